This design comes from an exercise in tuning for small area on the open sky130 flow, not from production work.
At most, simulation tests tie the RTL to the original design; equivalence was not proved.
The runs stand in the order in which they began. Some may have run side by side, so a run need not build on the results above it, and the first need not be the original design.
The series may have gaps, and a smaller design here may also do less where the tests do not look.
Function not checked in runs 1 to 7: the RTL went through the layout flow alone.
No activity file was given, so power comes from the tool's default toggle rates.

## flow/design.v

```verilog
`default_nettype none
package ecg_feature_pkg;
    typedef logic signed [12-1:0] amp_t;
    typedef logic signed [9-1:0] interval_t;
    typedef logic signed [16-1:0] feat_sum_t;
endpackage
`default_nettype wire
`timescale 1ns/1ps
`default_nettype none
module ecg_feature_top (
    input  wire                    wclk,
    input  wire                    rst_n,
    input  wire                    feature_rdy,
    input  wire                    mode,
    input  wire [4-1:0] cnt_lead,
    input  ecg_feature_pkg::interval_t              rr_pre,
    input  ecg_feature_pkg::interval_t              rr_post,
    input  ecg_feature_pkg::interval_t              q_loc,
    input  ecg_feature_pkg::interval_t              s_loc,
    input  ecg_feature_pkg::interval_t              r_loc,
    input  ecg_feature_pkg::interval_t              t_loc,
    input  ecg_feature_pkg::interval_t              st_loc,
    input  ecg_feature_pkg::amp_t                   r_amp,
    input  ecg_feature_pkg::amp_t                   q_amp,
    input  ecg_feature_pkg::amp_t                   s_amp,
    input  ecg_feature_pkg::amp_t                   p_amp,
    input  ecg_feature_pkg::amp_t                   t_amp,
    input  ecg_feature_pkg::amp_t                   st_amp,
    input  ecg_feature_pkg::amp_t                   st_amp_2,
    input  ecg_feature_pkg::amp_t                   st_amp_4,
    input  ecg_feature_pkg::amp_t                   st_amp_6,
    input  ecg_feature_pkg::amp_t                   iso_line,
    output ecg_feature_pkg::interval_t              rr_diff,
    output ecg_feature_pkg::interval_t              qrs,
    output ecg_feature_pkg::interval_t              rr_pre_rr_ave,
    output ecg_feature_pkg::interval_t              rr_post_rr_ave,
    output ecg_feature_pkg::interval_t              qrs_cur_qrs_ave,
    output ecg_feature_pkg::amp_t                   r_amp_r_amp_ave,
    output ecg_feature_pkg::amp_t                   q_amp_q_amp_ave,
    output ecg_feature_pkg::amp_t                   s_amp_s_amp_ave,
    output ecg_feature_pkg::amp_t                   p_amp_p_amp_ave,
    output ecg_feature_pkg::amp_t                   t_amp_t_amp_ave,
    output ecg_feature_pkg::amp_t                   q_amp_iso,
    output ecg_feature_pkg::amp_t                   s_amp_iso,
    output ecg_feature_pkg::amp_t                   t_amp_iso,
    output ecg_feature_pkg::amp_t                   st_amp_iso,
    output ecg_feature_pkg::amp_t                   st_slo,
    output ecg_feature_pkg::feat_sum_t              q_amp_iso_sum,
    output ecg_feature_pkg::feat_sum_t              s_amp_iso_sum,
    output ecg_feature_pkg::feat_sum_t              t_amp_iso_sum,
    output ecg_feature_pkg::feat_sum_t              st_amp_iso_sum,
    output ecg_feature_pkg::feat_sum_t              st_slo_sum,
    output logic                   feature_done,
    output logic                   init_features_end
);
    localparam logic [1:0] S_IDLE = 2'd0;
    localparam logic [1:0] S_WAIT = 2'd1;
    localparam logic [1:0] S_RUN  = 2'd2;
    localparam logic [1:0] S_DONE = 2'd3;
    function automatic logic b9(input logic [8:0] x, input logic [3:0] k);
        b9 = (k > 4'd8) ? x[8] : x[k];
    endfunction
    function automatic logic b12(input logic [11:0] x, input logic [3:0] k);
        b12 = (k > 4'd11) ? x[11] : x[k];
    endfunction
    logic [1:0] state;
    logic [3:0] ph;
    logic       ext;
    logic [3:0] beats;
    logic       zs;
    wire       run      = (state == S_RUN);
    wire [4:0] step     = {ext, ph};
    wire [3:0] k        = ph;
    wire       init     = beats[3];
    wire       lead0    = (cnt_lead == 4'd0);
    wire       do_avg   = !mode || lead0;
    wire       do_mi    = mode;
    wire       beat_end = !mode || (cnt_lead == 4'd11);
    wire w16 = run && !ext;
    wire w9  = w16 && (ph <= 4'd8);
    wire w12 = w16 && (ph <= 4'd11);
    assign feature_done      = (state == S_DONE);
    assign init_features_end = beats[3];
    always_ff @(posedge wclk or negedge rst_n) begin
        if (!rst_n) begin
            state <= S_IDLE;
            ph    <= 4'd0;
            ext   <= 1'b0;
            beats <= 4'd0;
            zs    <= 1'b1;
        end else begin
            ph <= ph + 4'd1;
            case (state)
                S_IDLE: if (feature_rdy) state <= (ph == 4'd15) ? S_RUN : S_WAIT;
                S_WAIT: if (ph == 4'd15) state <= S_RUN;
                S_RUN: begin
                    if (ph == 4'd15) ext <= 1'b1;
                    if (ext && ph == 4'd1) begin
                        ext   <= 1'b0;
                        state <= S_DONE;
                    end
                end
                default: begin
                    state <= S_IDLE;
                    if (beat_end && !init) beats <= beats + 4'd1;
                    if (do_avg && !init) zs <= 1'b0;
                end
            endcase
        end
    end
    logic c_rd, c_qr;
    wire [1:0] f_rd = b9(rr_post, k) + {1'b0, !b9(rr_pre, k)} + {1'b0, c_rd};
    wire [1:0] f_qr = b9(s_loc, k) + {1'b0, !b9(q_loc, k)} + {1'b0, c_qr};
    wire       qbit = (k <= 4'd8) ? f_qr[0] : qrs[8];
    always_ff @(posedge wclk) begin
        c_rd <= w9 ? f_rd[1] : 1'b1;
        c_qr <= w9 ? f_qr[1] : 1'b1;
    end
    always_ff @(posedge wclk) begin
        if (!rst_n) begin
            rr_diff <= '0;
            qrs     <= '0;
        end else if (w9 && do_avg) begin
            rr_diff <= {f_rd[0], rr_diff[8:1]};
            qrs     <= {f_qr[0], qrs[8:1]};
        end
    end
    wire en_acc = w16 && do_avg;
    wire en_d9  = w9 && do_avg;
    wire en_d12 = w12 && do_avg;
    logic [15:0] sum_rr;
    logic [15:0] sum_qrs;
    logic [15:0] sum_r;
    logic [15:0] sum_q;
    logic [15:0] sum_s;
    logic [15:0] sum_p;
    logic [15:0] sum_t;
    logic c_rr, c_rp, c_qs, c_r, c_q, c_s, c_p, c_t;
    wire y_rr = init ? !(sum_rr[3] && !zs) : (sum_rr[0] && !zs);
    wire y_qs = init ? !(sum_qrs[3] && !zs) : (sum_qrs[0] && !zs);
    wire y_r  = init ? !(sum_r[3] && !zs) : (sum_r[0] && !zs);
    wire y_q  = init ? !(sum_q[3] && !zs) : (sum_q[0] && !zs);
    wire y_s  = init ? !(sum_s[3] && !zs) : (sum_s[0] && !zs);
    wire y_p  = init ? !(sum_p[3] && !zs) : (sum_p[0] && !zs);
    wire y_t  = init ? !(sum_t[3] && !zs) : (sum_t[0] && !zs);
    wire y_rp = !(sum_rr[3] && !zs);
    wire [1:0] f_rr = b9(rr_pre, k) + {1'b0, y_rr} + {1'b0, c_rr};
    wire [1:0] f_rp = b9(rr_post, k) + {1'b0, y_rp} + {1'b0, c_rp};
    wire [1:0] f_qs = qbit + {1'b0, y_qs} + {1'b0, c_qs};
    wire [1:0] f_r  = b12(r_amp, k) + {1'b0, y_r} + {1'b0, c_r};
    wire [1:0] f_q  = b12(q_amp, k) + {1'b0, y_q} + {1'b0, c_q};
    wire [1:0] f_s  = b12(s_amp, k) + {1'b0, y_s} + {1'b0, c_s};
    wire [1:0] f_p  = b12(p_amp, k) + {1'b0, y_p} + {1'b0, c_p};
    wire [1:0] f_t  = b12(t_amp, k) + {1'b0, y_t} + {1'b0, c_t};
    wire wr_sum = en_acc && !init;
    always_ff @(posedge wclk) begin
        c_rr <= en_acc ? f_rr[1] : init;
        c_rp <= en_acc ? f_rp[1] : 1'b1;
        c_qs <= en_acc ? f_qs[1] : init;
        c_r  <= en_acc ? f_r[1]  : init;
        c_q  <= en_acc ? f_q[1]  : init;
        c_s  <= en_acc ? f_s[1]  : init;
        c_p  <= en_acc ? f_p[1]  : init;
        c_t  <= en_acc ? f_t[1]  : init;
        sum_rr  <= {wr_sum ? f_rr[0] : sum_rr[0],  sum_rr[15:1]};
        sum_qrs <= {wr_sum ? f_qs[0] : sum_qrs[0], sum_qrs[15:1]};
        sum_r   <= {wr_sum ? f_r[0]  : sum_r[0],   sum_r[15:1]};
        sum_q   <= {wr_sum ? f_q[0]  : sum_q[0],   sum_q[15:1]};
        sum_s   <= {wr_sum ? f_s[0]  : sum_s[0],   sum_s[15:1]};
        sum_p   <= {wr_sum ? f_p[0]  : sum_p[0],   sum_p[15:1]};
        sum_t   <= {wr_sum ? f_t[0]  : sum_t[0],   sum_t[15:1]};
    end
    always_ff @(posedge wclk) begin
        if (!rst_n) begin
            rr_pre_rr_ave   <= '0;
            rr_post_rr_ave  <= '0;
            qrs_cur_qrs_ave <= '0;
        end else if (en_d9) begin
            rr_pre_rr_ave   <= {init && f_rr[0], rr_pre_rr_ave[8:1]};
            rr_post_rr_ave  <= {init && f_rp[0], rr_post_rr_ave[8:1]};
            qrs_cur_qrs_ave <= {init && f_qs[0], qrs_cur_qrs_ave[8:1]};
        end
    end
    always_ff @(posedge wclk) begin
        if (!rst_n) begin
            r_amp_r_amp_ave <= '0;
            q_amp_q_amp_ave <= '0;
            s_amp_s_amp_ave <= '0;
            p_amp_p_amp_ave <= '0;
            t_amp_t_amp_ave <= '0;
        end else if (en_d12) begin
            r_amp_r_amp_ave <= {init && f_r[0], r_amp_r_amp_ave[11:1]};
            q_amp_q_amp_ave <= {init && f_q[0], q_amp_q_amp_ave[11:1]};
            s_amp_s_amp_ave <= {init && f_s[0], s_amp_s_amp_ave[11:1]};
            p_amp_p_amp_ave <= {init && f_p[0], p_amp_p_amp_ave[11:1]};
            t_amp_t_amp_ave <= {init && f_t[0], t_amp_t_amp_ave[11:1]};
        end
    end
    wire en_i12 = w12 && do_mi;
    wire en_i16 = w16 && do_mi;
    wire lo12   = (k <= 4'd11);
    logic c_qi, c_si, c_ti, c_sti;
    logic c_qis, c_sis, c_tis, c_stis;
    wire iso_b = !b12(iso_line, k);
    wire [1:0] f_qi  = b12(q_amp, k)    + {1'b0, iso_b} + {1'b0, c_qi};
    wire [1:0] f_si  = b12(s_amp, k)    + {1'b0, iso_b} + {1'b0, c_si};
    wire [1:0] f_ti  = b12(t_amp, k)    + {1'b0, iso_b} + {1'b0, c_ti};
    wire [1:0] f_sti = b12(st_amp_2, k) + {1'b0, iso_b} + {1'b0, c_sti};
    wire qi_b  = lo12 ? f_qi[0]  : q_amp_iso[11];
    wire si_b  = lo12 ? f_si[0]  : s_amp_iso[11];
    wire ti_b  = lo12 ? f_ti[0]  : t_amp_iso[11];
    wire sti_b = lo12 ? f_sti[0] : st_amp_iso[11];
    wire [1:0] g_q  = (lead0 ? 1'b0 : q_amp_iso_sum[0])  + {1'b0, qi_b}  + {1'b0, c_qis};
    wire [1:0] g_s  = (lead0 ? 1'b0 : s_amp_iso_sum[0])  + {1'b0, si_b}  + {1'b0, c_sis};
    wire [1:0] g_t  = (lead0 ? 1'b0 : t_amp_iso_sum[0])  + {1'b0, ti_b}  + {1'b0, c_tis};
    wire [1:0] g_st = (lead0 ? 1'b0 : st_amp_iso_sum[0]) + {1'b0, sti_b} + {1'b0, c_stis};
    always_ff @(posedge wclk) begin
        c_qi   <= w12 ? f_qi[1]  : 1'b1;
        c_si   <= w12 ? f_si[1]  : 1'b1;
        c_ti   <= w12 ? f_ti[1]  : 1'b1;
        c_sti  <= w12 ? f_sti[1] : 1'b1;
        c_qis  <= w16 ? g_q[1]   : 1'b0;
        c_sis  <= w16 ? g_s[1]   : 1'b0;
        c_tis  <= w16 ? g_t[1]   : 1'b0;
        c_stis <= w16 ? g_st[1]  : 1'b0;
    end
    always_ff @(posedge wclk) begin
        if (!rst_n) begin
            q_amp_iso  <= '0;
            s_amp_iso  <= '0;
            t_amp_iso  <= '0;
            st_amp_iso <= '0;
        end else if (en_i12) begin
            q_amp_iso  <= {f_qi[0],  q_amp_iso[11:1]};
            s_amp_iso  <= {f_si[0],  s_amp_iso[11:1]};
            t_amp_iso  <= {f_ti[0],  t_amp_iso[11:1]};
            st_amp_iso <= {f_sti[0], st_amp_iso[11:1]};
        end
    end
    always_ff @(posedge wclk) begin
        if (!rst_n) begin
            q_amp_iso_sum  <= '0;
            s_amp_iso_sum  <= '0;
            t_amp_iso_sum  <= '0;
            st_amp_iso_sum <= '0;
        end else if (en_i16) begin
            q_amp_iso_sum  <= {g_q[0],  q_amp_iso_sum[15:1]};
            s_amp_iso_sum  <= {g_s[0],  s_amp_iso_sum[15:1]};
            t_amp_iso_sum  <= {g_t[0],  t_amp_iso_sum[15:1]};
            st_amp_iso_sum <= {g_st[0], st_amp_iso_sum[15:1]};
        end
    end
    wire [8:0] st_t_dist = st_loc - t_loc;
    wire       no_wave   = (t_loc == 9'd255) || (r_loc == 9'd255);
    wire       ge8       = !st_t_dist[8] && (st_t_dist[7:3] != 5'd0);
    wire       ge4       = !st_t_dist[8] && (st_t_dist[7:2] != 6'd0);
    wire       sel6      = !no_wave && ge8;
    wire       sel4      = !no_wave && !ge8 && ge4;
    wire [4:0] sh        = sel6 ? 5'd2 : (sel4 ? 5'd1 : 5'd0);
    logic c_sl, c_sls;
    wire a_sl = sel6 ? b12(st_amp_6, k) : (sel4 ? b12(st_amp_4, k) : b12(st_amp_2, k));
    wire b_sl = (sel6 || sel4) ? b12(st_amp_2, k) : b12(st_amp, k);
    wire [1:0] f_sl = a_sl + {1'b0, !b_sl} + {1'b0, c_sl};
    wire sl_b = !no_wave && f_sl[0];
    wire sl_lo  = (step >= sh) && (step <= sh + 5'd11);
    wire sl_win = (step >= sh) && (step <= sh + 5'd15);
    wire sls_b  = sl_lo ? sl_b : st_slo[11];
    wire [1:0] g_sl = (lead0 ? 1'b0 : st_slo_sum[0]) + {1'b0, sls_b} + {1'b0, c_sls};
    always_ff @(posedge wclk) begin
        c_sl  <= run ? f_sl[1] : 1'b1;
        c_sls <= (run && sl_win) ? g_sl[1] : 1'b0;
    end
    always_ff @(posedge wclk) begin
        if (!rst_n) begin
            st_slo <= '0;
        end else if (run && do_mi && sl_lo) begin
            st_slo <= {sl_b, st_slo[11:1]};
        end
    end
    always_ff @(posedge wclk) begin
        if (!rst_n) begin
            st_slo_sum <= '0;
        end else if (run && do_mi && sl_win) begin
            st_slo_sum <= {g_sl[0], st_slo_sum[15:1]};
        end
    end
endmodule
`default_nettype wire
```

## flow/run.sh

```bash
#!/bin/bash
# synth_recipe.tcl (not shown) runs the flow's synth.tcl, then flattens the netlist and writes it again
# the make line also repeats each setting of config.mk as NAME=value (left out here)
make -C /OpenROAD-flow-scripts/flow DESIGN_CONFIG=/design/flow/config.mk WORK_HOME=/design/flow/orfs CLKGATE_MAP_FILE= SYNTH_SCRIPT=/design/flow/synth_recipe.tcl finish
```

## flow/config.mk

```make
export PLATFORM = sky130hd
export DESIGN_NAME = ecg_feature_top
export DESIGN_NICKNAME = ecg_feature_top
export VERILOG_FILES = /design/flow/design.v
export SDC_FILE = /design/flow/constraint.sdc
export NUM_CORES = 4
export LEC_CHECK = 0
export ABC_AREA = 1
export CAP_MARGIN = 20
export CORE_MARGIN = 2
export CORE_UTILIZATION = 40
export SLEW_MARGIN = 20
```

## flow/constraint.sdc

```tcl
create_clock -name core_clock -period 10.0 [get_ports {wclk}]
set_input_delay 2.0000 -clock core_clock [delete_from_list [all_inputs] [get_ports {wclk}]]
set_output_delay 2.0000 -clock core_clock [all_outputs]
set_load 0.01 [all_outputs]
```

==> results of run 1 <==
metrics by stage:
stage,area [sq um],hold slack (ns),worst slack [ns],utilization
6_report,20600,0.316,4.41,0.565
5_1_grt,20600,0.329,4.00,0.565
4_1_cts,20600,0.320,4.43,0.565
3_5_place_dp,19400,0.312,3.86,0.530
3_3_place_gp,19400,0.310,3.96,0.530
2_1_floorplan,14800,0.310,4.76,-
routing by layer:
metal	vias up	GRT usage	part of all wire
li1	6719	-	-
met1	6056	0.268	0.42
met2	416	0.374	0.48
met3	76	0.0419	0.060
met4	0	0.0946	0.041
met5	-	0	0
synthesized netlist by cell type (4+ instances only):
cell type / number
nand2_1: 217
dfxtp_1: 377
buf_1: 5
or2_2: 4
inv_1: 68
a211oi_1: 4
buf_2: 27
clkbuf_1: 64
nor2_4: 4
o21ai_0: 293
a31oi_1: 8
buf_4: 6
a21oi_1: 52
nand4_1: 7
mux2_1: 6
nor2_1: 510
dfrtp_1: 11
inv_2: 13
fa_1: 20
ha_1: 23
nand3_1: 29
nor2_2: 6
nor3_1: 5
o22ai_1: 28
a22oi_1: 5
worst paths after layout:
kind                                                    to  depth (start not counted)                start  slack [ns]
max                            st_slo_sum[15]$_SDFFE_PN0P_                         24             t_loc[5]        4.41
min                                    sum_qrs[11]$_DFF_P_                          0  sum_qrs[12]$_DFF_P_        0.32
max reg2reg                qrs_cur_qrs_ave[8]$_SDFFE_PN0P_                         12      ph[1]$_DFF_PN0_        5.99
min reg2reg                            sum_qrs[11]$_DFF_P_                          0  sum_qrs[12]$_DFF_P_        0.32
max in group asynchronous                  ext$_DFFE_PN0P_                          2                rst_n        7.05
min in group asynchronous             state[1]$_DFFE_PN0P_                          1                rst_n        1.48
cells in the final DEF (no fill, tap or decap), types with 12 or more instances in the layout:
cell / instances
nor2_1: 510
clkdlybuf4s50_1: 436
dfxtp_1: 377
o21ai_0: 293
nand2_1: 217
inv_1: 68
a21oi_1: 52
clkbuf_16: 40
nand3_1: 29
o22ai_1: 28
ha_1: 23
fa_1: 20
inv_2: 12
state kept, by name, indices dropped and copies added (netlist names), 12 cells and up:
signal           cells
p_amp_p_amp_ave     12
st_amp_iso_sum      16
st_amp_iso          12
t_amp_iso           12
q_amp_q_amp_ave     12
s_amp_s_amp_ave     12
sum_r               16
sum_t               16
st_slo              12
q_amp_iso           12
sum_s               16
r_amp_r_amp_ave     12
sum_p               16
t_amp_iso_sum       16
sum_q               16
t_amp_t_amp_ave     12
st_slo_sum          16
s_amp_iso           12
s_amp_iso_sum       16
q_amp_iso_sum       16
sum_rr              16
sum_qrs             16
power by group:
part | internal [mW] | switching, mW
Combinational | 0.547 | 0.612
Sequential | 1.74 | 0.141
Clock | 0.811 | 0.593
Total | 3.10 | 1.35
logic make-up after synthesis:
family	count (synthesis)
simple gates	792
compound gates	410
flops	389
buf+inv	187
fa+ha+maj	43
mux	8
xor+xnor	5
layout make-up:
| cell class | count | area (sq um) |
|---|---|---|
| fillers | 3421 | 15900 |
| flip-flops and latches | 389 | 7850 |
| multi-input cells | 1258 | 6180 |
| repair buffers | 446 | 4440 |
| clock buffers | 55 | 1160 |
| well taps | 468 | 586 |
| inverters | 83 | 313 |
| clock inverters | 12 | 103 |
| diodes | 2 | 5.00 |
==> metrics.yaml, run 1 <==
cts-root-buf: "clkbuf_16"
cts_buffer_depth: 3
hold_viol: 0
ys.flop_type: "dfxtp_1"
period_minus_slack_ns: 5.59
fin_nets: 2451
grt_pass1_vias: 12800
drt_iter0_drc: 739
start_kind: "input port"
hold_buffers: 0
power.density_nw_per_um2: 216
synth_largest_area_cell: "dfxtp_1"
ios: 438
drcViolationCount: 0
arrival_ns: 6.04
drv_cap: 0
total_power_mw: 4.45
synth_compound_area_frac: 0.149
yosys.cell_types.count: 53
synth_fa_ha_area_frac: 0.0465
port_buffers: 437
cts.sinks: 389
via_count: 13300
synth_top_area_share: 0.510
ys_seq_area_frac: 0.530
post_drt_wl_per_cell_um: 16.0
final_max_slew_viol_count: 0
post-route-period-util: 0.559
drive_gt1_frac: 0.0508
relSlewSlack: 0.315
synthTopCellsByArea: "dfxtp_1 (51%), nor2_1 (13%), o21ai_0 (9.9%)"
finClkSkew_ns: 0.0297
slowest_delay_ns: 0.47
hpwlAfterDp_um: 31400
area_growth_pct: 39.5
via_per_inst: 4.89
ctsResizeCount: 0
timing.critical_path.mode_cell: "nand2_1"
cp_slowest_cell: "clkdlybuf4s50_1"
place_congestion: 0.891
setup_tns_ns: 0
track_usage: 0.218
synth_warnings: 1
drtPass1Iterations: 5
synth_nets: 2068
syn-mean-instance-area_sq_um: 8.07
max-vdd-ir-drop_v: 0.000108
wirelength_um: 43300
cp_max_fo: 5
tightest_slew_ns: 1.03
synth-simple-area-share: 0.213
ys_ff_latch: 389
final_cell_count_no_fill: 2713
syn_area_sq_um: 14800
die_x_um: 196
post_cts_buffers: 0
worst-path-buf-inv: 5
hold_class: "reg -> reg"
cp_data_required_time_ns: 10.45
syn_inst: 1834
start_util: 0.405
core_area_sq_um: 36500
dieArea_sq_um: 38500
clk_latency_ns: 0.54
dp_cells: 2644
synth.area.mux_share: 0.00600
antenna_found_initial: 1
setup_viol_count_final: 0
rsz0062_at_grt: "no"
grt.overflow.total: 0
die_h_um: 196
fmax_mhz: 179
synth_comb_area_leader: "simple AND/OR/NAND/NOR gates"
cts.clk_slew.worst_paths_ns: 0.06
outcome: "timing/DRC/antenna clean"
end_kind: "flop"
fp-row-count: 70
ant_nets: 0
cts_inserted_buffers: 39
h-tree-depth: 2
grt_start_max_net_pins: 118
grt_pass1_wl_um: 67400
total_leakage_power_nw: 8.53
synth_edf_count: 0
async_flop_share: 0.0308
crit_chain: "clkdlybuf4s50_1, inv_1, ha_1, nand2_1, inv_1, a21oi_2, nand2_1, nand2_1, nand2_1, nor2_2, nand3b_4, o21ai_4, inv_1, ha_1, nand2_1, nand2_1, a21oi_1, or2_2, nand3_1, inv_1, o21ai_0, fa_1, or2_2, a21oi_1"
critPathKind: "in -> reg"
cts_tree: "done"
cp_top_family: "simple AND/OR/NAND/NOR gates"
synth_xor_area_frac: 0.00296
==> run 2: changes to the inputs <==
==> flow/flow/run.sh (new file) <==
#!/bin/bash
# Standard ORFS layout, except that the port buffers the standard flow's flow inserts
# use the smallest buffer cell (buf_1) instead of the resizer's default pick.
set -euo pipefail
echo "export BUFFER_PORTS_ARGS = -buffer_cell sky130_fd_sc_hd__buf_1" >> config.mk
bash standard.sh > standard_flow.log 2>&1
==> flow/standard.sh (new file) <==
#!/bin/bash
# synth_recipe.tcl (not shown) runs the flow's synth.tcl, then flattens the netlist and writes it again
# the make line also repeats each setting of config.mk as NAME=value (left out here)
make -C /OpenROAD-flow-scripts/flow DESIGN_CONFIG=/design/flow/config.mk WORK_HOME=/design/flow/orfs CLKGATE_MAP_FILE= SYNTH_SCRIPT=/design/flow/synth_recipe.tcl "${@:-finish}"
--- a/flow/config.mk
+++ b/flow/config.mk
@@ -9,4 +9,6 @@
 export CAP_MARGIN = 20
 export CORE_MARGIN = 2
 export CORE_UTILIZATION = 40
+export CTS_BUF_LIST = sky130_fd_sc_hd__clkbuf_4
 export SLEW_MARGIN = 20
+export BUFFER_PORTS_ARGS = -buffer_cell sky130_fd_sc_hd__buf_1
removed: flow/run.sh
==> run 2 against run 1 <==
Highest routed layer unchanged. Maximum frequency up 12%. Setup slack gained 0.59 ns. Flip-flop and latch count is the same. Still clean. Clock skew is 0.012 ns higher. Sequential share of layout area rose by 6.1 points. Global-route usage down 0.66 points. Synthesized cell count unchanged. Non-clock buffer count unchanged.
==> metrics.yaml, run 2 <==
outcome: "timing/DRC/antenna clean"
track_usage: 0.212
layout_common_cells: "nor2_1 (510), buf_1 (436), dfxtp_1 (377)"
yosys.cell_types.count: 53
ant_nets: 0
synth_comb_area_leader: "simple AND/OR/NAND/NOR gates"
final_core_util: 0.487
power.density_nw_per_um2: 226
cp_max_fo: 5
post-route-period-util: 0.500
ctsResizeCount: 0
grt_start_max_net_pins: 124
fin_nets: 2507
post_cts_buffers: 0
crit_chain: "buf_1, inv_1, ha_1, nand2_1, inv_1, a21oi_2, nand2_1, nand2_1, nand2_1, nor2_2, nand3b_4, o21ai_4, inv_1, ha_1, nand2_1, nand2_1, a21oi_1, or2_2, nand3_1, inv_1, o21ai_0, fa_1, or2_2, a21oi_1"
clk_latency_ns: 0.72
end_kind: "flop"
drive_gt1_frac: 0.0810
setup_tns_ns: 0
hold_viol: 0
start_kind: "input port"
relSlewSlack: 0.311
grt-busiest-layer: "met2"
period_minus_slack_ns: 5.00
arrival_ns: 5.59
via_count: 13500
drt_iter0_drc: 682
die_x_um: 196
hpwlAfterDp_um: 29600
fill_cells: 3752
core_area_sq_um: 36500
cts.clk_slew.worst_paths_ns: 0.07
drcViolationCount: 0
multi_input_area_sq_um: 6180
grt.overflow.total: 0
ys.flop_type: "dfxtp_1"
dpl_cell_area_sq_um: 16600
cp_data_required_time_ns: 10.59
die_h_um: 196
drtPass1Iterations: 5
dieArea_sq_um: 38500
ys_seq_area_frac: 0.530
antenna_found_initial: 2
area_growth_pct: 20.3
netlist_top_cells_count: "nor2_1 (510), dfxtp_1 (377), o21ai_0 (293)"
final_common_cell: "nor2_1"
synth_warnings: 1
timing.critical_path.mode_cell: "nand2_1"
grt.met1_usage: 0.257
synth_compound_area_frac: 0.149
hold_buffers: 0
total_leakage_power_nw: 7.51
synth_edf_count: 0
tightest_slew_ns: 1.03
grt_pass1_vias: 12900
cts_tree: "done"
synth-simple-area-share: 0.213
syn_inst: 1834
cts-root-buf: "clkbuf_4"
wirelength_um: 41500
via_per_inst: 4.81
fp-row-count: 70
synth.area.mux_share: 0.00600
syn-mean-instance-area_sq_um: 8.07
ios: 438
critPathKind: "in -> reg"
cts_inserted_buffers: 95
port_buffers: 437
h-tree-depth: 3
async_flop_share: 0.0308
cts.sinks: 389
drv_cap: 0
place_congestion: 0.877
use_met2: 0.357
fin_area_sq_um: 17800
setup_viol_count_final: 0
finClkSkew_ns: 0.0421
gr-usage-met3: 0.0479
max-vdd-ir-drop_v: 0.0000704
hold_class: "reg -> reg"
synth_fa_ha_area_frac: 0.0465
post_drt_wl_per_cell_um: 14.8
grt_pass1_wl_um: 65700
cp_slowest_cell: "fa_1"
synthTopCellsByArea: "dfxtp_1 (51%), nor2_1 (13%), o21ai_0 (9.9%)"
cts_buffer_depth: 3
regArea_sq_um: 7850
slowest_delay_ns: 0.43
synth_largest_area_cell: "dfxtp_1"
start_util: 0.405
rsz0062_at_grt: "no"
synth_nets: 2068
post-synth-top-count-cell: "nor2_1"
synth_top_area_share: 0.510
synth_xor_area_frac: 0.00296
ys_ff_latch: 389
fmax_mhz: 200
syn_area_sq_um: 14800
final_max_slew_viol_count: 0
[run 2: cell types whose count changed in the layout (fill, tap and decap cells not counted), moves of 2 or more]
cell and change:
buf_1 +436, clkdlybuf4s50_1 -436, clkbuf_4 +130, clkbuf_16 -40, clkinv_1 +19, clkbuf_8 -10
clkinv_2 -7, clkbuf_1 -5, buf_4 -2, bufinv_16 +2, clkinv_4 +2
[run 2: path summary, 6_finish.rpt]
path | start | end | slack (ns) | cells past startpoint
hold / removal | sum_t[12]$_DFF_P_ | sum_t[11]$_DFF_P_ | 0.30 | 0
min in group asynchronous | rst_n | ph[1]$_DFF_PN0_ | 1.42 | 2
max in group asynchronous | rst_n | beats[0]$_DFFE_PN0P_ | 7.18 | 3
setup / recovery | t_loc[5] | st_slo_sum[15]$_SDFFE_PN0P_ | 5.00 | 24
hold reg to reg | sum_t[12]$_DFF_P_ | sum_t[11]$_DFF_P_ | 0.30 | 0
setup reg to reg | ph[0]$_DFF_PN0_ | st_slo_sum[15]$_SDFFE_PN0P_ | 5.68 | 15
[run 2: logic make-up after synthesis]
family                     Yosys count
and+or+nand+nor                    792
AOI/OAI and AO/OA                  410
DFF                                389
buffers and inverters              187
adders and majority gates           43
muxes                                8
xor gates and xnor gates             5
[run 2: critical path: cells and delay by family]
kind / cells / cell delay (ns)
AO/OA/AOI/OAI: 5 / 0.73
adder cells (fa/ha/maj): 3 / 1.08
AND/OR/NAND/NOR: 11 / 1.41
buffers and inverters: 5 / 0.36
[run 2: power breakdown]
| group | internal, mW | leakage, nW | switching [mW] |
|---|---|---|---|
| combinational | 0.298 | 3.63 | 0.599 |
| sequential | 1.74 | 3.21 | 0.140 |
| clock | 0.647 | 0.672 | 0.594 |
[run 2: cell type report]
type,count,share of cell area
Timing Repair Buffer,446,0.0971
Multi-Input combinational cell,1258,0.347
Antenna cell,1,0.000141
Clock inverter,27,0.00984
Inverter,83,0.0175
Sequential cell,389,0.441
Tap cell,468,0.0329
Clock buffer,129,0.0544
[run 2: routing by layer]
metal  vias up  share of wire
li1       6874              -
met1      6061           0.42
met2       455           0.47
met3        83          0.063
met4         0          0.038
met5         -              0
[run 2: through the flow]
stage / cells / total power [mW] / hold slack, ns / setup WS [ns]
final: 2801 / 4.02 / 0.301 / 5.00
after global routing: 2801 / 4.32 / 0.288 / 4.66
after CTS: 2799 / 4.08 / 0.306 / 5.08
after detailed placement: 2643 / 2.82 / 0.312 / 4.31
after global placement: 2643 / 2.79 / 0.310 / 4.42
after floorplan: 1834 / 2.50 / 0.310 / 4.76
==> run 3: changes to the inputs <==
--- a/flow/config.mk
+++ b/flow/config.mk
@@ -9,6 +9,6 @@
 export CAP_MARGIN = 20
 export CORE_MARGIN = 2
 export CORE_UTILIZATION = 40
-export CTS_BUF_LIST = sky130_fd_sc_hd__clkbuf_4
+export CTS_BUF_LIST = sky130_fd_sc_hd__clkbuf_8
 export SLEW_MARGIN = 20
 export BUFFER_PORTS_ARGS = -buffer_cell sky130_fd_sc_hd__buf_1
==> run 3 against run 2 <==
Still clean on timing, DRC and antenna. Flip-flop and latch count unchanged. Total power up 4.5%. Final cell count down 1.7%. Clock power up 15%. First-iteration DRC count up 4.5%. Hold slack better by 0.018 ns. Critical path depth unchanged. Non-clock buffer count down 1. Via count down 0.93%. Highest routed layer unchanged.
==> metrics.yaml, run 3 <==
outcome: "timing/DRC/antenna clean"
tightest_slew_ns: 1.04
total_leakage_power_nw: 7.57
cts_buffer_depth: 3
synth_largest_area_cell: "dfxtp_1"
core_area_sq_um: 36500
hold_end: "sum_rr[3]$_DFF_P_"
worstHoldStart: "sum_rr[4]$_DFF_P_"
die_x_um: 196
cp_data_required_time_ns: 10.52
synth_nets: 2068
async_flop_share: 0.0308
p_switching_mw: 1.35
grt_pass1_wl_um: 65600
p_int_mw: 2.85
via_count: 13300
end_kind: "flop"
ys_seq_area_frac: 0.530
dp_cells: 2643
fmax_mhz: 196
period_minus_slack_ns: 5.10
rsz0062_at_grt: "no"
cts.sinks: 389
max-vdd-ir-drop_v: 0.0000882
synth_compound_area_frac: 0.149
cts.clk_slew.worst_paths_ns: 0.06
drv_cap: 0
antenna_found_initial: 2
drt_iter0_drc: 713
timing.critical_path.mode_cell: "nand2_1"
ys_ff_latch: 389
multi_input_area_sq_um: 6180
synth_comb_area_leader: "simple AND/OR/NAND/NOR gates"
track_usage: 0.211
total_power_mw: 4.20
syn-mean-instance-area_sq_um: 8.07
fp-row-count: 70
worst_r2r_startpoint: "ph[0]$_DFF_PN0_"
rr_endpoint: "st_slo_sum[15]$_SDFFE_PN0P_"
finClkSkew_ns: 0.0144
setup_viol_count_final: 0
wirelength_um: 41400
ant_nets: 0
hpwlAfterDp_um: 29600
synth.area.mux_share: 0.00600
relSlewSlack: 0.302
slowest_delay_ns: 0.45
p_seq_frac: 0.448
r2r_cells: 15
cts-root-buf: "clkbuf_8"
p_clk_frac: 0.339
min_path_cells: 0
r2r_setup_slack_ns: 5.65
critPathKind: "in -> reg"
fin_nets: 2471
synth-simple-area-share: 0.213
synth_fa_ha_area_frac: 0.0465
clk_latency_ns: 0.62
start_kind: "input port"
ctsResizeCount: 0
final_max_slew_viol_count: 0
start_util: 0.405
ys.flop_type: "dfxtp_1"
hold_buffers: 0
drive_gt1_frac: 0.0652
regArea_sq_um: 7850
drcViolationCount: 0
synthTopCellsByArea: "dfxtp_1 (51%), nor2_1 (13%), o21ai_0 (9.9%)"
area_growth_pct: 21.5
synth_top_area_share: 0.510
switching_share: 0.322
die_h_um: 196
grt.overflow.total: 0
power.density_nw_per_um2: 234
setup_tns_ns: 0
synth_warnings: 1
arrival_ns: 5.62
post_drt_wl_per_cell_um: 15.0
post-synth-top-count-cell: "nor2_1"
layout_common_cells: "nor2_1 (510), buf_1 (436), dfxtp_1 (377)"
via_per_inst: 4.85
hold_viol: 0
cp_slowest_cell: "fa_1"
pwr-share-comb: 0.213
post_cts_buffers: 0
fill_cells: 3684
dieArea_sq_um: 38500
syn_area_sq_um: 14800
grt_start_max_net_pins: 124
final_cell_count_no_fill: 2753
crit_chain: "buf_1, inv_1, ha_1, nand2_1, inv_1, a21oi_2, nand2_1, nand2_1, nand2_1, nor2_2, nand3b_4, o21ai_4, inv_1, ha_1, nand2_1, nand2_1, a21oi_1, or2_2, nand3_1, inv_1, o21ai_0, fa_1, or2_2, a21oi_1"
ios: 438
grt_pass1_vias: 12700
netlist_top_cells_count: "nor2_1 (510), dfxtp_1 (377), o21ai_0 (293)"
synth_edf_count: 0
place_congestion: 0.877
synth_xor_area_frac: 0.00296
hold_class: "reg -> reg"
h-tree-depth: 2
syn_inst: 1834
cts_tree: "done"
cts_inserted_buffers: 60
port_buffers: 437
final_common_cell: "nor2_1"
cp_max_fo: 5
drtPass1Iterations: 5
post-route-period-util: 0.510
yosys.cell_types.count: 53
## run 3: cell counts after synthesis
Identical to the previous run, type by type.
## run 3: cells by family (layout without fill, tap and decap cells)
family / Yosys count / after routing
AND/OR/NAND/NOR: 792 / 792
XOR/XNOR: 5 / 5
adder cells (fa/ha/maj): 43 / 43
other: 0 / 1
flip-flops: 389 / 389
buffers and inverters: 187 / 637
AO/OA/AOI/OAI: 410 / 410
multiplexers: 8 / 8
## run 3: worst max-delay path by stage
| stage | startpoint | end | cells past startpoint |
|---|---|---|---|
| finish | t_loc[5] | st_slo_sum[15]$_SDFFE_PN0P_ | 24 |
| global route | t_loc[4] | st_slo_sum[15]$_SDFFE_PN0P_ | 24 |
| CTS | t_loc[5] | st_slo_sum[15]$_SDFFE_PN0P_ | 24 |
| detailed placement | t_loc[5] | st_slo_sum[15]$_SDFFE_PN0P_ | 24 |
| global placement | t_loc[5] | st_slo_sum[15]$_SDFFE_PN0P_ | 23 |
| floorplan | t_loc[5] | st_slo_sum[15]$_SDFFE_PN0P_ | 23 |
## run 3: area by class of cell
cell class                      instances  area share
Timing Repair Buffer                  445      0.0950
Multi-Input combinational cell       1258       0.344
Antenna cell                            1    0.000139
Sequential cell                       389       0.437
Clock inverter                         31      0.0151
Clock buffer                           78      0.0597
Tap cell                              468      0.0326
Inverter                               83      0.0173
## run 3: worst max-delay path, delay by kind of cell
kind / cells / cell delay [ns]
simple gates: 11 / 1.42
fa+ha+maj: 3 / 1.10
compound gates: 5 / 0.75
buf+inv: 5 / 0.36
## run 3: metal layers
layer  vias up  GRT usage  part of all wire
met5         -          0                 0
met4         0     0.0968             0.039
met3        92     0.0448             0.060
met2       427      0.356              0.47
met1      6067      0.258              0.43
li1       6762          -                 -
## run 3: metrics by stage
step	hold slack [ns]	utilization	setup WS, ns	instance area [sq um]
after floorplan	0.310	-	4.76	14800
after global placement	0.310	0.455	4.42	16600
after detailed placement	0.312	0.455	4.31	16600
after CTS	0.312	0.492	4.95	18000
after global routing	0.331	0.492	4.55	18000
final	0.319	0.492	4.90	18000
## run 3: power by group through the flow
| stage | combinational [mW] | clock, mW | sequential [mW] |
|---|---|---|---|
| 6_report | 0.893 | 1.42 | 1.88 |
| 5_1_grt | 1.03 | 1.54 | 1.91 |
| 4_1_cts | 0.902 | 1.47 | 1.89 |
| 3_5_place_dp | 0.898 | 0 | 1.92 |
| 3_3_place_gp | 0.884 | 0 | 1.91 |
| 2_1_floorplan | 0.529 | 0 | 1.97 |
==> run 4: changes to the inputs <==
--- a/flow/design.v
+++ b/flow/design.v
@@ -57,11 +57,11 @@
     localparam logic [1:0] S_WAIT = 2'd1;
     localparam logic [1:0] S_RUN  = 2'd2;
     localparam logic [1:0] S_DONE = 2'd3;
-    function automatic logic b9(input logic [8:0] x, input logic [3:0] k);
-        b9 = (k > 4'd8) ? x[8] : x[k];
+    function automatic logic b9(input logic [8:0] x, input logic [8:0] k1h);
+        b9 = |(x & k1h);
     endfunction
-    function automatic logic b12(input logic [11:0] x, input logic [3:0] k);
-        b12 = (k > 4'd11) ? x[11] : x[k];
+    function automatic logic b12(input logic [11:0] x, input logic [11:0] k1h);
+        b12 = |(x & k1h);
     endfunction
     logic [1:0] state;
     logic [3:0] ph;
@@ -70,7 +70,14 @@
     logic       zs;
     wire       run      = (state == S_RUN);
     wire [4:0] step     = {ext, ph};
-    wire [3:0] k        = ph;
+    logic [8:0]  k9;
+    logic [11:0] k12;
+    always_comb begin
+        for (int j = 0; j < 8; j++) k9[j] = (ph == 4'(j));
+        k9[8] = (ph >= 4'd8);
+        for (int j = 0; j < 11; j++) k12[j] = (ph == 4'(j));
+        k12[11] = (ph >= 4'd11);
+    end
     wire       init     = beats[3];
     wire       lead0    = (cnt_lead == 4'd0);
     wire       do_avg   = !mode || lead0;
@@ -109,21 +116,16 @@
         end
     end
     logic c_rd, c_qr;
-    wire [1:0] f_rd = b9(rr_post, k) + {1'b0, !b9(rr_pre, k)} + {1'b0, c_rd};
-    wire [1:0] f_qr = b9(s_loc, k) + {1'b0, !b9(q_loc, k)} + {1'b0, c_qr};
-    wire       qbit = (k <= 4'd8) ? f_qr[0] : qrs[8];
+    wire [1:0] f_rd = b9(rr_post, k9) + {1'b0, !b9(rr_pre, k9)} + {1'b0, c_rd};
+    wire [1:0] f_qr = b9(s_loc, k9) + {1'b0, !b9(q_loc, k9)} + {1'b0, c_qr};
+    wire       qbit = (ph <= 4'd8) ? f_qr[0] : qrs[8];
     always_ff @(posedge wclk) begin
         c_rd <= w9 ? f_rd[1] : 1'b1;
         c_qr <= w9 ? f_qr[1] : 1'b1;
     end
     always_ff @(posedge wclk) begin
-        if (!rst_n) begin
-            rr_diff <= '0;
-            qrs     <= '0;
-        end else if (w9 && do_avg) begin
-            rr_diff <= {f_rd[0], rr_diff[8:1]};
-            qrs     <= {f_qr[0], qrs[8:1]};
-        end
+        rr_diff <= (({f_rd[0], rr_diff[8:1]}) & {$bits(rr_diff){rst_n && (w9 && do_avg)}}) | ((rr_diff) & {$bits(rr_diff){rst_n && !(w9 && do_avg)}});
+        qrs <= (({f_qr[0], qrs[8:1]}) & {$bits(qrs){rst_n && (w9 && do_avg)}}) | ((qrs) & {$bits(qrs){rst_n && !(w9 && do_avg)}});
     end
     wire en_acc = w16 && do_avg;
     wire en_d9  = w9 && do_avg;
@@ -144,14 +146,14 @@
     wire y_p  = init ? !(sum_p[3] && !zs) : (sum_p[0] && !zs);
     wire y_t  = init ? !(sum_t[3] && !zs) : (sum_t[0] && !zs);
     wire y_rp = !(sum_rr[3] && !zs);
-    wire [1:0] f_rr = b9(rr_pre, k) + {1'b0, y_rr} + {1'b0, c_rr};
-    wire [1:0] f_rp = b9(rr_post, k) + {1'b0, y_rp} + {1'b0, c_rp};
+    wire [1:0] f_rr = b9(rr_pre, k9) + {1'b0, y_rr} + {1'b0, c_rr};
+    wire [1:0] f_rp = b9(rr_post, k9) + {1'b0, y_rp} + {1'b0, c_rp};
     wire [1:0] f_qs = qbit + {1'b0, y_qs} + {1'b0, c_qs};
-    wire [1:0] f_r  = b12(r_amp, k) + {1'b0, y_r} + {1'b0, c_r};
-    wire [1:0] f_q  = b12(q_amp, k) + {1'b0, y_q} + {1'b0, c_q};
-    wire [1:0] f_s  = b12(s_amp, k) + {1'b0, y_s} + {1'b0, c_s};
-    wire [1:0] f_p  = b12(p_amp, k) + {1'b0, y_p} + {1'b0, c_p};
-    wire [1:0] f_t  = b12(t_amp, k) + {1'b0, y_t} + {1'b0, c_t};
+    wire [1:0] f_r  = b12(r_amp, k12) + {1'b0, y_r} + {1'b0, c_r};
+    wire [1:0] f_q  = b12(q_amp, k12) + {1'b0, y_q} + {1'b0, c_q};
+    wire [1:0] f_s  = b12(s_amp, k12) + {1'b0, y_s} + {1'b0, c_s};
+    wire [1:0] f_p  = b12(p_amp, k12) + {1'b0, y_p} + {1'b0, c_p};
+    wire [1:0] f_t  = b12(t_amp, k12) + {1'b0, y_t} + {1'b0, c_t};
     wire wr_sum = en_acc && !init;
     always_ff @(posedge wclk) begin
         c_rr <= en_acc ? f_rr[1] : init;
@@ -171,41 +173,27 @@
         sum_t   <= {wr_sum ? f_t[0]  : sum_t[0],   sum_t[15:1]};
     end
     always_ff @(posedge wclk) begin
-        if (!rst_n) begin
-            rr_pre_rr_ave   <= '0;
-            rr_post_rr_ave  <= '0;
-            qrs_cur_qrs_ave <= '0;
-        end else if (en_d9) begin
-            rr_pre_rr_ave   <= {init && f_rr[0], rr_pre_rr_ave[8:1]};
-            rr_post_rr_ave  <= {init && f_rp[0], rr_post_rr_ave[8:1]};
-            qrs_cur_qrs_ave <= {init && f_qs[0], qrs_cur_qrs_ave[8:1]};
-        end
-    end
-    always_ff @(posedge wclk) begin
-        if (!rst_n) begin
-            r_amp_r_amp_ave <= '0;
-            q_amp_q_amp_ave <= '0;
-            s_amp_s_amp_ave <= '0;
-            p_amp_p_amp_ave <= '0;
-            t_amp_t_amp_ave <= '0;
-        end else if (en_d12) begin
-            r_amp_r_amp_ave <= {init && f_r[0], r_amp_r_amp_ave[11:1]};
-            q_amp_q_amp_ave <= {init && f_q[0], q_amp_q_amp_ave[11:1]};
-            s_amp_s_amp_ave <= {init && f_s[0], s_amp_s_amp_ave[11:1]};
-            p_amp_p_amp_ave <= {init && f_p[0], p_amp_p_amp_ave[11:1]};
-            t_amp_t_amp_ave <= {init && f_t[0], t_amp_t_amp_ave[11:1]};
-        end
+        rr_pre_rr_ave <= (({init && f_rr[0], rr_pre_rr_ave[8:1]}) & {$bits(rr_pre_rr_ave){rst_n && (en_d9)}}) | ((rr_pre_rr_ave) & {$bits(rr_pre_rr_ave){rst_n && !(en_d9)}});
+        rr_post_rr_ave <= (({init && f_rp[0], rr_post_rr_ave[8:1]}) & {$bits(rr_post_rr_ave){rst_n && (en_d9)}}) | ((rr_post_rr_ave) & {$bits(rr_post_rr_ave){rst_n && !(en_d9)}});
+        qrs_cur_qrs_ave <= (({init && f_qs[0], qrs_cur_qrs_ave[8:1]}) & {$bits(qrs_cur_qrs_ave){rst_n && (en_d9)}}) | ((qrs_cur_qrs_ave) & {$bits(qrs_cur_qrs_ave){rst_n && !(en_d9)}});
+    end
+    always_ff @(posedge wclk) begin
+        r_amp_r_amp_ave <= (({init && f_r[0], r_amp_r_amp_ave[11:1]}) & {$bits(r_amp_r_amp_ave){rst_n && (en_d12)}}) | ((r_amp_r_amp_ave) & {$bits(r_amp_r_amp_ave){rst_n && !(en_d12)}});
+        q_amp_q_amp_ave <= (({init && f_q[0], q_amp_q_amp_ave[11:1]}) & {$bits(q_amp_q_amp_ave){rst_n && (en_d12)}}) | ((q_amp_q_amp_ave) & {$bits(q_amp_q_amp_ave){rst_n && !(en_d12)}});
+        s_amp_s_amp_ave <= (({init && f_s[0], s_amp_s_amp_ave[11:1]}) & {$bits(s_amp_s_amp_ave){rst_n && (en_d12)}}) | ((s_amp_s_amp_ave) & {$bits(s_amp_s_amp_ave){rst_n && !(en_d12)}});
+        p_amp_p_amp_ave <= (({init && f_p[0], p_amp_p_amp_ave[11:1]}) & {$bits(p_amp_p_amp_ave){rst_n && (en_d12)}}) | ((p_amp_p_amp_ave) & {$bits(p_amp_p_amp_ave){rst_n && !(en_d12)}});
+        t_amp_t_amp_ave <= (({init && f_t[0], t_amp_t_amp_ave[11:1]}) & {$bits(t_amp_t_amp_ave){rst_n && (en_d12)}}) | ((t_amp_t_amp_ave) & {$bits(t_amp_t_amp_ave){rst_n && !(en_d12)}});
     end
     wire en_i12 = w12 && do_mi;
     wire en_i16 = w16 && do_mi;
-    wire lo12   = (k <= 4'd11);
+    wire lo12   = (ph <= 4'd11);
     logic c_qi, c_si, c_ti, c_sti;
     logic c_qis, c_sis, c_tis, c_stis;
-    wire iso_b = !b12(iso_line, k);
-    wire [1:0] f_qi  = b12(q_amp, k)    + {1'b0, iso_b} + {1'b0, c_qi};
-    wire [1:0] f_si  = b12(s_amp, k)    + {1'b0, iso_b} + {1'b0, c_si};
-    wire [1:0] f_ti  = b12(t_amp, k)    + {1'b0, iso_b} + {1'b0, c_ti};
-    wire [1:0] f_sti = b12(st_amp_2, k) + {1'b0, iso_b} + {1'b0, c_sti};
+    wire iso_b = !b12(iso_line, k12);
+    wire [1:0] f_qi  = b12(q_amp, k12)    + {1'b0, iso_b} + {1'b0, c_qi};
+    wire [1:0] f_si  = b12(s_amp, k12)    + {1'b0, iso_b} + {1'b0, c_si};
+    wire [1:0] f_ti  = b12(t_amp, k12)    + {1'b0, iso_b} + {1'b0, c_ti};
+    wire [1:0] f_sti = b12(st_amp_2, k12) + {1'b0, iso_b} + {1'b0, c_sti};
     wire qi_b  = lo12 ? f_qi[0]  : q_amp_iso[11];
     wire si_b  = lo12 ? f_si[0]  : s_amp_iso[11];
     wire ti_b  = lo12 ? f_ti[0]  : t_amp_iso[11];
@@ -225,30 +213,16 @@
         c_stis <= w16 ? g_st[1]  : 1'b0;
     end
     always_ff @(posedge wclk) begin
-        if (!rst_n) begin
-            q_amp_iso  <= '0;
-            s_amp_iso  <= '0;
-            t_amp_iso  <= '0;
-            st_amp_iso <= '0;
-        end else if (en_i12) begin
-            q_amp_iso  <= {f_qi[0],  q_amp_iso[11:1]};
-            s_amp_iso  <= {f_si[0],  s_amp_iso[11:1]};
-            t_amp_iso  <= {f_ti[0],  t_amp_iso[11:1]};
-            st_amp_iso <= {f_sti[0], st_amp_iso[11:1]};
-        end
-    end
-    always_ff @(posedge wclk) begin
-        if (!rst_n) begin
-            q_amp_iso_sum  <= '0;
-            s_amp_iso_sum  <= '0;
-            t_amp_iso_sum  <= '0;
-            st_amp_iso_sum <= '0;
-        end else if (en_i16) begin
-            q_amp_iso_sum  <= {g_q[0],  q_amp_iso_sum[15:1]};
-            s_amp_iso_sum  <= {g_s[0],  s_amp_iso_sum[15:1]};
-            t_amp_iso_sum  <= {g_t[0],  t_amp_iso_sum[15:1]};
-            st_amp_iso_sum <= {g_st[0], st_amp_iso_sum[15:1]};
-        end
+        q_amp_iso <= (({f_qi[0],  q_amp_iso[11:1]}) & {$bits(q_amp_iso){rst_n && (en_i12)}}) | ((q_amp_iso) & {$bits(q_amp_iso){rst_n && !(en_i12)}});
+        s_amp_iso <= (({f_si[0],  s_amp_iso[11:1]}) & {$bits(s_amp_iso){rst_n && (en_i12)}}) | ((s_amp_iso) & {$bits(s_amp_iso){rst_n && !(en_i12)}});
+        t_amp_iso <= (({f_ti[0],  t_amp_iso[11:1]}) & {$bits(t_amp_iso){rst_n && (en_i12)}}) | ((t_amp_iso) & {$bits(t_amp_iso){rst_n && !(en_i12)}});
+        st_amp_iso <= (({f_sti[0], st_amp_iso[11:1]}) & {$bits(st_amp_iso){rst_n && (en_i12)}}) | ((st_amp_iso) & {$bits(st_amp_iso){rst_n && !(en_i12)}});
+    end
+    always_ff @(posedge wclk) begin
+        q_amp_iso_sum <= (({g_q[0],  q_amp_iso_sum[15:1]}) & {$bits(q_amp_iso_sum){rst_n && (en_i16)}}) | ((q_amp_iso_sum) & {$bits(q_amp_iso_sum){rst_n && !(en_i16)}});
+        s_amp_iso_sum <= (({g_s[0],  s_amp_iso_sum[15:1]}) & {$bits(s_amp_iso_sum){rst_n && (en_i16)}}) | ((s_amp_iso_sum) & {$bits(s_amp_iso_sum){rst_n && !(en_i16)}});
+        t_amp_iso_sum <= (({g_t[0],  t_amp_iso_sum[15:1]}) & {$bits(t_amp_iso_sum){rst_n && (en_i16)}}) | ((t_amp_iso_sum) & {$bits(t_amp_iso_sum){rst_n && !(en_i16)}});
+        st_amp_iso_sum <= (({g_st[0], st_amp_iso_sum[15:1]}) & {$bits(st_amp_iso_sum){rst_n && (en_i16)}}) | ((st_amp_iso_sum) & {$bits(st_amp_iso_sum){rst_n && !(en_i16)}});
     end
     wire [8:0] st_t_dist = st_loc - t_loc;
     wire       no_wave   = (t_loc == 9'd255) || (r_loc == 9'd255);
@@ -258,8 +232,8 @@
     wire       sel4      = !no_wave && !ge8 && ge4;
     wire [4:0] sh        = sel6 ? 5'd2 : (sel4 ? 5'd1 : 5'd0);
     logic c_sl, c_sls;
-    wire a_sl = sel6 ? b12(st_amp_6, k) : (sel4 ? b12(st_amp_4, k) : b12(st_amp_2, k));
-    wire b_sl = (sel6 || sel4) ? b12(st_amp_2, k) : b12(st_amp, k);
+    wire a_sl = sel6 ? b12(st_amp_6, k12) : (sel4 ? b12(st_amp_4, k12) : b12(st_amp_2, k12));
+    wire b_sl = (sel6 || sel4) ? b12(st_amp_2, k12) : b12(st_amp, k12);
     wire [1:0] f_sl = a_sl + {1'b0, !b_sl} + {1'b0, c_sl};
     wire sl_b = !no_wave && f_sl[0];
     wire sl_lo  = (step >= sh) && (step <= sh + 5'd11);
@@ -271,18 +245,10 @@
         c_sls <= (run && sl_win) ? g_sl[1] : 1'b0;
     end
     always_ff @(posedge wclk) begin
-        if (!rst_n) begin
-            st_slo <= '0;
-        end else if (run && do_mi && sl_lo) begin
-            st_slo <= {sl_b, st_slo[11:1]};
-        end
-    end
-    always_ff @(posedge wclk) begin
-        if (!rst_n) begin
-            st_slo_sum <= '0;
-        end else if (run && do_mi && sl_win) begin
-            st_slo_sum <= {g_sl[0], st_slo_sum[15:1]};
-        end
+        st_slo <= (({sl_b, st_slo[11:1]}) & {$bits(st_slo){rst_n && (run && do_mi && sl_lo)}}) | ((st_slo) & {$bits(st_slo){rst_n && !(run && do_mi && sl_lo)}});
+    end
+    always_ff @(posedge wclk) begin
+        st_slo_sum <= (({g_sl[0], st_slo_sum[15:1]}) & {$bits(st_slo_sum){rst_n && (run && do_mi && sl_win)}}) | ((st_slo_sum) & {$bits(st_slo_sum){rst_n && !(run && do_mi && sl_win)}});
     end
 endmodule
 `default_nettype wire
==> flow/flow/run.sh (replaced) <==
#!/bin/bash
# ORFS layout as standard.sh runs it, with these changes:
#  - synthesis maps logic with ABC's &nf area mapper (flow/synth_wrap.tcl);
#  - the port buffers use the smallest buffer cell, buf_1;
#  - the clock tree uses larger sink clusters and no dummy loads.
set -euo pipefail
W=$PWD
cat >> config.mk <<EOC
export BUFFER_PORTS_ARGS = -buffer_cell sky130_fd_sc_hd__buf_1
export CTS_ARGS = -sink_clustering_enable -repair_clock_nets -buf_list sky130_fd_sc_hd__clkbuf_16 -sink_clustering_size 25 -sink_clustering_max_diameter 60 -dont_use_dummy_load
EOC
export ECG_ABC_SCRIPT=$W/flow/abc_nf.script
make -C "$FLOW_HOME" DESIGN_CONFIG=$W/config.mk WORK_HOME=$W/orfs CLKGATE_MAP_FILE= \
  SYNTH_SCRIPT=$W/flow/synth_wrap.tcl finish > $W/make_finish.log 2>&1
R=$W/orfs/results/$FLOW_PLATFORM/ecg_feature_top/base
: # left out here: write the final layout as DEF
==> flow/flow/abc_nf.script (new file) <==
&get -n
&st
&dch
&nf
&put
topo
==> flow/flow/synth_wrap.tcl (new file) <==
# The standard flow's synthesis (synth_recipe.tcl) with one change: Yosys's abc call uses
# the area-oriented &nf mapper script in ECG_ABC_SCRIPT instead of ORFS's
# abc_area.script. Registers and their names are untouched.
proc synth {args} { yosys synth -nofsm -noshare {*}$args }
proc abc {args} {
  set i [lsearch -exact $args -script]
  if {$i >= 0} { lset args [expr {$i + 1}] $::env(ECG_ABC_SCRIPT) }
  yosys abc {*}$args
}
source $::env(SCRIPTS_DIR)/synth.tcl
# left out here: clear keep_hierarchy, flatten, clean up, hide names made inside functions, write 1_2_yosys.v
--- a/flow/config.mk
+++ b/flow/config.mk
@@ -9,6 +9,6 @@
 export CAP_MARGIN = 20
 export CORE_MARGIN = 2
 export CORE_UTILIZATION = 40
-export CTS_BUF_LIST = sky130_fd_sc_hd__clkbuf_8
 export SLEW_MARGIN = 20
 export BUFFER_PORTS_ARGS = -buffer_cell sky130_fd_sc_hd__buf_1
+export CTS_ARGS = -sink_clustering_enable -repair_clock_nets -buf_list sky130_fd_sc_hd__clkbuf_16 -sink_clustering_size 25 -sink_clustering_max_diameter 60 -dont_use_dummy_load
==> run 4 against run 3 <==
Still clean on timing, DRC and antenna. Critical path depth decreased by 7. Non-clock buffer count up 6. Register-to-register slack got worse by 0.34 ns. Die area shrank 14%. Synthesized cell count shrank 44%. Clock skew is 0.035 ns higher. Clock power down 33%. Largest cell class unchanged.
==> metrics.yaml, run 4 <==
relSlewSlack: 0.304
grt_start_max_net_pins: 66
total_power_mw: 3.05
cts-root-buf: "clkbuf_16"
fmax_mhz: 163
hold_viol: 0
port_buffers: 437
clk_latency_ns: 0.55
h-tree-depth: 1
wirelength_um: 34600
ctsResizeCount: 0
yosys.cell_types.count: 47
final_cell_count_no_fill: 1903
synth_warnings: 1
slowest_delay_ns: 0.57
syn_area_sq_um: 12800
cts_inserted_buffers: 27
post-route-period-util: 0.613
ant_nets: 0
via_per_inst: 5.31
rsz0062_at_grt: "no"
fin_area_sq_um: 15800
grt_pass1_wl_um: 52800
netlist_top_cells_count: "dfxtp_1 (377), a22o_1 (242), clkinv_1 (43)"
cts.clk_slew.worst_paths_ns: 0.09
use_met2: 0.332
grt_pass1_vias: 9533
cp_max_fo: 6
dpl_cell_area_sq_um: 15100
max-vdd-ir-drop_v: 0.000129
async_flop_share: 0.0308
die_x_um: 183
dp_cells: 1872
track_usage: 0.199
tightest_slew_ns: 1.04
final_common_cell: "buf_1"
cp_slowest_cell: "o211ai_1"
drive_gt1_frac: 0.0341
arrival_ns: 6.55
drt_iter0_drc: 511
hpwlAfterDp_um: 25200
fp-row-count: 65
crit_chain: "buf_1, clkinv_1, ha_1, nand2_1, or3_1, and3_1, a2111oi_0, nand4b_1, o211ai_1, clkinv_1, ha_1, a21oi_1, o21bai_1, a311o_1, mux2_1, fa_1, a22o_1"
die_h_um: 183
ys_seq_area_frac: 0.615
synth_largest_area_cell: "dfxtp_1"
antenna_found_initial: 4
layout_common_cells: "buf_1 (437), dfxtp_1 (377), a22o_1 (242)"
dieArea_sq_um: 33300
post-synth-top-count-cell: "dfxtp_1"
final_max_slew_viol_count: 0
place_congestion: 0.971
cp_data_required_time_ns: 10.42
cp_top_family: "compound AO/OA/AOI/OAI gates"
ys_ff_latch: 389
core_area_sq_um: 31500
grt.overflow.total: 0
drcViolationCount: 0
worst-path-buf-inv: 3
gr-usage-met3: 0.0335
syn-mean-instance-area_sq_um: 12.5
critPathKind: "in -> reg"
grt-busiest-layer: "met2"
fin_nets: 1734
grt.met1_usage: 0.250
ys.flop_type: "dfxtp_1"
setup_viol_count_final: 0
synthTopCellsByArea: "dfxtp_1 (59%), a22o_1 (17%), fa_1 (3.1%)"
syn_inst: 1019
via_count: 10100
drv_cap: 0
post_drt_wl_per_cell_um: 18.2
end_kind: "flop"
fill_cells: 2919
finClkSkew_ns: 0.0489
setup_tns_ns: 0
synth_edf_count: 0
total_leakage_power_nw: 5.98
synth_top_area_share: 0.592
cts.sinks: 389
hold_buffers: 0
synth_nets: 1254
area_growth_pct: 23.5
outcome: "timing/DRC/antenna clean"
drtPass1Iterations: 5
start_util: 0.405
ios: 438
power.density_nw_per_um2: 194
post_cts_buffers: 0
cts_buffer_depth: 3
period_minus_slack_ns: 6.13
start_kind: "input port"
cts_tree: "done"
hold_class: "reg -> reg"
run 4: changes by cell type in the layout (fill, tap and decap cells not counted), sizes merged, moves of 16 or more:
cell,before,now
a21oi,54,31
a222oi,0,19
a22o,1,242
a22oi,5,35
and2,0,16
clkbuf,79,27
clkinv,15,43
inv,94,0
nand2,222,39
nand3,31,15
nor2,520,23
o21ai,295,13
o22ai,28,2
run 4: routing by layer:
layer | up-vias | routed length (um) | share of wire
li1 | 4881 | - | -
met5 | - | 0 | 0
met4 | 0 | 1410 | 0.041
met3 | 77 | 2080 | 0.060
met1 | 4782 | 14800 | 0.43
met2 | 368 | 16300 | 0.47
run 4: power by group:
group	switching (mW)	internal, mW	total, mW	leakage [nW]
Sequential	0.0444	1.67	1.71	3.23
Clock	0.476	0.475	0.951	0.333
Combinational	0.257	0.130	0.387	2.42
run 4: worst paths after layout:
kind | slack (ns) | start | cells after the start | end
min reg2reg | 0.29 | sum_qrs[8]$_DFF_P_ | 0 | sum_qrs[7]$_DFF_P_
min | 0.29 | sum_qrs[8]$_DFF_P_ | 0 | sum_qrs[7]$_DFF_P_
max in group asynchronous | 8.33 | rst_n | 2 | zs$_DFFE_PN1P_
min in group asynchronous | 1.39 | rst_n | 2 | state[1]$_DFFE_PN0P_
max reg2reg | 5.31 | ph[3]$_DFF_PN0_ | 12 | st_slo_sum[15]$_DFF_P_
max | 3.87 | t_loc[3] | 17 | st_slo_sum[15]$_DFF_P_
run 4: logic make-up (layout without fill, tap and decap cells):
family | Yosys count | count (layout) | synth area share
flip-flops | 389 | 389 | 0.615
AO/OA/AOI/OAI | 381 | 381 | 0.246
AND/OR/NAND/NOR | 145 | 145 | 0.0586
adder cells (fa/ha/maj) | 44 | 44 | 0.0549
buffers and inverters | 43 | 521 | 0.0127
XOR/XNOR | 9 | 9 | 0.00618
multiplexers | 8 | 8 | 0.00686
other | 0 | 4 | 0
run 4: through the flow:
step           hold WS [ns]  utilization  worst slack (ns)
2_1_floorplan         0.310            -              2.76
3_3_place_gp          0.310        0.479              3.42
3_5_place_dp          0.312        0.479              3.19
4_1_cts               0.283        0.500              3.72
5_1_grt               0.280        0.501              3.49
6_report              0.286        0.501              3.87
run 4: area by class of cell:
| type | count | area, sq um | share of cell area |
|---|---|---|---|
| antenna | 4 | 10.0 | 0.000635 |
| multi-input combinational | 587 | 4810 | 0.306 |
| sequential | 389 | 7850 | 0.498 |
| clock buffer | 27 | 676 | 0.0429 |
| inverter | 43 | 161 | 0.0102 |
| timing repair buffer | 451 | 1750 | 0.111 |
| tap | 402 | 503 | 0.0319 |
run 4: worst register-to-register path: stages (launching register included):
cell and delay, ns:
dfrtp_1 0.66, nor2_1 0.35, and2_0 0.86, a22o_1 0.27, a21oi_1 0.05, and4_1 0.21, and3_1 0.21, a221oi_1 0.42
fa_1 0.48, and2_0 0.15, mux2_1 0.31, fa_1 0.43, a22o_1 0.20
==> run 5: changes to the inputs <==
--- a/flow/flow/run.sh
+++ b/flow/flow/run.sh
@@ -7,7 +7,7 @@
 W=$PWD
 cat >> config.mk <<EOC
 export BUFFER_PORTS_ARGS = -buffer_cell sky130_fd_sc_hd__buf_1
-export CTS_ARGS = -sink_clustering_enable -repair_clock_nets -buf_list sky130_fd_sc_hd__clkbuf_16 -sink_clustering_size 25 -sink_clustering_max_diameter 60 -dont_use_dummy_load
+export CTS_ARGS = -sink_clustering_enable -repair_clock_nets -buf_list sky130_fd_sc_hd__clkbuf_8 -sink_clustering_size 16 -sink_clustering_max_diameter 50 -dont_use_dummy_load
 EOC
 export ECG_ABC_SCRIPT=$W/flow/abc_nf.script
 make -C "$FLOW_HOME" DESIGN_CONFIG=$W/config.mk WORK_HOME=$W/orfs CLKGATE_MAP_FILE= \
--- a/flow/config.mk
+++ b/flow/config.mk
@@ -11,4 +11,4 @@
 export CORE_UTILIZATION = 40
 export SLEW_MARGIN = 20
 export BUFFER_PORTS_ARGS = -buffer_cell sky130_fd_sc_hd__buf_1
-export CTS_ARGS = -sink_clustering_enable -repair_clock_nets -buf_list sky130_fd_sc_hd__clkbuf_16 -sink_clustering_size 25 -sink_clustering_max_diameter 60 -dont_use_dummy_load
+export CTS_ARGS = -sink_clustering_enable -repair_clock_nets -buf_list sky130_fd_sc_hd__clkbuf_8 -sink_clustering_size 16 -sink_clustering_max_diameter 50 -dont_use_dummy_load
==> run 5 against run 4 <==
Total power is 5.5% lower. Synthesized cell count unchanged. Routed wire length shrank 0.17%. Non-clock buffer count unchanged. Combinational power about the same. Global-route usage rose by 0.090 points. Area after synthesis unchanged.
==> metrics.yaml, run 5 <==
grt.overflow.total: 0
multi_input_area_sq_um: 4810
grt_pass1_vias: 9612
antenna_found_initial: 4
final_common_cell: "buf_1"
async_flop_share: 0.0308
critPathKind: "in -> reg"
cts.sinks: 389
crit_chain: "buf_1, clkinv_1, ha_1, nand2_1, or3_1, and3_1, a2111oi_0, nand4b_1, o211ai_1, clkinv_1, ha_1, a21oi_1, o21bai_1, a311o_1, mux2_1, fa_1, a22o_1"
hold_class: "reg -> reg"
ys.flop_type: "dfxtp_1"
grt_pass1_wl_um: 52900
cts_buffer_depth: 3
finClkSkew_ns: 0.0749
rsz0062_at_grt: "no"
wirelength_um: 34500
synth_nets: 1254
port_buffers: 437
clk_latency_ns: 0.55
fin_nets: 1743
tightest_slew_ns: 1.01
fp-row-count: 65
synth_warnings: 1
cp_slowest_cell: "o211ai_1"
cts-root-buf: "clkbuf_8"
core_area_sq_um: 31500
ant_nets: 0
hold_buffers: 0
p_switching_mw: 0.763
via_count: 10200
slowest_delay_ns: 0.57
h-tree-depth: 2
setup_tns_ns: 0
pwr-share-comb: 0.133
place_congestion: 0.971
period_minus_slack_ns: 6.12
die_x_um: 183
post-route-period-util: 0.612
max-vdd-ir-drop_v: 0.0000692
p_clk_frac: 0.273
synth_edf_count: 0
regArea_sq_um: 7850
area_growth_pct: 22.1
final_max_slew_viol_count: 0
grt_start_max_net_pins: 66
ios: 438
dpl_cell_area_sq_um: 15100
outcome: "timing/DRC/antenna clean"
syn_inst: 1019
relSlewSlack: 0.323
cp_max_fo: 6
ys_ff_latch: 389
cp_data_required_time_ns: 10.41
drt_iter0_drc: 590
post-synth-top-count-cell: "dfxtp_1"
end_kind: "flop"
hold_viol: 0
fin_area_sq_um: 15600
fmax_mhz: 163
power.density_nw_per_um2: 185
total_leakage_power_nw: 5.91
die_h_um: 183
switching_share: 0.265
synthTopCellsByArea: "dfxtp_1 (59%), a22o_1 (17%), fa_1 (3.1%)"
yosys.cell_types.count: 47
netlist_top_cells_count: "dfxtp_1 (377), a22o_1 (242), clkinv_1 (43)"
start_kind: "input port"
synth_largest_area_cell: "dfxtp_1"
drcViolationCount: 0
track_usage: 0.200
p_int_mw: 2.12
ys_seq_area_frac: 0.615
start_util: 0.405
cts_tree: "done"
syn-mean-instance-area_sq_um: 12.5
drive_gt1_frac: 0.0398
syn_area_sq_um: 12800
cts.clk_slew.worst_paths_ns: 0.09
drtPass1Iterations: 5
setup_viol_count_final: 0
drv_cap: 0
fill_cells: 2961
p_seq_frac: 0.594
total_power_mw: 2.88
layout_common_cells: "buf_1 (437), dfxtp_1 (377), a22o_1 (242)"
dieArea_sq_um: 33300
via_per_inst: 5.31
post_cts_buffers: 0
ctsResizeCount: 0
cts_inserted_buffers: 36
synth_top_area_share: 0.592
hpwlAfterDp_um: 25200
post_drt_wl_per_cell_um: 18.1
arrival_ns: 6.53
run 5: cell counts after synthesis:
Identical to the previous run, type by type.
run 5: path summary, 6_finish.rpt:
kind | from | endpoint | slack [ns] | cells after the start
setup / recovery | t_loc[3] | st_slo_sum[15]$_DFF_P_ | 3.88 | 17
hold / removal | sum_qrs[4]$_DFF_P_ | sum_qrs[3]$_DFF_P_ | 0.29 | 0
setup reg to reg | ph[3]$_DFF_PN0_ | st_slo_sum[15]$_DFF_P_ | 5.39 | 12
hold reg to reg | sum_qrs[4]$_DFF_P_ | sum_qrs[3]$_DFF_P_ | 0.29 | 0
max in group asynchronous | rst_n | beats[2]$_DFFE_PN0P_ | 8.33 | 2
min in group asynchronous | rst_n | beats[3]$_DFFE_PN0P_ | 1.41 | 2
run 5: power groups by stage:
stage               sequential, mW  combinational (mW)  clock (mW)
global route                  1.73               0.439       0.882
CTS                           1.71               0.389       0.819
detailed placement            1.75               0.388           0
finish                        1.71               0.384       0.787
global placement              1.74               0.378           0
floorplan                     1.74               0.241           0
run 5: layout make-up:
type | count | area share
Antenna cell | 4 | 0.000643
Clock buffer | 36 | 0.0318
Inverter | 43 | 0.0104
Multi-Input combinational cell | 587 | 0.309
Sequential cell | 389 | 0.504
Tap cell | 402 | 0.0323
Timing Repair Buffer | 451 | 0.112
run 5: cells by family (layout without fill, tap and decap cells):
family | Yosys count | in the layout | share of synthesized area
other cells | 0 | 4 | 0
xor+xnor | 9 | 9 | 0.00618
flops | 389 | 389 | 0.615
buf+inv | 43 | 530 | 0.0127
compound gates | 381 | 381 | 0.246
fa+ha+maj | 44 | 44 | 0.0549
mux | 8 | 8 | 0.00686
simple gates | 145 | 145 | 0.0586
run 5: metal layers:
metal | global-route usage | part of all wire | up-vias
li1 | - | - | 4889
met1 | 0.250 | 0.43 | 4780
met2 | 0.328 | 0.46 | 398
met3 | 0.0381 | 0.059 | 88
met4 | 0.104 | 0.048 | 0
met5 | 0 | 0 | -
run 5: through the flow:
step,hold slack (ns),utilization,std cells,worst slack [ns]
final,0.294,0.495,1912,3.88
after global routing,0.287,0.495,1912,3.50
after CTS,0.291,0.494,1908,3.72
after detailed placement,0.312,0.479,1872,3.19
after global placement,0.310,0.479,1872,3.42
after floorplan,0.310,-,1019,2.76
run 5: worst max-delay path: cells and delay by family:
kind	cells	cell delay, ns
adders and majority gates	3	1.12
and+or+nand+nor	4	0.94
AOI/OAI and AO/OA	6	1.84
buffers and inverters	3	0.29
muxes	1	0.35
==> run 6: changes to the inputs <==
--- a/flow/design.v
+++ b/flow/design.v
@@ -69,7 +69,6 @@
     logic [3:0] beats;
     logic       zs;
     wire       run      = (state == S_RUN);
-    wire [4:0] step     = {ext, ph};
     logic [8:0]  k9;
     logic [11:0] k12;
     always_comb begin
@@ -83,9 +82,10 @@
     wire       do_avg   = !mode || lead0;
     wire       do_mi    = mode;
     wire       beat_end = !mode || (cnt_lead == 4'd11);
-    wire w16 = run && !ext;
-    wire w9  = w16 && (ph <= 4'd8);
-    wire w12 = w16 && (ph <= 4'd11);
+    wire w15 = run && !ext;                        
+    wire w16 = run && (!ext || ph == 4'd0);        
+    wire w9  = w15 && (ph <= 4'd8);
+    wire w12 = w15 && (ph <= 4'd11);
     assign feature_done      = (state == S_DONE);
     assign init_features_end = beats[3];
     always_ff @(posedge wclk or negedge rst_n) begin
@@ -96,13 +96,13 @@
             beats <= 4'd0;
             zs    <= 1'b1;
         end else begin
-            ph <= ph + 4'd1;
+            ph <= (ph == 4'd14) ? 4'd0 : ph + 4'd1;
             case (state)
-                S_IDLE: if (feature_rdy) state <= (ph == 4'd15) ? S_RUN : S_WAIT;
-                S_WAIT: if (ph == 4'd15) state <= S_RUN;
+                S_IDLE: if (feature_rdy) state <= (ph == 4'd14) ? S_RUN : S_WAIT;
+                S_WAIT: if (ph == 4'd14) state <= S_RUN;
                 S_RUN: begin
-                    if (ph == 4'd15) ext <= 1'b1;
-                    if (ext && ph == 4'd1) begin
+                    if (ph == 4'd14) ext <= 1'b1;
+                    if (ext && ph == 4'd2) begin
                         ext   <= 1'b0;
                         state <= S_DONE;
                     end
@@ -127,16 +127,16 @@
         rr_diff <= (({f_rd[0], rr_diff[8:1]}) & {$bits(rr_diff){rst_n && (w9 && do_avg)}}) | ((rr_diff) & {$bits(rr_diff){rst_n && !(w9 && do_avg)}});
         qrs <= (({f_qr[0], qrs[8:1]}) & {$bits(qrs){rst_n && (w9 && do_avg)}}) | ((qrs) & {$bits(qrs){rst_n && !(w9 && do_avg)}});
     end
-    wire en_acc = w16 && do_avg;
+    wire en_acc = w15 && do_avg;
     wire en_d9  = w9 && do_avg;
     wire en_d12 = w12 && do_avg;
-    logic [15:0] sum_rr;
-    logic [15:0] sum_qrs;
-    logic [15:0] sum_r;
-    logic [15:0] sum_q;
-    logic [15:0] sum_s;
-    logic [15:0] sum_p;
-    logic [15:0] sum_t;
+    logic [14:0] sum_rr;
+    logic [14:0] sum_qrs;
+    logic [14:0] sum_r;
+    logic [14:0] sum_q;
+    logic [14:0] sum_s;
+    logic [14:0] sum_p;
+    logic [14:0] sum_t;
     logic c_rr, c_rp, c_qs, c_r, c_q, c_s, c_p, c_t;
     wire y_rr = init ? !(sum_rr[3] && !zs) : (sum_rr[0] && !zs);
     wire y_qs = init ? !(sum_qrs[3] && !zs) : (sum_qrs[0] && !zs);
@@ -164,13 +164,13 @@
         c_s  <= en_acc ? f_s[1]  : init;
         c_p  <= en_acc ? f_p[1]  : init;
         c_t  <= en_acc ? f_t[1]  : init;
-        sum_rr  <= {wr_sum ? f_rr[0] : sum_rr[0],  sum_rr[15:1]};
-        sum_qrs <= {wr_sum ? f_qs[0] : sum_qrs[0], sum_qrs[15:1]};
-        sum_r   <= {wr_sum ? f_r[0]  : sum_r[0],   sum_r[15:1]};
-        sum_q   <= {wr_sum ? f_q[0]  : sum_q[0],   sum_q[15:1]};
-        sum_s   <= {wr_sum ? f_s[0]  : sum_s[0],   sum_s[15:1]};
-        sum_p   <= {wr_sum ? f_p[0]  : sum_p[0],   sum_p[15:1]};
-        sum_t   <= {wr_sum ? f_t[0]  : sum_t[0],   sum_t[15:1]};
+        sum_rr  <= {wr_sum ? f_rr[0] : sum_rr[0],  sum_rr[14:1]};
+        sum_qrs <= {wr_sum ? f_qs[0] : sum_qrs[0], sum_qrs[14:1]};
+        sum_r   <= {wr_sum ? f_r[0]  : sum_r[0],   sum_r[14:1]};
+        sum_q   <= {wr_sum ? f_q[0]  : sum_q[0],   sum_q[14:1]};
+        sum_s   <= {wr_sum ? f_s[0]  : sum_s[0],   sum_s[14:1]};
+        sum_p   <= {wr_sum ? f_p[0]  : sum_p[0],   sum_p[14:1]};
+        sum_t   <= {wr_sum ? f_t[0]  : sum_t[0],   sum_t[14:1]};
     end
     always_ff @(posedge wclk) begin
         rr_pre_rr_ave <= (({init && f_rr[0], rr_pre_rr_ave[8:1]}) & {$bits(rr_pre_rr_ave){rst_n && (en_d9)}}) | ((rr_pre_rr_ave) & {$bits(rr_pre_rr_ave){rst_n && !(en_d9)}});
@@ -186,7 +186,7 @@
     end
     wire en_i12 = w12 && do_mi;
     wire en_i16 = w16 && do_mi;
-    wire lo12   = (ph <= 4'd11);
+    wire lo12   = !ext && (ph <= 4'd11);
     logic c_qi, c_si, c_ti, c_sti;
     logic c_qis, c_sis, c_tis, c_stis;
     wire iso_b = !b12(iso_line, k12);
@@ -230,14 +230,14 @@
     wire       ge4       = !st_t_dist[8] && (st_t_dist[7:2] != 6'd0);
     wire       sel6      = !no_wave && ge8;
     wire       sel4      = !no_wave && !ge8 && ge4;
-    wire [4:0] sh        = sel6 ? 5'd2 : (sel4 ? 5'd1 : 5'd0);
+    wire [3:0] sh        = sel6 ? 4'd2 : (sel4 ? 4'd1 : 4'd0);
     logic c_sl, c_sls;
     wire a_sl = sel6 ? b12(st_amp_6, k12) : (sel4 ? b12(st_amp_4, k12) : b12(st_amp_2, k12));
     wire b_sl = (sel6 || sel4) ? b12(st_amp_2, k12) : b12(st_amp, k12);
     wire [1:0] f_sl = a_sl + {1'b0, !b_sl} + {1'b0, c_sl};
     wire sl_b = !no_wave && f_sl[0];
-    wire sl_lo  = (step >= sh) && (step <= sh + 5'd11);
-    wire sl_win = (step >= sh) && (step <= sh + 5'd15);
+    wire sl_lo  = !ext && (ph >= sh) && (ph <= sh + 4'd11);
+    wire sl_win = (!ext && (ph >= sh)) || (ext && (ph <= sh));
     wire sls_b  = sl_lo ? sl_b : st_slo[11];
     wire [1:0] g_sl = (lead0 ? 1'b0 : st_slo_sum[0]) + {1'b0, sls_b} + {1'b0, c_sls};
     always_ff @(posedge wclk) begin
--- a/flow/flow/run.sh
+++ b/flow/flow/run.sh
@@ -7,7 +7,7 @@
 W=$PWD
 cat >> config.mk <<EOC
 export BUFFER_PORTS_ARGS = -buffer_cell sky130_fd_sc_hd__buf_1
-export CTS_ARGS = -sink_clustering_enable -repair_clock_nets -buf_list sky130_fd_sc_hd__clkbuf_8 -sink_clustering_size 16 -sink_clustering_max_diameter 50 -dont_use_dummy_load
+export CTS_ARGS = -sink_clustering_enable -repair_clock_nets -buf_list sky130_fd_sc_hd__clkbuf_8 -sink_clustering_size 20 -sink_clustering_max_diameter 60 -dont_use_dummy_load
 EOC
 export ECG_ABC_SCRIPT=$W/flow/abc_nf.script
 make -C "$FLOW_HOME" DESIGN_CONFIG=$W/config.mk WORK_HOME=$W/orfs CLKGATE_MAP_FILE= \
==> flow/flow/abc_nf.script (replaced) <==
&get -n
&st
&dc2
&dch
&nf -R 1000
&put
==> flow/flow/synth_wrap.tcl (replaced) <==
proc synth {args} { yosys synth -nofsm -noshare {*}$args }
proc abc {args} {
  set i [lsearch -exact $args -script]
  if {$i >= 0} { lset args [expr {$i + 1}] $::env(ECG_ABC_SCRIPT) }
  yosys abc {*}$args
}
proc extract_fa {args} { yosys extract_fa -fa {*}$args }
source $::env(SCRIPTS_DIR)/synth.tcl
# left out here: clear keep_hierarchy, flatten, clean up, hide names made inside functions, write 1_2_yosys.v
==> flow/config.mk (replaced) <==
export PLATFORM = sky130hd
export DESIGN_NAME = ecg_feature_top
export DESIGN_NICKNAME = ecg_feature_top
export VERILOG_FILES = /design/flow/design.v
export SDC_FILE = /design/flow/constraint.sdc
export NUM_CORES = 4
export LEC_CHECK = 0
export ABC_AREA = 1
export CAP_MARGIN = 20
export CORE_MARGIN = 2
export CORE_UTILIZATION = 60
export SLEW_MARGIN = 20
export BUFFER_PORTS_ARGS = -buffer_cell sky130_fd_sc_hd__buf_1
export CTS_ARGS = -sink_clustering_enable -repair_clock_nets -buf_list sky130_fd_sc_hd__clkbuf_8 -sink_clustering_size 20 -sink_clustering_max_diameter 60 -dont_use_dummy_load
==> run 6 against run 5 <==
Critical endpoint unchanged. Highest routed layer unchanged. Via count rose by 0.55%. Final cell count fell by 9.6%. Sequential share of layout area up 1.5 points. Die area shrank 35%. Routed wire length grew 1.9%. Combinational power grew 22%.
==> metrics.yaml, run 6 <==
yosys.cell_types.count: 41
cp_slowest_cell: "fa_1"
fp-row-count: 52
cts-root-buf: "clkbuf_8"
fin_ws_ns: 4.23
grt_start_max_net_pins: 65
h-tree-depth: 1
synth_largest_area_cell: "dfxtp_1"
rsz0062_at_grt: "no"
ctsResizeCount: 0
die_h_um: 147
timing.critical_path.mode_cell: "and2_0"
cts_tree: "done"
critPathKind: "in -> reg"
fill_cells: 1575
via_per_inst: 5.91
drive_gt1_frac: 0.0405
power.density_nw_per_um2: 192
crit_chain: "buf_1, nor2b_1, maj3_1, a21o_1, and2_0, o211ai_1, o21ai_0, a311oi_1, xnor2_1, nand3_1, nand4b_1, and2_0, nor2_1, a21oi_1, fa_1, and2_0, mux2_1, fa_1, a22o_1"
final_cell_count_no_fill: 1729
clk_latency_ns: 0.56
cp_data_required_time_ns: 10.46
ios: 438
hold_buffers: 0
ant_nets: 0
end_kind: "flop"
max-vdd-ir-drop_v: 0.000117
worst-path-buf-inv: 1
synth_warnings: 1
hpwlAfterDp_um: 26600
final_max_slew_viol_count: 0
antenna_found_initial: 2
ys.flop_type: "dfxtp_1"
setup_tns_ns: 0
finClkSkew_ns: 0.0598
total_leakage_power_nw: 5.56
cp_top_family: "simple AND/OR/NAND/NOR gates"
synth_edf_count: 0
syn_inst: 976
grt_pass1_wl_um: 52800
arrival_ns: 6.23
r2r_cells: 13
syn-mean-instance-area_sq_um: 12.6
worst_r2r_startpoint: "ph[3]$_DFF_PN0_"
drt_iter0_drc: 808
dp_cells: 1702
post-synth-top-count-cell: "dfxtp_1"
relSlewSlack: 0.269
cts.sinks: 382
setup_viol_count_final: 0
die_x_um: 147
cts.clk_slew.worst_paths_ns: 0.12
layout_common_cells: "buf_1 (437), dfxtp_1 (370), a22o_1 (246)"
fin_nets: 1670
start_kind: "input port"
regArea_sq_um: 7710
async_flop_share: 0.0314
via_count: 10200
cts_inserted_buffers: 24
drtPass1Iterations: 7
synthTopCellsByArea: "dfxtp_1 (60%), a22o_1 (18%), fa_1 (3.3%)"
drv_cap: 0
rr_endpoint: "st_slo_sum[15]$_DFF_P_"
synth_nets: 1187
final_common_cell: "buf_1"
ys_seq_area_frac: 0.627
outcome: "timing/DRC/antenna clean"
cts_buffer_depth: 3
synth_top_area_share: 0.602
hold_end: "sum_q[5]$_DFF_P_"
start_util: 0.610
hold_viol: 0
ys_ff_latch: 382
syn_area_sq_um: 12300
drcViolationCount: 0
track_usage: 0.309
wirelength_um: 35200
fmax_mhz: 173
area_growth_pct: 20.8
netlist_top_cells_count: "dfxtp_1 (370), a22o_1 (246), nand2_1 (33), nor2_1 (33), clkinv_1 (31)"
post_cts_buffers: 0
post_drt_wl_per_cell_um: 20.4
place_congestion: 0.918
tightest_slew_ns: 1.09
core_area_sq_um: 20200
dieArea_sq_um: 21700
port_buffers: 437
pre_cts_slack_ns: 3.67
cp_max_fo: 6
grt.overflow.total: 0
slowest_delay_ns: 0.43
multi_input_area_sq_um: 4570
period_minus_slack_ns: 5.77
post-route-period-util: 0.577
total_power_mw: 2.85
r2r_setup_slack_ns: 5.57
grt_pass1_vias: 9605
hold_class: "reg -> reg"
worstHoldStart: "sum_q[6]$_DFF_P_"
min_path_cells: 0
-- run 6: where the power goes --
group          total [mW]  switching (mW)  leakage [nW]  internal [mW]
Sequential           1.74          0.0597          3.17           1.68
Combinational       0.467           0.315          2.22          0.152
Clock               0.641           0.424         0.173          0.217
Total                2.85           0.799          5.56           2.05
-- run 6: metal layers --
layer / up-vias / wire, um / GRT usage
met3: 109 / 2750 / 0.0724
met5: - / 0 / 0
met2: 468 / 16400 / 0.500
met4: 0 / 1660 / 0.139
met1: 4893 / 14400 / 0.397
li1: 4741 / - / -
-- run 6: cells by family after synthesis --
group,synth area share
compound gates,0.252
xor+xnor,0.00854
fa+ha+maj,0.0342
buf+inv,0.00946
flops,0.627
mux,0.00630
simple gates,0.0635
-- run 6: layout make-up --
type	instances	share of cell area
Tap cell	270	0.0227
Timing Repair Buffer	457	0.121
Multi-Input combinational cell	563	0.307
Sequential cell	382	0.518
Clock buffer	24	0.0222
Inverter	31	0.00783
Antenna cell	2	0.000337
-- run 6: how the worst max path moves through the flow --
| stage | from | end | slack [ns] | depth (start not counted) |
|---|---|---|---|---|
| global route | t_loc[0] | st_slo_sum[15]$_DFF_P_ | 3.86 | 19 |
| floorplan | cnt_lead[0] | p_amp_p_amp_ave[11]$_DFF_P_ | 3.43 | 5 |
| CTS | t_loc[0] | st_slo_sum[15]$_DFF_P_ | 4.27 | 19 |
| finish | t_loc[0] | st_slo_sum[15]$_DFF_P_ | 4.23 | 19 |
| global placement | t_loc[0] | st_slo_sum[15]$_DFF_P_ | 3.84 | 18 |
| detailed placement | t_loc[0] | st_slo_sum[15]$_DFF_P_ | 3.67 | 19 |
-- run 6: through the flow --
step,utilization,hold WS (ns),area [sq um]
after floorplan,-,0.310,12300
after global placement,0.720,0.310,14500
after detailed placement,0.720,0.312,14500
after CTS,0.736,0.315,14800
after global routing,0.737,0.304,14900
final,0.737,0.319,14900
==> run 7: changes to the inputs <==
--- a/flow/flow/run.sh
+++ b/flow/flow/run.sh
@@ -7,7 +7,7 @@
 W=$PWD
 cat >> config.mk <<EOC
 export BUFFER_PORTS_ARGS = -buffer_cell sky130_fd_sc_hd__buf_1
-export CTS_ARGS = -sink_clustering_enable -repair_clock_nets -buf_list sky130_fd_sc_hd__clkbuf_8 -sink_clustering_size 20 -sink_clustering_max_diameter 60 -dont_use_dummy_load
+export CTS_ARGS = -sink_clustering_enable -repair_clock_nets -buf_list sky130_fd_sc_hd__clkbuf_4 -sink_clustering_size 10 -sink_clustering_max_diameter 40 -dont_use_dummy_load
 EOC
 export ECG_ABC_SCRIPT=$W/flow/abc_nf.script
 make -C "$FLOW_HOME" DESIGN_CONFIG=$W/config.mk WORK_HOME=$W/orfs CLKGATE_MAP_FILE= \
--- a/flow/config.mk
+++ b/flow/config.mk
@@ -11,4 +11,4 @@
 export CORE_UTILIZATION = 60
 export SLEW_MARGIN = 20
 export BUFFER_PORTS_ARGS = -buffer_cell sky130_fd_sc_hd__buf_1
-export CTS_ARGS = -sink_clustering_enable -repair_clock_nets -buf_list sky130_fd_sc_hd__clkbuf_8 -sink_clustering_size 20 -sink_clustering_max_diameter 60 -dont_use_dummy_load
+export CTS_ARGS = -sink_clustering_enable -repair_clock_nets -buf_list sky130_fd_sc_hd__clkbuf_4 -sink_clustering_size 10 -sink_clustering_max_diameter 40 -dont_use_dummy_load
==> run 7 against run 6 <==
Largest cell class unchanged. Largest power group unchanged. Clock-buffer cell count up 21. Core utilization up 0.11 points. Setup slack better by 0.051 ns. Critical path type unchanged. Clock power up 2%.
==> metrics.yaml, run 7 <==
outcome: "timing/DRC/antenna clean"
finClkSkew_ns: 0.0922
hpwlAfterDp_um: 26600
via_per_inst: 5.92
power.density_nw_per_um2: 192
synth.area.mux_share: 0.00631
synth_xor_area_frac: 0.00854
final_max_slew_viol_count: 0
min_path_cells: 0
cp_max_fo: 6
cts_inserted_buffers: 45
cp_top_family: "simple AND/OR/NAND/NOR gates"
ys.flop_type: "dfxtp_1"
total_power_mw: 2.86
dpl_cell_area_sq_um: 14500
synth_nets: 1187
setup_viol_count_final: 0
grt_pass1_wl_um: 53200
clk_latency_ns: 0.65
fp-row-count: 52
fin_nets: 1691
final_cell_count_no_fill: 1751
h-tree-depth: 2
syn_area_sq_um: 12300
crit_chain: "buf_1, nor2b_1, maj3_1, a21o_1, and2_0, o211ai_1, o21ai_0, a311oi_1, xnor2_1, nand3_1, nand4b_1, and2_0, nor2_1, a21oi_1, fa_1, and2_0, mux2_1, fa_1, a22o_1"
ant_nets: 0
die_h_um: 147
async_flop_share: 0.0314
worst_r2r_startpoint: "ph[3]$_DFF_PN0_"
ys_ff_latch: 382
synth_top_area_share: 0.602
cts_tree: "done"
relSlewSlack: 0.266
hold_slack_ns: 0.299
total_leakage_power_nw: 5.60
max-vdd-ir-drop_v: 0.000108
syn_inst: 976
ios: 438
via_count: 10400
cts.sinks: 382
final_common_cell: "buf_1"
slowest_delay_ns: 0.42
rr_endpoint: "st_slo_sum[15]$_DFF_P_"
fill_cells: 1574
netlist_top_cells_count: "dfxtp_1 (370), a22o_1 (246), nand2_1 (33), nor2_1 (33), clkinv_1 (31)"
post_drt_wl_per_cell_um: 20.2
hold_end: "sum_s[0]$_DFF_P_"
cp_data_required_time_ns: 10.50
cts-root-buf: "clkbuf_4"
track_usage: 0.313
drv_cap: 0
synth-simple-area-share: 0.0635
fmax_mhz: 175
rsz0062_at_grt: "no"
multi_input_area_sq_um: 4570
drcViolationCount: 0
ctsResizeCount: 0
hold_class: "reg -> reg"
synth_comb_area_leader: "compound AO/OA/AOI/OAI gates"
ys_seq_area_frac: 0.627
port_buffers: 437
place_congestion: 0.918
end_kind: "flop"
grt_pass1_vias: 9796
start_kind: "input port"
wirelength_um: 35300
setup_tns_ns: 0
timing.critical_path.mode_cell: "and2_0"
critPathKind: "in -> reg"
drive_gt1_frac: 0.0541
worstHoldStart: "sum_s[1]$_DFF_P_"
fin_area_sq_um: 14900
grt.overflow.total: 0
syn-mean-instance-area_sq_um: 12.6
cts.clk_slew.worst_paths_ns: 0.10
cts_buffer_depth: 3
antenna_found_initial: 3
synth_compound_area_frac: 0.252
dp_cells: 1702
worst-path-buf-inv: 1
period_minus_slack_ns: 5.72
hold_viol: 0
synth_warnings: 1
tightest_slew_ns: 1.10
cp_slowest_cell: "fa_1"
hold_buffers: 0
synthTopCellsByArea: "dfxtp_1 (60%), a22o_1 (18%), fa_1 (3.3%)"
arrival_ns: 6.22
start_util: 0.610
regArea_sq_um: 7710
r2r_setup_slack_ns: 5.50
post_cts_buffers: 0
post-synth-top-count-cell: "dfxtp_1"
r2r_cells: 13
synth_edf_count: 0
core_area_sq_um: 20200
die_x_um: 147
synth_fa_ha_area_frac: 0.0342
dieArea_sq_um: 21700
post-route-period-util: 0.572
synth_largest_area_cell: "dfxtp_1"
grt_start_max_net_pins: 65
area_growth_pct: 21.0
yosys.cell_types.count: 41
drt_iter0_drc: 845
drtPass1Iterations: 8
layout_common_cells: "buf_1 (437), dfxtp_1 (370), a22o_1 (246)"
## run 7: cell counts after synthesis
Identical to the previous run, type by type.
## run 7: logic make-up (layout without fill, tap and decap cells)
logic type      Yosys count  in the layout
compound gates          367            367
other cells               0              3
xor+xnor                 12             12
fa+ha+maj                22             22
simple gates            155            155
mux                       7              7
buf+inv                  31            533
flops                   382            382
## run 7: through the flow
| stage | setup WS, ns | utilization |
|---|---|---|
| floorplan | 3.43 | - |
| global placement | 3.84 | 0.720 |
| detailed placement | 3.67 | 0.720 |
| CTS | 4.33 | 0.736 |
| global route | 3.93 | 0.738 |
| finish | 4.28 | 0.738 |
## run 7: metal layers
metal	part of all wire	track usage
met1	0.41	0.399
met2	0.46	0.497
met3	0.077	0.0798
met4	0.048	0.155
met5	0	0
## run 7: layout make-up
class | count | share of cell area
clock buffer | 45 | 0.0227
tap | 270 | 0.0227
multi-input combinational | 563 | 0.307
timing repair buffer | 457 | 0.122
antenna | 3 | 0.000504
sequential | 382 | 0.518
inverter | 31 | 0.00781
## run 7: report_power, final
group / switching (mW) / leakage (nW) / internal [mW]
Combinational: 0.314 / 2.23 / 0.154
Sequential: 0.0593 / 3.17 / 1.68
Clock: 0.443 / 0.207 / 0.208
Total: 0.816 / 5.60 / 2.04
## run 7: worst max path at each step
stage | startpoint | endpoint | slack [ns] | cells after the start
global placement | t_loc[0] | st_slo_sum[15]$_DFF_P_ | 3.84 | 18
finish | t_loc[0] | st_slo_sum[15]$_DFF_P_ | 4.28 | 19
CTS | t_loc[0] | st_slo_sum[15]$_DFF_P_ | 4.33 | 19
detailed placement | t_loc[0] | st_slo_sum[15]$_DFF_P_ | 3.67 | 19
global route | t_loc[0] | st_slo_sum[15]$_DFF_P_ | 3.93 | 19
floorplan | cnt_lead[0] | p_amp_p_amp_ave[11]$_DFF_P_ | 3.43 | 5
==> run 8: changes to the inputs <==
--- a/flow/design.v
+++ b/flow/design.v
@@ -124,8 +124,8 @@
         c_qr <= w9 ? f_qr[1] : 1'b1;
     end
     always_ff @(posedge wclk) begin
-        rr_diff <= (({f_rd[0], rr_diff[8:1]}) & {$bits(rr_diff){rst_n && (w9 && do_avg)}}) | ((rr_diff) & {$bits(rr_diff){rst_n && !(w9 && do_avg)}});
-        qrs <= (({f_qr[0], qrs[8:1]}) & {$bits(qrs){rst_n && (w9 && do_avg)}}) | ((qrs) & {$bits(qrs){rst_n && !(w9 && do_avg)}});
+        rr_diff <= (({f_rd[0], rr_diff[8:1]}) & {9{rst_n && (w9 && do_avg)}}) | ((rr_diff) & {9{rst_n && !(w9 && do_avg)}});
+        qrs <= (({f_qr[0], qrs[8:1]}) & {9{rst_n && (w9 && do_avg)}}) | ((qrs) & {9{rst_n && !(w9 && do_avg)}});
     end
     wire en_acc = w15 && do_avg;
     wire en_d9  = w9 && do_avg;
@@ -173,16 +173,16 @@
         sum_t   <= {wr_sum ? f_t[0]  : sum_t[0],   sum_t[14:1]};
     end
     always_ff @(posedge wclk) begin
-        rr_pre_rr_ave <= (({init && f_rr[0], rr_pre_rr_ave[8:1]}) & {$bits(rr_pre_rr_ave){rst_n && (en_d9)}}) | ((rr_pre_rr_ave) & {$bits(rr_pre_rr_ave){rst_n && !(en_d9)}});
-        rr_post_rr_ave <= (({init && f_rp[0], rr_post_rr_ave[8:1]}) & {$bits(rr_post_rr_ave){rst_n && (en_d9)}}) | ((rr_post_rr_ave) & {$bits(rr_post_rr_ave){rst_n && !(en_d9)}});
-        qrs_cur_qrs_ave <= (({init && f_qs[0], qrs_cur_qrs_ave[8:1]}) & {$bits(qrs_cur_qrs_ave){rst_n && (en_d9)}}) | ((qrs_cur_qrs_ave) & {$bits(qrs_cur_qrs_ave){rst_n && !(en_d9)}});
-    end
-    always_ff @(posedge wclk) begin
-        r_amp_r_amp_ave <= (({init && f_r[0], r_amp_r_amp_ave[11:1]}) & {$bits(r_amp_r_amp_ave){rst_n && (en_d12)}}) | ((r_amp_r_amp_ave) & {$bits(r_amp_r_amp_ave){rst_n && !(en_d12)}});
-        q_amp_q_amp_ave <= (({init && f_q[0], q_amp_q_amp_ave[11:1]}) & {$bits(q_amp_q_amp_ave){rst_n && (en_d12)}}) | ((q_amp_q_amp_ave) & {$bits(q_amp_q_amp_ave){rst_n && !(en_d12)}});
-        s_amp_s_amp_ave <= (({init && f_s[0], s_amp_s_amp_ave[11:1]}) & {$bits(s_amp_s_amp_ave){rst_n && (en_d12)}}) | ((s_amp_s_amp_ave) & {$bits(s_amp_s_amp_ave){rst_n && !(en_d12)}});
-        p_amp_p_amp_ave <= (({init && f_p[0], p_amp_p_amp_ave[11:1]}) & {$bits(p_amp_p_amp_ave){rst_n && (en_d12)}}) | ((p_amp_p_amp_ave) & {$bits(p_amp_p_amp_ave){rst_n && !(en_d12)}});
-        t_amp_t_amp_ave <= (({init && f_t[0], t_amp_t_amp_ave[11:1]}) & {$bits(t_amp_t_amp_ave){rst_n && (en_d12)}}) | ((t_amp_t_amp_ave) & {$bits(t_amp_t_amp_ave){rst_n && !(en_d12)}});
+        rr_pre_rr_ave <= (({init && f_rr[0], rr_pre_rr_ave[8:1]}) & {9{rst_n && (en_d9)}}) | ((rr_pre_rr_ave) & {9{rst_n && !(en_d9)}});
+        rr_post_rr_ave <= (({init && f_rp[0], rr_post_rr_ave[8:1]}) & {9{rst_n && (en_d9)}}) | ((rr_post_rr_ave) & {9{rst_n && !(en_d9)}});
+        qrs_cur_qrs_ave <= (({init && f_qs[0], qrs_cur_qrs_ave[8:1]}) & {9{rst_n && (en_d9)}}) | ((qrs_cur_qrs_ave) & {9{rst_n && !(en_d9)}});
+    end
+    always_ff @(posedge wclk) begin
+        r_amp_r_amp_ave <= (({init && f_r[0], r_amp_r_amp_ave[11:1]}) & {12{rst_n && (en_d12)}}) | ((r_amp_r_amp_ave) & {12{rst_n && !(en_d12)}});
+        q_amp_q_amp_ave <= (({init && f_q[0], q_amp_q_amp_ave[11:1]}) & {12{rst_n && (en_d12)}}) | ((q_amp_q_amp_ave) & {12{rst_n && !(en_d12)}});
+        s_amp_s_amp_ave <= (({init && f_s[0], s_amp_s_amp_ave[11:1]}) & {12{rst_n && (en_d12)}}) | ((s_amp_s_amp_ave) & {12{rst_n && !(en_d12)}});
+        p_amp_p_amp_ave <= (({init && f_p[0], p_amp_p_amp_ave[11:1]}) & {12{rst_n && (en_d12)}}) | ((p_amp_p_amp_ave) & {12{rst_n && !(en_d12)}});
+        t_amp_t_amp_ave <= (({init && f_t[0], t_amp_t_amp_ave[11:1]}) & {12{rst_n && (en_d12)}}) | ((t_amp_t_amp_ave) & {12{rst_n && !(en_d12)}});
     end
     wire en_i12 = w12 && do_mi;
     wire en_i16 = w16 && do_mi;
@@ -213,16 +213,16 @@
         c_stis <= w16 ? g_st[1]  : 1'b0;
     end
     always_ff @(posedge wclk) begin
-        q_amp_iso <= (({f_qi[0],  q_amp_iso[11:1]}) & {$bits(q_amp_iso){rst_n && (en_i12)}}) | ((q_amp_iso) & {$bits(q_amp_iso){rst_n && !(en_i12)}});
-        s_amp_iso <= (({f_si[0],  s_amp_iso[11:1]}) & {$bits(s_amp_iso){rst_n && (en_i12)}}) | ((s_amp_iso) & {$bits(s_amp_iso){rst_n && !(en_i12)}});
-        t_amp_iso <= (({f_ti[0],  t_amp_iso[11:1]}) & {$bits(t_amp_iso){rst_n && (en_i12)}}) | ((t_amp_iso) & {$bits(t_amp_iso){rst_n && !(en_i12)}});
-        st_amp_iso <= (({f_sti[0], st_amp_iso[11:1]}) & {$bits(st_amp_iso){rst_n && (en_i12)}}) | ((st_amp_iso) & {$bits(st_amp_iso){rst_n && !(en_i12)}});
-    end
-    always_ff @(posedge wclk) begin
-        q_amp_iso_sum <= (({g_q[0],  q_amp_iso_sum[15:1]}) & {$bits(q_amp_iso_sum){rst_n && (en_i16)}}) | ((q_amp_iso_sum) & {$bits(q_amp_iso_sum){rst_n && !(en_i16)}});
-        s_amp_iso_sum <= (({g_s[0],  s_amp_iso_sum[15:1]}) & {$bits(s_amp_iso_sum){rst_n && (en_i16)}}) | ((s_amp_iso_sum) & {$bits(s_amp_iso_sum){rst_n && !(en_i16)}});
-        t_amp_iso_sum <= (({g_t[0],  t_amp_iso_sum[15:1]}) & {$bits(t_amp_iso_sum){rst_n && (en_i16)}}) | ((t_amp_iso_sum) & {$bits(t_amp_iso_sum){rst_n && !(en_i16)}});
-        st_amp_iso_sum <= (({g_st[0], st_amp_iso_sum[15:1]}) & {$bits(st_amp_iso_sum){rst_n && (en_i16)}}) | ((st_amp_iso_sum) & {$bits(st_amp_iso_sum){rst_n && !(en_i16)}});
+        q_amp_iso <= (({f_qi[0],  q_amp_iso[11:1]}) & {12{rst_n && (en_i12)}}) | ((q_amp_iso) & {12{rst_n && !(en_i12)}});
+        s_amp_iso <= (({f_si[0],  s_amp_iso[11:1]}) & {12{rst_n && (en_i12)}}) | ((s_amp_iso) & {12{rst_n && !(en_i12)}});
+        t_amp_iso <= (({f_ti[0],  t_amp_iso[11:1]}) & {12{rst_n && (en_i12)}}) | ((t_amp_iso) & {12{rst_n && !(en_i12)}});
+        st_amp_iso <= (({f_sti[0], st_amp_iso[11:1]}) & {12{rst_n && (en_i12)}}) | ((st_amp_iso) & {12{rst_n && !(en_i12)}});
+    end
+    always_ff @(posedge wclk) begin
+        q_amp_iso_sum <= (({g_q[0],  q_amp_iso_sum[15:1]}) & {16{rst_n && (en_i16)}}) | ((q_amp_iso_sum) & {16{rst_n && !(en_i16)}});
+        s_amp_iso_sum <= (({g_s[0],  s_amp_iso_sum[15:1]}) & {16{rst_n && (en_i16)}}) | ((s_amp_iso_sum) & {16{rst_n && !(en_i16)}});
+        t_amp_iso_sum <= (({g_t[0],  t_amp_iso_sum[15:1]}) & {16{rst_n && (en_i16)}}) | ((t_amp_iso_sum) & {16{rst_n && !(en_i16)}});
+        st_amp_iso_sum <= (({g_st[0], st_amp_iso_sum[15:1]}) & {16{rst_n && (en_i16)}}) | ((st_amp_iso_sum) & {16{rst_n && !(en_i16)}});
     end
     wire [8:0] st_t_dist = st_loc - t_loc;
     wire       no_wave   = (t_loc == 9'd255) || (r_loc == 9'd255);
@@ -245,10 +245,10 @@
         c_sls <= (run && sl_win) ? g_sl[1] : 1'b0;
     end
     always_ff @(posedge wclk) begin
-        st_slo <= (({sl_b, st_slo[11:1]}) & {$bits(st_slo){rst_n && (run && do_mi && sl_lo)}}) | ((st_slo) & {$bits(st_slo){rst_n && !(run && do_mi && sl_lo)}});
-    end
-    always_ff @(posedge wclk) begin
-        st_slo_sum <= (({g_sl[0], st_slo_sum[15:1]}) & {$bits(st_slo_sum){rst_n && (run && do_mi && sl_win)}}) | ((st_slo_sum) & {$bits(st_slo_sum){rst_n && !(run && do_mi && sl_win)}});
+        st_slo <= (({sl_b, st_slo[11:1]}) & {12{rst_n && (run && do_mi && sl_lo)}}) | ((st_slo) & {12{rst_n && !(run && do_mi && sl_lo)}});
+    end
+    always_ff @(posedge wclk) begin
+        st_slo_sum <= (({g_sl[0], st_slo_sum[15:1]}) & {16{rst_n && (run && do_mi && sl_win)}}) | ((st_slo_sum) & {16{rst_n && !(run && do_mi && sl_win)}});
     end
 endmodule
 `default_nettype wire
==> run 8 against run 7 <==
Still clean on timing, DRC and antenna. Cell area unchanged. Core utilization unchanged. Flip-flop and latch count unchanged. Total power unchanged. Final cell count unchanged. Sequential share of layout area unchanged. Clock-buffer cell count unchanged. Synthesized cell count unchanged. First-iteration DRC count unchanged. Die area unchanged. Via count unchanged. Critical path depth unchanged. Critical path type unchanged. Largest cell class unchanged.
==> metrics.yaml, run 8 <==
synth_edf_count: 0
hold_buffers: 0
wirelength_um: 35300
hold_slack_ns: 0.299
drt_iter0_drc: 845
end_kind: "flop"
synth_warnings: 1
post-route-period-util: 0.572
synthTopCellsByArea: "dfxtp_1 (60%), a22o_1 (18%), fa_1 (3.3%)"
cts.clk_slew.worst_paths_ns: 0.10
arrival_ns: 6.22
ios: 438
ys_seq_area_frac: 0.627
final_common_cell: "buf_1"
layout_common_cells: "buf_1 (437), dfxtp_1 (370), a22o_1 (246)"
drcViolationCount: 0
cts_tree: "done"
worstHoldStart: "sum_s[1]$_DFF_P_"
fp-row-count: 52
slowest_delay_ns: 0.42
ys_ff_latch: 382
area_growth_pct: 21.0
clk_latency_ns: 0.65
syn_area_sq_um: 12300
grt_pass1_wl_um: 53200
start_util: 0.610
via_count: 10400
grt-busiest-layer: "met2"
drive_gt1_frac: 0.0541
final_max_slew_viol_count: 0
fmax_mhz: 175
hpwlAfterDp_um: 26600
total_leakage_power_nw: 5.60
dieArea_sq_um: 21700
relSlewSlack: 0.266
hold_end: "sum_s[0]$_DFF_P_"
synth_largest_area_cell: "dfxtp_1"
crit_chain: "buf_1, nor2b_1, maj3_1, a21o_1, and2_0, o211ai_1, o21ai_0, a311oi_1, xnor2_1, nand3_1, nand4b_1, and2_0, nor2_1, a21oi_1, fa_1, and2_0, mux2_1, fa_1, a22o_1"
cts.sinks: 382
drtPass1Iterations: 8
power.density_nw_per_um2: 192
cts_buffer_depth: 3
drv_cap: 0
grt.overflow.total: 0
syn-mean-instance-area_sq_um: 12.6
critPathKind: "in -> reg"
post_cts_buffers: 0
yosys.cell_types.count: 41
hold_class: "reg -> reg"
p_clk_frac: 0.228
gr-usage-met3: 0.0798
p_switching_mw: 0.816
p_seq_frac: 0.608
pwr-share-comb: 0.164
setup_tns_ns: 0
post-synth-top-count-cell: "dfxtp_1"
cts_inserted_buffers: 45
cts-root-buf: "clkbuf_4"
fin_nets: 1691
post_drt_wl_per_cell_um: 20.2
worst_r2r_startpoint: "ph[3]$_DFF_PN0_"
antenna_found_initial: 3
track_usage: 0.313
setup_viol_count_final: 0
via_per_inst: 5.92
async_flop_share: 0.0314
rsz0062_at_grt: "no"
r2r_cells: 13
hold_viol: 0
grt_pass1_vias: 9796
cp_max_fo: 6
h-tree-depth: 2
port_buffers: 437
rr_endpoint: "st_slo_sum[15]$_DFF_P_"
syn_inst: 976
cp_data_required_time_ns: 10.50
use_met2: 0.497
start_kind: "input port"
die_h_um: 147
core_area_sq_um: 20200
tightest_slew_ns: 1.10
die_x_um: 147
min_path_cells: 0
netlist_top_cells_count: "dfxtp_1 (370), a22o_1 (246), nand2_1 (33), nor2_1 (33), clkinv_1 (31)"
grt_start_max_net_pins: 65
ctsResizeCount: 0
grt.met1_usage: 0.399
ant_nets: 0
period_minus_slack_ns: 5.72
place_congestion: 0.918
ys.flop_type: "dfxtp_1"
timing.critical_path.mode_cell: "and2_0"
fill_cells: 1574
r2r_setup_slack_ns: 5.50
synth_nets: 1187
finClkSkew_ns: 0.0922
p_int_mw: 2.04
switching_share: 0.286
max-vdd-ir-drop_v: 0.000108
cp_slowest_cell: "fa_1"
outcome: "timing/DRC/antenna clean"
synth_top_area_share: 0.602
[run 8: power by group through the flow]
stage	clock network (mW)	registers, mW	logic (mW)
6_report	0.651	1.74	0.468
3_5_place_dp	0	1.77	0.460
4_1_cts	0.670	1.74	0.461
3_3_place_gp	0	1.77	0.450
5_1_grt	0.727	1.76	0.523
2_1_floorplan	0	1.77	0.283
[run 8: cell families (layout without fill, tap and decap cells)]
kind of cell	after synthesis	in the layout	synth area share
compound gates	367	367	0.252
xor+xnor	12	12	0.00854
fa+ha+maj	22	22	0.0342
buf+inv	31	533	0.00946
flops	382	382	0.627
mux	7	7	0.00630
other cells	0	3	0
simple gates	155	155	0.0635
[run 8: critical path, delay by kind of cell]
family	cells	cell delay, ns
AO/OA/AOI/OAI	6	1.08
XOR/XNOR	1	0.17
adder cells (fa/ha/maj)	3	1.22
buffers and inverters	1	0.08
multiplexers	1	0.32
AND/OR/NAND/NOR	7	1.35
[run 8: area by class of cell]
type	count	area [sq um]	area share
diodes	3	7.51	0.000504
clock buffers	45	338	0.0227
inverters	31	116	0.00781
multi-input cells	563	4570	0.307
flip-flops and latches	382	7710	0.518
well taps	270	338	0.0227
repair buffers	457	1810	0.122
[run 8: through the flow]
step / cells / util / area, sq um / setup slack (ns) / power, mW
2_1_floorplan: 976 / - / 12300 / 3.43 / 2.05
3_3_place_gp: 1702 / 0.720 / 14500 / 3.84 / 2.22
3_5_place_dp: 1702 / 0.720 / 14500 / 3.67 / 2.23
4_1_cts: 1747 / 0.736 / 14900 / 4.33 / 2.87
5_1_grt: 1751 / 0.738 / 14900 / 3.93 / 3.01
6_report: 1751 / 0.738 / 14900 / 4.28 / 2.86
[run 8: how the worst max path moves through the flow]
| stage | from | to | slack, ns | cells past startpoint |
|---|---|---|---|---|
| after floorplan | cnt_lead[0] | p_amp_p_amp_ave[11]$_DFF_P_ | 3.43 | 5 |
| after global placement | t_loc[0] | st_slo_sum[15]$_DFF_P_ | 3.84 | 18 |
| after detailed placement | t_loc[0] | st_slo_sum[15]$_DFF_P_ | 3.67 | 19 |
| after CTS | t_loc[0] | st_slo_sum[15]$_DFF_P_ | 4.33 | 19 |
| after global routing | t_loc[0] | st_slo_sum[15]$_DFF_P_ | 3.93 | 19 |
| final | t_loc[0] | st_slo_sum[15]$_DFF_P_ | 4.28 | 19 |
[run 8: metal layers]
metal  wire length (um)  vias to the layer above
met5                  0                        -
met4               1710                        0
met3               2700                      111
met2              16300                      499
met1              14600                     4943
li1                   -                     4816
==> run 9: changes to the inputs <==
==> flow/design.v (replaced) <==
`default_nettype none
package ecg_feature_pkg;
    typedef logic signed [12-1:0] amp_t;
    typedef logic signed [9-1:0] interval_t;
    typedef logic signed [16-1:0] feat_sum_t;
endpackage
`default_nettype wire
`timescale 1ns/1ps
`default_nettype none
module ecg_feature_top (
    input  wire                    wclk,
    input  wire                    rst_n,
    input  wire                    feature_rdy,
    input  wire                    mode,
    input  wire [4-1:0] cnt_lead,
    input  ecg_feature_pkg::interval_t              rr_pre,
    input  ecg_feature_pkg::interval_t              rr_post,
    input  ecg_feature_pkg::interval_t              q_loc,
    input  ecg_feature_pkg::interval_t              s_loc,
    input  ecg_feature_pkg::interval_t              r_loc,
    input  ecg_feature_pkg::interval_t              t_loc,
    input  ecg_feature_pkg::interval_t              st_loc,
    input  ecg_feature_pkg::amp_t                   r_amp,
    input  ecg_feature_pkg::amp_t                   q_amp,
    input  ecg_feature_pkg::amp_t                   s_amp,
    input  ecg_feature_pkg::amp_t                   p_amp,
    input  ecg_feature_pkg::amp_t                   t_amp,
    input  ecg_feature_pkg::amp_t                   st_amp,
    input  ecg_feature_pkg::amp_t                   st_amp_2,
    input  ecg_feature_pkg::amp_t                   st_amp_4,
    input  ecg_feature_pkg::amp_t                   st_amp_6,
    input  ecg_feature_pkg::amp_t                   iso_line,
    output ecg_feature_pkg::interval_t              rr_diff,
    output ecg_feature_pkg::interval_t              qrs,
    output ecg_feature_pkg::interval_t              rr_pre_rr_ave,
    output ecg_feature_pkg::interval_t              rr_post_rr_ave,
    output ecg_feature_pkg::interval_t              qrs_cur_qrs_ave,
    output ecg_feature_pkg::amp_t                   r_amp_r_amp_ave,
    output ecg_feature_pkg::amp_t                   q_amp_q_amp_ave,
    output ecg_feature_pkg::amp_t                   s_amp_s_amp_ave,
    output ecg_feature_pkg::amp_t                   p_amp_p_amp_ave,
    output ecg_feature_pkg::amp_t                   t_amp_t_amp_ave,
    output ecg_feature_pkg::amp_t                   q_amp_iso,
    output ecg_feature_pkg::amp_t                   s_amp_iso,
    output ecg_feature_pkg::amp_t                   t_amp_iso,
    output ecg_feature_pkg::amp_t                   st_amp_iso,
    output ecg_feature_pkg::amp_t                   st_slo,
    output ecg_feature_pkg::feat_sum_t              q_amp_iso_sum,
    output ecg_feature_pkg::feat_sum_t              s_amp_iso_sum,
    output ecg_feature_pkg::feat_sum_t              t_amp_iso_sum,
    output ecg_feature_pkg::feat_sum_t              st_amp_iso_sum,
    output ecg_feature_pkg::feat_sum_t              st_slo_sum,
    output logic                   feature_done,
    output logic                   init_features_end
);
    localparam logic [2:0] S_IDLE = 3'd0;
    localparam logic [2:0] S_WAIT = 3'd1;
    localparam logic [2:0] S_PA   = 3'd2;
    localparam logic [2:0] S_PM   = 3'd3;
    localparam logic [2:0] S_DONE = 3'd4;
    function automatic logic b9(input logic [8:0] x, input logic [8:0] k1h);
        b9 = |(x & k1h);
    endfunction
    function automatic logic b12(input logic [11:0] x, input logic [11:0] k1h);
        b12 = |(x & k1h);
    endfunction
    logic [2:0] state;
    logic [3:0] ph;
    logic       ext;
    logic [3:0] beats;
    logic       zs;
    logic [8:0]  k9;
    logic [11:0] k12;
    always_comb begin
        for (int j = 0; j < 8; j++) k9[j] = (ph == 4'(j));
        k9[8] = (ph >= 4'd8);
        for (int j = 0; j < 11; j++) k12[j] = (ph == 4'(j));
        k12[11] = (ph >= 4'd11);
    end
    wire pa       = (state == S_PA);
    wire pm       = (state == S_PM);
    wire last     = (ph == 4'd14);
    wire init     = beats[3];
    wire lead0    = (cnt_lead == 4'd0);
    wire do_avg   = !mode || lead0;
    wire do_mi    = mode;
    wire beat_end = !mode || (cnt_lead == 4'd11);
    wire a9  = pa && (ph <= 4'd8);
    wire a12 = pa && (ph <= 4'd11);
    wire lo12 = !ext && (ph <= 4'd11);
    wire m12  = pm && lo12;
    wire m16  = pm && (!ext || ph == 4'd0);
    assign feature_done      = (state == S_DONE);
    assign init_features_end = beats[3];
    always_ff @(posedge wclk or negedge rst_n) begin
        if (!rst_n) begin
            state <= S_IDLE;
            ph    <= 4'd0;
            ext   <= 1'b0;
            beats <= 4'd0;
            zs    <= 1'b1;
        end else begin
            ph <= last ? 4'd0 : ph + 4'd1;
            case (state)
                S_IDLE: if (feature_rdy) state <= last ? S_PA : S_WAIT;
                S_WAIT: if (last) state <= S_PA;
                S_PA:   if (last) state <= S_PM;
                S_PM: begin
                    if (last) ext <= 1'b1;
                    if (ext && ph == 4'd2) begin
                        ext   <= 1'b0;
                        state <= S_DONE;
                    end
                end
                default: begin
                    state <= S_IDLE;
                    if (beat_end && !init) beats <= beats + 4'd1;
                    if (do_avg && !init) zs <= 1'b0;
                end
            endcase
        end
    end
    logic [14:0] sum_rr;
    logic [14:0] sum_qrs;
    logic [14:0] sum_r;
    logic [14:0] sum_q;
    logic [14:0] sum_s;
    logic [14:0] sum_p;
    logic [14:0] sum_t;
    wire y_rr = init ? !(sum_rr[3] && !zs) : (sum_rr[0] && !zs);
    wire y_qs = init ? !(sum_qrs[3] && !zs) : (sum_qrs[0] && !zs);
    wire y_r  = init ? !(sum_r[3] && !zs) : (sum_r[0] && !zs);
    wire y_q  = init ? !(sum_q[3] && !zs) : (sum_q[0] && !zs);
    wire y_s  = init ? !(sum_s[3] && !zs) : (sum_s[0] && !zs);
    wire y_p  = init ? !(sum_p[3] && !zs) : (sum_p[0] && !zs);
    wire y_t  = init ? !(sum_t[3] && !zs) : (sum_t[0] && !zs);
    wire y_rp = !(sum_rr[3] && !zs);
    wire [8:0] st_t_dist = st_loc - t_loc;
    wire       no_wave   = (t_loc == 9'd255) || (r_loc == 9'd255);
    wire       ge8       = !st_t_dist[8] && (st_t_dist[7:3] != 5'd0);
    wire       ge4       = !st_t_dist[8] && (st_t_dist[7:2] != 6'd0);
    wire       sel6      = !no_wave && ge8;
    wire       sel4      = !no_wave && !ge8 && ge4;
    wire [3:0] sh        = sel6 ? 4'd2 : (sel4 ? 4'd1 : 4'd0);
    wire sl_lo  = !ext && (ph >= sh) && (ph <= sh + 4'd11);
    wire sl_win = (!ext && (ph >= sh)) || (ext && (ph <= sh));
    wire sl_go  = ext || (ph >= sh);
    wire a_sl = sel6 ? b12(st_amp_6, k12) : (sel4 ? b12(st_amp_4, k12) : b12(st_amp_2, k12));
    wire b_sl = (sel6 || sel4) ? b12(st_amp_2, k12) : b12(st_amp, k12);
    wire iso_n = !b12(iso_line, k12);
    logic [9:0] cy;
    logic [9:0] fa, fb, fs, fc, cin_a, cin_m;
    wire qbit  = (ph <= 4'd8) ? fs[6] : qrs[8];
    wire qi_b  = lo12 ? fs[0] : q_amp_iso[11];
    wire si_b  = lo12 ? fs[1] : s_amp_iso[11];
    wire ti_b  = lo12 ? fs[2] : t_amp_iso[11];
    wire sti_b = lo12 ? fs[3] : st_amp_iso[11];
    wire sl_b  = !no_wave && fs[4];
    wire sls_b = sl_lo ? sl_b : st_slo[11];
    always_comb begin
        fa[0] = b12(q_amp, k12);
        fb[0] = pa ? y_q : iso_n;
        cin_a[0] = init; cin_m[0] = 1'b1;
        fa[1] = b12(s_amp, k12);
        fb[1] = pa ? y_s : iso_n;
        cin_a[1] = init; cin_m[1] = 1'b1;
        fa[2] = b12(t_amp, k12);
        fb[2] = pa ? y_t : iso_n;
        cin_a[2] = init; cin_m[2] = 1'b1;
        fa[3] = pa ? b12(r_amp, k12) : b12(st_amp_2, k12);
        fb[3] = pa ? y_r : iso_n;
        cin_a[3] = init; cin_m[3] = 1'b1;
        fa[4] = pa ? b12(p_amp, k12) : a_sl;
        fb[4] = pa ? y_p : !b_sl;
        cin_a[4] = init; cin_m[4] = 1'b1;
        fa[5] = pa ? b9(rr_post, k9) : (!lead0 && q_amp_iso_sum[0]);
        fb[5] = pa ? !b9(rr_pre, k9) : qi_b;
        cin_a[5] = 1'b1; cin_m[5] = 1'b0;
        fa[6] = pa ? b9(s_loc, k9) : (!lead0 && s_amp_iso_sum[0]);
        fb[6] = pa ? !b9(q_loc, k9) : si_b;
        cin_a[6] = 1'b1; cin_m[6] = 1'b0;
        fa[7] = pa ? b9(rr_pre, k9) : (!lead0 && t_amp_iso_sum[0]);
        fb[7] = pa ? y_rr : ti_b;
        cin_a[7] = init; cin_m[7] = 1'b0;
        fa[8] = pa ? b9(rr_post, k9) : (!lead0 && st_amp_iso_sum[0]);
        fb[8] = pa ? y_rp : sti_b;
        cin_a[8] = 1'b1; cin_m[8] = 1'b0;
        fa[9] = pa ? qbit : (!lead0 && st_slo_sum[0]);
        fb[9] = pa ? y_qs : sls_b;
        cin_a[9] = init; cin_m[9] = 1'b0;
        for (int n = 0; n < 10; n++) {fc[n], fs[n]} = fa[n] + fb[n] + cy[n];
    end
    always_ff @(posedge wclk) begin
        for (int n = 0; n < 10; n++) begin
            if (pa) cy[n] <= last ? cin_m[n] : fc[n];
            else if (pm) cy[n] <= fc[n];
            else cy[n] <= cin_a[n];
        end
        if (pm && !sl_go) cy[9] <= 1'b0;
    end
    wire wr_sum = pa && do_avg && !init;
    always_ff @(posedge wclk) begin
        sum_rr  <= {wr_sum ? fs[7] : sum_rr[0],  sum_rr[14:1]};
        sum_qrs <= {wr_sum ? fs[9] : sum_qrs[0], sum_qrs[14:1]};
        sum_r   <= {wr_sum ? fs[3] : sum_r[0],   sum_r[14:1]};
        sum_q   <= {wr_sum ? fs[0] : sum_q[0],   sum_q[14:1]};
        sum_s   <= {wr_sum ? fs[1] : sum_s[0],   sum_s[14:1]};
        sum_p   <= {wr_sum ? fs[4] : sum_p[0],   sum_p[14:1]};
        sum_t   <= {wr_sum ? fs[2] : sum_t[0],   sum_t[14:1]};
    end
    wire en_a9  = a9 && do_avg;
    wire en_a12 = a12 && do_avg;
    wire en_m12 = m12 && do_mi;
    wire en_m16 = m16 && do_mi;
    wire en_sl  = pm && do_mi && sl_lo;
    wire en_sls = pm && do_mi && sl_win;
    always_ff @(posedge wclk) begin
        rr_diff <= (({fs[5], rr_diff[8:1]}) & {9{rst_n && (en_a9)}}) | ((rr_diff) & {9{rst_n && !(en_a9)}});
        qrs <= (({fs[6], qrs[8:1]}) & {9{rst_n && (en_a9)}}) | ((qrs) & {9{rst_n && !(en_a9)}});
        rr_pre_rr_ave <= (({init && fs[7], rr_pre_rr_ave[8:1]}) & {9{rst_n && (en_a9)}}) | ((rr_pre_rr_ave) & {9{rst_n && !(en_a9)}});
        rr_post_rr_ave <= (({init && fs[8], rr_post_rr_ave[8:1]}) & {9{rst_n && (en_a9)}}) | ((rr_post_rr_ave) & {9{rst_n && !(en_a9)}});
        qrs_cur_qrs_ave <= (({init && fs[9], qrs_cur_qrs_ave[8:1]}) & {9{rst_n && (en_a9)}}) | ((qrs_cur_qrs_ave) & {9{rst_n && !(en_a9)}});
        r_amp_r_amp_ave <= (({init && fs[3], r_amp_r_amp_ave[11:1]}) & {12{rst_n && (en_a12)}}) | ((r_amp_r_amp_ave) & {12{rst_n && !(en_a12)}});
        q_amp_q_amp_ave <= (({init && fs[0], q_amp_q_amp_ave[11:1]}) & {12{rst_n && (en_a12)}}) | ((q_amp_q_amp_ave) & {12{rst_n && !(en_a12)}});
        s_amp_s_amp_ave <= (({init && fs[1], s_amp_s_amp_ave[11:1]}) & {12{rst_n && (en_a12)}}) | ((s_amp_s_amp_ave) & {12{rst_n && !(en_a12)}});
        p_amp_p_amp_ave <= (({init && fs[4], p_amp_p_amp_ave[11:1]}) & {12{rst_n && (en_a12)}}) | ((p_amp_p_amp_ave) & {12{rst_n && !(en_a12)}});
        t_amp_t_amp_ave <= (({init && fs[2], t_amp_t_amp_ave[11:1]}) & {12{rst_n && (en_a12)}}) | ((t_amp_t_amp_ave) & {12{rst_n && !(en_a12)}});
        q_amp_iso <= (({fs[0], q_amp_iso[11:1]}) & {12{rst_n && (en_m12)}}) | ((q_amp_iso) & {12{rst_n && !(en_m12)}});
        s_amp_iso <= (({fs[1], s_amp_iso[11:1]}) & {12{rst_n && (en_m12)}}) | ((s_amp_iso) & {12{rst_n && !(en_m12)}});
        t_amp_iso <= (({fs[2], t_amp_iso[11:1]}) & {12{rst_n && (en_m12)}}) | ((t_amp_iso) & {12{rst_n && !(en_m12)}});
        st_amp_iso <= (({fs[3], st_amp_iso[11:1]}) & {12{rst_n && (en_m12)}}) | ((st_amp_iso) & {12{rst_n && !(en_m12)}});
        q_amp_iso_sum <= (({fs[5], q_amp_iso_sum[15:1]}) & {16{rst_n && (en_m16)}}) | ((q_amp_iso_sum) & {16{rst_n && !(en_m16)}});
        s_amp_iso_sum <= (({fs[6], s_amp_iso_sum[15:1]}) & {16{rst_n && (en_m16)}}) | ((s_amp_iso_sum) & {16{rst_n && !(en_m16)}});
        t_amp_iso_sum <= (({fs[7], t_amp_iso_sum[15:1]}) & {16{rst_n && (en_m16)}}) | ((t_amp_iso_sum) & {16{rst_n && !(en_m16)}});
        st_amp_iso_sum <= (({fs[8], st_amp_iso_sum[15:1]}) & {16{rst_n && (en_m16)}}) | ((st_amp_iso_sum) & {16{rst_n && !(en_m16)}});
        st_slo <= (({sl_b, st_slo[11:1]}) & {12{rst_n && (en_sl)}}) | ((st_slo) & {12{rst_n && !(en_sl)}});
        st_slo_sum <= (({fs[9], st_slo_sum[15:1]}) & {16{rst_n && (en_sls)}}) | ((st_slo_sum) & {16{rst_n && !(en_sls)}});
    end
endmodule
`default_nettype wire
==> run 9 against run 8 <==
Still clean on timing, DRC and antenna. First-iteration DRC count up 6.5%. Synthesized cell count increased by 0.72%. Total power increased by 11%. Combinational power grew 46%. Hold slack worse by 0.030 ns. Largest cell class unchanged. Largest power group unchanged. Highest routed layer is now met5.
==> metrics.yaml, run 9 <==
grt_pass1_vias: 9832
ys.flop_type: "dfxtp_1"
place_congestion: 0.966
hold_class: "reg -> reg"
cts_buffer_depth: 3
track_usage: 0.334
r2r_setup_slack_ns: 4.81
port_buffers: 437
fmax_mhz: 161
ios: 438
final_max_slew_viol_count: 0
fp-row-count: 51
syn-mean-instance-area_sq_um: 12.2
post_cts_buffers: 0
yosys.cell_types.count: 44
via_count: 10500
cts_tree: "done"
drtPass1Iterations: 7
hpwlAfterDp_um: 27400
cts.clk_slew.worst_paths_ns: 0.10
cts-root-buf: "clkbuf_4"
ant_nets: 0
finClkSkew_ns: 0.0955
post-route-period-util: 0.622
wirelength_um: 36400
async_flop_share: 0.0349
synth_top_area_share: 0.601
area_growth_pct: 21.8
core_area_sq_um: 19500
clk_latency_ns: 0.66
h-tree-depth: 2
netlist_top_cells_count: "dfxtp_1 (360), a22o_1 (242), a21oi_1 (45)"
cp_top_family: "adder cells"
slowest_delay_ns: 0.55
cts.sinks: 373
via_per_inst: 5.96
synthTopCellsByArea: "dfxtp_1 (60%), a22o_1 (18%), dfrtp_1 (2.5%)"
layout_common_cells: "buf_1 (437), dfxtp_1 (360), a22o_1 (242)"
hold_buffers: 0
synth_warnings: 1
die_x_um: 145
arrival_ns: 6.78
rsz0062_at_grt: "no"
ys_seq_area_frac: 0.628
ys_ff_latch: 373
cp_data_required_time_ns: 10.56
syn_inst: 983
period_minus_slack_ns: 6.22
hold_viol: 0
end_kind: "flop"
post_drt_wl_per_cell_um: 20.7
start_kind: "input port"
cts_inserted_buffers: 46
max-vdd-ir-drop_v: 0.000152
worst-path-buf-inv: 2
cp_max_fo: 5
drt_iter0_drc: 900
cp_slowest_cell: "fa_1"
synth_edf_count: 0
synth_largest_area_cell: "dfxtp_1"
drive_gt1_frac: 0.0532
post-synth-top-count-cell: "dfxtp_1"
drv_cap: 0
syn_area_sq_um: 12000
tightest_slew_ns: 1.03
outcome: "timing/DRC/antenna clean"
fin_ws_ns: 3.78
power.density_nw_per_um2: 216
grt.overflow.total: 0
grt_start_max_net_pins: 65
critPathKind: "in -> reg"
start_util: 0.614
ctsResizeCount: 0
total_leakage_power_nw: 5.49
relSlewSlack: 0.315
grt_pass1_wl_um: 55800
die_h_um: 145
setup_tns_ns: 0
final_common_cell: "buf_1"
synth_nets: 1184
drcViolationCount: 0
fin_nets: 1689
antenna_found_initial: 8
dieArea_sq_um: 21100
setup_viol_count_final: 0
crit_chain: "buf_1, nand2b_1, maj3_1, maj3_1, a311oi_1, nor2_1, o31ai_1, xnor2_1, nand3_1, nand2_1, nand2_1, a2111oi_0, a211o_1, o21ai_0, fa_1, nor2_1, mux2i_1, a22o_1, fa_1, clkinv_1, a32o_1"
pre_cts_slack_ns: 3.09
run 9: cell count changes after synthesis, moves of 6 or more:
cell | previous run | this run
o21ai_0 | 12 | 25
nand2b_1 | 20 | 10
fa_1 | 20 | 10
a22oi_1 | 20 | 13
nor2b_1 | 16 | 8
mux2_1 | 6 | 0
a21oi_1 | 17 | 45
dfxtp_1 | 370 | 360
nand2_1 | 33 | 43
and2_0 | 9 | 3
run 9: metal layers:
layer / vias to the layer above / part of all wire / track usage
li1: 4851 / - / -
met5: - / 0.00033 / 0
met2: 535 / 0.46 / 0.527
met1: 4958 / 0.41 / 0.437
met3: 122 / 0.083 / 0.0724
met4: 2 / 0.047 / 0.168
run 9: worst paths after layout:
path / start / to / depth (start not counted)
setup reg to reg: ph[3]$_DFF_PN0_ / qrs_cur_qrs_ave[8]$_DFF_P_ / 17
setup / recovery: st_loc[0] / qrs_cur_qrs_ave[8]$_DFF_P_ / 21
hold / removal: sum_p[14]$_DFF_P_ / sum_p[13]$_DFF_P_ / 0
max in group asynchronous: rst_n / ph[0]$_DFF_PN0_ / 2
min in group asynchronous: rst_n / ph[2]$_DFF_PN0_ / 2
hold reg to reg: sum_p[14]$_DFF_P_ / sum_p[13]$_DFF_P_ / 0
run 9: kinds of logic after synthesis:
| family | count (synthesis) | share of synthesized area |
|---|---|---|
| compound gates | 399 | 0.270 |
| xor+xnor | 15 | 0.0110 |
| fa+ha+maj | 13 | 0.0192 |
| buf+inv | 31 | 0.00971 |
| flops | 373 | 0.628 |
| mux | 2 | 0.00167 |
| simple gates | 150 | 0.0600 |
run 9: cell type report:
cell class | instances | area (sq um)
multi-input combinational | 579 | 4410
antenna | 6 | 15.0
fill | 1488 | 4930
tap | 265 | 332
timing repair buffer | 457 | 1840
sequential | 373 | 7530
inverter | 31 | 116
clock buffer | 46 | 345
run 9: stage by stage:
step | cells | hold WS, ns | total power, mW | util | instance area (sq um)
finish | 1757 | 0.268 | 3.16 | 0.747 | 14600
global route | 1757 | 0.292 | 3.33 | 0.747 | 14600
CTS | 1748 | 0.260 | 3.16 | 0.743 | 14500
detailed placement | 1702 | 0.312 | 2.52 | 0.725 | 14200
global placement | 1702 | 0.310 | 2.50 | 0.725 | 14200
floorplan | 983 | 0.310 | 2.24 | - | 12000
run 9: where the power goes:
part           leakage (nW)  internal [mW]  switching (mW)
clock                 0.212          0.212           0.436
sequential             3.10           1.74          0.0952
combinational          2.18          0.229           0.451
==> run 10: changes to the inputs <==
--- a/flow/config.mk
+++ b/flow/config.mk
@@ -6,9 +6,9 @@
 export NUM_CORES = 4
 export LEC_CHECK = 0
 export ABC_AREA = 1
-export CAP_MARGIN = 20
+export CAP_MARGIN = 0
 export CORE_MARGIN = 2
-export CORE_UTILIZATION = 60
-export SLEW_MARGIN = 20
+export CORE_UTILIZATION = 70
+export SLEW_MARGIN = 0
 export BUFFER_PORTS_ARGS = -buffer_cell sky130_fd_sc_hd__buf_1
 export CTS_ARGS = -sink_clustering_enable -repair_clock_nets -buf_list sky130_fd_sc_hd__clkbuf_4 -sink_clustering_size 10 -sink_clustering_max_diameter 40 -dont_use_dummy_load
==> run 10 against run 9 <==
Maximum frequency shrank 4.5%. Core utilization is 12 points higher. Sequential share of layout area rose by 0.52 points. Routed wire length is 8.6% higher. Area after synthesis stayed put. Sequential power hardly changed. Setup slack worse by 0.30 ns. Clock power is 1% lower. Still clean on timing, DRC and antenna. Cell area decreased by 1.0%. Critical endpoint unchanged. Total power grew 0.51%. Register-to-register slack worse by 0.30 ns.
==> metrics.yaml, run 10 <==
start_util: 0.720
grt_start_max_net_pins: 65
arrival_ns: 7.06
finClkSkew_ns: 0.128
cp_slowest_cell: "fa_1"
via_count: 11100
outcome: "timing/DRC/antenna clean"
track_usage: 0.417
grt_pass1_vias: 10400
cts-root-buf: "clkbuf_4"
post_cts_buffers: 0
p_seq_frac: 0.582
rsz0062_at_grt: "no"
end_kind: "flop"
synth_nets: 1184
post_drt_wl_per_cell_um: 23.1
hold_buffers: 0
relSlewSlack: 0.223
start_kind: "input port"
syn-mean-instance-area_sq_um: 12.2
synth_edf_count: 0
drcViolationCount: 0
antenna_found_initial: 10
cts.sinks: 373
ys_seq_area_frac: 0.628
clk_latency_ns: 0.68
h-tree-depth: 2
synth_largest_area_cell: "dfxtp_1"
syn_area_sq_um: 12000
die_x_um: 135
netlist_top_cells_count: "dfxtp_1 (360), a22o_1 (242), a21oi_1 (45)"
via_per_inst: 6.50
hold_class: "reg -> reg"
cts_tree: "done"
max-vdd-ir-drop_v: 0.000160
synth_warnings: 1
synthTopCellsByArea: "dfxtp_1 (60%), a22o_1 (18%), dfrtp_1 (2.5%)"
regArea_sq_um: 7530
cts_buffer_depth: 3
wirelength_um: 39500
critPathKind: "in -> reg"
cts.clk_slew.worst_paths_ns: 0.11
post-route-period-util: 0.652
synth_top_area_share: 0.601
final_common_cell: "buf_1"
slowest_delay_ns: 0.56
pre_cts_slack_ns: 3.02
pwr-share-comb: 0.216
dieArea_sq_um: 18200
drive_gt1_frac: 0.0480
p_clk_frac: 0.202
ios: 438
area_growth_pct: 20.5
switching_share: 0.319
p_switching_mw: 1.01
yosys.cell_types.count: 44
fp-row-count: 47
setup_tns_ns: 0
total_leakage_power_nw: 5.44
setup_viol_count_final: 0
fin_nets: 1682
die_h_um: 135
fmax_mhz: 153
hold_viol: 0
drt_iter0_drc: 1188
period_minus_slack_ns: 6.52
drtPass1Iterations: 9
fill_cells: 914
post-synth-top-count-cell: "dfxtp_1"
grt_pass1_wl_um: 58100
p_int_mw: 2.16
final_max_slew_viol_count: 0
ant_nets: 0
grt.overflow.total: 0
cp_max_fo: 5
ys_ff_latch: 373
total_power_mw: 3.18
port_buffers: 437
ctsResizeCount: 0
fin_ws_ns: 3.48
cp_data_required_time_ns: 10.54
hpwlAfterDp_um: 29100
cts_inserted_buffers: 44
syn_inst: 983
power.density_nw_per_um2: 220
async_flop_share: 0.0349
tightest_slew_ns: 1.17
drv_cap: 0
multi_input_area_sq_um: 4410
crit_chain: "buf_1, nand2b_1, maj3_1, maj3_1, a311oi_1, nor2_1, o31ai_1, xnor2_1, nand3_1, nand2_1, nand2_1, a2111oi_0, a211o_1, o21ai_0, fa_1, nor2_1, mux2i_1, a22o_1, fa_1, clkinv_1, a32o_1"
place_congestion: 1.01
ys.flop_type: "dfxtp_1"
layout_common_cells: "buf_1 (437), dfxtp_1 (360), a22o_1 (242)"
core_area_sq_um: 16600
## run 10: cell counts after synthesis
No cell type changed its count.
## run 10: per-layer routing
metal | routed length, um | GRT usage
met1 | 14000 | 0.477
met2 | 18500 | 0.683
met3 | 4490 | 0.139
met4 | 2570 | 0.247
met5 | 0 | 0
## run 10: power by group through the flow
stage               clock network (mW)  registers (mW)  logic [mW]
global placement                     0            1.86       0.626
floorplan                            0            1.83       0.413
global route                     0.700            1.86       0.747
finish                           0.641            1.85       0.687
CTS                              0.637            1.84       0.670
detailed placement                   0            1.87       0.664
## run 10: worst paths after layout
check | depth (start not counted) | slack, ns | from | endpoint
max in group asynchronous | 2 | 8.35 | rst_n | ph[2]$_DFF_PN0_
setup reg to reg | 17 | 4.51 | ph[3]$_DFF_PN0_ | qrs_cur_qrs_ave[8]$_DFF_P_
hold / removal | 0 | 0.28 | sum_s[2]$_DFF_P_ | sum_s[1]$_DFF_P_
min in group asynchronous | 2 | 1.32 | rst_n | beats[3]$_DFFE_PN0P_
hold reg to reg | 0 | 0.28 | sum_s[2]$_DFF_P_ | sum_s[1]$_DFF_P_
setup / recovery | 21 | 3.48 | t_loc[0] | qrs_cur_qrs_ave[8]$_DFF_P_
## run 10: cells by family after synthesis
kind of cell | share of synthesized area
flip-flops | 0.628
multiplexers | 0.00167
AND/OR/NAND/NOR | 0.0600
adder cells (fa/ha/maj) | 0.0192
buffers and inverters | 0.00971
AO/OA/AOI/OAI | 0.270
XOR/XNOR | 0.0110
## run 10: critical path: cells and delay by family
family	cells	cell delay (ns)
adder cells (fa/ha/maj)	4	1.88
buffers and inverters	2	0.39
AO/OA/AOI/OAI	7	1.77
multiplexers	1	0.12
AND/OR/NAND/NOR	6	0.74
XOR/XNOR	1	0.16
## run 10: area by class of cell
type	instances	share of cell area
inverters	31	0.00805
clock buffers	44	0.0229
flip-flops and latches	373	0.521
well taps	220	0.0191
repair buffers	452	0.121
diodes	13	0.00225
multi-input cells	579	0.305
## run 10: metrics by stage
stage	hold slack, ns	util	instance area, sq um	cells
3_3_place_gp	0.310	0.846	14100	1655
5_1_grt	0.288	0.868	14400	1708
6_report	0.284	0.868	14400	1712
2_1_floorplan	0.310	-	12000	983
4_1_cts	0.270	0.866	14400	1699
3_5_place_dp	0.312	0.846	14100	1655
==> run 11: changes to the inputs <==
--- a/flow/flow/run.sh
+++ b/flow/flow/run.sh
@@ -7,7 +7,7 @@
 W=$PWD
 cat >> config.mk <<EOC
 export BUFFER_PORTS_ARGS = -buffer_cell sky130_fd_sc_hd__buf_1
-export CTS_ARGS = -sink_clustering_enable -repair_clock_nets -buf_list sky130_fd_sc_hd__clkbuf_4 -sink_clustering_size 10 -sink_clustering_max_diameter 40 -dont_use_dummy_load
+export CTS_ARGS = -sink_clustering_enable -repair_clock_nets -buf_list sky130_fd_sc_hd__clkbuf_8 -sink_clustering_size 20 -sink_clustering_max_diameter 45 -dont_use_dummy_load
 EOC
 export ECG_ABC_SCRIPT=$W/flow/abc_nf.script
 make -C "$FLOW_HOME" DESIGN_CONFIG=$W/config.mk WORK_HOME=$W/orfs CLKGATE_MAP_FILE= \
--- a/flow/config.mk
+++ b/flow/config.mk
@@ -11,4 +11,4 @@
 export CORE_UTILIZATION = 70
 export SLEW_MARGIN = 0
 export BUFFER_PORTS_ARGS = -buffer_cell sky130_fd_sc_hd__buf_1
-export CTS_ARGS = -sink_clustering_enable -repair_clock_nets -buf_list sky130_fd_sc_hd__clkbuf_4 -sink_clustering_size 10 -sink_clustering_max_diameter 40 -dont_use_dummy_load
+export CTS_ARGS = -sink_clustering_enable -repair_clock_nets -buf_list sky130_fd_sc_hd__clkbuf_8 -sink_clustering_size 20 -sink_clustering_max_diameter 45 -dont_use_dummy_load
==> run 11 against run 10 <==
Clock-buffer cell count shrank 16. Sequential share of layout area is 0.20 points lower. Non-clock buffer count stayed put. Sequential power about the same. Hold slack lost 0.0030 ns. Routed wire length rose by 0.81%. Cell area rose by 0.38%. Area after synthesis unchanged. Critical path type unchanged.
==> metrics.yaml, run 11 <==
critical_path.startpoint: "t_loc[0]"
total_leakage_power_nw: 5.44
path_depth: 23
final_max_slew_viol_count: 0
p_clk_frac: 0.210
dieArea_sq_um: 18200
die_h_um: 135
netlist_top_cells_count: "dfxtp_1 (360), a22o_1 (242), a21oi_1 (45)"
hold_end: "sum_p[7]$_DFF_P_"
end_kind: "flop"
max-vdd-ir-drop_v: 0.000233
ios: 438
clk_latency_ns: 0.59
arrival_ns: 7.10
synth_largest_area_cell: "dfxtp_1"
hold_viol: 0
slowest_delay_ns: 0.55
cts-root-buf: "clkbuf_8"
place_congestion: 1.01
cp_top_family: "adder cells"
cp_slowest_cell: "fa_1"
async_flop_share: 0.0349
syn_area_sq_um: 12000
switching_share: 0.313
post_drt_wl_per_cell_um: 23.5
relSlewSlack: 0.212
yosys.cell_types.count: 44
cp_data_required_time_ns: 10.46
grt_pass1_wl_um: 58500
finClkSkew_ns: 0.0797
drive_gt1_frac: 0.0376
outcome: "timing/DRC/antenna clean"
layout_common_cells: "buf_1 (437), dfxtp_1 (360), a22o_1 (242)"
hold_class: "reg -> reg"
drtPass1Iterations: 8
critPathKind: "in -> reg"
track_usage: 0.419
cts_buffer_depth: 3
cts.sinks: 373
crit_chain: "buf_1, nand2b_1, maj3_1, maj3_1, a311oi_1, nor2_1, o31ai_1, xnor2_1, nand3_1, nor2_1, nand2_1, clkinv_1, o21ai_0, a21oi_1, o21ai_0, o21ai_0, fa_1, nor2_1, mux2i_1, a22o_1, fa_1, clkinv_1, a32o_1"
power.density_nw_per_um2: 222
core_area_sq_um: 16600
cts_tree: "done"
grt.overflow.total: 0
ys_ff_latch: 373
syn_inst: 983
worst-path-buf-inv: 3
die_x_um: 135
start_util: 0.720
final_core_util: 0.872
p_seq_frac: 0.574
pwr-share-comb: 0.216
start_kind: "input port"
syn-mean-instance-area_sq_um: 12.2
port_buffers: 437
grt_start_max_net_pins: 65
rsz0062_at_grt: "no"
fill_cells: 871
post-synth-top-count-cell: "dfxtp_1"
grt_pass1_vias: 10300
synth_warnings: 1
fin_nets: 1666
drcViolationCount: 0
worst_r2r_startpoint: "ph[3]$_DFF_PN0_"
rr_endpoint: "qrs_cur_qrs_ave[8]$_DFF_P_"
tightest_slew_ns: 1.18
synth_top_area_share: 0.601
final_common_cell: "buf_1"
cts.clk_slew.worst_paths_ns: 0.11
ys.flop_type: "dfxtp_1"
worstHoldStart: "sum_p[8]$_DFF_P_"
r2r_cells: 19
period_minus_slack_ns: 6.64
h-tree-depth: 1
setup_tns_ns: 0
ctsResizeCount: 0
ant_nets: 0
dpl_cell_area_sq_um: 14100
post_cts_buffers: 0
via_count: 11100
hold_buffers: 0
via_per_inst: 6.53
drt_iter0_drc: 1199
fmax_mhz: 151
fin_area_sq_um: 14500
ys_seq_area_frac: 0.628
total_power_mw: 3.22
p_switching_mw: 1.01
wirelength_um: 39800
area_growth_pct: 21.0
min_path_cells: 0
fp-row-count: 47
cts_inserted_buffers: 28
drv_cap: 0
cp_max_fo: 4
r2r_setup_slack_ns: 4.69
post-route-period-util: 0.664
synth_nets: 1184
synth_edf_count: 0
hpwlAfterDp_um: 29100
p_int_mw: 2.21
setup_viol_count_final: 0
antenna_found_initial: 10
synthTopCellsByArea: "dfxtp_1 (60%), a22o_1 (18%), dfrtp_1 (2.5%)"
[run 11: cells by family (layout without fill, tap and decap cells)]
group	count (synthesis)	count (layout)	share of synthesized area
compound gates	399	399	0.270
xor+xnor	15	15	0.0110
fa+ha+maj	13	13	0.0192
buf+inv	31	511	0.00971
flops	373	373	0.628
mux	2	2	0.00167
other cells	0	13	0
simple gates	150	150	0.0600
[run 11: worst reg2reg max path, delay by kind of cell, from the launching register on]
family	cells	cell delay [ns]
compound gates	7	1.01
fa+ha+maj	3	1.50
buf+inv	1	0.08
flops	1	0.84
mux	1	0.19
simple gates	7	1.66
[run 11: how the worst max path moves through the flow]
stage                                 endpoint
floorplan           qrs_cur_qrs_ave[8]$_DFF_P_
global placement    qrs_cur_qrs_ave[8]$_DFF_P_
detailed placement  qrs_cur_qrs_ave[8]$_DFF_P_
CTS                 qrs_cur_qrs_ave[8]$_DFF_P_
global route            st_slo_sum[15]$_DFF_P_
finish              qrs_cur_qrs_ave[8]$_DFF_P_
[run 11: routing by layer]
| metal | global-route usage | wire length [um] | up-vias | share of wire |
|---|---|---|---|---|
| li1 | - | - | 4800 | - |
| met1 | 0.486 | 14100 | 5305 | 0.35 |
| met2 | 0.692 | 18900 | 794 | 0.47 |
| met3 | 0.134 | 4430 | 180 | 0.11 |
| met4 | 0.226 | 2380 | 0 | 0.060 |
| met5 | 0 | 0 | - | 0 |
[run 11: final cells by class]
type,instances,area (sq um),share of cell area
multi-input combinational,579,4410,0.304
tap,220,275,0.0190
antenna,13,32.5,0.00224
inverter,31,116,0.00802
timing repair buffer,452,1750,0.121
sequential,373,7530,0.519
clock buffer,28,385,0.0266
[run 11: power groups by stage]
stage	sequential (mW)	clock, mW	combinational [mW]
after floorplan	1.83	0	0.413
after global placement	1.86	0	0.626
after detailed placement	1.87	0	0.664
after CTS	1.84	0.673	0.677
after global routing	1.86	0.732	0.749
final	1.85	0.676	0.694
[run 11: through the flow]
| stage | hold WS, ns | setup slack (ns) | instances |
|---|---|---|---|
| floorplan | 0.310 | 3.63 | 983 |
| global route | 0.284 | 3.13 | 1691 |
| CTS | 0.280 | 3.59 | 1683 |
| detailed placement | 0.312 | 3.02 | 1655 |
| finish | 0.281 | 3.36 | 1696 |
| global placement | 0.310 | 3.21 | 1655 |
==> run 12: changes to the inputs <==
--- a/flow/design.v
+++ b/flow/design.v
@@ -135,16 +135,26 @@
     wire y_p  = init ? !(sum_p[3] && !zs) : (sum_p[0] && !zs);
     wire y_t  = init ? !(sum_t[3] && !zs) : (sum_t[0] && !zs);
     wire y_rp = !(sum_rr[3] && !zs);
-    wire [8:0] st_t_dist = st_loc - t_loc;
+    logic [8:0] st_t_dist;
+    logic [9:0] st_t_c;
+    always_comb begin
+        st_t_c[0] = 1'b1;
+        for (int i = 0; i < 9; i++) begin
+            st_t_dist[i] = st_loc[i] ^ !t_loc[i] ^ st_t_c[i];
+            st_t_c[i+1]  = (st_loc[i] && !t_loc[i]) || (st_loc[i] && st_t_c[i]) || (!t_loc[i] && st_t_c[i]);
+        end
+    end
     wire       no_wave   = (t_loc == 9'd255) || (r_loc == 9'd255);
     wire       ge8       = !st_t_dist[8] && (st_t_dist[7:3] != 5'd0);
     wire       ge4       = !st_t_dist[8] && (st_t_dist[7:2] != 6'd0);
     wire       sel6      = !no_wave && ge8;
     wire       sel4      = !no_wave && !ge8 && ge4;
-    wire [3:0] sh        = sel6 ? 4'd2 : (sel4 ? 4'd1 : 4'd0);
-    wire sl_lo  = !ext && (ph >= sh) && (ph <= sh + 4'd11);
-    wire sl_win = (!ext && (ph >= sh)) || (ext && (ph <= sh));
-    wire sl_go  = ext || (ph >= sh);
+    wire ph_ge_sh = sel6 ? (ph >= 4'd2) : (sel4 ? (ph >= 4'd1) : 1'b1);
+    wire ph_le_sh = sel6 ? (ph <= 4'd2) : (sel4 ? (ph <= 4'd1) : (ph == 4'd0));
+    wire ph_lo_sh = sel6 ? (ph <= 4'd13) : (sel4 ? (ph <= 4'd12) : (ph <= 4'd11));
+    wire sl_lo  = !ext && ph_ge_sh && ph_lo_sh;
+    wire sl_win = (!ext && ph_ge_sh) || (ext && ph_le_sh);
+    wire sl_go  = ext || ph_ge_sh;
     wire a_sl = sel6 ? b12(st_amp_6, k12) : (sel4 ? b12(st_amp_4, k12) : b12(st_amp_2, k12));
     wire b_sl = (sel6 || sel4) ? b12(st_amp_2, k12) : b12(st_amp, k12);
     wire iso_n = !b12(iso_line, k12);
--- a/flow/flow/run.sh
+++ b/flow/flow/run.sh
@@ -7,7 +7,7 @@
 W=$PWD
 cat >> config.mk <<EOC
 export BUFFER_PORTS_ARGS = -buffer_cell sky130_fd_sc_hd__buf_1
-export CTS_ARGS = -sink_clustering_enable -repair_clock_nets -buf_list sky130_fd_sc_hd__clkbuf_8 -sink_clustering_size 20 -sink_clustering_max_diameter 45 -dont_use_dummy_load
+export CTS_ARGS = -sink_clustering_enable -repair_clock_nets -buf_list sky130_fd_sc_hd__clkbuf_4 -sink_clustering_size 10 -sink_clustering_max_diameter 40 -dont_use_dummy_load
 EOC
 export ECG_ABC_SCRIPT=$W/flow/abc_nf.script
 make -C "$FLOW_HOME" DESIGN_CONFIG=$W/config.mk WORK_HOME=$W/orfs CLKGATE_MAP_FILE= \
--- a/flow/config.mk
+++ b/flow/config.mk
@@ -11,4 +11,4 @@
 export CORE_UTILIZATION = 70
 export SLEW_MARGIN = 0
 export BUFFER_PORTS_ARGS = -buffer_cell sky130_fd_sc_hd__buf_1
-export CTS_ARGS = -sink_clustering_enable -repair_clock_nets -buf_list sky130_fd_sc_hd__clkbuf_8 -sink_clustering_size 20 -sink_clustering_max_diameter 45 -dont_use_dummy_load
+export CTS_ARGS = -sink_clustering_enable -repair_clock_nets -buf_list sky130_fd_sc_hd__clkbuf_4 -sink_clustering_size 10 -sink_clustering_max_diameter 40 -dont_use_dummy_load
==> run 12 against run 11 <==
Critical path depth up 3. Hold slack about the same. First-iteration DRC count is 13% lower. Clock-buffer cell count is 16 higher. Sequential share of layout area rose by 0.39 points. Sequential power hardly changed. Combinational power shrank 4.5%. Total power down 2.4%. Synthesized cell count shrank 1.7%. Final cell count decreased by 0.18%. Critical path type unchanged. Largest cell class unchanged.
==> metrics.yaml, run 12 <==
cts.sinks: 373
hpwlAfterDp_um: 27100
via_count: 10800
critPathKind: "in -> reg"
power.density_nw_per_um2: 218
critical_path.startpoint: "t_loc[0]"
grt_start_max_net_pins: 65
hold_class: "reg -> reg"
yosys.cell_types.count: 42
final_common_cell: "buf_1"
post_drt_wl_per_cell_um: 21.7
tightest_slew_ns: 1.22
setup_viol_count_final: 0
via_per_inst: 6.36
die_h_um: 134
grt_pass1_vias: 9902
track_usage: 0.390
multi_input_area_sq_um: 4320
layout_common_cells: "buf_1 (437), dfxtp_1 (360), a22o_1 (232)"
core_area_sq_um: 16600
cts_tree: "done"
synth_edf_count: 0
dp_cells: 1643
hold_slack_ns: 0.281
die_x_um: 134
worstHoldStart: "sum_r[14]$_DFF_P_"
start_util: 0.718
ios: 438
end_kind: "flop"
cts_inserted_buffers: 44
ant_nets: 0
area_growth_pct: 20.9
hold_buffers: 0
synthTopCellsByArea: "dfxtp_1 (61%), a22o_1 (17%), fa_1 (2.7%)"
synth_warnings: 1
cp_max_fo: 6
ctsResizeCount: 0
synth_nets: 1173
drt_iter0_drc: 1047
outcome: "timing/DRC/antenna clean"
cts-root-buf: "clkbuf_4"
syn_inst: 966
drv_cap: 0
fin_nets: 1676
final_cell_count_no_fill: 1693
final_max_slew_viol_count: 0
hold_viol: 0
fin_area_sq_um: 14400
cp_data_required_time_ns: 10.55
drcViolationCount: 0
rsz0062_at_grt: "no"
ys_seq_area_frac: 0.633
finClkSkew_ns: 0.0743
port_buffers: 437
period_minus_slack_ns: 7.38
post_cts_buffers: 0
relSlewSlack: 0.183
cts.clk_slew.worst_paths_ns: 0.10
place_congestion: 0.949
cts_buffer_depth: 3
antenna_found_initial: 4
post-synth-top-count-cell: "dfxtp_1"
ys.flop_type: "dfxtp_1"
fill_cells: 917
max-vdd-ir-drop_v: 0.000148
grt_pass1_wl_um: 54500
clk_latency_ns: 0.68
syn-mean-instance-area_sq_um: 12.3
total_leakage_power_nw: 5.47
syn_area_sq_um: 11900
fp-row-count: 47
async_flop_share: 0.0349
synth_top_area_share: 0.605
fmax_mhz: 136
arrival_ns: 7.92
worst_r2r_startpoint: "ph[0]$_DFF_PN0_"
drtPass1Iterations: 8
regArea_sq_um: 7530
start_kind: "input port"
wirelength_um: 36800
ys_ff_latch: 373
dieArea_sq_um: 18100
post-route-period-util: 0.738
h-tree-depth: 2
drive_gt1_frac: 0.0525
synth_largest_area_cell: "dfxtp_1"
setup_tns_ns: 0
netlist_top_cells_count: "dfxtp_1 (360), a22o_1 (232), nand2_1 (43)"
grt.overflow.total: 0
dpl_cell_area_sq_um: 14000
run 12: cell types whose count changed in the layout (fill, tap and decap cells not counted), moves of 5 or more:
cell      previous run  this run
a22o_1             242       232
and3_1              13         8
clkbuf_8            28         0
buf_4               15        20
a221oi_1            10         5
clkbuf_4             0        44
fa_1                10        16
a22oi_1             13        28
xor2_1               6         1
xnor2_1              9         3
nand3_1              9        15
diode_2             13         6
run 12: layout make-up:
type,instances,share of cell area
Inverter,34,0.00887
Multi-Input combinational cell,559,0.300
Timing Repair Buffer,457,0.124
Antenna cell,6,0.00104
Clock buffer,44,0.0229
Sequential cell,373,0.523
Tap cell,220,0.0191
run 12: worst paths after layout:
kind | endpoint | slack (ns) | cells past startpoint
min reg2reg | sum_r[13]$_DFF_P_ | 0.28 | 0
min in group asynchronous | beats[0]$_DFFE_PN0P_ | 1.33 | 2
max in group asynchronous | zs$_DFFE_PN1P_ | 8.37 | 2
max reg2reg | qrs_cur_qrs_ave[8]$_DFF_P_ | 4.71 | 18
min | sum_r[13]$_DFF_P_ | 0.28 | 0
max | qrs_cur_qrs_ave[8]$_DFF_P_ | 2.62 | 26
run 12: power by group:
part	leakage (nW)	internal (mW)	switching (mW)
logic	2.16	0.217	0.445
clock network	0.202	0.204	0.436
registers	3.11	1.74	0.100
total	5.47	2.16	0.981
run 12: worst max-delay path, stage by stage:
cell      delay, ns
buf_1          0.12
nor2b_1        0.15
maj3_1         0.36
fa_1           0.37
clkinv_1       0.06
fa_1           0.17
clkinv_1       0.08
fa_1           0.39
fa_1           0.40
fa_1           0.41
fa_1           0.40
xnor2_1        0.15
xnor2_1        0.19
clkinv_1       0.10
nand3_1        0.21
nand2_1        0.12
o21ai_0        0.17
o22ai_1        0.12
fa_1           0.47
clkinv_1       0.08
and2_0         0.16
mux2i_1        0.09
a22o_1         0.22
fa_1           0.55
clkinv_1       0.10
a32o_1         0.25
run 12: layer usage:
metal,wire (um),track usage
met4,2170,0.219
met2,17200,0.625
met3,3730,0.0771
met1,13700,0.500
met5,0,0
run 12: logic make-up (layout without fill, tap and decap cells):
logic type      count (synthesis)  in the layout  share of synthesized area
mux                             4              4                    0.00357
xor+xnor                        4              4                    0.00294
fa+ha+maj                      17             17                     0.0277
other cells                     0              6                          0
compound gates                382            382                      0.262
buf+inv                        34            535                     0.0107
simple gates                  152            152                     0.0604
flops                         373            373                      0.633
run 12: stage by stage:
step / util / power, mW / setup WS [ns]
after floorplan: - / 2.24 / 2.59
after global placement: 0.847 / 2.47 / 2.22
after detailed placement: 0.847 / 2.51 / 1.98
after CTS: 0.867 / 3.13 / 2.68
after global routing: 0.868 / 3.28 / 2.38
final: 0.868 / 3.14 / 2.62
==> run 13: changes to the inputs <==
--- a/flow/config.mk
+++ b/flow/config.mk
@@ -8,7 +8,8 @@
 export ABC_AREA = 1
 export CAP_MARGIN = 0
 export CORE_MARGIN = 2
-export CORE_UTILIZATION = 70
+export CORE_UTILIZATION = 66
+export GPL_TIMING_DRIVEN = 0
 export SLEW_MARGIN = 0
 export BUFFER_PORTS_ARGS = -buffer_cell sky130_fd_sc_hd__buf_1
 export CTS_ARGS = -sink_clustering_enable -repair_clock_nets -buf_list sky130_fd_sc_hd__clkbuf_4 -sink_clustering_size 10 -sink_clustering_max_diameter 40 -dont_use_dummy_load
==> run 13 against run 12 <==
Sequential power about the same. Routed wire length decreased by 2.4%. First-iteration DRC count decreased by 10%. Global-route usage down 3.3 points. Hold slack gained 0.021 ns. Synthesized cell count unchanged. Maximum frequency decreased by 5.0%. Clock-buffer cell count rose by 1. Critical path depth stayed put. Flip-flop and latch count stayed put. Die area up 5.9%. Core utilization is 5.7 points lower. Critical endpoint unchanged.
==> metrics.yaml, run 13 <==
place_congestion: 0.941
final_common_cell: "buf_1"
relSlewSlack: 0.0656
synth_edf_count: 0
track_usage: 0.358
syn_area_sq_um: 11900
ant_nets: 0
total_leakage_power_nw: 5.47
arrival_ns: 8.31
via_per_inst: 6.16
synth_warnings: 1
rsz0062_at_grt: "no"
cts.clk_slew.worst_paths_ns: 0.10
dieArea_sq_um: 19100
outcome: "timing/DRC/antenna clean"
h-tree-depth: 2
via_count: 10500
dp_cells: 1644
tightest_slew_ns: 1.40
cts.sinks: 373
ys_seq_area_frac: 0.633
dr_wl_met3_um: 3260
drcViolationCount: 0
cts_tree: "done"
synth_largest_area_cell: "dfxtp_1"
drv_cap: 0
synth_xor_area_frac: 0.00294
synth_fa_ha_area_frac: 0.0277
die_x_um: 138
setup_tns_ns: 0
post_drt_wl_per_cell_um: 21.2
ios: 438
hold_class: "reg -> reg"
final_cell_count_no_fill: 1696
wl_met2_um: 16900
cts_inserted_buffers: 45
drtPass1Iterations: 8
total_power_mw: 3.15
power.density_nw_per_um2: 218
post_cts_buffers: 0
ys_ff_latch: 373
finClkSkew_ns: 0.0466
grt.overflow.total: 0
hold_viol: 0
max-vdd-ir-drop_v: 0.000114
final_max_slew_viol_count: 0
hpwlAfterDp_um: 26800
period_minus_slack_ns: 7.76
synth-simple-area-share: 0.0604
port_buffers: 437
clk_latency_ns: 0.66
netlist_top_cells_count: "dfxtp_1 (360), a22o_1 (232), nand2_1 (43)"
post-route-period-util: 0.776
fmax_mhz: 129
synth_compound_area_frac: 0.262
core_area_sq_um: 17800
synthTopCellsByArea: "dfxtp_1 (61%), a22o_1 (17%), fa_1 (2.7%)"
fp-row-count: 49
synth_top_area_share: 0.605
critPathKind: "in -> reg"
layout_common_cells: "buf_1 (436), dfxtp_1 (360), a22o_1 (232)"
cp_max_fo: 5
fin_area_sq_um: 14500
syn_inst: 966
routed.top_layer: "met4"
drive_gt1_frac: 0.0507
grt_start_max_net_pins: 56
cts_buffer_depth: 3
async_flop_share: 0.0349
synth_comb_area_leader: "compound AO/OA/AOI/OAI gates"
critical_path.startpoint: "t_loc[0]"
ctsResizeCount: 0
worst_r2r_startpoint: "ph[3]$_DFF_PN0_"
area_growth_pct: 21.5
end_kind: "flop"
wirelength_um: 35900
grt_pass1_vias: 9562
cp_data_required_time_ns: 10.55
grt_pass1_wl_um: 53900
fin_nets: 1669
yosys.cell_types.count: 42
setup_viol_count_final: 0
rr_endpoint: "qrs_cur_qrs_ave[8]$_DFF_P_"
die_h_um: 138
syn-mean-instance-area_sq_um: 12.3
start_util: 0.668
cts-root-buf: "clkbuf_4"
synth.area.mux_share: 0.00357
drt_iter0_drc: 941
synth_nets: 1173
wl_met1_um: 14000
antenna_found_initial: 3
r2r_cells: 17
start_kind: "input port"
r2r_setup_slack_ns: 4.21
cp-endpoint: "qrs_cur_qrs_ave[8]$_DFF_P_"
post-synth-top-count-cell: "dfxtp_1"
ys.flop_type: "dfxtp_1"
dpl_cell_area_sq_um: 14100
hold_buffers: 0
-- run 13: cell counts after synthesis --
No cell type changed its count.
-- run 13: area by class of cell --
class	instances	area (sq um)
inverters	34	128
well taps	229	287
clock buffers	45	338
multi-input cells	559	4330
repair buffers	449	1840
fillers	1209	3370
diodes	7	17.5
flip-flops and latches	373	7530
-- run 13: worst min path at each step --
stage | to | cells past startpoint | slack (ns) | startpoint
final | sum_t[12]$_DFF_P_ | 0 | 0.30 | sum_t[13]$_DFF_P_
after global routing | sum_t[12]$_DFF_P_ | 0 | 0.31 | sum_t[13]$_DFF_P_
after CTS | sum_t[12]$_DFF_P_ | 0 | 0.30 | sum_t[13]$_DFF_P_
after detailed placement | sum_s[12]$_DFF_P_ | 0 | 0.31 | sum_s[13]$_DFF_P_
after global placement | sum_s[0]$_DFF_P_ | 0 | 0.31 | sum_s[1]$_DFF_P_
after floorplan | sum_p[0]$_DFF_P_ | 0 | 0.31 | sum_p[1]$_DFF_P_
-- run 13: metrics by stage --
step,setup slack (ns),util,hold WS (ns)
2_1_floorplan,2.59,-,0.310
5_1_grt,2.04,0.810,0.305
4_1_cts,2.34,0.810,0.304
6_report,2.24,0.811,0.302
3_3_place_gp,1.63,0.776,0.311
3_5_place_dp,1.64,0.791,0.312
-- run 13: metal layers --
metal / track usage / vias up
met5: 0 / -
met4: 0.191 / 0
met3: 0.0869 / 118
met2: 0.572 / 594
met1: 0.452 / 4995
li1: - / 4744
-- run 13: worst max-delay path, stage by stage --
cell and delay [ns]:
buf_1 0.14, nor2b_1 0.17, maj3_1 0.37, fa_1 0.38, clkinv_1 0.07, fa_1 0.17, clkinv_1 0.07, fa_1 0.40
fa_1 0.41, fa_1 0.40, fa_1 0.39, xnor2_1 0.20, xnor2_1 0.12, nor3_1 0.14, nand2_1 0.15, nand2_1 0.16
o21ai_0 0.10, o22ai_1 0.34, fa_1 0.49, clkinv_1 0.11, and2_0 0.18, mux2i_1 0.12, a22o_1 0.25, fa_1 0.55
clkinv_1 0.15, a32o_1 0.27
-- run 13: cells by family after synthesis --
| family | count (synthesis) |
|---|---|
| AOI/OAI and AO/OA | 382 |
| adders and majority gates | 17 |
| muxes | 4 |
| buffers and inverters | 34 |
| xor gates and xnor gates | 4 |
| and+or+nand+nor | 152 |
| DFF | 373 |
-- run 13: power by group --
part           leakage (nW)  internal (mW)  switching (mW)
Sequential             3.11           1.74          0.0954
Combinational          2.15          0.229           0.446
Clock                 0.207          0.208           0.439
Total                  5.47           2.17           0.980

## port drivers added, routing unchanged
In the flow no input, the clock included, has a driving cell. The finished layouts below were timed again as built, in two steps. Step 1 sets driving cells, clkbuf_16 on the clock port and buf_2 on the other inputs (assumed; they add their load-dependent delay and slew). Step 2 times the ports against the registers' clock, not the clock port: input delays grow and output delays shrink by t, the midpoint of the rising clock arrivals with the driver on. Slacks: ideal ports / drivers / drivers and shift; pairs: ideal ports / drivers.
run | shift t [ns] | setup WS [ns] | hold slack, ns | worst setup path at the end
run 1 | 0.577 | 4.410 / 4.436 / 3.859 | 0.316 / 0.316 / 0.316 | input to register
run 2 | 0.748 | 5.004 / 5.026 / 4.278 | 0.301 / 0.301 / 0.301 | input to register
run 3 | 0.659 | 4.900 / 4.916 / 4.257 | 0.319 / 0.319 / 0.319 | input to register
run 4 | 0.569 | 3.868 / 3.893 / 3.324 | 0.286 / 0.286 / 0.286 | input to register
run 5 | 0.553 | 3.878 / 3.898 / 3.345 | 0.294 / 0.294 / 0.294 | input to register
run 6 | 0.569 | 4.232 / 4.252 / 3.683 | 0.319 / 0.319 / 0.319 | input to register
run 7 | 0.653 | 4.283 / 4.308 / 3.655 | 0.299 / 0.299 / 0.299 | input to register
run 8 | 0.653 | 4.283 / 4.308 / 3.655 | 0.299 / 0.299 / 0.299 | input to register
run 9 | 0.653 | 3.777 / 3.708 / 3.055 | 0.268 / 0.268 / 0.268 | input to register
run 10 | 0.655 | 3.482 / 3.491 / 2.836 | 0.284 / 0.284 / 0.284 | input to register
run 11 | 0.591 | 3.365 / 3.371 / 2.780 | 0.281 / 0.281 / 0.281 | input to register
run 12 | 0.678 | 2.623 / 2.640 / 1.962 | 0.281 / 0.281 / 0.281 | input to register
run 13 | 0.680 | 2.235 / 2.257 / 1.576 | 0.302 / 0.302 / 0.302 | input to register
After both steps every run listed still meets setup and hold. The setup slack of run 2, which loses most, moves by +0.022 ns with the drivers and by -0.726 ns with both steps.
